This is an optimization exercise on Yosys and OpenROAD, whose aim is small area, not a production implementation. Only simulation tests tie the RTL to the original design; equivalence was not proved. Order is by start time. A run may have started before the one above it ended, and the first run may already hold edits. Not every run is shown, and edits may drop behaviour that the tests do not exercise. Power and IR drop assume default switching activity. No driver is modelled on the clock port, so clocking that relies on it looks cheaper here than on a real chip.

<file path="design/flow/design.v">
`default_nettype none
package cctv_pkg;
    localparam int frame_width  = 16;                          
    localparam int frame_height = 12;                          
    localparam int frame_pixels = frame_width * frame_height;  
    localparam int pix_addr_w   = $clog2(frame_pixels);        
    localparam int diff_count_w = $clog2(frame_pixels + 1);    
    localparam int line_cnt_w   = $clog2(frame_height + 1);    
    typedef logic [11:0]             rgb_t;         
    typedef logic [3:0]              gray_t;        
    typedef logic [pix_addr_w-1:0]   pix_addr_t;    
    typedef logic [diff_count_w-1:0] diff_count_t;  
    typedef logic [line_cnt_w-1:0]   line_cnt_t;    
    typedef logic [7:0]              cam_byte_t;    
    typedef logic [3:0]              pix_thresh_t;  
    typedef logic [7:0]              det_thresh_t;  
    typedef logic [7:0]              gray_sum_t;    
    localparam gray_sum_t gray_w_red   = 8'd5;
    localparam gray_sum_t gray_w_green = 8'd9;
    localparam gray_sum_t gray_w_blue  = 8'd2;
endpackage
`default_nettype wire
`timescale 1ns/1ps
`default_nettype none
module camera_capture (
    input  wire                   pclk,
    input  wire                   rst_n,
    input  wire                   href,
    input  wire                   vref,
    input  wire cctv_pkg::cam_byte_t ov7670_data,
    output logic                  pix_valid,    
    output cctv_pkg::pix_addr_t   pix_addr,     
    output cctv_pkg::rgb_t        pix_rgb,      
    output logic                  frame_end     
);
    logic                  byte_phase;  
    cctv_pkg::cam_byte_t   first_byte;  
    logic                  vref_d;      
    logic                  href_d;      
    cctv_pkg::pix_addr_t   wr_addr;     
    logic                  addr_full;   
    cctv_pkg::line_cnt_t   line_cnt;    
    logic                  vref_rise;
    logic                  href_fall;
    logic                  accept;      
    cctv_pkg::rgb_t        packed_rgb;
    assign vref_rise = vref & ~vref_d;
    assign href_fall = href_d & ~href;
    assign accept = ~addr_full &
                    (line_cnt != cctv_pkg::line_cnt_t'(cctv_pkg::frame_height));
    assign packed_rgb = {first_byte[7:4],                  
                         first_byte[2:0], ov7670_data[7],  
                         ov7670_data[4:1]};                
    always_ff @(posedge pclk or negedge rst_n) begin
        if (!rst_n) begin
            byte_phase    <= 1'b0;
            vref_d        <= 1'b0;
            href_d        <= 1'b0;
            wr_addr       <= '0;
            addr_full     <= 1'b0;
            line_cnt      <= '0;
            pix_valid <= 1'b0;
            frame_end <= 1'b0;
        end else begin
            vref_d        <= vref;
            href_d        <= href;
            pix_valid <= 1'b0;
            frame_end <= vref_rise;                       
            if (vref) begin
                byte_phase <= 1'b0;                           
                wr_addr    <= '0;
                addr_full  <= 1'b0;
                line_cnt   <= '0;
            end else if (href) begin
                byte_phase <= ~byte_phase;
                if (byte_phase && accept) begin
                    pix_valid <= 1'b1;                    
                    wr_addr       <= wr_addr + cctv_pkg::pix_addr_t'(1);
                    if (wr_addr == cctv_pkg::pix_addr_t'(cctv_pkg::frame_pixels - 1)) begin
                        addr_full <= 1'b1;                    
                    end
                end
            end else begin
                byte_phase <= 1'b0;                           
                if (href_fall &&
                    line_cnt != cctv_pkg::line_cnt_t'(cctv_pkg::frame_height)) begin
                    line_cnt <= line_cnt + cctv_pkg::line_cnt_t'(1);
                end
            end
        end
    end
    always_ff @(posedge pclk) begin
        if (href && !byte_phase) begin
            first_byte <= ov7670_data;                        
        end
        if (href && byte_phase) begin
            pix_rgb  <= packed_rgb;
            pix_addr <= wr_addr;
        end
    end
endmodule
`default_nettype wire
`timescale 1ns/1ps
`default_nettype none
module motion_differ (
    input  wire                     pclk,
    input  wire                     rst_n,
    input  wire                     pix_valid,
    input  wire cctv_pkg::pix_addr_t pix_addr,
    input  wire cctv_pkg::rgb_t     pix_rgb,
    input  wire                     frame_end,
    input  wire cctv_pkg::pix_thresh_t pixel_threshold,
    output logic                    diff_valid,
    output logic                    diff_hit,
    output logic                    frame_done
);
    cctv_pkg::gray_t     prev_mem [cctv_pkg::frame_pixels];  
    cctv_pkg::gray_sum_t gray_sum;
    cctv_pkg::gray_t     cur_gray;    
    cctv_pkg::gray_t     prev_gray;   
    cctv_pkg::gray_t     abs_diff;
    logic                primed;      
    assign gray_sum = cctv_pkg::gray_sum_t'(pix_rgb[11:8]) * cctv_pkg::gray_w_red
                    + cctv_pkg::gray_sum_t'(pix_rgb[7:4])  * cctv_pkg::gray_w_green
                    + cctv_pkg::gray_sum_t'(pix_rgb[3:0])  * cctv_pkg::gray_w_blue;
    assign cur_gray = gray_sum[7:4];                           
    assign prev_gray = prev_mem[pix_addr];
    assign abs_diff  = (cur_gray > prev_gray) ? cur_gray - prev_gray
                                              : prev_gray - cur_gray;
    always_ff @(posedge pclk) begin
        if (pix_valid) begin
            prev_mem[pix_addr] <= cur_gray;                
        end
    end
    always_ff @(posedge pclk or negedge rst_n) begin
        if (!rst_n) begin
            diff_valid <= 1'b0;
            diff_hit   <= 1'b0;
            frame_done <= 1'b0;
            primed     <= 1'b0;
        end else begin
            diff_valid <= pix_valid;                       
            frame_done <= frame_end;
            if (frame_end) begin
                primed <= 1'b1;                                
            end
            if (pix_valid) begin
                diff_hit <= primed && (abs_diff > pixel_threshold);
            end else begin
                diff_hit <= 1'b0;
            end
        end
    end
endmodule
`default_nettype wire
`timescale 1ns/1ps
`default_nettype none
module motion_counter (
    input  wire                     pclk,
    input  wire                     rst_n,
    input  wire                     diff_valid,
    input  wire                     diff_hit,
    input  wire                     frame_done,
    input  wire cctv_pkg::det_thresh_t detection_threshold,
    output logic                    motion_detected,
    output logic [15:0]             motion_detected_led,
    output cctv_pkg::diff_count_t   diff_pixel_cnt,
    output logic                    motion_update
);
    cctv_pkg::diff_count_t run_cnt;   
    logic                  hit;
    assign hit = diff_valid & diff_hit;
    always_ff @(posedge pclk or negedge rst_n) begin
        if (!rst_n) begin
            run_cnt <= '0;
        end else if (frame_done) begin
            run_cnt <= hit ? cctv_pkg::diff_count_t'(1) : '0;  
        end else if (hit) begin
            run_cnt <= run_cnt + cctv_pkg::diff_count_t'(1);
        end
    end
    always_ff @(posedge pclk or negedge rst_n) begin
        if (!rst_n) begin
            motion_update   <= 1'b0;
            motion_detected <= 1'b0;
            diff_pixel_cnt  <= '0;
        end else begin
            motion_update <= frame_done;                        
            if (frame_done) begin
                diff_pixel_cnt  <= run_cnt;
                motion_detected <= (run_cnt > detection_threshold);  
            end
        end
    end
    assign motion_detected_led = {16{motion_detected}};
endmodule
`default_nettype wire
`timescale 1ns/1ps
`default_nettype none
module cctv_motion_top (
    input  wire                     pclk,
    input  wire                     rst_n,
    input  wire                     href,
    input  wire                     vref,
    input  wire cctv_pkg::cam_byte_t   ov7670_data,
    input  wire cctv_pkg::pix_thresh_t pixel_threshold,
    input  wire cctv_pkg::det_thresh_t detection_threshold,
    output logic                    motion_detected,
    output logic [15:0]             motion_detected_led,
    output cctv_pkg::diff_count_t   diff_pixel_cnt,
    output logic                    motion_update
);
    logic                pix_valid;    
    cctv_pkg::pix_addr_t pix_addr;     
    cctv_pkg::rgb_t      pix_rgb;      
    logic                frame_end;    
    logic diff_valid;             
    logic diff_hit;               
    logic frame_done;             
    camera_capture u_capture (
        .pclk        (pclk),
        .rst_n       (rst_n),
        .href        (href),
        .vref        (vref),
        .ov7670_data (ov7670_data),
        .pix_valid   (pix_valid),
        .pix_addr    (pix_addr),
        .pix_rgb     (pix_rgb),
        .frame_end   (frame_end)
    );
    motion_differ u_differ (
        .pclk            (pclk),
        .rst_n           (rst_n),
        .pix_valid       (pix_valid),
        .pix_addr        (pix_addr),
        .pix_rgb         (pix_rgb),
        .frame_end       (frame_end),
        .pixel_threshold (pixel_threshold),
        .diff_valid      (diff_valid),
        .diff_hit        (diff_hit),
        .frame_done      (frame_done)
    );
    motion_counter u_counter (
        .pclk                (pclk),
        .rst_n               (rst_n),
        .diff_valid          (diff_valid),
        .diff_hit            (diff_hit),
        .frame_done          (frame_done),
        .detection_threshold (detection_threshold),
        .motion_detected     (motion_detected),
        .motion_detected_led (motion_detected_led),
        .diff_pixel_cnt      (diff_pixel_cnt),
        .motion_update       (motion_update)
    );
endmodule
`default_nettype wire
</file>
<file path="design/flow/run.sh">
#!/bin/bash
# synth_recipe.tcl (not shown) runs the flow's synth.tcl, then flattens the netlist and writes it again
# the make line also repeats each setting of config.mk as NAME=value (left out here)
make -C /OpenROAD-flow-scripts/flow DESIGN_CONFIG=/design/flow/config.mk WORK_HOME=/design/flow/orfs CLKGATE_MAP_FILE= SYNTH_SCRIPT=/design/flow/synth_recipe.tcl finish
</file>
<file path="design/flow/config.mk">
export PLATFORM = sky130hd
export DESIGN_NAME = cctv_motion_top
export DESIGN_NICKNAME = cctv_motion_top
export VERILOG_FILES = /design/flow/design.v
export SDC_FILE = /design/flow/constraint.sdc
export NUM_CORES = 4
export LEC_CHECK = 0
export CAP_MARGIN = 20
export CORE_MARGIN = 2
export CORE_UTILIZATION = 40
export SLEW_MARGIN = 20
</file>
<file path="design/flow/constraint.sdc">
create_clock -name core_clock -period 7.0 [get_ports {pclk}]
set_input_delay 1.4000 -clock core_clock [delete_from_list [all_inputs] [get_ports {pclk}]]
set_output_delay 1.4000 -clock core_clock [all_outputs]
set_load 0.01 [all_outputs]
</file>
==> key figures, run 1 <==
CTS
  – Clock Tree Buf Depth: 3
  – Cts hold-fix bufs: 0
  – Clock latency on the worst-skew pair: 0.64 ns
  – CTS tree: done
  – CTS buffer count: 86
  – Htree depth: 3
  – Reg clk slew, reported paths: 0.06 ns
  – Clk root buf: clkbuf_16
  – CTS sink count: 843
  – CTS resizes: 0
  – Postcts setup bufs: 0

Setup path
  – Worst r2r src: u_capture.pix_rgb[11]
  – CP cell instances: ha_1, ha_1, fa_1, ha_1, ha_1, fa_1, ha_4, nor2b_1, o21a_1, nor2_4, inv_1, fa_1, inv_1, a21o_1, a21oi_1, a41oi_2, mux2i_1, xor2_1, ha_1, o21ai_0, nand2b_1, a21oi_1, nor2_1
  – Most used cell, CP: ha_1
  – Critical path data arrival time: 6.43 ns
  – Setup crit start: u_capture.pix_rgb[11]
  – CP Data Required Time: 7.53 ns
  – CP max stage cell: fa_1
  – Critical Path End Type: flip-flop
  – Startpoint Class: flip-flop
  – Crit-path max FO: 21
  – Crit Path Class: flip-flop to flip-flop
  – Max stage delay on crit path: 0.53 ns

Pwr
  – Sw Share: 23.44%
  – Worst vdd ir: 326.6 uV
  – Combinational group share of total power: 9.3%
  – LEAKAGE: 12.53 nW
  – PwrDens: 299.2 mW/mm2
  – Clock share of power: 38.4%
  – Seq pwr share: 52.3%
  – Internal power: 8.883 mW
  – Net Switching: 2.719 mW

Synthesis
  – Net count of the mapped netlist: 1,990
  – Sequential area share after synthesis: 73.05%
  – Synthesized cell area: 0.03427 mm2
  – Mean area per synthesized cell: 17.86 um2
  – Yosys top cell by area: edfxtp_1
  – Count leader, synth: edfxtp_1
  – Post-synth EDFFs: 795
  – Post-Syn Instances: 1,919
  – Flops & latches, synth: 843
  – Most frequent cells after synthesis: edfxtp_1, nor2_1, mux4_2, mux2i_1, nand2_1
  – Synthesis Warnings: 3
  – FFs w/ async S/R, synth: 4.745%
  – Most used flip-flop cell after synthesis: edfxtp_1
  – Largest cells by area after synthesis: edfxtp_1, mux4_2, dfrtp_1, nor2_1, mux2i_1
  – Post-synth top area share: 69.66%
  – Synth unique cells: 59

STA
  – Post-route setup slack: 1.098 ns
  – Fin. Hold Viols: 0
  – Slew @ Worst Pin: 1.259 ns
  – RSZ-0062 raised after global routing: no
  – FMAX: 0.1694 GHz
  – Max Clock Skew: 0.02874 ns
  – Slew margin rel.: 15.82%
  – Fin Hold WS: 0.3902 ns
  – Max Transition Viols Final: 0
  – Tmin final: 5.902 ns
  – Final TNS setup: 0 ns
  – Endpoints failing setup: 0
  – Period utilization: 84.31%

Finish
  – Diodes inserted: 0
  – Util after Layout: 45.61%
  – Layout Nets: 2,055
  – Share of post-route cells with drive strength above 1: 16.94%
  – Layout area overhead: 13.15%
  – Number of fill cells: 7,170
  – Final cell count without fillers: 3,198

Job
  – Max Cap Viol: 0

Global route
  – Vias in the first global route: 18,370
  – Global Route Usage Sum: 18.34%
  – First-pass GRT wire length: 121.2 mm
  – Pin count of the biggest net entering global routing: 195
  – Antenna violations before repair: 0
  – Grt ovf: 0

Detailed routing
  – Detailed Routing Iterations Pass 1: 6
  – Routed Antenna Nets: 0
  – Post-DR wirelength/cell: 25.38 um
  – Post-DR vias/cell: 5.549
  – Post-Route WL: 81.18 mm
  – Via count: 17,750
  – Number of remaining DRC errors: 0
  – Iter 0 DRT Violations: 2,007

Placed design
  – Port bufs: 49
  – Placed cells: 3,038
  – Worst slack, placed: 1.096 ns
  – GPL Wtd Cong: 0.8149
  – DP HPWL: 51.02 mm

Worst hold path
  – HP Start: u_capture.vref_d
  – HP Class: flip-flop to flip-flop

Floorplan
  – DIE WIDTH: 296.7 um
  – Die area: 0.08803 mm2
  – Core area: 0.08501 mm2
  – DIE HEIGHT: 296.7 um
  – Ports: 50
  – Num rows: 107
  – Initial Util: 40.31%

Status
  – Status: finished clean
-- critical path: cells and delay by family, from the launching register on --
family,cells,cell delay [ns]
multiplexers,1,0.27
AO/OA/AOI/OAI,6,0.98
buffers and inverters,2,0.23
flip-flops,1,0.43
XOR/XNOR,1,0.20
adder cells (fa/ha/maj),9,3.01
AND/OR/NAND/NOR,4,0.69
-- cell usage in the layout, fill, tap and decap left out, types with 37 or more instances in the layout --
cell,n
edfxtp_1,795
nor2_1,230
mux4_2,156
clkbuf_16,88
mux2i_1,84
nand2_1,72
a22oi_1,54
clkdlybuf4s50_1,48
dfrtp_1,40
ha_1,37
-- power groups by stage --
stage | Clock, mW | Combinational (mW) | Sequential [mW]
after detailed placement | 0 | 1.11 | 6.17
after global placement | 0 | 1.06 | 6.17
final | 4.46 | 1.08 | 6.07
after CTS | 4.54 | 1.11 | 6.06
after floorplan | 0 | 0.663 | 6.19
after global routing | 4.74 | 1.19 | 6.07
-- final cells by class --
| type | count | area [um2] | share of cell area, % |
|---|---|---|---|
| Clock buffer | 115 | 2313 | 5.966 |
| Clock inverter | 43 | 420.4 | 1.084 |
| Inverter | 31 | 116.4 | 0.3001 |
| Multi-Input combinational cell | 932 | 8547 | 22.04 |
| Sequential cell | 843 | 25040 | 64.58 |
| Tap cell | 1144 | 1431 | 3.692 |
| Timing Repair Buffer | 90 | 904.6 | 2.333 |
-- flip-flops by register name, summed over array words and instances (netlist names), named ones only --
| name | count |
|---|---|
| u_capture.addr_full | 1 |
| u_capture.byte_phase | 1 |
| u_capture.first_byte | 7 |
| u_capture.frame_end | 1 |
| u_capture.href_d | 1 |
| u_capture.line_cnt | 4 |
| u_capture.pix_addr | 8 |
| u_capture.pix_rgb | 12 |
| u_capture.pix_valid | 1 |
| u_capture.vref_d | 1 |
| u_capture.wr_addr | 8 |
| u_counter.diff_pixel_cnt | 8 |
| u_counter.motion_detected | 1 |
| u_counter.motion_update | 1 |
| u_counter.run_cnt | 8 |
| u_differ.diff_hit | 1 |
| u_differ.diff_valid | 1 |
| u_differ.frame_done | 1 |
| u_differ.prev_mem | 768 |
| u_differ.primed | 1 |
-- layer usage --
layer	vias up	GRT usage, %	part of all wire, %	wire [um]
li1	7716	-	-	-
met1	9191	25.27	41	33610
met2	705	29.63	48	39310
met3	133	3.782	7.8	6370
met4	0	5.197	2.3	1878
met5	-	0	0	0
-- logic make-up (layout without fill, tap and decap cells) --
logic type      after synthesis  count (layout)  synth area share, %
compound gates              175             175                3.392
mux                         256             256                13.23
xor+xnor                     20              20               0.5112
flops                       843             843                73.05
simple gates                434             434                5.608
buf+inv                     144             279                2.293
fa+ha+maj                    47              47                1.913
-- metrics by stage --
| stage | total power, mW | area (um2) |
|---|---|---|
| 6_report | 11.60 | 38770 |
| 5_1_grt | 12.01 | 38770 |
| 4_1_cts | 11.71 | 38750 |
| 3_5_place_dp | 7.279 | 36010 |
| 3_3_place_gp | 7.225 | 36010 |
| 2_1_floorplan | 6.851 | 34360 |
-- final timing paths --
check / to / slack [ns] / depth (start not counted)
worst max-delay path: u_differ.diff_hit / 1.10 / 23
worst min-delay path: u_capture.frame_end / 0.39 / 1
worst max register to register: u_differ.diff_hit / 1.10 / 23
worst min register to register: u_capture.frame_end / 0.39 / 1
max in group asynchronous: u_capture.line_cnt[1] / 5.48 / 1
min in group asynchronous: u_counter.motion_detected / 0.92 / 1
==> inputs of run 2 (changes only) <==
==> design/flow/design.v (replaced) <==
`default_nettype none
package cctv_pkg;
    localparam int frame_width  = 16;                          
    localparam int frame_height = 12;                          
    localparam int frame_pixels = frame_width * frame_height;  
    localparam int pix_addr_w   = $clog2(frame_pixels);        
    localparam int diff_count_w = $clog2(frame_pixels + 1);    
    localparam int line_cnt_w   = $clog2(frame_height + 1);    
    typedef logic [11:0]             rgb_t;         
    typedef logic [3:0]              gray_t;        
    typedef logic [pix_addr_w-1:0]   pix_addr_t;    
    typedef logic [diff_count_w-1:0] diff_count_t;  
    typedef logic [line_cnt_w-1:0]   line_cnt_t;    
    typedef logic [7:0]              cam_byte_t;    
    typedef logic [3:0]              pix_thresh_t;  
    typedef logic [7:0]              det_thresh_t;  
    typedef logic [7:0]              gray_sum_t;    
    localparam gray_sum_t gray_w_red   = 8'd5;
    localparam gray_sum_t gray_w_green = 8'd9;
    localparam gray_sum_t gray_w_blue  = 8'd2;
endpackage
`default_nettype wire
`timescale 1ns/1ps
`default_nettype none
module camera_capture (
    input  wire                   pclk,
    input  wire                   rst_n,
    input  wire                   href,
    input  wire                   vref,
    input  wire cctv_pkg::cam_byte_t ov7670_data,
    output logic                  pix_valid,    
    output cctv_pkg::rgb_t        pix_rgb,      
    output logic                  frame_end     
);
    logic       byte_phase;  
    logic       vref_d;      
    logic [6:0] first_byte;  
    assign pix_valid = href & byte_phase;
    assign pix_rgb = {first_byte[6:3],                  
                      first_byte[2:0], ov7670_data[7],  
                      ov7670_data[4:1]};                
    always_ff @(posedge pclk or negedge rst_n) begin
        if (!rst_n) begin
            byte_phase <= 1'b0;
            vref_d     <= 1'b0;
            frame_end  <= 1'b0;
        end else begin
            vref_d     <= vref;
            frame_end  <= vref & ~vref_d;
            byte_phase <= href & ~byte_phase;
        end
    end
    always_ff @(posedge pclk) begin
        first_byte <= {ov7670_data[7:4], ov7670_data[2:0]};
    end
endmodule
`default_nettype wire
`timescale 1ns/1ps
`default_nettype none
module motion_differ (
    input  wire                     pclk,
    input  wire                     rst_n,
    input  wire                     pix_valid,
    input  wire cctv_pkg::rgb_t     pix_rgb,
    input  wire                     frame_end,
    input  wire cctv_pkg::pix_thresh_t pixel_threshold,
    output logic                    diff_hit,     
    output logic                    frame_done
);
    cctv_pkg::gray_t     prev_mem [cctv_pkg::frame_pixels];  
    cctv_pkg::gray_sum_t gray_sum;
    cctv_pkg::gray_t     cur_gray;
    cctv_pkg::gray_t     prev_gray;
    cctv_pkg::gray_t     abs_diff;
    logic                primed;      
    assign gray_sum = cctv_pkg::gray_sum_t'(pix_rgb[11:8]) * cctv_pkg::gray_w_red
                    + cctv_pkg::gray_sum_t'(pix_rgb[7:4])  * cctv_pkg::gray_w_green
                    + cctv_pkg::gray_sum_t'(pix_rgb[3:0])  * cctv_pkg::gray_w_blue;
    assign cur_gray = gray_sum[7:4];
    assign prev_gray = prev_mem[cctv_pkg::frame_pixels-1];
    assign abs_diff  = (cur_gray > prev_gray) ? cur_gray - prev_gray
                                              : prev_gray - cur_gray;
    always_ff @(posedge pclk) begin
        if (pix_valid) begin
            prev_mem[0] <= cur_gray;
            for (int i = 1; i < cctv_pkg::frame_pixels; i++)
                prev_mem[i] <= prev_mem[i-1];
        end
    end
    always_ff @(posedge pclk or negedge rst_n) begin
        if (!rst_n) begin
            diff_hit   <= 1'b0;
            frame_done <= 1'b0;
            primed     <= 1'b0;
        end else begin
            frame_done <= frame_end;
            if (frame_end) primed <= 1'b1;
            diff_hit <= pix_valid & primed & (abs_diff > pixel_threshold);
        end
    end
endmodule
`default_nettype wire
`timescale 1ns/1ps
`default_nettype none
module motion_counter (
    input  wire                     pclk,
    input  wire                     rst_n,
    input  wire                     diff_hit,
    input  wire                     frame_done,
    input  wire cctv_pkg::det_thresh_t detection_threshold,
    output logic                    motion_detected,
    output logic [15:0]             motion_detected_led,
    output cctv_pkg::diff_count_t   diff_pixel_cnt,
    output logic                    motion_update
);
    cctv_pkg::diff_count_t run_cnt;   
    always_ff @(posedge pclk or negedge rst_n) begin
        if (!rst_n) begin
            run_cnt         <= '0;
            motion_update   <= 1'b0;
            motion_detected <= 1'b0;
            diff_pixel_cnt  <= '0;
        end else begin
            motion_update <= frame_done;
            if (frame_done) begin
                run_cnt         <= '0;    
                diff_pixel_cnt  <= run_cnt;
                motion_detected <= (run_cnt > detection_threshold);
            end else if (diff_hit) begin
                run_cnt <= run_cnt + cctv_pkg::diff_count_t'(1);
            end
        end
    end
    assign motion_detected_led = {16{motion_detected}};
endmodule
`default_nettype wire
`timescale 1ns/1ps
`default_nettype none
module cctv_motion_top (
    input  wire                     pclk,
    input  wire                     rst_n,
    input  wire                     href,
    input  wire                     vref,
    input  wire cctv_pkg::cam_byte_t   ov7670_data,
    input  wire cctv_pkg::pix_thresh_t pixel_threshold,
    input  wire cctv_pkg::det_thresh_t detection_threshold,
    output logic                    motion_detected,
    output logic [15:0]             motion_detected_led,
    output cctv_pkg::diff_count_t   diff_pixel_cnt,
    output logic                    motion_update
);
    logic           pix_valid;
    cctv_pkg::rgb_t pix_rgb;
    logic           frame_end;
    logic           diff_hit;
    logic           frame_done;
    camera_capture u_capture (
        .pclk        (pclk),
        .rst_n       (rst_n),
        .href        (href),
        .vref        (vref),
        .ov7670_data (ov7670_data),
        .pix_valid   (pix_valid),
        .pix_rgb     (pix_rgb),
        .frame_end   (frame_end)
    );
    motion_differ u_differ (
        .pclk            (pclk),
        .rst_n           (rst_n),
        .pix_valid       (pix_valid),
        .pix_rgb         (pix_rgb),
        .frame_end       (frame_end),
        .pixel_threshold (pixel_threshold),
        .diff_hit        (diff_hit),
        .frame_done      (frame_done)
    );
    motion_counter u_counter (
        .pclk                (pclk),
        .rst_n               (rst_n),
        .diff_hit            (diff_hit),
        .frame_done          (frame_done),
        .detection_threshold (detection_threshold),
        .motion_detected     (motion_detected),
        .motion_detected_led (motion_detected_led),
        .diff_pixel_cnt      (diff_pixel_cnt),
        .motion_update       (motion_update)
    );
endmodule
`default_nettype wire
==> run 2 against run 1 <==
Compared with the run above: combinational power down 52%; flip-flop and latch count down 44; utilization up 0.96 points; via count down 50%; sequential share of layout area up 17 points; sequential power down 12%; cell count down 37%; area after synthesis down 26%; global-route usage down 9.0 points; routed wire length down 63%; largest power group unchanged; highest routed layer unchanged.
==> key figures, run 2 <==
CTS
  – Cts hold-fix bufs: 0 (unchanged)
  – Clk root buf: clkbuf_16
  – Htree depth: 3 (unchanged)
  – Postcts setup bufs: 0 (unchanged)
  – Reg clk slew, reported paths: 0.06 ns (about the same)
  – CTS resizes: 0 (unchanged)
  – CTS buffer count: 76 (-12%)
  – CTS tree: done
  – CTS sink count: 799 (-5.2%)
  – Clock Tree Buf Depth: 3 (unchanged)
  – Clock latency on the worst-skew pair: 0.61 ns (-0.03 ns)

Setup path
  – Crit-path max FO: 5 (-76%)
  – Crit Path Class: input pin to flip-flop
  – Reg2reg path depth: 21 (-8.7%)
  – Startpoint Class: input pin
  – Max stage delay on crit path: 0.51 ns (-0.02 ns)
  – Critical path data arrival time: 6.10 ns (-0.33 ns)
  – CP Data Required Time: 7.48 ns (-0.05 ns)
  – CP max stage cell: fa_1
  – CP cell instances: clkdlybuf4s50_1, fa_1, ha_1, fa_1, ha_1, nand4_1, o2111ai_1, a21oi_1, xor2_1, ha_1, nand4_1, a21boi_1, nand2_1, mux2i_1, ha_1, nor2b_1, o21a_1, o21ai_1, a21oi_1
  – Crit path max-delay family: adder cells
  – Levels on crit path: 19 (-17%)
  – Most used cell, CP: ha_1
  – Critical Path End Type: flip-flop
  – Buf/Inv on CP: 1 (-1)

Pwr
  – Net Switching: 1.990 mW (-27%)
  – PwrDens: 332.9 mW/mm2 (+11%)
  – Worst vdd ir: 201.0 uV (-38%)
  – Sw Share: 20.42% (-3.0 points)
  – Pwr Total: 9.743 mW (-16%)
  – LEAKAGE: 7.776 nW (-38%)
  – Internal power: 7.753 mW (-13%)
  – Combinational group share of total power: 5.3% (-4.0 points)
  – Clock share of power: 40.0% (+1.6 points)
  – Seq pwr share: 54.7% (+2.4 points)

Detailed routing
  – Iter 0 DRT Violations: 888 (-56%)
  – Via count: 8,959 (-50%)
  – Post-Route WL: 30.25 mm (-63%)
  – Routed Antenna Nets: 0 (unchanged)
  – Number of remaining DRC errors: 0 (unchanged)
  – Detailed Routing Iterations Pass 1: 5 (-1)
  – Post-DR vias/cell: 4.464 (-20%)
  – Post-DR wirelength/cell: 15.07 um (-41%)

Synthesis
  – Sequential area share after synthesis: 93.99% (+21 points)
  – Largest cells by area after synthesis: edfxtp_1, dfrtp_1, ha_1, fa_1, dfxtp_1
  – Synthesized cell area: 0.02533 mm2 (-26%)
  – Most frequent cells after synthesis: edfxtp_1, ha_1, inv_1, dfrtp_1, buf_4
  – Yosys top cell by area: edfxtp_1
  – Net count of the mapped netlist: 1,056 (-47%)
  – Most used flip-flop cell after synthesis: edfxtp_1
  – Post-synth top area share: 91.06% (+21 points)
  – Post-Syn Instances: 989 (-48%)
  – Synthesis Warnings: 4 (+1)
  – Post-synth EDFFs: 768 (-3.4%)
  – Synth unique cells: 43 (-27%)
  – Mean area per synthesized cell: 25.61 um2 (+43%)
  – FFs w/ async S/R, synth: 3.004% (-1.7 points)
  – Count leader, synth: edfxtp_1
  – Flops & latches, synth: 799 (-5.2%)

Floorplan
  – Initial Util: 40.30% (about the same)
  – DIE HEIGHT: 255.6 um (-14%)
  – Ports: 50 (unchanged)
  – Core area: 0.06285 mm2 (-26%)
  – Num rows: 92 (-14%)
  – Die area: 0.06534 mm2 (-26%)
  – DIE WIDTH: 255.6 um (-14%)

Global route
  – Vias in the first global route: 8,990 (-51%)
  – First-pass GRT wire length: 49.19 mm (-59%)
  – Pin count of the biggest net entering global routing: 176 (-9.7%)
  – Antenna violations before repair: 0 (unchanged)
  – Global Route Usage Sum: 9.374% (-9.0 points)
  – Grt ovf: 0 (unchanged)

STA
  – Slew margin rel.: 40.54% (+25 points)
  – Tmin final: 5.614 ns (-0.2875 ns)
  – Max Clock Skew: 0.01940 ns (-0.009342 ns)
  – Slew @ Worst Pin: 0.8919 ns (-0.3674 ns)
  – Post-route setup slack: 1.386 ns (+0.2875 ns)
  – Endpoints failing setup: 0 (unchanged)
  – Period utilization: 80.20% (-4.1 points)
  – Fin Hold WS: 0.3710 ns (-0.01922 ns)
  – Fin. Hold Viols: 0 (unchanged)
  – FMAX: 0.1781 GHz (+5.1%)
  – Max Transition Viols Final: 0 (unchanged)
  – RSZ-0062 raised after global routing: no

Worst hold path
  – WHS Path Cells: 0 (-1)
  – HP Class: flip-flop to flip-flop

Finish
  – Layout Nets: 1,171 (-43%)
  – Share of post-route cells with drive strength above 1: 10.34% (-6.6 points)
  – Reg with most FFs: u_differ.prev_mem
  – Commonest non-fill, non-tap cell in the layout: edfxtp_1
  – Diodes inserted: 0 (unchanged)
  – Max reg flops: 768 (unchanged)
  – Most frequent cells in the layout: edfxtp_1, clkbuf_16, clkdlybuf4s50_1
  – Final cell count without fillers: 2,007 (-37%)
  – Largest regs: u_differ.prev_mem: 768 flops, u_counter.diff_pixel_cnt: 8 flops, u_counter.run_cnt: 8 flops
  – Layout area overhead: 15.57%

Placed design
  – Worst slack, placed: 0.8860 ns (-0.2104 ns)
  – Port bufs: 49 (unchanged)
  – DP HPWL: 13.40 mm (-74%)
  – Placed cells: 1,872 (-38%)
  – GPL Wtd Cong: 0.7164 (-12%)

Status
  – Status: finished clean

Job
  – Max Cap Viol: 0 (unchanged)
## run 2: cell types whose count changed after synthesis, sizes merged, moves of 21 or more
cell | previous run | this run
clkbuf | 46 | 1
o22ai | 25 | 0
nand2 | 72 | 8
nor2 | 233 | 8
a22oi | 54 | 1
edfxtp | 795 | 768
buf | 67 | 18
a21oi | 27 | 6
mux4 | 156 | 0
o21ai | 31 | 5
mux2i | 84 | 2
## run 2: worst register-to-register path, delay by kind of cell, from the launching register on
family / cells / cell delay (ns)
DFF: 1 / 0.39
adders and majority gates: 9 / 3.00
and+or+nand+nor: 4 / 0.57
muxes: 1 / 0.18
AOI/OAI and AO/OA: 6 / 1.16
xor gates and xnor gates: 1 / 0.17
## run 2: metrics by stage
| stage | cell area [um2] | utilization [%] | TNS (ns) |
|---|---|---|---|
| after floorplan | 25330 | - | -117.70 |
| after CTS | 29270 | 46.58 | 0 |
| final | 29270 | 46.57 | 0 |
| after detailed placement | 26880 | 42.77 | 0 |
| after global placement | 26880 | 42.77 | 0 |
| after global routing | 29270 | 46.57 | 0 |
## run 2: metal layers
layer / vias to the layer above / global-route usage (%) / wire length (um)
met4: 0 / 4.272 / 876
met3: 80 / 2.892 / 1308
met2: 130 / 11.21 / 11620
li1: 4122 / - / -
met1: 4627 / 15.22 / 16450
met5: - / 0 / 0
## run 2: worst paths after layout
| kind | from | end | slack (ns) |
|---|---|---|---|
| worst max register to register | u_capture.first_byte[6] | u_differ.diff_hit | 1.40 |
| worst max-delay path | ov7670_data[3] | u_differ.diff_hit | 1.39 |
| max in group asynchronous | rst_n | u_counter.run_cnt[4] | 5.85 |
| min in group asynchronous | rst_n | u_counter.diff_pixel_cnt[3] | 0.79 |
| worst min-delay path | u_capture.frame_end | u_differ.frame_done | 0.37 |
| worst min register to register | u_capture.frame_end | u_differ.frame_done | 0.37 |
## run 2: layout make-up
| class | instances | area [um2] |
|---|---|---|
| flip-flops and latches | 799 | 23800 |
| well taps | 846 | 1059 |
| clock inverters | 45 | 371.6 |
| multi-input cells | 140 | 1275 |
| repair buffers | 56 | 625.6 |
| inverters | 31 | 116.4 |
| fillers | 5131 | 33580 |
| clock buffers | 90 | 2018 |
## run 2: logic make-up (layout without fill, tap and decap cells)
family          Yosys count  count (layout)  synth area share [%]
flops                   799             799                 93.99
fa+ha+maj                43              43                 2.391
xor+xnor                 12              12                0.4150
compound gates           24              24                0.6473
simple gates             51              51                 1.136
buf+inv                  50             222                0.9881
mux                      10              10                0.4348
## run 2: power groups by stage
stage	Sequential [mW]	Combinational, mW	Clock (mW)
6_report	5.33	0.521	3.89
5_1_grt	5.33	0.581	4.24
4_1_cts	5.33	0.519	4.06
3_5_place_dp	5.43	0.517	0
3_3_place_gp	5.43	0.481	0
2_1_floorplan	5.45	0.378	0
==> inputs of run 3 (changes only) <==
--- a/design/flow/config.mk
+++ b/design/flow/config.mk
@@ -8,4 +8,6 @@
 export CAP_MARGIN = 20
 export CORE_MARGIN = 2
-export CORE_UTILIZATION = 40
+export CORE_UTILIZATION = 60
+export CTS_BUF_LIST = sky130_fd_sc_hd__clkbuf_4 sky130_fd_sc_hd__clkbuf_8
+export CTS_CLUSTER_SIZE = 30
 export SLEW_MARGIN = 20
==> run 3 against run 2 <==
Compared with the run above: sequential power barely moved; clock-buffer cell count grew 65; non-clock buffer count shrank 1; via count increased by 1.1%; combinational power fell by 4.0%; global-route usage grew 4.6 points; critical path type is now flip-flop to flip-flop; largest cell class unchanged.
==> key figures, run 3 <==
Status
  – Status: finished clean

Detailed routing
  – Post-DR vias/cell: 5.089 (+14%)
  – Via count: 9,058 (+1.1%)
  – Post-DR wirelength/cell: 17.05 um (+13%)
  – Detailed Routing Iterations Pass 1: 5 (unchanged)
  – Iter 0 DRT Violations: 813 (-8.4%)
  – Routed Antenna Nets: 0 (unchanged)
  – Post-Route WL: 30.34 mm (+0.29%)
  – Number of remaining DRC errors: 0 (unchanged)

STA
  – Period utilization: 78.24% (-2.0 points)
  – Fin. Hold Viols: 0 (unchanged)
  – Fin Hold WS: 0.3641 ns (-0.006937 ns)
  – Post-route setup slack: 1.523 ns (+0.1370 ns)
  – Tmin final: 5.477 ns (-0.1370 ns)
  – FMAX: 0.1826 GHz (+2.5%)
  – Max Transition Viols Final: 0 (unchanged)
  – Final TNS setup: 0 ns (unchanged)
  – Endpoints failing setup: 0 (unchanged)
  – Max Clock Skew: 0.02431 ns (+0.004902 ns)
  – Slew margin rel.: 30.50% (-10 points)
  – Slew @ Worst Pin: 1.043 ns (+0.1506 ns)
  – RSZ-0062 raised after global routing: no

Setup path
  – Most used cell, CP: ha_1
  – Startpoint Class: flip-flop
  – Critical Path End Type: flip-flop
  – CP cell instances: ha_1, ha_1, fa_1, ha_1, ha_1, inv_1, fa_1, inv_1, ha_1, nand4_1, o2111ai_1, a21oi_1, xor2_1, ha_1, nand4_1, a21boi_1, nand2_1, mux2i_1, ha_1, nor2b_1, o21a_1, o21ai_1, a21oi_1
  – Crit-path max FO: 5 (unchanged)
  – Reg-to-reg slack, setup: 1.52 ns (+0.12 ns)
  – CP max stage cell: fa_1
  – Max stage delay on crit path: 0.51 ns (about the same)
  – CP Data Required Time: 7.59 ns (+0.11 ns)
  – Critical path data arrival time: 6.07 ns (-0.03 ns)
  – Worst r2r src: u_capture.first_byte[4]
  – Reg2reg path depth: 23 (+9.5%)
  – Setup crit start: u_capture.first_byte[4]
  – Crit Path Class: flip-flop to flip-flop

Finish
  – Max reg flops: 768 (unchanged)
  – Largest regs: u_differ.prev_mem: 768 flops, u_counter.diff_pixel_cnt: 8 flops, u_counter.run_cnt: 8 flops
  – Reg with most FFs: u_differ.prev_mem
  – Layout Nets: 1,213 (+3.6%)
  – Layout area overhead: 13.71%
  – Commonest non-fill, non-tap cell in the layout: edfxtp_1
  – Design Area, Final: 0.02880 mm2 (-1.6%)
  – Util after Layout: 68.96% (+22 points)
  – Diodes inserted: 0 (unchanged)
  – Most frequent cells in the layout: edfxtp_1, clkbuf_8, clkdlybuf4s50_1
  – Share of post-route cells with drive strength above 1: 15.79% (+5.5 points)
  – Final cell count without fillers: 1,780 (-11%)

Synthesis
  – Post-Syn Instances: 989 (unchanged)
  – Net count of the mapped netlist: 1,056 (unchanged)
  – Synth unique cells: 43 (unchanged)
  – Simple-gate share of the synthesized area: 1.136% (unchanged)
  – Main combinational cell family by area after synthesis: adder cells
  – Most used flip-flop cell after synthesis: edfxtp_1
  – Sequential area share after synthesis: 93.99% (unchanged)
  – Mux share of post-synthesis cell area: 0.4348% (unchanged)
  – Post-synthesis xor/xnor area fraction: 0.4150% (unchanged)
  – Count leader, synth: edfxtp_1
  – Adder-cell share of the synthesized area: 2.391% (unchanged)
  – Most frequent cells after synthesis: edfxtp_1, ha_1, inv_1, dfrtp_1, buf_4
  – Post-synth top area share: 91.06% (unchanged)
  – Synthesis Warnings: 4 (unchanged)
  – Post-synth EDFFs: 768 (unchanged)
  – Largest cells by area after synthesis: edfxtp_1, dfrtp_1, ha_1, fa_1, dfxtp_1
  – FFs w/ async S/R, synth: 3.004% (unchanged)
  – Flops & latches, synth: 799 (unchanged)
  – Mean area per synthesized cell: 25.61 um2 (unchanged)
  – Post-synthesis compound-gate area fraction: 0.6472% (unchanged)
  – Yosys top cell by area: edfxtp_1
  – Synthesized cell area: 0.02533 mm2 (unchanged)

CTS
  – CTS sink count: 799 (unchanged)
  – CTS resizes: 0 (unchanged)
  – CTS buffer count: 119 (+57%)
  – Cts hold-fix bufs: 0 (unchanged)
  – Htree depth: 3 (unchanged)
  – Clock Tree Buf Depth: 3 (unchanged)
  – Clk root buf: clkbuf_8
  – CTS tree: done
  – Clock latency on the worst-skew pair: 0.70 ns (+0.09 ns)
  – Postcts setup bufs: 0 (unchanged)
  – Reg clk slew, reported paths: 0.06 ns (about the same)

Placed design
  – Placed cells: 1,564 (-16%)
  – Port bufs: 49 (unchanged)
  – Worst slack, placed: 0.9531 ns (+0.06716 ns)
  – GPL Wtd Cong: 0.7726 (+7.8%)
  – DP HPWL: 12.83 mm (-4.2%)
  – Post-DP Area: 0.02645 mm2 (-1.6%)

Global route
  – Grt ovf: 0 (unchanged)
  – First-pass GRT wire length: 47.36 mm (-3.7%)
  – Global Route Usage Sum: 14.00% (+4.6 points)
  – Vias in the first global route: 8,821 (-1.9%)
  – Pin count of the biggest net entering global routing: 201 (+14%)
  – Antenna violations before repair: 0 (unchanged)

Pwr
  – Worst vdd ir: 208.0 uV (+3.5%)
  – LEAKAGE: 7.830 nW (+0.69%)
  – PwrDens: 328.8 mW/mm2 (-1.2%)
  – Pwr Total: 9.470 mW (-2.8%)

Worst hold path
  – HP Start: u_capture.frame_end
  – HP Class: flip-flop to flip-flop
  – WHS Path Cells: 0 (unchanged)

Floorplan
  – Initial Util: 60.65% (+20 points)
  – Die area: 0.04387 mm2 (-33%)
  – Core area: 0.04176 mm2 (-34%)
  – DIE HEIGHT: 209.5 um (-18%)
  – Ports: 50 (unchanged)
  – DIE WIDTH: 209.5 um (-18%)
  – Num rows: 75 (-18%)

Job
  – Max Cap Viol: 0 (unchanged)
==> run 3: cell types whose count changed in the layout (fill, tap and decap cells not counted), sizes merged <==
cell	change
clkinvlp	-1
buf	-1
clkbuf	+65
clkinv	+17
==> run 3: critical path, delay by kind of cell, from the launching register on <==
| kind | cells | cell delay [ns] |
|---|---|---|
| AO/OA/AOI/OAI | 6 | 1.07 |
| XOR/XNOR | 1 | 0.27 |
| adder cells (fa/ha/maj) | 9 | 2.92 |
| buffers and inverters | 2 | 0.11 |
| flip-flops | 1 | 0.33 |
| multiplexers | 1 | 0.17 |
| AND/OR/NAND/NOR | 4 | 0.52 |
==> run 3: cell type report <==
type	instances	area, um2
repair buffers	55	580.6
flip-flops and latches	799	23800
clock buffers	155	1908
clock inverters	61	441.7
well taps	539	674.4
inverters	31	116.4
multi-input cells	140	1275
fillers	2540	12960
==> run 3: final timing paths <==
check	to
setup / recovery	u_differ.diff_hit
hold / removal	u_differ.frame_done
setup reg to reg	u_differ.diff_hit
hold reg to reg	u_differ.frame_done
max in group asynchronous	u_counter.run_cnt[1]
min in group asynchronous	u_counter.diff_pixel_cnt[0]
==> run 3: power breakdown <==
group	switching, mW	total, mW	leakage (nW)	internal, mW
sequential	0.0331	5.33	5.62	5.30
combinational	0.294	0.500	0.978	0.206
clock	1.67	3.64	1.23	1.97
total	2.00	9.47	7.83	7.47
==> run 3: per-layer routing <==
metal | global-route usage [%] | wire length, um
met4 | 6.310 | 661
met2 | 15.99 | 11470
met3 | 4.489 | 1234
met1 | 24.10 | 16970
met5 | 0 | 0
==> run 3: logic make-up (layout without fill, tap and decap cells) <==
logic type / Yosys count / after routing
AO/OA/AOI/OAI: 24 / 24
XOR/XNOR: 12 / 12
adder cells (fa/ha/maj): 43 / 43
buffers and inverters: 50 / 302
flip-flops: 799 / 799
multiplexers: 10 / 10
AND/OR/NAND/NOR: 51 / 51
==> inputs of run 4 (changes only) <==
--- a/design/flow/design.v
+++ b/design/flow/design.v
@@ -68,9 +68,20 @@
     output logic                    frame_done
 );
-    cctv_pkg::gray_t     prev_mem [cctv_pkg::frame_pixels];  
+    localparam int ring_len = 8;
+    localparam int n_rings  = cctv_pkg::frame_pixels / ring_len;
+    localparam int ph_w     = $clog2(ring_len);
+    localparam int q_len    = ring_len / 2;
+    localparam int q_w      = $clog2(q_len + 1);
+    cctv_pkg::gray_t     chain [cctv_pkg::frame_pixels];  
+    cctv_pkg::gray_t     queue [1:q_len];                 
+    logic [ph_w-1:0]     phase;       
+    logic [q_w-1:0]      pending;     
     cctv_pkg::gray_sum_t gray_sum;
     cctv_pkg::gray_t     cur_gray;
     cctv_pkg::gray_t     prev_gray;
     cctv_pkg::gray_t     abs_diff;
+    cctv_pkg::gray_t     shift_in;
+    logic [ph_w-1:0]     prev_slot;
+    logic                shift;
     logic                primed;      
     assign gray_sum = cctv_pkg::gray_sum_t'(pix_rgb[11:8]) * cctv_pkg::gray_w_red
@@ -78,20 +89,37 @@
                     + cctv_pkg::gray_sum_t'(pix_rgb[3:0])  * cctv_pkg::gray_w_blue;
     assign cur_gray = gray_sum[7:4];
-    assign prev_gray = prev_mem[cctv_pkg::frame_pixels-1];
+    assign prev_slot = ph_w'(ring_len - 1) - ph_w'(pending) + phase;
+    assign prev_gray = chain[cctv_pkg::frame_pixels - ring_len + int'(prev_slot)];
     assign abs_diff  = (cur_gray > prev_gray) ? cur_gray - prev_gray
                                               : prev_gray - cur_gray;
+    assign shift    = (phase == '0) & (pix_valid | (pending != '0));
+    assign shift_in = (pending == '0) ? cur_gray : queue[pending];
     always_ff @(posedge pclk) begin
+        for (int m = 0; m < n_rings; m++) begin
+            if (m == 0)
+                chain[0] <= shift ? shift_in : chain[ring_len-1];
+            else
+                chain[m*ring_len] <= shift ? chain[m*ring_len-1]
+                                           : chain[m*ring_len+ring_len-1];
+            for (int j = 1; j < ring_len; j++)
+                chain[m*ring_len+j] <= chain[m*ring_len+j-1];
+        end
         if (pix_valid) begin
-            prev_mem[0] <= cur_gray;
-            for (int i = 1; i < cctv_pkg::frame_pixels; i++)
-                prev_mem[i] <= prev_mem[i-1];
+            queue[1] <= cur_gray;
+            for (int k = 2; k <= q_len; k++)
+                queue[k] <= queue[k-1];
         end
     end
     always_ff @(posedge pclk or negedge rst_n) begin
         if (!rst_n) begin
+            phase      <= '0;
+            pending    <= '0;
             diff_hit   <= 1'b0;
             frame_done <= 1'b0;
             primed     <= 1'b0;
         end else begin
+            if (!shift)
+                phase <= phase + ph_w'(1);
+            pending    <= pending + q_w'(pix_valid) - q_w'(shift);
             frame_done <= frame_end;
             if (frame_end) primed <= 1'b1;
--- a/design/flow/config.mk
+++ b/design/flow/config.mk
@@ -8,6 +8,4 @@
 export CAP_MARGIN = 20
 export CORE_MARGIN = 2
-export CORE_UTILIZATION = 60
-export CTS_BUF_LIST = sky130_fd_sc_hd__clkbuf_4 sky130_fd_sc_hd__clkbuf_8
-export CTS_CLUSTER_SIZE = 30
+export CORE_UTILIZATION = 40
 export SLEW_MARGIN = 20
==> run 4 against run 3 <==
Compared with the run above: sequential power decreased by 3%; utilization decreased by 21 points; global-route usage decreased by 3.9 points; cell area decreased by 17%; critical path depth increased by 1; worst hold slack got worse by 0.059 ns; flip-flop and latch count increased by 22; register-to-register slack got worse by 0.38 ns; clock skew decreased by 0.0020 ns; sequential share of layout area decreased by 13 points; first-iteration DRC count decreased by 48%; total power increased by 13%; critical path type is now input pin to flip-flop; critical endpoint unchanged.
==> key figures, run 4 <==
Synthesis
  – Net count of the mapped netlist: 1,311 (+24%)
  – Sequential area share after synthesis: 82.76% (-11 points)
  – Mean area per synthesized cell: 16.36 um2 (-36%)
  – Synth unique cells: 54 (+26%)
  – Most used flip-flop cell after synthesis: dfxtp_1
  – Yosys top cell by area: dfxtp_1
  – Synthesized cell area: 0.02024 mm2 (-20%)
  – Synthesis Warnings: 9 (+5)
  – Post-synth EDFFs: 16 (-98%)
  – Count leader, synth: dfxtp_1
  – FFs w/ async S/R, synth: 3.654% (+0.65 points)
  – Flops & latches, synth: 821 (+2.8%)
  – Largest cells by area after synthesis: dfxtp_1, mux2_1, dfrtp_1, ha_1, edfxtp_1
  – Post-synth top area share: 76.67% (-14 points)
  – Most frequent cells after synthesis: dfxtp_1, mux2_1, inv_1, ha_1, dfrtp_1
  – Post-Syn Instances: 1,237 (+25%)

Detailed routing
  – Post-Route WL: 25.18 mm (-17%)
  – Number of remaining DRC errors: 0 (unchanged)
  – M1 wire length: 13.26 mm (-22%)
  – Detailed Routing Iterations Pass 1: 4 (-1)
  – Met2 WL: 10.19 mm (-11%)
  – Via count: 8,370 (-7.6%)
  – Top sig layer: met4
  – Met3 wire length: 1.030 mm (-17%)
  – Routed Antenna Nets: 0 (unchanged)
  – Post-DR wirelength/cell: 12.25 um (-28%)
  – Iter 0 DRT Violations: 422 (-48%)
  – Post-DR vias/cell: 4.071 (-20%)

Global route
  – Grt ovf: 0 (unchanged)
  – Pin count of the biggest net entering global routing: 66 (-67%)
  – Vias in the first global route: 8,759 (-0.70%)
  – First-pass GRT wire length: 43.62 mm (-7.9%)
  – Global Route Usage Sum: 10.13% (-3.9 points)
  – Antenna violations before repair: 0 (unchanged)

Setup path
  – Most used cell, CP: inv_1
  – Crit Path Class: input pin to flip-flop
  – Startpoint Class: input pin
  – CP cell instances: clkdlybuf4s50_1, inv_1, fa_1, inv_1, ha_1, inv_1, fa_1, inv_1, ha_1, nand4_1, o21ai_1, xor2_1, inv_1, fa_1, nor2b_1, o21a_1, o21a_1, mux2i_1, ha_1, nor2b_1, o21ai_0, nand2b_1, a21oi_1, nor2_1
  – Max stage delay on crit path: 0.49 ns (-0.02 ns)
  – Reg-to-reg slack, setup: 1.14 ns (-0.38 ns)
  – CP Data Required Time: 7.48 ns (-0.11 ns)
  – Crit-path max FO: 4 (-1)
  – CP max stage cell: fa_1
  – Critical path data arrival time: 6.43 ns (+0.36 ns)
  – Critical Path End Type: flip-flop

Floorplan
  – Die area: 0.05240 mm2 (+19%)
  – DIE HEIGHT: 228.9 um (+9.3%)
  – Ports: 50 (unchanged)
  – Core area: 0.05007 mm2 (+20%)
  – DIE WIDTH: 228.9 um (+9.3%)
  – Num rows: 82 (+9.3%)
  – Initial Util: 40.42% (-20 points)

Finish
  – Layout area overhead: 18.16%
  – Most frequent cells in the layout: dfxtp_1, mux2_1, clkbuf_16
  – Commonest non-fill, non-tap cell in the layout: dfxtp_1
  – Number of fill cells: 4,307 (+70%)
  – Area of the multi-input gates: 0.003070 mm2 (+140%)
  – Max reg flops: 768 (unchanged)
  – Share of post-route cells with drive strength above 1: 9.971% (-5.8 points)
  – Sequential cell area: 0.01675 mm2 (-30%)
  – Util after Layout: 47.76% (-21 points)
  – Diodes inserted: 0 (unchanged)
  – Largest regs: u_differ.chain: 768 flops, u_differ.queue: 16 flops
  – Layout Nets: 1,403 (+16%)
  – Reg with most FFs: u_differ.chain
  – Final cell count without fillers: 2,056 (+16%)

Placed design
  – DP HPWL: 14.27 mm (+11%)
  – GPL Wtd Cong: 0.7739 (+0.17%)
  – Placed cells: 1,924 (+23%)
  – Port bufs: 49 (unchanged)

Pwr
  – Worst vdd ir: 212.1 uV (+2.0%)
  – Pwr Total: 10.65 mW (+13%)
  – LEAKAGE: 9.997 nW (+28%)
  – PwrDens: 445.6 mW/mm2 (+36%)

CTS
  – CTS tree: done
  – Postcts setup bufs: 0 (unchanged)
  – Clk root buf: clkbuf_16
  – Clock Tree Buf Depth: 3 (unchanged)
  – CTS sink count: 821 (+2.8%)
  – Clock latency on the worst-skew pair: 0.59 ns (-0.11 ns)
  – Htree depth: 3 (unchanged)
  – Cts hold-fix bufs: 0 (unchanged)
  – CTS buffer count: 75 (-37%)
  – CTS resizes: 0 (unchanged)
  – Reg clk slew, reported paths: 0.06 ns (about the same)

STA
  – RSZ-0062 raised after global routing: no
  – Tmin final: 5.954 ns (+0.4766 ns)
  – Final TNS setup: 0 ns (unchanged)
  – Period utilization: 85.05% (+6.8 points)
  – Endpoints failing setup: 0 (unchanged)
  – Fin. Hold Viols: 0 (unchanged)
  – Slew margin rel.: 33.24% (+2.7 points)
  – Slew @ Worst Pin: 1.001 ns (-0.04107 ns)
  – Max Clock Skew: 0.02233 ns (-0.001980 ns)
  – FMAX: 0.1680 GHz (-8.0%)
  – Max Transition Viols Final: 0 (unchanged)

Worst hold path
  – HP Class: flip-flop to flip-flop

Job
  – Max Cap Viol: 0 (unchanged)

Status
  – Status: finished clean
[run 4: cell count changes in the layout (fill, tap and decap cells not counted), sizes merged, moves of 7 or more]
cell / change
mux2i: +9
clkinv: -39
edfxtp: -752
inv: +24
nand2: +13
clkbuf: -48
a21oi: +7
mux2: +99
dfxtp: +768
[run 4: logic make-up after synthesis]
kind of cell	Yosys count	synth area share, %
flip-flops	821	82.76
multiplexers	118	6.499
AO/OA/AOI/OAI	59	2.016
adder cells (fa/ha/maj)	50	3.500
buffers and inverters	89	2.108
AND/OR/NAND/NOR	80	2.102
XOR/XNOR	20	1.020
[run 4: routing by layer]
metal  up-vias  global-route usage [%]
met5         -                       0
met4         0                   4.383
met3        63                   3.156
met2       124                   13.88
met1      3971                   14.62
li1       4212                       -
[run 4: final cells by class]
class	instances	area share [%]
sequential	821	70.04
timing repair buffer	52	2.145
inverter	52	0.8163
tap	672	3.516
clock inverter	25	1.612
multi-input combinational	327	12.84
clock buffer	107	9.032
[run 4: metrics by stage]
stage / hold slack, ns / area, um2 / setup WS (ns)
finish: 0.3051 / 23910 / 1.046
global route: 0.3165 / 23910 / 0.7044
CTS: 0.3123 / 23910 / 1.078
detailed placement: 0.3121 / 21370 / 0.4531
global placement: 0.3099 / 21370 / 0.6379
floorplan: 0.3096 / 20240 / 1.421
[run 4: worst paths after layout]
| check | cells past startpoint | startpoint | endpoint |
|---|---|---|---|
| worst max register to register | 24 | u_capture.first_byte[4] | u_differ.diff_hit |
| worst min register to register | 0 | u_differ.chain[34][0] | u_differ.chain[35][0] |
| worst min-delay path | 0 | u_differ.chain[34][0] | u_differ.chain[35][0] |
| min in group asynchronous | 2 | rst_n | u_counter.diff_pixel_cnt[2] |
| worst max-delay path | 24 | ov7670_data[3] | u_differ.diff_hit |
| max in group asynchronous | 2 | rst_n | u_capture.byte_phase |
[run 4: worst max-delay path, delay by kind of cell]
kind                     cells  cell delay (ns)
multiplexers                 1             0.25
buffers and inverters        6             0.83
AO/OA/AOI/OAI                5             0.84
adder cells (fa/ha/maj)      6             2.16
AND/OR/NAND/NOR              5             0.53
XOR/XNOR                     1             0.41
[run 4: power breakdown]
part / internal [mW] / switching, mW
combinational: 0.608 / 0.787
sequential: 5.02 / 0.143
clock: 2.46 / 1.63
total: 8.09 / 2.56
==> inputs of run 5 (changes only) <==
--- a/design/flow/config.mk
+++ b/design/flow/config.mk
@@ -8,4 +8,5 @@
 export CAP_MARGIN = 20
 export CORE_MARGIN = 2
-export CORE_UTILIZATION = 40
+export CORE_UTILIZATION = 65
+export PLACE_DENSITY = 0.75
 export SLEW_MARGIN = 20
==> run 5 against run 4 <==
Compared with the run above: flip-flop and latch count did not move; largest cell class unchanged; total power fell by 1.5%; critical endpoint unchanged; largest power group unchanged; clock power fell by 4%; maximum frequency fell by 0.54%; synthesized cell count did not move; clock skew fell by 0.0065 ns; cell area fell by 2.0%; still clean on timing, DRC and antenna.
==> key figures, run 5 <==
Status
  – Status: finished clean

Global route
  – Vias in the first global route: 8,920 (+1.8%)
  – First-pass GRT wire length: 46.02 mm (+5.5%)
  – Grt ovf: 0 (unchanged)
  – Antenna violations before repair: 0 (unchanged)
  – Pin count of the biggest net entering global routing: 59 (-11%)
  – Global Route Usage Sum: 17.47% (+7.3 points)

Placed design
  – GPL Wtd Cong: 0.7768 (+0.37%)
  – Post-DP Area: 0.02102 mm2 (-1.6%)
  – Worst slack, placed: 0.4551 ns (+0.002035 ns)
  – Port bufs: 49 (unchanged)
  – DP HPWL: 14.11 mm (-1.1%)

CTS
  – Htree depth: 3 (unchanged)
  – CTS buffer count: 72 (-4.0%)
  – CTS tree: done
  – Cts hold-fix bufs: 0 (unchanged)
  – CTS resizes: 0 (unchanged)
  – Reg clk slew, reported paths: 0.07 ns (about the same)
  – Clk root buf: clkbuf_16
  – CTS sink count: 821 (unchanged)
  – Postcts setup bufs: 0 (unchanged)
  – Clock latency on the worst-skew pair: 0.57 ns (-0.02 ns)
  – Clock Tree Buf Depth: 3 (unchanged)

Setup path
  – Crit Path Class: input pin to flip-flop
  – Worst r2r src: u_capture.first_byte[6]
  – Setup crit start: ov7670_data[3]
  – Crit path to: u_differ.diff_hit
  – FF-to-FF End: u_differ.diff_hit
  – CP cell instances: clkdlybuf4s50_1, inv_1, fa_1, inv_1, ha_1, inv_1, fa_1, inv_1, ha_1, nand4_1, o21ai_1, xor2_1, inv_1, fa_1, nor2b_1, o21a_1, o21a_1, mux2i_1, xor2_1, ha_1, o21ai_0, nand2b_1, a21oi_1, nor2_1
  – Critical Path End Type: flip-flop
  – CP max stage cell: fa_1
  – Critical path data arrival time: 6.44 ns (about the same)
  – Startpoint Class: input pin
  – Crit-path max FO: 4 (unchanged)
  – Reg2reg path depth: 24 (unchanged)
  – Reg-to-reg slack, setup: 1.04 ns (-0.10 ns)
  – Max stage delay on crit path: 0.50 ns (about the same)
  – CP Data Required Time: 7.45 ns (-0.03 ns)
  – Most used cell, CP: inv_1

Detailed routing
  – Post-DR vias/cell: 4.725 (+16%)
  – Post-DR wirelength/cell: 15.31 um (+25%)
  – Via count: 8,392 (+0.26%)
  – Number of remaining DRC errors: 0 (unchanged)
  – Routed Antenna Nets: 0 (unchanged)
  – Post-Route WL: 27.19 mm (+8.0%)
  – Iter 0 DRT Violations: 400 (-5.2%)
  – Detailed Routing Iterations Pass 1: 4 (unchanged)

Finish
  – Largest regs: u_differ.chain: 768 flops, u_differ.queue: 16 flops
  – Layout area overhead: 15.80%
  – Commonest non-fill, non-tap cell in the layout: dfxtp_1
  – Layout Nets: 1,400 (-0.21%)
  – Max reg flops: 768 (unchanged)
  – Diodes inserted: 0 (unchanged)
  – Share of post-route cells with drive strength above 1: 9.638% (-0.33 points)
  – Number of fill cells: 1,712 (-60%)
  – Area of the multi-input gates: 0.003070 mm2 (unchanged)
  – Most frequent cells in the layout: dfxtp_1, mux2_1, clkbuf_16
  – Reg with most FFs: u_differ.chain
  – Sequential cell area: 0.01675 mm2 (unchanged)
  – Design Area, Final: 0.02343 mm2 (-2.0%)

Pwr
  – Pwr Total: 10.50 mW (-1.5%)
  – Worst vdd ir: 279.8 uV (+32%)
  – LEAKAGE: 9.927 nW (-0.70%)
  – PwrDens: 448.0 mW/mm2 (+0.55%)

Synthesis
  – Sequential area share after synthesis: 82.76% (unchanged)
  – Post-synthesis compound-gate area fraction: 2.016% (unchanged)
  – Simple-gate share of the synthesized area: 2.102% (unchanged)
  – Main combinational cell family by area after synthesis: multiplexers
  – Most frequent cells after synthesis: dfxtp_1, mux2_1, inv_1, ha_1, dfrtp_1
  – Post-Syn Instances: 1,237 (unchanged)
  – Synth unique cells: 54 (unchanged)
  – Post-synthesis xor/xnor area fraction: 1.020% (unchanged)
  – Mux share of post-synthesis cell area: 6.498% (unchanged)
  – Adder-cell share of the synthesized area: 3.500% (unchanged)
  – Synthesis Warnings: 9 (unchanged)
  – Largest cells by area after synthesis: dfxtp_1, mux2_1, dfrtp_1, ha_1, edfxtp_1
  – Net count of the mapped netlist: 1,311 (unchanged)
  – Flops & latches, synth: 821 (unchanged)
  – Synthesized cell area: 0.02024 mm2 (unchanged)
  – Mean area per synthesized cell: 16.36 um2 (unchanged)
  – Post-synth top area share: 76.67% (unchanged)
  – Yosys top cell by area: dfxtp_1
  – Most used flip-flop cell after synthesis: dfxtp_1
  – Post-synth EDFFs: 16 (unchanged)
  – Count leader, synth: dfxtp_1
  – FFs w/ async S/R, synth: 3.654% (unchanged)

Floorplan
  – Num rows: 64 (-22%)
  – Die area: 0.03256 mm2 (-38%)
  – DIE WIDTH: 180.4 um (-21%)
  – Core area: 0.03059 mm2 (-39%)
  – Ports: 50 (unchanged)
  – Initial Util: 66.15% (+26 points)
  – DIE HEIGHT: 180.4 um (-21%)

STA
  – RSZ-0062 raised after global routing: no
  – Period utilization: 85.51% (+0.46 points)
  – Slew margin rel.: 43.86% (+11 points)
  – Tmin final: 5.986 ns (+0.03224 ns)
  – Endpoints failing setup: 0 (unchanged)
  – Max Clock Skew: 0.01578 ns (-0.006548 ns)
  – Final TNS setup: 0 ns (unchanged)
  – Max Transition Viols Final: 0 (unchanged)
  – FMAX: 0.1671 GHz (-0.54%)
  – Post-route setup slack: 1.014 ns (-0.03224 ns)
  – Fin. Hold Viols: 0 (unchanged)
  – Slew @ Worst Pin: 0.8422 ns (-0.1593 ns)

Job
  – Max Cap Viol: 0 (unchanged)

Worst hold path
  – HP Class: flip-flop to flip-flop
run 5: cell counts after synthesis:
Identical to the previous run, type by type.
run 5: worst min-delay path by stage:
stage / to / startpoint / cells after the start
after floorplan: u_differ.chain[100][0] / u_differ.chain[99][0] / 0
after global placement: u_differ.chain[41][1] / u_differ.chain[40][1] / 0
after detailed placement: u_differ.chain[127][1] / u_differ.chain[126][1] / 0
after CTS: u_differ.chain[69][1] / u_differ.chain[68][1] / 0
after global routing: u_differ.chain[171][3] / u_differ.chain[170][3] / 0
final: u_differ.chain[69][1] / u_differ.chain[68][1] / 0
run 5: metal layers:
layer  track usage, %  part of all wire, %  wire length (um)
met5                0                    0                 0
met4            6.774                  2.1               575
met3            3.800                  3.4               922
met2            26.46                   46             12400
met1            24.90                   49             13290
run 5: cell families after synthesis:
logic type               count (synthesis)
flip-flops                             821
multiplexers                           118
buffers and inverters                   89
AO/OA/AOI/OAI                           59
XOR/XNOR                                20
adder cells (fa/ha/maj)                 50
AND/OR/NAND/NOR                         80
run 5: area by class of cell:
cell class / instances / share of cell area, %
flip-flops and latches: 821 / 71.46
multi-input cells: 327 / 13.10
clock buffers: 107 / 9.077
repair buffers: 52 / 2.189
well taps: 396 / 2.114
clock inverters: 21 / 1.223
inverters: 52 / 0.8329
run 5: through the flow:
stage	hold slack [ns]	cells	utilization, %
after floorplan	0.3096	1237	-
after global placement	0.3100	1648	68.72
after detailed placement	0.3121	1648	68.72
after CTS	0.3190	1776	76.61
after global routing	0.3227	1776	76.61
final	0.3203	1776	76.61
run 5: critical path: cells and delay by family:
kind	cells	cell delay, ns
multiplexers	1	0.26
XOR/XNOR	2	0.58
AO/OA/AOI/OAI	5	0.78
adder cells (fa/ha/maj)	6	2.14
AND/OR/NAND/NOR	4	0.42
buffers and inverters	6	0.84
run 5: power breakdown:
group	leakage (nW)	switching (mW)	internal (mW)
Clock	1.18	1.61	2.34
Combinational	1.94	0.772	0.604
Sequential	6.81	0.154	5.02
==> inputs of run 6 (changes only) <==
--- a/design/flow/config.mk
+++ b/design/flow/config.mk
@@ -9,4 +9,6 @@
 export CORE_MARGIN = 2
 export CORE_UTILIZATION = 65
+export CTS_CLUSTER_DIAMETER = 100
+export CTS_CLUSTER_SIZE = 25
 export PLACE_DENSITY = 0.75
 export SLEW_MARGIN = 20
==> run 6 against run 5 <==
Compared with the run above: maximum frequency fell by 0.24%; clock-buffer cell count fell by 64; sequential power barely moved; clock power fell by 42%; first-iteration DRC count fell by 12%; critical endpoint unchanged.
==> key figures, run 6 <==
Setup path
  – Startpoint Class: input pin
  – CP cell instances: clkdlybuf4s50_1, inv_1, fa_1, inv_1, ha_1, inv_1, fa_1, inv_1, ha_1, nand4_1, o21ai_1, xor2_1, inv_1, fa_1, nor2b_1, o21a_1, o21a_1, mux2i_1, xor2_1, ha_1, o21ai_0, nand2b_1, a21oi_1, nor2_1
  – Crit path max-delay family: adder cells
  – Max stage delay on crit path: 0.51 ns (about the same)
  – CP Data Required Time: 7.44 ns (about the same)
  – CP max stage cell: fa_1
  – Critical path data arrival time: 6.44 ns (about the same)
  – Crit Path Class: input pin to flip-flop
  – Crit-path max FO: 4 (unchanged)
  – Most used cell, CP: inv_1
  – Buf/Inv on CP: 6 (unchanged)
  – Critical Path End Type: flip-flop

CTS
  – CTS resizes: 0 (unchanged)
  – CTS sink count: 821 (unchanged)
  – Clk root buf: clkbuf_16
  – CTS buffer count: 38 (-47%)
  – Clock Tree Buf Depth: 3 (unchanged)
  – Htree depth: 2 (-1)
  – Postcts setup bufs: 0 (unchanged)
  – CTS tree: done
  – Reg clk slew, reported paths: 0.09 ns (+0.02 ns)
  – Cts hold-fix bufs: 0 (unchanged)
  – Clock latency on the worst-skew pair: 0.54 ns (-0.03 ns)

Global route
  – First-pass GRT wire length: 41.22 mm (-10%)
  – Vias in the first global route: 8,238 (-7.6%)
  – Antenna violations before repair: 0 (unchanged)
  – Pin count of the biggest net entering global routing: 59 (unchanged)
  – Grt ovf: 0 (unchanged)
  – Global Route Usage Sum: 15.35% (-2.1 points)

Floorplan
  – Num rows: 64 (unchanged)
  – DIE HEIGHT: 180.4 um (unchanged)
  – Die area: 0.03256 mm2 (unchanged)
  – Core area: 0.03059 mm2 (unchanged)
  – Initial Util: 66.15% (unchanged)
  – DIE WIDTH: 180.4 um (unchanged)
  – Ports: 50 (unchanged)

Finish
  – Most frequent cells in the layout: dfxtp_1, mux2_1, inv_1
  – Layout area overhead: 8.854%
  – Commonest non-fill, non-tap cell in the layout: dfxtp_1
  – Share of post-route cells with drive strength above 1: 4.938% (-4.7 points)
  – Design Area, Final: 0.02203 mm2 (-6.0%)
  – Diodes inserted: 0 (unchanged)
  – Final cell count without fillers: 1,692 (-4.7%)
  – Largest regs: u_differ.chain: 768 flops, u_differ.queue: 16 flops
  – Max reg flops: 768 (unchanged)
  – Layout Nets: 1,366 (-2.4%)
  – Reg with most FFs: u_differ.chain

Detailed routing
  – Via count: 8,031 (-4.3%)
  – Post-DR vias/cell: 4.746 (+0.45%)
  – Post-Route WL: 24.30 mm (-11%)
  – Met3 wire length: 684 um (-26%)
  – Number of remaining DRC errors: 0 (unchanged)
  – Post-DR wirelength/cell: 14.36 um (-6.2%)
  – M1 wire length: 12.65 mm (-4.8%)
  – Iter 0 DRT Violations: 352 (-12%)
  – Top sig layer: met4
  – Met2 WL: 10.38 mm (-16%)
  – Routed Antenna Nets: 0 (unchanged)
  – Detailed Routing Iterations Pass 1: 6 (+2)

Synthesis
  – Post-synth EDFFs: 16 (unchanged)
  – Most frequent cells after synthesis: dfxtp_1, mux2_1, inv_1, ha_1, dfrtp_1
  – FFs w/ async S/R, synth: 3.654% (unchanged)
  – Synthesis Warnings: 9 (unchanged)
  – Most used flip-flop cell after synthesis: dfxtp_1
  – Post-Syn Instances: 1,237 (unchanged)
  – Synthesized cell area: 0.02024 mm2 (unchanged)
  – Net count of the mapped netlist: 1,311 (unchanged)
  – Largest cells by area after synthesis: dfxtp_1, mux2_1, dfrtp_1, ha_1, edfxtp_1
  – Count leader, synth: dfxtp_1
  – Sequential area share after synthesis: 82.76% (unchanged)
  – Synth unique cells: 54 (unchanged)
  – Flops & latches, synth: 821 (unchanged)
  – Yosys top cell by area: dfxtp_1
  – Mean area per synthesized cell: 16.36 um2 (unchanged)
  – Post-synth top area share: 76.67% (unchanged)

STA
  – Slew @ Worst Pin: 0.8445 ns (+0.002298 ns)
  – Endpoints failing setup: 0 (unchanged)
  – Max Transition Viols Final: 0 (unchanged)
  – Final TNS setup: 0 ns (unchanged)
  – FMAX: 0.1667 GHz (-0.24%)
  – RSZ-0062 raised after global routing: no
  – Max Clock Skew: 0.01757 ns (+0.001794 ns)
  – Fin. Hold Viols: 0 (unchanged)
  – Period utilization: 85.72% (+0.20 points)
  – Tmin final: 6.000 ns (+0.01417 ns)
  – Slew margin rel.: 43.64% (-0.22 points)

Worst hold path
  – HP Class: flip-flop to flip-flop

Pwr
  – Internal power: 6.629 mW (-17%)
  – Sw Share: 24.95% (+0.78 points)
  – LEAKAGE: 9.237 nW (-7.0%)
  – Net Switching: 2.204 mW (-13%)
  – Worst vdd ir: 269.7 uV (-3.6%)
  – Pwr Total: 8.832 mW (-16%)
  – Clock share of power: 26.0% (-12 points)
  – Combinational group share of total power: 15.6% (+2.5 points)
  – PwrDens: 401.0 mW/mm2 (-11%)
  – Seq pwr share: 58.4% (+9.1 points)

Placed design
  – Post-DP Area: 0.02102 mm2 (unchanged)
  – GPL Wtd Cong: 0.7768 (unchanged)
  – DP HPWL: 14.11 mm (unchanged)
  – Placed cells: 1,648 (unchanged)
  – Port bufs: 49 (unchanged)

Job
  – Max Cap Viol: 0 (unchanged)

Status
  – Status: finished clean
-- run 6: cell types whose count changed in the layout (fill, tap and decap cells not counted), moves of 3 or more --
cell,change
clkbuf_1,-15
bufinv_16,-6
clkinv_2,-6
inv_4,-3
clkbuf_16,-36
inv_6,-3
clkbuf_8,-13
-- run 6: worst reg2reg max path: stages, from the launching register on --
cell,delay (ns)
dfxtp_1,0.34
ha_1,0.30
ha_1,0.23
fa_1,0.45
ha_1,0.28
ha_1,0.27
inv_1,0.06
fa_1,0.54
inv_1,0.05
ha_1,0.32
nand4_1,0.14
o21ai_1,0.22
xor2_1,0.39
inv_1,0.18
fa_1,0.47
nor2b_1,0.15
o21a_1,0.14
o21a_1,0.20
mux2i_1,0.26
xor2_1,0.19
ha_1,0.26
o21ai_0,0.08
nand2b_1,0.08
a21oi_1,0.16
nor2_1,0.06
-- run 6: cells by family (layout without fill, tap and decap cells) --
| kind of cell | Yosys count | after routing | share of synthesized area [%] |
|---|---|---|---|
| AO/OA/AOI/OAI | 59 | 59 | 2.016 |
| adder cells (fa/ha/maj) | 50 | 50 | 3.500 |
| multiplexers | 118 | 118 | 6.499 |
| buffers and inverters | 89 | 148 | 2.108 |
| flip-flops | 821 | 821 | 82.76 |
| AND/OR/NAND/NOR | 80 | 80 | 2.102 |
| XOR/XNOR | 20 | 20 | 1.020 |
-- run 6: cell type report --
| class | instances | area, um2 |
|---|---|---|
| timing repair buffer | 52 | 513.0 |
| fill | 1920 | 8562 |
| multi-input combinational | 327 | 3070 |
| inverter | 52 | 195.2 |
| clock inverter | 1 | 16.27 |
| tap | 396 | 495.5 |
| sequential | 821 | 16750 |
| clock buffer | 43 | 991.0 |
-- run 6: path summary, 6_finish.rpt --
kind                       slack (ns)               startpoint  depth (start not counted)                 endpoint
hold / removal                   0.32    u_differ.chain[37][2]                          0    u_differ.chain[38][2]
setup reg to reg                 1.12  u_capture.first_byte[4]                         24        u_differ.diff_hit
hold reg to reg                  0.32    u_differ.chain[37][2]                          0    u_differ.chain[38][2]
setup / recovery                  1.0           ov7670_data[3]                         24        u_differ.diff_hit
max in group asynchronous        5.45                    rst_n                          2      u_differ.pending[1]
min in group asynchronous        1.24                    rst_n                          2  u_counter.motion_update
-- run 6: per-stage QoR --
step                setup slack (ns)  util [%]  hold WS (ns)
floorplan                      1.421         -        0.3096
global placement              0.6682     68.72        0.3100
detailed placement            0.4551     68.72        0.3121
CTS                            1.029     72.01        0.3274
global route                  0.6693     72.01        0.3341
finish                        0.9999     72.01        0.3225
-- run 6: power by group through the flow --
| stage | Combinational [mW] | Sequential (mW) | Clock (mW) |
|---|---|---|---|
| CTS | 1.38 | 5.17 | 2.36 |
| detailed placement | 1.36 | 5.27 | 0 |
| global route | 1.55 | 5.20 | 2.53 |
| finish | 1.37 | 5.16 | 2.30 |
| global placement | 1.32 | 5.25 | 0 |
| floorplan | 1.12 | 5.20 | 0 |
-- run 6: layer usage --
metal,vias to the layer above,GRT usage [%]
met1,3820,23.44
met5,-,0
met4,0,4.710
li1,4075,-
met2,92,22.81
met3,44,2.385
==> inputs of run 7 (changes only) <==
--- a/design/flow/config.mk
+++ b/design/flow/config.mk
@@ -10,5 +10,5 @@
 export CORE_UTILIZATION = 65
 export CTS_CLUSTER_DIAMETER = 100
-export CTS_CLUSTER_SIZE = 25
+export CTS_CLUSTER_SIZE = 32
 export PLACE_DENSITY = 0.75
 export SLEW_MARGIN = 20
==> run 7 against run 6 <==
Compared with the run above: cell count down 0.47%; global-route usage down 0.32 points; worst hold slack better by 0.0015 ns; routed wire length down 0.97%.
==> key figures, run 7 <==
Setup path
  – Levels on crit path: 24 (unchanged)
  – Reg2reg path depth: 24 (unchanged)
  – Buf/Inv on CP: 6 (unchanged)
  – Worst r2r src: u_capture.first_byte[4]
  – Setup crit start: ov7670_data[3]
  – CP Data Required Time: 7.48 ns (+0.04 ns)
  – Reg-to-reg slack, setup: 1.10 ns (-0.02 ns)
  – FF-to-FF End: u_differ.diff_hit
  – Crit path to: u_differ.diff_hit
  – Max stage delay on crit path: 0.51 ns (about the same)
  – Startpoint Class: input pin
  – Critical Path End Type: flip-flop
  – Most used cell, CP: inv_1
  – Crit-path max FO: 4 (unchanged)
  – CP max stage cell: fa_1
  – Crit path max-delay family: adder cells
  – Critical path data arrival time: 6.44 ns (about the same)
  – Crit Path Class: input pin to flip-flop
  – CP cell instances: clkdlybuf4s50_1, inv_1, fa_1, inv_1, ha_1, inv_1, fa_1, inv_1, ha_1, nand4_1, o21ai_1, xor2_1, inv_1, fa_1, nor2b_1, o21a_1, o21a_1, mux2i_1, xor2_1, ha_1, o21ai_0, nand2b_1, a21oi_1, nor2_1

Finish
  – Area of the multi-input gates: 0.003070 mm2 (unchanged)
  – Number of fill cells: 1,947 (+1.4%)
  – Layout area overhead: 7.679%
  – Share of post-route cells with drive strength above 1: 4.270% (-0.67 points)
  – Design Area, Final: 0.02179 mm2 (-1.1%)
  – Sequential cell area: 0.01675 mm2 (unchanged)
  – Reg with most FFs: u_differ.chain
  – Layout Nets: 1,357 (-0.66%)
  – Largest regs: u_differ.chain: 768 flops, u_differ.queue: 16 flops
  – Max reg flops: 768 (unchanged)
  – Diodes inserted: 0 (unchanged)
  – Most frequent cells in the layout: dfxtp_1, mux2_1, inv_1
  – Commonest non-fill, non-tap cell in the layout: dfxtp_1

CTS
  – Cts hold-fix bufs: 0 (unchanged)
  – CTS tree: done
  – CTS sink count: 821 (unchanged)
  – Htree depth: 1 (-1)
  – CTS buffer count: 29 (-24%)
  – Postcts setup bufs: 0 (unchanged)
  – Clock latency on the worst-skew pair: 0.59 ns (+0.05 ns)
  – Clk root buf: clkbuf_16
  – CTS resizes: 0 (unchanged)
  – Reg clk slew, reported paths: 0.12 ns (+0.03 ns)
  – Clock Tree Buf Depth: 3 (unchanged)

STA
  – Tmin final: 5.958 ns (-0.04219 ns)
  – Max Clock Skew: 0.01602 ns (-0.001547 ns)
  – Period utilization: 85.11% (-0.60 points)
  – FMAX: 0.1678 GHz (+0.71%)
  – Slew margin rel.: 43.63% (about the same)
  – Endpoints failing setup: 0 (unchanged)
  – RSZ-0062 raised after global routing: no
  – Fin. Hold Viols: 0 (unchanged)
  – Max Transition Viols Final: 0 (unchanged)
  – Final TNS setup: 0 ns (unchanged)
  – Slew @ Worst Pin: 0.8446 ns (+0.0001112 ns)

Floorplan
  – Die area: 0.03256 mm2 (unchanged)
  – DIE WIDTH: 180.4 um (unchanged)
  – DIE HEIGHT: 180.4 um (unchanged)
  – Ports: 50 (unchanged)
  – Initial Util: 66.15% (unchanged)
  – Num rows: 64 (unchanged)
  – Core area: 0.03059 mm2 (unchanged)

Detailed routing
  – Post-DR wirelength/cell: 14.29 um (-0.50%)
  – Via count: 7,903 (-1.6%)
  – Top sig layer: met4
  – Detailed Routing Iterations Pass 1: 4 (-2)
  – M1 wire length: 12.61 mm (-0.28%)
  – Met2 WL: 10.40 mm (+0.16%)
  – Iter 0 DRT Violations: 387 (+9.9%)
  – Routed Antenna Nets: 0 (unchanged)
  – Number of remaining DRC errors: 0 (unchanged)
  – Post-DR vias/cell: 4.693 (-1.1%)
  – Met3 wire length: 588 um (-14%)
  – Post-Route WL: 24.07 mm (-0.97%)

Global route
  – Pin count of the biggest net entering global routing: 59 (unchanged)
  – Antenna violations before repair: 0 (unchanged)
  – Grt ovf: 0 (unchanged)
  – Vias in the first global route: 8,075 (-2.0%)
  – First-pass GRT wire length: 40.77 mm (-1.1%)
  – Global Route Usage Sum: 15.03% (-0.32 points)

Synthesis
  – Post-Syn Instances: 1,237 (unchanged)
  – Synthesis Warnings: 9 (unchanged)
  – Adder-cell share of the synthesized area: 3.500% (unchanged)
  – Mux share of post-synthesis cell area: 6.498% (unchanged)
  – Flops & latches, synth: 821 (unchanged)
  – Main combinational cell family by area after synthesis: multiplexers
  – Sequential area share after synthesis: 82.76% (unchanged)
  – Synthesized cell area: 0.02024 mm2 (unchanged)
  – Yosys top cell by area: dfxtp_1
  – Simple-gate share of the synthesized area: 2.102% (unchanged)
  – Most used flip-flop cell after synthesis: dfxtp_1
  – Net count of the mapped netlist: 1,311 (unchanged)
  – Post-synthesis compound-gate area fraction: 2.016% (unchanged)
  – FFs w/ async S/R, synth: 3.654% (unchanged)
  – Most frequent cells after synthesis: dfxtp_1, mux2_1, inv_1, ha_1, dfrtp_1
  – Post-synth top area share: 76.67% (unchanged)
  – Mean area per synthesized cell: 16.36 um2 (unchanged)
  – Post-synth EDFFs: 16 (unchanged)
  – Post-synthesis xor/xnor area fraction: 1.020% (unchanged)
  – Synth unique cells: 54 (unchanged)
  – Largest cells by area after synthesis: dfxtp_1, mux2_1, dfrtp_1, ha_1, edfxtp_1
  – Count leader, synth: dfxtp_1

Placed design
  – GPL Wtd Cong: 0.7768 (unchanged)
  – DP HPWL: 14.11 mm (unchanged)
  – Post-DP Area: 0.02102 mm2 (unchanged)
  – Port bufs: 49 (unchanged)

Pwr
  – Clock share of power: 23.5% (-2.5 points)
  – Worst vdd ir: 267.9 uV (-0.68%)
  – Internal power: 6.385 mW (-3.7%)
  – Net Switching: 2.158 mW (-2.1%)
  – Seq pwr share: 60.4% (+2.0 points)
  – Sw Share: 25.26% (+0.31 points)
  – Combinational group share of total power: 16.1% (+0.5 points)
  – LEAKAGE: 9.119 nW (-1.3%)
  – PwrDens: 392.1 mW/mm2 (-2.2%)

Worst hold path
  – HP Class: flip-flop to flip-flop
  – WHS Path Cells: 0 (unchanged)

Status
  – Status: finished clean

Job
  – Max Cap Viol: 0 (unchanged)
[run 7: cell counts after synthesis]
No cell type changed its count.
[run 7: worst min path at each step]
| stage | startpoint | endpoint | slack [ns] |
|---|---|---|---|
| after global routing | u_differ.chain[13][3] | u_differ.chain[14][3] | 0.33 |
| after floorplan | u_differ.chain[99][0] | u_differ.chain[100][0] | 0.31 |
| after detailed placement | u_differ.chain[126][1] | u_differ.chain[127][1] | 0.31 |
| after global placement | u_differ.chain[40][1] | u_differ.chain[41][1] | 0.31 |
| after CTS | u_differ.chain[13][3] | u_differ.chain[14][3] | 0.33 |
| final | u_differ.chain[180][3] | u_differ.chain[181][3] | 0.32 |
[run 7: cells by family after synthesis]
family	count (synthesis)
flops	821
mux	118
buf+inv	89
simple gates	80
compound gates	59
fa+ha+maj	50
xor+xnor	20
[run 7: metrics by stage]
step / instances / hold slack [ns] / power [mW] / worst slack [ns] / util, %
global placement: 1648 / 0.3100 / 6.574 / 0.6682 / 68.72
finish: 1684 / 0.3240 / 8.543 / 1.042 / 71.23
global route: 1684 / 0.3344 / 8.986 / 0.7138 / 71.23
floorplan: 1237 / 0.3096 / 6.320 / 1.421 / -
detailed placement: 1648 / 0.3121 / 6.628 / 0.4551 / 68.72
CTS: 1684 / 0.3317 / 8.618 / 1.081 / 71.23
[run 7: worst reg2reg max path, stage by stage (launching register included)]
cell and delay (ns):
dfxtp_1 0.35, ha_1 0.30, ha_1 0.23, fa_1 0.44, ha_1 0.28, ha_1 0.27
inv_1 0.06, fa_1 0.54, inv_1 0.05, ha_1 0.32, nand4_1 0.14, o21ai_1 0.22
xor2_1 0.39, inv_1 0.18, fa_1 0.47, nor2b_1 0.15, o21a_1 0.13, o21a_1 0.20
mux2i_1 0.26, xor2_1 0.19, ha_1 0.26, o21ai_0 0.08, nand2b_1 0.08, a21oi_1 0.15
nor2_1 0.05
[run 7: power by group through the flow]
| stage | Sequential [mW] | Combinational, mW | Clock (mW) |
|---|---|---|---|
| final | 5.16 | 1.37 | 2.01 |
| after floorplan | 5.20 | 1.12 | 0 |
| after global routing | 5.20 | 1.55 | 2.24 |
| after CTS | 5.17 | 1.37 | 2.08 |
| after global placement | 5.25 | 1.32 | 0 |
| after detailed placement | 5.27 | 1.36 | 0 |
[run 7: routing by layer]
layer  track usage [%]  up-vias
met3             2.203       30
met4             3.484        0
li1                  -     4055
met2             22.67       73
met1             23.22     3745
met5                 0        -
[run 7: final cells by class]
class | instances | area share, %
Clock buffer | 34 | 3.417
Tap cell | 396 | 2.274
Timing Repair Buffer | 52 | 2.354
Sequential cell | 821 | 76.85
Clock inverter | 2 | 0.1148
Multi-Input combinational cell | 327 | 14.09
Inverter | 52 | 0.8958
==> inputs of run 8 (changes only) <==
==> design/flow/flow/run.sh (new file) <==
#!/bin/bash
# The standard layout, with the port buffers made from the smallest buffer
# and the clock tree built without dummy loads.
set -euo pipefail
bash standard.sh \
  "BUFFER_PORTS_ARGS=-buffer_cell sky130_fd_sc_hd__buf_1" \
  "CTS_ARGS=-sink_clustering_enable -repair_clock_nets -sink_clustering_size 32 -sink_clustering_max_diameter 100 -dont_use_dummy_load" \
  finish > make_finish.log 2>&1
==> design/flow/standard.sh (new file) <==
#!/bin/bash
# synth_recipe.tcl (not shown) runs the flow's synth.tcl, then flattens the netlist and writes it again
# the make line also repeats each setting of config.mk as NAME=value (left out here)
make -C /OpenROAD-flow-scripts/flow DESIGN_CONFIG=/design/flow/config.mk WORK_HOME=/design/flow/orfs CLKGATE_MAP_FILE= SYNTH_SCRIPT=/design/flow/synth_recipe.tcl "${@:-finish}"
removed: design/flow/run.sh
==> run 8 against run 7 <==
Compared with the run above: clock-buffer cell count is 5 lower; maximum frequency increased by 1.8%; sequential power barely moved; worst setup slack improved by 0.11 ns; critical path depth unchanged; area after synthesis stayed put; clock power down 2%; non-clock buffer count shrank 1; cell area shrank 1.6%; sequential share of layout area up 1.3 points; highest routed layer unchanged.
==> key figures, run 8 <==
Setup path
  – Buf/Inv on CP: 3 (-3)
  – Crit-path max FO: 4 (unchanged)
  – Max stage delay on crit path: 0.53 ns (+0.02 ns)
  – Reg-to-reg slack, setup: 1.15 ns (+0.05 ns)
  – Crit path max-delay family: adder cells
  – Startpoint Class: flip-flop
  – CP max stage cell: fa_1
  – CP cell instances: ha_1, ha_1, fa_1, ha_1, ha_1, inv_1, fa_1, inv_1, ha_1, nand4_1, o21ai_1, xor2_1, inv_1, fa_1, nor2b_1, o21a_1, o21a_1, mux2i_1, xor2_1, ha_1, o21ai_0, nand2b_1, a21oi_1, nor2_1
  – Worst r2r src: u_capture.first_byte[4]
  – CP Data Required Time: 7.45 ns (-0.03 ns)
  – Most used cell, CP: ha_1
  – FF-to-FF End: u_differ.diff_hit
  – Critical path data arrival time: 6.31 ns (-0.13 ns)
  – Critical Path End Type: flip-flop
  – Reg2reg path depth: 24 (unchanged)
  – Crit Path Class: flip-flop to flip-flop

Worst hold path
  – HP Start: u_differ.chain[128][0]
  – WHS Path Cells: 0 (unchanged)
  – HP Class: flip-flop to flip-flop
  – Hold Path End: u_differ.chain[129][0]

Finish
  – Most frequent cells in the layout: dfxtp_1, mux2_1, inv_1
  – Diodes inserted: 0 (unchanged)
  – Share of post-route cells with drive strength above 1: 4.141% (-0.13 points)
  – Layout area overhead: 5.917%
  – Largest regs: u_differ.chain: 768 flops, u_differ.queue: 16 flops
  – Reg with most FFs: u_differ.chain
  – Max reg flops: 768 (unchanged)
  – Layout Nets: 1,356 (-0.074%)
  – Number of fill cells: 1,990 (+2.2%)
  – Commonest non-fill, non-tap cell in the layout: dfxtp_1

Synthesis
  – Net count of the mapped netlist: 1,311 (unchanged)
  – Post-Syn Instances: 1,237 (unchanged)
  – Mean area per synthesized cell: 16.36 um2 (unchanged)
  – Post-synth top area share: 76.67% (unchanged)
  – Synthesis Warnings: 9 (unchanged)
  – Synthesized cell area: 0.02024 mm2 (unchanged)
  – Synth unique cells: 54 (unchanged)
  – Yosys top cell by area: dfxtp_1
  – Most frequent cells after synthesis: dfxtp_1, mux2_1, inv_1, ha_1, dfrtp_1
  – Most used flip-flop cell after synthesis: dfxtp_1
  – Post-synth EDFFs: 16 (unchanged)
  – Sequential area share after synthesis: 82.76% (unchanged)
  – Flops & latches, synth: 821 (unchanged)
  – FFs w/ async S/R, synth: 3.654% (unchanged)
  – Count leader, synth: dfxtp_1
  – Largest cells by area after synthesis: dfxtp_1, mux2_1, dfrtp_1, ha_1, edfxtp_1

STA
  – Post-route setup slack: 1.147 ns (+0.1054 ns)
  – Slew margin rel.: 42.01% (-1.6 points)
  – Period utilization: 83.61% (-1.5 points)
  – RSZ-0062 raised after global routing: no
  – Slew @ Worst Pin: 0.8688 ns (+0.02427 ns)
  – Endpoints failing setup: 0 (unchanged)
  – Max Clock Skew: 0.02593 ns (+0.009908 ns)
  – Final TNS setup: 0 ns (unchanged)
  – Max Transition Viols Final: 0 (unchanged)
  – FMAX: 0.1709 GHz (+1.8%)
  – Tmin final: 5.853 ns (-0.1054 ns)
  – Fin. Hold Viols: 0 (unchanged)

CTS
  – Postcts setup bufs: 0 (unchanged)
  – CTS sink count: 821 (unchanged)
  – Clock latency on the worst-skew pair: 0.58 ns (about the same)
  – CTS resizes: 0 (unchanged)
  – CTS tree: done
  – Cts hold-fix bufs: 0 (unchanged)
  – Reg clk slew, reported paths: 0.11 ns (about the same)
  – Htree depth: 1 (unchanged)
  – Clk root buf: clkbuf_16
  – Clock Tree Buf Depth: 3 (unchanged)
  – CTS buffer count: 29 (unchanged)

Detailed routing
  – Met3 wire length: 599 um (+1.9%)
  – M1 wire length: 12.49 mm (-0.94%)
  – Top sig layer: met4
  – Post-DR wirelength/cell: 14.29 um (about the same)
  – Iter 0 DRT Violations: 469 (+21%)
  – Routed Antenna Nets: 0 (unchanged)
  – Post-Route WL: 23.95 mm (-0.47%)
  – Met2 WL: 10.28 mm (-1.1%)
  – Via count: 7,931 (+0.35%)
  – Post-DR vias/cell: 4.732 (+0.83%)
  – Number of remaining DRC errors: 0 (unchanged)
  – Detailed Routing Iterations Pass 1: 4 (unchanged)

Floorplan
  – Num rows: 64 (unchanged)
  – Ports: 50 (unchanged)
  – DIE WIDTH: 180.4 um (unchanged)
  – Core area: 0.03059 mm2 (unchanged)
  – Initial Util: 66.15% (unchanged)
  – DIE HEIGHT: 180.4 um (unchanged)
  – Die area: 0.03256 mm2 (unchanged)

Pwr
  – PwrDens: 394.9 mW/mm2 (+0.72%)
  – Worst vdd ir: 281.5 uV (+5.1%)
  – LEAKAGE: 8.972 nW (-1.6%)

Global route
  – Pin count of the biggest net entering global routing: 54 (-8.5%)
  – Vias in the first global route: 8,171 (+1.2%)
  – Global Route Usage Sum: 15.08% (+0.052 points)
  – Antenna violations before repair: 0 (unchanged)
  – First-pass GRT wire length: 40.66 mm (-0.27%)
  – Grt ovf: 0 (unchanged)

Job
  – Max Cap Viol: 0 (unchanged)

Status
  – Status: finished clean

Placed design
  – Worst slack, placed: 0.9180 ns (+0.4629 ns)
  – Port bufs: 49 (unchanged)
  – GPL Wtd Cong: 0.7571 (-2.5%)
  – DP HPWL: 14.31 mm (+1.4%)
==> run 8: report_power, final <==
part	internal (mW)	switching, mW
registers	5.02	0.145
logic	0.577	0.760
clock network	0.748	1.22
==> run 8: logic make-up (layout without fill, tap and decap cells) <==
| logic type | Yosys count | count (layout) | share of synthesized area [%] |
|---|---|---|---|
| muxes | 118 | 118 | 6.499 |
| xor gates and xnor gates | 20 | 20 | 1.020 |
| adders and majority gates | 50 | 50 | 3.500 |
| buffers and inverters | 89 | 132 | 2.108 |
| DFF | 821 | 821 | 82.76 |
| AOI/OAI and AO/OA | 59 | 59 | 2.016 |
| and+or+nand+nor | 80 | 80 | 2.102 |
==> run 8: metal layers <==
metal | up-vias | GRT usage (%)
met2 | 79 | 22.99
met4 | 0 | 4.032
li1 | 4057 | -
met3 | 43 | 2.122
met5 | - | 0
met1 | 3752 | 22.93
==> run 8: per-stage QoR <==
step | instance area, um2 | hold WS, ns | utilization (%) | power, mW | instances
2_1_floorplan | 20240 | 0.3096 | - | 6.320 | 1237
3_3_place_gp | 20710 | 0.3099 | 67.69 | 6.548 | 1647
3_5_place_dp | 20710 | 0.3121 | 67.69 | 6.605 | 1647
4_1_cts | 21430 | 0.3126 | 70.07 | 8.544 | 1676
5_1_grt | 21430 | 0.3190 | 70.07 | 8.872 | 1676
6_report | 21430 | 0.3176 | 70.07 | 8.464 | 1676
==> run 8: worst max-delay path by stage <==
stage,startpoint,endpoint,slack (ns),depth (start not counted)
4_1_cts,u_capture.first_byte[4],u_differ.diff_hit,1.15,24
3_5_place_dp,ov7670_data[3],u_differ.diff_hit,0.92,24
5_1_grt,u_capture.first_byte[4],u_differ.diff_hit,0.74,24
3_3_place_gp,ov7670_data[3],u_differ.diff_hit,1.08,24
2_1_floorplan,ov7670_data[3],u_differ.diff_hit,1.42,23
6_report,u_capture.first_byte[4],u_differ.diff_hit,1.15,24
==> run 8: cell type report <==
type	instances	area, um2	share of cell area (%)
tap	396	495.5	2.312
timing repair buffer	51	200.2	0.9340
multi-input combinational	327	3070	14.33
sequential	821	16750	78.13
clock buffer	29	725.7	3.386
inverter	52	195.2	0.9107
==> inputs of run 9 (changes only) <==
==> design/flow/flow/run.sh (replaced) <==
#!/bin/bash
# The standard layout, with the port buffers made from the smallest buffer
# and the clock tree built without dummy loads.
set -euo pipefail
bash standard.sh \
  "BUFFER_PORTS_ARGS=-buffer_cell sky130_fd_sc_hd__buf_1" \
  "CTS_ARGS=-sink_clustering_enable -repair_clock_nets -buf_list sky130_fd_sc_hd__clkbuf_8 -sink_clustering_size 22 -sink_clustering_max_diameter 60 -dont_use_dummy_load" \
  finish > make_finish.log 2>&1
==> run 9 against run 8 <==
Compared with the run above: utilization decreased by 0.39 points; sequential power about the same; area after synthesis unchanged; largest power group unchanged; largest cell class unchanged; critical endpoint unchanged; critical path depth unchanged.
==> key figures, run 9 <==
Global route
  – Met1 usage: 22.91% (about the same)
  – Antenna violations before repair: 0 (unchanged)
  – GR Util met3: 3.173% (+1.1 points)
  – First-pass GRT wire length: 40.59 mm (-0.17%)
  – Grt ovf: 0 (unchanged)
  – Global Route Usage Sum: 15.10% (+0.022 points)
  – GR peak layer: met1
  – Pin count of the biggest net entering global routing: 54 (unchanged)
  – Vias in the first global route: 8,249 (+0.95%)
  – Met2 Usage GRT: 22.05% (-0.95 points)

Job
  – Max Cap Viol: 0 (unchanged)

STA
  – Final TNS setup: 0 ns (unchanged)
  – Tmin final: 5.855 ns (+0.002130 ns)
  – RSZ-0062 raised after global routing: no
  – Endpoints failing setup: 0 (unchanged)
  – Max Transition Viols Final: 0 (unchanged)
  – Slew margin rel.: 41.53% (-0.49 points)
  – Slew @ Worst Pin: 0.8761 ns (+0.007269 ns)
  – Max Clock Skew: 0.05537 ns (+0.02944 ns)
  – Period utilization: 83.64% (about the same)
  – FMAX: 0.1708 GHz (about the same)
  – Fin. Hold Viols: 0 (unchanged)

Floorplan
  – Ports: 50 (unchanged)
  – Core area: 0.03059 mm2 (unchanged)
  – Initial Util: 66.15% (unchanged)
  – Die area: 0.03256 mm2 (unchanged)
  – DIE HEIGHT: 180.4 um (unchanged)
  – Num rows: 64 (unchanged)
  – DIE WIDTH: 180.4 um (unchanged)

CTS
  – CTS resizes: 0 (unchanged)
  – CTS sink count: 821 (unchanged)
  – CTS buffer count: 44 (+52%)
  – Htree depth: 2 (+1)
  – Postcts setup bufs: 0 (unchanged)
  – CTS tree: done
  – Clock latency on the worst-skew pair: 0.60 ns (+0.02 ns)
  – Cts hold-fix bufs: 0 (unchanged)
  – Reg clk slew, reported paths: 0.12 ns (about the same)
  – Clk root buf: clkbuf_8
  – Clock Tree Buf Depth: 3 (unchanged)

Detailed routing
  – Detailed Routing Iterations Pass 1: 4 (unchanged)
  – Post-DR wirelength/cell: 14.02 um (-1.9%)
  – Post-DR vias/cell: 4.732 (about the same)
  – Via count: 8,001 (+0.88%)
  – Iter 0 DRT Violations: 430 (-8.3%)
  – Number of remaining DRC errors: 0 (unchanged)
  – Routed Antenna Nets: 0 (unchanged)
  – Post-Route WL: 23.70 mm (-1.0%)

Synthesis
  – Mean area per synthesized cell: 16.36 um2 (unchanged)
  – Flops & latches, synth: 821 (unchanged)
  – Post-Syn Instances: 1,237 (unchanged)
  – Post-synth EDFFs: 16 (unchanged)
  – Sequential area share after synthesis: 82.76% (unchanged)
  – Synth unique cells: 54 (unchanged)
  – Post-synth top area share: 76.67% (unchanged)
  – Synthesized cell area: 0.02024 mm2 (unchanged)
  – Most frequent cells after synthesis: dfxtp_1, mux2_1, inv_1, ha_1, dfrtp_1
  – FFs w/ async S/R, synth: 3.654% (unchanged)
  – Synthesis Warnings: 9 (unchanged)
  – Largest cells by area after synthesis: dfxtp_1, mux2_1, dfrtp_1, ha_1, edfxtp_1
  – Net count of the mapped netlist: 1,311 (unchanged)
  – Yosys top cell by area: dfxtp_1
  – Most used flip-flop cell after synthesis: dfxtp_1
  – Count leader, synth: dfxtp_1

Pwr
  – Pwr Total: 8.281 mW (-2.2%)
  – LEAKAGE: 8.931 nW (-0.46%)
  – Worst vdd ir: 285.1 uV (+1.3%)
  – PwrDens: 388.5 mW/mm2 (-1.6%)

Finish
  – Most frequent cells in the layout: dfxtp_1, mux2_1, inv_1
  – Final cell count without fillers: 1,691 (+0.89%)
  – Layout Nets: 1,371 (+1.1%)
  – Commonest non-fill, non-tap cell in the layout: dfxtp_1
  – Reg with most FFs: u_differ.chain
  – Max reg flops: 768 (unchanged)
  – Share of post-route cells with drive strength above 1: 5.251% (+1.1 points)
  – Layout area overhead: 5.323%
  – Largest regs: u_differ.chain: 768 flops, u_differ.queue: 16 flops
  – Diodes inserted: 0 (unchanged)

Setup path
  – Reg-to-reg slack, setup: 1.15 ns (about the same)
  – Startpoint Class: flip-flop
  – Crit Path Class: flip-flop to flip-flop
  – CP Data Required Time: 7.45 ns (about the same)
  – Critical path data arrival time: 6.30 ns (about the same)
  – Critical Path End Type: flip-flop
  – Crit-path max FO: 4 (unchanged)

Worst hold path
  – HP Class: flip-flop to flip-flop

Status
  – Status: finished clean

Placed design
  – DP HPWL: 14.31 mm (unchanged)
  – Port bufs: 49 (unchanged)
  – Placed cells: 1,647 (unchanged)
  – GPL Wtd Cong: 0.7571 (unchanged)
## run 9: report_power, final
| part | switching (mW) | total, mW | internal [mW] |
|---|---|---|---|
| sequential | 0.145 | 5.16 | 5.02 |
| combinational | 0.760 | 1.34 | 0.577 |
| clock | 1.21 | 1.78 | 0.572 |
## run 9: layout make-up
| cell class | instances | area, um2 |
|---|---|---|
| Sequential cell | 821 | 16750 |
| Fill cell | 2033 | 9276 |
| Multi-Input combinational cell | 327 | 3070 |
| Clock buffer | 44 | 605.6 |
| Tap cell | 396 | 495.5 |
| Timing Repair Buffer | 51 | 200.2 |
| Inverter | 52 | 195.2 |
## run 9: worst max-delay path: stages (launching register included)
cell and delay, ns:
dfxtp_1 0.35, ha_1 0.32, ha_1 0.24, fa_1 0.44
ha_1 0.29, ha_1 0.28, inv_1 0.05, fa_1 0.53
inv_1 0.04, ha_1 0.32, nand4_1 0.13, o21ai_1 0.22
xor2_1 0.38, inv_1 0.17, fa_1 0.47, nor2b_1 0.13
o21a_1 0.13, o21a_1 0.20, mux2i_1 0.24, xor2_1 0.19
ha_1 0.27, o21ai_0 0.08, nand2b_1 0.08, a21oi_1 0.14
nor2_1 0.05
## run 9: path summary, 6_finish.rpt
| kind | cells past startpoint | start | to |
|---|---|---|---|
| worst max-delay path | 24 | u_capture.first_byte[4] | u_differ.diff_hit |
| worst min-delay path | 0 | u_differ.chain[177][1] | u_differ.chain[178][1] |
| worst max register to register | 24 | u_capture.first_byte[4] | u_differ.diff_hit |
| worst min register to register | 0 | u_differ.chain[177][1] | u_differ.chain[178][1] |
| max in group asynchronous | 1 | rst_n | u_counter.diff_pixel_cnt[7] |
| min in group asynchronous | 1 | rst_n | u_differ.pending[0] |
## run 9: cell families (layout without fill, tap and decap cells)
| kind of cell | count (synthesis) | count (layout) | share of synthesized area, % |
|---|---|---|---|
| multiplexers | 118 | 118 | 6.499 |
| XOR/XNOR | 20 | 20 | 1.020 |
| flip-flops | 821 | 821 | 82.76 |
| buffers and inverters | 89 | 147 | 2.108 |
| AND/OR/NAND/NOR | 80 | 80 | 2.102 |
| adder cells (fa/ha/maj) | 50 | 50 | 3.500 |
| AO/OA/AOI/OAI | 59 | 59 | 2.016 |
## run 9: metrics by stage
step	setup WS (ns)	hold WS [ns]	area, um2	util [%]
2_1_floorplan	1.421	0.3096	20240	-
3_3_place_gp	1.075	0.3099	20710	67.69
3_5_place_dp	0.9180	0.3121	20710	67.69
4_1_cts	1.148	0.2865	21310	69.67
5_1_grt	0.7433	0.3001	21310	69.67
6_report	1.145	0.3026	21310	69.67
## run 9: routing by layer
metal	wire length, um	vias to the layer above
met5	0	-
li1	-	4071
met2	9875	91
met4	537	0
met3	865	47
met1	12420	3792
==> inputs of run 10 (changes only) <==
==> design/flow/flow/run.sh (replaced) <==
#!/bin/bash
# The standard layout, with the port buffers made from the smallest buffer
# and the clock tree built without dummy loads.
set -euo pipefail
bash standard.sh \
  "BUFFER_PORTS_ARGS=-buffer_cell sky130_fd_sc_hd__buf_1" \
  "CTS_ARGS=-sink_clustering_enable -repair_clock_nets -sink_clustering_size 40 -sink_clustering_max_diameter 60 -dont_use_dummy_load" \
  finish > make_finish.log 2>&1
==> run 10 against run 9 <==
Compared with the run above: flip-flop and latch count did not move; clock skew is 0.0091 ns lower; sequential share of layout area fell by 0.98 points; register-to-register slack better by 0.02 ns; highest routed layer unchanged; critical path type unchanged; utilization rose by 0.88 points; cell count decreased by 0.53%; largest cell class unchanged; die area unchanged; critical endpoint unchanged; clock power up 21%; first-iteration DRC count up 8.6%.
==> key figures, run 10 <==
Setup path
  – Crit-path max FO: 4 (unchanged)
  – CP Data Required Time: 7.41 ns (-0.04 ns)
  – CP cell instances: ha_1, ha_1, fa_1, ha_1, ha_1, inv_1, fa_1, inv_1, ha_1, nand4_1, o21ai_1, xor2_1, inv_1, fa_1, nor2b_1, o21a_1, o21a_1, mux2i_1, xor2_1, ha_1, o21ai_0, nand2b_1, a21oi_1, nor2_1
  – Critical path data arrival time: 6.24 ns (-0.06 ns)
  – Buf/Inv on CP: 3 (unchanged)
  – CP max stage cell: fa_1
  – Most used cell, CP: ha_1
  – Reg-to-reg slack, setup: 1.17 ns (+0.02 ns)
  – Critical Path End Type: flip-flop
  – Crit Path Class: flip-flop to flip-flop
  – Crit path max-delay family: adder cells
  – Max stage delay on crit path: 0.53 ns (about the same)
  – Startpoint Class: flip-flop

Finish
  – Max reg flops: 768 (unchanged)
  – Most frequent cells in the layout: dfxtp_1, mux2_1, inv_1
  – Largest regs: u_differ.chain: 768 flops, u_differ.queue: 16 flops
  – Final cell count without fillers: 1,682 (-0.53%)
  – Diodes inserted: 0 (unchanged)
  – Share of post-route cells with drive strength above 1: 4.588% (-0.66 points)
  – Layout Nets: 1,362 (-0.66%)
  – Util after Layout: 70.56% (+0.88 points)
  – Layout area overhead: 6.659%
  – Commonest non-fill, non-tap cell in the layout: dfxtp_1
  – Number of fill cells: 1,973 (-3.0%)
  – Reg with most FFs: u_differ.chain

Synthesis
  – Mean area per synthesized cell: 16.36 um2 (unchanged)
  – Flops & latches, synth: 821 (unchanged)
  – Sequential area share after synthesis: 82.76% (unchanged)
  – Net count of the mapped netlist: 1,311 (unchanged)
  – Post-synth top area share: 76.67% (unchanged)
  – Most frequent cells after synthesis: dfxtp_1, mux2_1, inv_1, ha_1, dfrtp_1
  – Synthesized cell area: 0.02024 mm2 (unchanged)
  – Synthesis Warnings: 9 (unchanged)
  – FFs w/ async S/R, synth: 3.654% (unchanged)
  – Synth unique cells: 54 (unchanged)
  – Post-synth EDFFs: 16 (unchanged)
  – Largest cells by area after synthesis: dfxtp_1, mux2_1, dfrtp_1, ha_1, edfxtp_1
  – Most used flip-flop cell after synthesis: dfxtp_1
  – Yosys top cell by area: dfxtp_1
  – Count leader, synth: dfxtp_1
  – Post-Syn Instances: 1,237 (unchanged)

Placed design
  – GPL Wtd Cong: 0.7571 (unchanged)
  – Port bufs: 49 (unchanged)
  – DP HPWL: 14.31 mm (unchanged)
  – Worst slack, placed: 0.9180 ns (unchanged)
  – Placed cells: 1,647 (unchanged)

CTS
  – Cts hold-fix bufs: 0 (unchanged)
  – Reg clk slew, reported paths: 0.12 ns (about the same)
  – CTS tree: done
  – Clk root buf: clkbuf_16
  – CTS sink count: 821 (unchanged)
  – Clock latency on the worst-skew pair: 0.55 ns (-0.05 ns)
  – CTS buffer count: 35 (-20%)
  – Postcts setup bufs: 0 (unchanged)
  – Clock Tree Buf Depth: 3 (unchanged)
  – Htree depth: 2 (unchanged)
  – CTS resizes: 0 (unchanged)

Status
  – Status: finished clean

Detailed routing
  – Number of remaining DRC errors: 0 (unchanged)
  – Via count: 7,987 (-0.17%)
  – Post-DR wirelength/cell: 14.14 um (+0.88%)
  – Post-DR vias/cell: 4.749 (+0.36%)
  – Detailed Routing Iterations Pass 1: 4 (unchanged)
  – Iter 0 DRT Violations: 467 (+8.6%)
  – Routed Antenna Nets: 0 (unchanged)
  – Post-Route WL: 23.78 mm (+0.34%)

Global route
  – Pin count of the biggest net entering global routing: 54 (unchanged)
  – Antenna violations before repair: 0 (unchanged)
  – Vias in the first global route: 8,153 (-1.2%)
  – Grt ovf: 0 (unchanged)
  – Global Route Usage Sum: 15.13% (+0.032 points)
  – First-pass GRT wire length: 40.59 mm (unchanged)

STA
  – RSZ-0062 raised after global routing: no
  – Slew margin rel.: 41.96% (+0.44 points)
  – Endpoints failing setup: 0 (unchanged)
  – Max Clock Skew: 0.04625 ns (-0.009115 ns)
  – Slew @ Worst Pin: 0.8696 ns (-0.006557 ns)
  – Final TNS setup: 0 ns (unchanged)
  – FMAX: 0.1714 GHz (+0.37%)
  – Tmin final: 5.833 ns (-0.02145 ns)
  – Max Transition Viols Final: 0 (unchanged)
  – Fin. Hold Viols: 0 (unchanged)
  – Period utilization: 83.33% (-0.31 points)
  – Post-route setup slack: 1.167 ns (+0.02145 ns)

Job
  – Max Cap Viol: 0 (unchanged)

Floorplan
  – Die area: 0.03256 mm2 (unchanged)
  – Initial Util: 66.15% (unchanged)
  – Ports: 50 (unchanged)
  – DIE WIDTH: 180.4 um (unchanged)
  – DIE HEIGHT: 180.4 um (unchanged)
  – Core area: 0.03059 mm2 (unchanged)
  – Num rows: 64 (unchanged)

Pwr
  – PwrDens: 400.9 mW/mm2 (+3.2%)
  – LEAKAGE: 9.046 nW (+1.3%)
  – Worst vdd ir: 300.0 uV (+5.2%)

Worst hold path
  – HP Class: flip-flop to flip-flop
run 10: cell types whose count changed in the layout (fill, tap and decap cells not counted), sizes merged:
| cell | delta |
|---|---|
| clkbuf | -9 |
run 10: layer usage:
layer  global-route usage (%)  vias to the layer above  part of all wire (%)
li1                         -                     4066                     -
met1                    23.22                     3787                    53
met2                    21.91                       83                    42
met3                    3.072                       51                   3.2
met4                    4.484                        0                   2.5
met5                        0                        -                     0
run 10: cell type report:
cell class              instances  area (um2)  area share [%]
flip-flops and latches        821       16750           77.59
multi-input cells             327        3070           14.23
clock buffers                  35       875.8           4.058
well taps                     396       495.5           2.296
repair buffers                 51       200.2          0.9275
inverters                      52       195.2          0.9043
run 10: where the power goes:
group / internal (mW) / switching [mW] / leakage, nW / total [mW]
combinational: 0.576 / 0.760 / 1.81 / 1.34
sequential: 5.02 / 0.145 / 6.81 / 5.16
clock: 0.903 / 1.25 / 0.431 / 2.16
run 10: logic make-up after synthesis:
logic type | count (synthesis) | synth area share, %
simple gates | 80 | 2.102
compound gates | 59 | 2.016
xor+xnor | 20 | 1.020
mux | 118 | 6.499
flops | 821 | 82.76
buf+inv | 89 | 2.108
fa+ha+maj | 50 | 3.500
run 10: path summary, 6_finish.rpt:
path	depth (start not counted)	endpoint	startpoint
max	24	u_differ.diff_hit	u_capture.first_byte[4]
min	0	u_differ.chain[52][3]	u_differ.chain[51][3]
max reg2reg	24	u_differ.diff_hit	u_capture.first_byte[4]
min reg2reg	0	u_differ.chain[52][3]	u_differ.chain[51][3]
max in group asynchronous	1	u_counter.diff_pixel_cnt[6]	rst_n
min in group asynchronous	1	u_differ.pending[0]	rst_n
run 10: per-stage QoR:
stage	hold WS [ns]	total power, mW	area (um2)
floorplan	0.3096	6.320	20240
global placement	0.3099	6.548	20710
detailed placement	0.3121	6.605	20710
CTS	0.2886	8.735	21580
global route	0.2887	9.074	21580
finish	0.2875	8.654	21580
==> inputs of run 11 (changes only) <==
--- a/design/flow/design.v
+++ b/design/flow/design.v
@@ -80,17 +80,17 @@
     cctv_pkg::gray_t     cur_gray;
     cctv_pkg::gray_t     prev_gray;
-    cctv_pkg::gray_t     abs_diff;
+    logic                changed;
     cctv_pkg::gray_t     shift_in;
     logic [ph_w-1:0]     prev_slot;
     logic                shift;
     logic                primed;      
-    assign gray_sum = cctv_pkg::gray_sum_t'(pix_rgb[11:8]) * cctv_pkg::gray_w_red
-                    + cctv_pkg::gray_sum_t'(pix_rgb[7:4])  * cctv_pkg::gray_w_green
-                    + cctv_pkg::gray_sum_t'(pix_rgb[3:0])  * cctv_pkg::gray_w_blue;
+    assign gray_sum = {2'b0, pix_rgb[11:8], 2'b0} + {4'b0, pix_rgb[11:8]}
+                    + {1'b0, pix_rgb[7:4], 3'b0} + {4'b0, pix_rgb[7:4]}
+                    + {3'b0, pix_rgb[3:0], 1'b0};
     assign cur_gray = gray_sum[7:4];
     assign prev_slot = ph_w'(ring_len - 1) - ph_w'(pending) + phase;
     assign prev_gray = chain[cctv_pkg::frame_pixels - ring_len + int'(prev_slot)];
-    assign abs_diff  = (cur_gray > prev_gray) ? cur_gray - prev_gray
-                                              : prev_gray - cur_gray;
+    assign changed = ({1'b0, cur_gray}  > {1'b0, prev_gray} + {1'b0, pixel_threshold}) |
+                     ({1'b0, prev_gray} > {1'b0, cur_gray}  + {1'b0, pixel_threshold});
     assign shift    = (phase == '0) & (pix_valid | (pending != '0));
     assign shift_in = (pending == '0) ? cur_gray : queue[pending];
@@ -124,5 +124,5 @@
             frame_done <= frame_end;
             if (frame_end) primed <= 1'b1;
-            diff_hit <= pix_valid & primed & (abs_diff > pixel_threshold);
+            diff_hit <= pix_valid & primed & changed;
         end
     end
==> design/flow/flow/run.sh (replaced) <==
#!/bin/bash
# The standard layout, with the port buffers made from the smallest buffer
# and the clock tree built without dummy loads.
set -euo pipefail
bash standard.sh \
  "BUFFER_PORTS_ARGS=-buffer_cell sky130_fd_sc_hd__buf_1" \
  "CTS_ARGS=-sink_clustering_enable -repair_clock_nets -buf_list sky130_fd_sc_hd__clkbuf_8 -sink_clustering_size 20 -sink_clustering_max_diameter 50 -dont_use_dummy_load" \
  finish > make_finish.log 2>&1
==> run 11 against run 10 <==
Compared with the run above: largest cell class unchanged; critical endpoint unchanged; global-route usage down 0.48 points; worst setup slack better by 1.1 ns; utilization is 1.0 points lower; clock power fell by 13%; clock skew increased by 0.013 ns; sequential power about the same; cell area shrank 1.5%; worst hold slack worse by 0.0050 ns.
==> key figures, run 11 <==
Synthesis
  – Mean area per synthesized cell: 16.89 um2 (+3.2%)
  – Count leader, synth: dfxtp_1
  – Post-synth EDFFs: 16 (unchanged)
  – Synthesized cell area: 0.02015 mm2 (-0.45%)
  – Post-Syn Instances: 1,193 (-3.6%)
  – Yosys top cell by area: dfxtp_1
  – Largest cells by area after synthesis: dfxtp_1, dfrtp_1, mux2_1, mux2_2, ha_1
  – Net count of the mapped netlist: 1,268 (-3.3%)
  – Most used flip-flop cell after synthesis: dfxtp_1
  – Main combinational cell family by area after synthesis: multiplexers
  – Mux share of post-synthesis cell area: 6.944% (+0.45 points)
  – Post-synth top area share: 77.01% (+0.34 points)
  – Sequential area share after synthesis: 83.13% (+0.37 points)
  – Adder-cell share of the synthesized area: 3.577% (+0.078 points)
  – Simple-gate share of the synthesized area: 1.460% (-0.64 points)
  – Synth unique cells: 51 (-5.6%)
  – Synthesis Warnings: 9 (unchanged)
  – Most frequent cells after synthesis: dfxtp_1, mux2_1, mux2_2, ha_1, inv_1
  – Post-synthesis compound-gate area fraction: 1.795% (-0.22 points)
  – Post-synthesis xor/xnor area fraction: 1.068% (+0.048 points)
  – Flops & latches, synth: 821 (unchanged)
  – FFs w/ async S/R, synth: 3.654% (unchanged)

Worst hold path
  – WHS Path Cells: 0 (unchanged)
  – HP Class: flip-flop to flip-flop
  – Hold Path End: u_differ.chain[2][0]
  – HP Start: u_differ.chain[1][0]

Detailed routing
  – Detailed Routing Iterations Pass 1: 4 (unchanged)
  – Routed Antenna Nets: 0 (unchanged)
  – Via count: 7,876 (-1.4%)
  – Post-Route WL: 23.27 mm (-2.2%)
  – Iter 0 DRT Violations: 402 (-14%)
  – Post-DR vias/cell: 4.762 (+0.28%)
  – Number of remaining DRC errors: 0 (unchanged)
  – Post-DR wirelength/cell: 14.07 um (-0.51%)

Setup path
  – Crit Path Class: flip-flop to flip-flop
  – FF-to-FF End: u_differ.diff_hit
  – Startpoint Class: flip-flop
  – Critical path data arrival time: 5.17 ns (-1.07 ns)
  – Crit path max-delay family: adder cells
  – CP Data Required Time: 7.42 ns (about the same)
  – CP max stage cell: fa_1
  – Critical Path End Type: flip-flop
  – CP cell instances: ha_1, fa_1, fa_1, fa_1, ha_1, a21oi_1, o21ai_0, xnor2_1, inv_1, ha_1, a21o_1, a21oi_1, xor2_1, ha_1, a21oi_1, o21ai_0, nand3_1, a21oi_1
  – Worst r2r src: u_capture.first_byte[3]
  – Crit-path max FO: 4 (unchanged)
  – Reg2reg path depth: 18 (-25%)
  – Max stage delay on crit path: 0.52 ns (about the same)
  – Buf/Inv on CP: 1 (-2)
  – Reg-to-reg slack, setup: 2.25 ns (+1.08 ns)

Finish
  – Most frequent cells in the layout: dfxtp_1, mux2_1, clkbuf_8
  – Diodes inserted: 0 (unchanged)
  – Layout area overhead: 5.546%
  – Share of post-route cells with drive strength above 1: 8.983% (+4.4 points)
  – Final cell count without fillers: 1,654 (-1.7%)
  – Reg with most FFs: u_differ.chain
  – Largest regs: u_differ.chain: 768 flops, u_differ.queue: 16 flops
  – Max reg flops: 768 (unchanged)
  – Commonest non-fill, non-tap cell in the layout: dfxtp_1
  – Layout Nets: 1,335 (-2.0%)
  – Util after Layout: 69.51% (-1.0 points)

Floorplan
  – Die area: 0.03242 mm2 (-0.43%)
  – DIE WIDTH: 180.1 um (-0.22%)
  – Ports: 50 (unchanged)
  – Initial Util: 65.86% (-0.29 points)
  – Num rows: 64 (unchanged)
  – Core area: 0.03059 mm2 (unchanged)
  – DIE HEIGHT: 180.1 um (-0.22%)

Global route
  – Global Route Usage Sum: 14.66% (-0.48 points)
  – Grt ovf: 0 (unchanged)
  – Antenna violations before repair: 0 (unchanged)
  – Pin count of the biggest net entering global routing: 53 (-1.9%)
  – Vias in the first global route: 7,977 (-2.2%)
  – First-pass GRT wire length: 39.43 mm (-2.9%)

CTS
  – Clock Tree Buf Depth: 3 (unchanged)
  – Postcts setup bufs: 0 (unchanged)
  – Clk root buf: clkbuf_8
  – Htree depth: 2 (unchanged)
  – Clock latency on the worst-skew pair: 0.59 ns (+0.04 ns)
  – CTS resizes: 0 (unchanged)
  – CTS sink count: 821 (unchanged)
  – CTS tree: done
  – Cts hold-fix bufs: 0 (unchanged)
  – CTS buffer count: 50 (+43%)
  – Reg clk slew, reported paths: 0.10 ns (-0.02 ns)

Status
  – Status: finished clean

STA
  – Max Clock Skew: 0.05928 ns (+0.01303 ns)
  – Period utilization: 67.87% (-15 points)
  – Endpoints failing setup: 0 (unchanged)
  – Slew margin rel.: 45.71% (+3.8 points)
  – Fin Hold WS: 0.2825 ns (-0.005014 ns)
  – Slew @ Worst Pin: 0.8143 ns (-0.05528 ns)
  – FMAX: 0.2105 GHz (+23%)
  – Final TNS setup: 0 ns (unchanged)
  – Max Transition Viols Final: 0 (unchanged)
  – RSZ-0062 raised after global routing: no
  – Tmin final: 4.751 ns (-1.082 ns)
  – Fin. Hold Viols: 0 (unchanged)

Pwr
  – Pwr Total: 7.887 mW (-8.9%)
  – Worst vdd ir: 280.2 uV (-6.6%)
  – LEAKAGE: 8.780 nW (-2.9%)
  – PwrDens: 370.9 mW/mm2 (-7.5%)

Placed design
  – Placed cells: 1,604 (-2.6%)
  – Port bufs: 49 (unchanged)
  – GPL Wtd Cong: 0.8538 (+13%)
  – DP HPWL: 13.91 mm (-2.8%)

Job
  – Max Cap Viol: 0 (unchanged)
-- run 11: layout make-up --
class,count,area [um2]
Tap cell,396,495.5
Inverter,36,135.1
Sequential cell,821,16750
Multi-Input combinational cell,300,2998
Clock buffer,50,688.2
Timing Repair Buffer,51,200.2
Fill cell,2021,9326
-- run 11: layer usage --
layer / GRT usage (%) / routed length [um] / vias up
li1: - / - / 3978
met1: 22.77 / 12430 / 3724
met2: 20.81 / 9388 / 126
met3: 2.910 / 892 / 48
met4: 4.839 / 561 / 0
met5: 0 / 0 / -
-- run 11: worst reg2reg max path, delay by kind of cell (launching register included) --
family          cells  cell delay, ns
buf+inv             1            0.14
xor+xnor            2            0.50
compound gates      7            0.95
simple gates        1            0.09
fa+ha+maj           7            2.58
flops               1            0.35
-- run 11: power breakdown --
group	switching (mW)	leakage, nW	internal (mW)
combinational	0.463	1.61	0.398
sequential	0.148	6.81	5.00
clock	1.23	0.359	0.646
total	1.84	8.78	6.05
-- run 11: cell families after synthesis --
family	Yosys count
muxes	117
and+or+nand+nor	55
AOI/OAI and AO/OA	55
DFF	821
buffers and inverters	72
xor gates and xnor gates	22
adders and majority gates	51
-- run 11: worst max-delay path by stage --
stage / from / endpoint / slack, ns / cells after the start
floorplan: ov7670_data[3] / u_differ.diff_hit / 2.27 / 15
global placement: ov7670_data[7] / u_differ.diff_hit / 1.87 / 17
detailed placement: ov7670_data[7] / u_differ.diff_hit / 1.73 / 16
CTS: u_capture.first_byte[3] / u_differ.diff_hit / 2.28 / 18
global route: u_capture.first_byte[3] / u_differ.diff_hit / 1.87 / 18
finish: u_capture.first_byte[3] / u_differ.diff_hit / 2.25 / 18
-- run 11: through the flow --
| stage | setup WS (ns) | cell area, um2 |
|---|---|---|
| after floorplan | 2.274 | 20150 |
| after global placement | 1.871 | 20570 |
| after detailed placement | 1.733 | 20570 |
| after CTS | 2.278 | 21260 |
| after global routing | 1.867 | 21260 |
| final | 2.249 | 21260 |
==> inputs of run 12 (changes only) <==
==> design/flow/flow/run.sh (replaced) <==
#!/bin/bash
# The standard layout, with the port buffers made from the smallest buffer
# and the clock tree built without dummy loads.
set -euo pipefail
bash standard.sh \
  "BUFFER_PORTS_ARGS=-buffer_cell sky130_fd_sc_hd__buf_1" \
  "CTS_ARGS=-sink_clustering_enable -repair_clock_nets -buf_list sky130_fd_sc_hd__clkbuf_8 -sink_clustering_size 18 -sink_clustering_max_diameter 80 -dont_use_dummy_load" \
  finish > make_finish.log 2>&1
==> run 12 against run 11 <==
Compared with the run above: still clean; cell area about the same; worst setup slack better by 0.017 ns; combinational power about the same; synthesized cell count unchanged; via count up 0.42%; worst hold slack better by 0.022 ns; sequential share of layout area down 0.051 points; critical path type unchanged.
==> key figures, run 12 <==
Status
  – Status: finished clean

CTS
  – CTS resizes: 0 (unchanged)
  – Clock Tree Buf Depth: 3 (unchanged)
  – Cts hold-fix bufs: 0 (unchanged)
  – Postcts setup bufs: 0 (unchanged)
  – CTS buffer count: 51 (+2.0%)
  – Clk root buf: clkbuf_8
  – CTS tree: done
  – CTS sink count: 821 (unchanged)
  – Htree depth: 2 (unchanged)
  – Reg clk slew, reported paths: 0.11 ns (about the same)
  – Clock latency on the worst-skew pair: 0.59 ns (about the same)

Global route
  – Vias in the first global route: 8,053 (+0.95%)
  – Pin count of the biggest net entering global routing: 53 (unchanged)
  – Grt ovf: 0 (unchanged)
  – Global Route Usage Sum: 14.89% (+0.24 points)
  – First-pass GRT wire length: 39.85 mm (+1.1%)
  – Antenna violations before repair: 0 (unchanged)

Synthesis
  – Net count of the mapped netlist: 1,268 (unchanged)
  – Post-Syn Instances: 1,193 (unchanged)
  – Largest cells by area after synthesis: dfxtp_1, dfrtp_1, mux2_1, mux2_2, ha_1
  – Synth unique cells: 51 (unchanged)
  – Sequential area share after synthesis: 83.13% (unchanged)
  – Most frequent cells after synthesis: dfxtp_1, mux2_1, mux2_2, ha_1, inv_1
  – Post-synth top area share: 77.01% (unchanged)
  – Flops & latches, synth: 821 (unchanged)
  – Synthesis Warnings: 9 (unchanged)
  – Synthesized cell area: 0.02015 mm2 (unchanged)
  – Yosys top cell by area: dfxtp_1
  – Post-synth EDFFs: 16 (unchanged)
  – FFs w/ async S/R, synth: 3.654% (unchanged)
  – Count leader, synth: dfxtp_1
  – Most used flip-flop cell after synthesis: dfxtp_1
  – Mean area per synthesized cell: 16.89 um2 (unchanged)

Setup path
  – Reg-to-reg slack, setup: 2.27 ns (+0.02 ns)
  – Worst r2r src: u_capture.first_byte[3]
  – Crit-path max FO: 4 (unchanged)
  – FF-to-FF End: u_differ.diff_hit
  – Reg2reg path depth: 18 (unchanged)
  – Crit Path Class: flip-flop to flip-flop
  – Critical Path End Type: flip-flop
  – Startpoint Class: flip-flop
  – CP Data Required Time: 7.47 ns (+0.05 ns)
  – Critical path data arrival time: 5.21 ns (+0.04 ns)

Floorplan
  – DIE WIDTH: 180.1 um (unchanged)
  – Core area: 0.03059 mm2 (unchanged)
  – Die area: 0.03242 mm2 (unchanged)
  – Ports: 50 (unchanged)
  – DIE HEIGHT: 180.1 um (unchanged)
  – Num rows: 64 (unchanged)
  – Initial Util: 65.86% (unchanged)

Placed design
  – Post-DP Area: 0.02057 mm2 (unchanged)
  – GPL Wtd Cong: 0.8538 (unchanged)
  – DP HPWL: 13.91 mm (unchanged)
  – Port bufs: 49 (unchanged)

Finish
  – Share of post-route cells with drive strength above 1: 9.055% (+0.072 points)
  – Layout Nets: 1,336 (+0.075%)
  – Design Area, Final: 0.02128 mm2 (about the same)
  – Commonest non-fill, non-tap cell in the layout: dfxtp_1
  – Reg with most FFs: u_differ.chain
  – Number of fill cells: 2,020 (-0.049%)
  – Max reg flops: 768 (unchanged)
  – Most frequent cells in the layout: dfxtp_1, mux2_1, clkbuf_8
  – Diodes inserted: 0 (unchanged)
  – Layout area overhead: 5.615% (about the same)
  – Largest regs: u_differ.chain: 768 flops, u_differ.queue: 16 flops

Worst hold path
  – HP Class: flip-flop to flip-flop
  – HP Start: u_differ.chain[57][1]
  – WHS Path Cells: 0 (unchanged)
  – Hold Path End: u_differ.chain[58][1]

STA
  – Max Clock Skew: 0.02886 ns (-0.03042 ns)
  – Slew margin rel.: 45.36% (-0.36 points)
  – Final TNS setup: 0 ns (unchanged)
  – RSZ-0062 raised after global routing: no
  – Max Transition Viols Final: 0 (unchanged)
  – FMAX: 0.2112 GHz (+0.35%)
  – Fin Hold WS: 0.3042 ns (+0.02170 ns)
  – Tmin final: 4.734 ns (-0.01659 ns)
  – Slew @ Worst Pin: 0.8196 ns (+0.005329 ns)
  – Period utilization: 67.63% (-0.24 points)
  – Endpoints failing setup: 0 (unchanged)
  – Fin. Hold Viols: 0 (unchanged)

Detailed routing
  – Post-DR vias/cell: 4.779 (+0.36%)
  – Routed Antenna Nets: 0 (unchanged)
  – Iter 0 DRT Violations: 397 (-1.2%)
  – Detailed Routing Iterations Pass 1: 4 (unchanged)
  – Number of remaining DRC errors: 0 (unchanged)
  – Post-Route WL: 23.47 mm (+0.89%)
  – Post-DR wirelength/cell: 14.18 um (+0.82%)
  – Via count: 7,909 (+0.42%)

Pwr
  – Net Switching: 1.838 mW (about the same)
  – LEAKAGE: 8.788 nW (about the same)
  – Combinational group share of total power: 10.9% (about the same)
  – Sw Share: 23.28% (-0.047 points)
  – Seq pwr share: 65.2% (about the same)
  – Worst vdd ir: 280.9 uV (+0.23%)
  – PwrDens: 371.1 mW/mm2 (about the same)
  – Clock share of power: 23.9% (about the same)
  – Internal power: 6.058 mW (+0.18%)

Job
  – Max Cap Viol: 0 (unchanged)
==> run 12: worst max path at each step <==
stage | from | to | cells after the start
finish | u_capture.first_byte[3] | u_differ.diff_hit | 18
global route | u_capture.first_byte[3] | u_differ.diff_hit | 18
global placement | ov7670_data[7] | u_differ.diff_hit | 17
CTS | u_capture.first_byte[3] | u_differ.diff_hit | 18
floorplan | ov7670_data[3] | u_differ.diff_hit | 15
detailed placement | ov7670_data[7] | u_differ.diff_hit | 16
==> run 12: worst max-delay path: stages, from the launching register on <==
cell,delay [ns]
dfxtp_1,0.36
ha_1,0.24
fa_1,0.52
fa_1,0.45
fa_1,0.43
ha_1,0.36
a21oi_1,0.20
o21ai_0,0.13
xnor2_1,0.31
inv_1,0.14
ha_1,0.30
a21o_1,0.16
a21oi_1,0.17
xor2_1,0.19
ha_1,0.28
a21oi_1,0.13
o21ai_0,0.10
nand3_1,0.09
a21oi_1,0.06
==> run 12: area by class of cell <==
| cell class | instances | area, um2 | area share [%] |
|---|---|---|---|
| sequential | 821 | 16750 | 78.71 |
| multi-input combinational | 300 | 2998 | 14.09 |
| inverter | 36 | 135.1 | 0.6351 |
| clock buffer | 51 | 701.9 | 3.299 |
| timing repair buffer | 51 | 200.2 | 0.9409 |
| tap | 396 | 495.5 | 2.329 |
==> run 12: metal layers <==
metal / track usage (%) / vias to the layer above / routed length (um)
met5: 0 / - / 0
met2: 21.35 / 116 / 9753
li1: - / 3970 / -
met4: 5.161 / 0 / 577
met1: 22.79 / 3773 / 12310
met3: 3.052 / 50 / 837
==> run 12: cells by family (layout without fill, tap and decap cells) <==
family | Yosys count | count (layout) | synth area share, %
compound gates | 55 | 55 | 1.795
xor+xnor | 22 | 22 | 1.068
fa+ha+maj | 51 | 51 | 3.577
buf+inv | 72 | 138 | 2.031
flops | 821 | 821 | 83.13
mux | 117 | 117 | 6.944
simple gates | 55 | 55 | 1.460
==> run 12: power by group through the flow <==
stage	combinational [mW]	sequential, mW	clock (mW)
global placement	0.836	5.25	0
CTS	0.872	5.16	1.96
global route	0.959	5.19	2.13
detailed placement	0.866	5.26	0
floorplan	0.766	5.18	0
finish	0.860	5.15	1.89
==> run 12: through the flow <==
stage	instances	power, mW	utilization [%]	setup WS [ns]
2_1_floorplan	1193	5.945	-	2.274
3_3_place_gp	1604	6.082	67.26	1.871
3_5_place_dp	1604	6.124	67.26	1.733
4_1_cts	1655	7.989	69.56	2.269
5_1_grt	1655	8.275	69.56	1.856
6_report	1655	7.896	69.56	2.266
==> inputs of run 13 (changes only) <==
--- a/design/flow/design.v
+++ b/design/flow/design.v
@@ -85,12 +85,12 @@
     logic                shift;
     logic                primed;      
-    assign gray_sum = {2'b0, pix_rgb[11:8], 2'b0} + {4'b0, pix_rgb[11:8]}
-                    + {1'b0, pix_rgb[7:4], 3'b0} + {4'b0, pix_rgb[7:4]}
-                    + {3'b0, pix_rgb[3:0], 1'b0};
+    logic [6:0] rb; assign rb = {1'b0,pix_rgb[11:8],2'b0} + {3'b0,pix_rgb[3:0],1'b0} + {3'b0,pix_rgb[11:8]};
+    assign gray_sum = {1'b0,rb} + {1'b0,pix_rgb[7:4],3'b0} + {4'b0,pix_rgb[7:4]};
     assign cur_gray = gray_sum[7:4];
     assign prev_slot = ph_w'(ring_len - 1) - ph_w'(pending) + phase;
     assign prev_gray = chain[cctv_pkg::frame_pixels - ring_len + int'(prev_slot)];
-    assign changed = ({1'b0, cur_gray}  > {1'b0, prev_gray} + {1'b0, pixel_threshold}) |
-                     ({1'b0, prev_gray} > {1'b0, cur_gray}  + {1'b0, pixel_threshold});
+    logic [4:0] dd, ts, us; assign dd = {1'b0,cur_gray} - {1'b0,prev_gray};
+    assign ts = {1'b0,pixel_threshold} + dd; assign us = dd - {1'b0,pixel_threshold} - 5'd1;
+    assign changed = dd[4] ? ts[4] : ~us[4];
     assign shift    = (phase == '0) & (pix_valid | (pending != '0));
     assign shift_in = (pending == '0) ? cur_gray : queue[pending];
==> run 13 against run 12 <==
Compared with the run above: still clean on timing, DRC and antenna; clock power barely moved; clock-buffer cell count did not move; cell area fell by 0.99%; synthesized cell count fell by 0.59%; combinational power rose by 16%; worst hold slack got worse by 0.018 ns; area after synthesis fell by 1.3%; critical path type is now input pin to flip-flop; largest cell class unchanged; highest routed layer unchanged.
==> key figures, run 13 <==
CTS
  – Clock latency on the worst-skew pair: 0.61 ns (+0.02 ns)
  – CTS sink count: 821 (unchanged)
  – CTS tree: done
  – Clk root buf: clkbuf_8
  – CTS resizes: 0 (unchanged)
  – Postcts setup bufs: 0 (unchanged)
  – Reg clk slew, reported paths: 0.11 ns (about the same)
  – CTS buffer count: 51 (unchanged)
  – Cts hold-fix bufs: 0 (unchanged)
  – Clock Tree Buf Depth: 3 (unchanged)
  – Htree depth: 2 (unchanged)

Setup path
  – Crit-path max FO: 4 (unchanged)
  – Startpoint Class: input pin
  – Reg2reg path depth: 16 (-2)
  – CP Data Required Time: 7.49 ns (+0.02 ns)
  – Worst r2r src: u_capture.first_byte[2]
  – Reg-to-reg slack, setup: 2.45 ns (+0.18 ns)
  – Critical path data arrival time: 5.64 ns (+0.43 ns)
  – FF-to-FF End: u_differ.diff_hit
  – Crit Path Class: input pin to flip-flop
  – Critical Path End Type: flip-flop

STA
  – Slew margin rel.: 40.58% (-4.8 points)
  – Post-route setup slack: 1.855 ns (-0.4109 ns)
  – Max Clock Skew: 0.06588 ns (+0.03701 ns)
  – Period utilization: 73.50% (+5.9 points)
  – RSZ-0062 raised after global routing: no
  – Max Transition Viols Final: 0 (unchanged)
  – Tmin final: 5.145 ns (+0.4109 ns)
  – Endpoints failing setup: 0 (unchanged)
  – Fin. Hold Viols: 0 (unchanged)
  – Final TNS setup: 0 ns (unchanged)
  – Slew @ Worst Pin: 0.8913 ns (+0.07172 ns)
  – FMAX: 0.1944 GHz (-8.0%)

Detailed routing
  – Post-Route WL: 22.58 mm (-3.8%)
  – Post-DR vias/cell: 4.642 (-2.9%)
  – Met2 WL: 9.683 mm (-0.72%)
  – Met3 wire length: 727 um (-13%)
  – Number of remaining DRC errors: 0 (unchanged)
  – Iter 0 DRT Violations: 309 (-22%)
  – Detailed Routing Iterations Pass 1: 4 (unchanged)
  – M1 wire length: 11.54 mm (-6.2%)
  – Via count: 7,655 (-3.2%)
  – Routed Antenna Nets: 0 (unchanged)
  – Post-DR wirelength/cell: 13.69 um (-3.5%)
  – Top sig layer: met4

Floorplan
  – Ports: 50 (unchanged)
  – Die area: 0.03199 mm2 (-1.3%)
  – Num rows: 64 (unchanged)
  – Initial Util: 65.49% (-0.37 points)
  – DIE WIDTH: 178.9 um (-0.66%)
  – DIE HEIGHT: 178.9 um (-0.66%)
  – Core area: 0.03035 mm2 (-0.79%)

Worst hold path
  – HP Start: u_differ.chain[174][3]
  – HP Class: flip-flop to flip-flop
  – Hold Path End: u_differ.chain[175][3]
  – WHS Path Cells: 0 (unchanged)

Synthesis
  – Synthesis Warnings: 9 (unchanged)
  – Yosys top cell by area: dfxtp_1
  – FFs w/ async S/R, synth: 3.654% (unchanged)
  – Sequential area share after synthesis: 84.26% (+1.1 points)
  – Synth unique cells: 47 (-7.8%)
  – Post-synth top area share: 78.06% (+1.0 points)
  – Flops & latches, synth: 821 (unchanged)
  – Mean area per synthesized cell: 16.76 um2 (-0.76%)
  – Count leader, synth: dfxtp_1
  – Net count of the mapped netlist: 1,254 (-1.1%)
  – Most frequent cells after synthesis: dfxtp_1, mux2_2, inv_1, ha_1, dfrtp_1
  – Largest cells by area after synthesis: dfxtp_1, mux2_2, dfrtp_1, edfxtp_1, ha_1
  – Post-synth EDFFs: 16 (unchanged)
  – Synthesized cell area: 0.01988 mm2 (-1.3%)
  – Post-Syn Instances: 1,186 (-0.59%)
  – Most used flip-flop cell after synthesis: dfxtp_1

Placed design
  – DP HPWL: 13.24 mm (-4.8%)
  – Worst slack, placed: 1.264 ns (-0.4686 ns)
  – GPL Wtd Cong: 0.7483 (-12%)
  – Port bufs: 49 (unchanged)

Finish
  – Commonest non-fill, non-tap cell in the layout: dfxtp_1
  – Layout area overhead: 5.993%
  – Reg with most FFs: u_differ.chain
  – Max reg flops: 768 (unchanged)
  – Layout Nets: 1,323 (-0.97%)
  – Diodes inserted: 0 (unchanged)
  – Largest regs: u_differ.chain: 768 flops, u_differ.queue: 16 flops
  – Most frequent cells in the layout: dfxtp_1, mux2_2, clkbuf_8
  – Share of post-route cells with drive strength above 1: 13.01% (+4.0 points)

Global route
  – First-pass GRT wire length: 37.58 mm (-5.7%)
  – Antenna violations before repair: 0 (unchanged)
  – Grt ovf: 0 (unchanged)
  – Vias in the first global route: 7,833 (-2.7%)
  – Global Route Usage Sum: 14.67% (-0.22 points)
  – Pin count of the biggest net entering global routing: 67 (+26%)

Pwr
  – Worst vdd ir: 244.2 uV (-13%)
  – LEAKAGE: 8.691 nW (-1.1%)
  – PwrDens: 381.3 mW/mm2 (+2.7%)

Job
  – Max Cap Viol: 0 (unchanged)

Status
  – Status: finished clean
## run 13: cell count changes in the layout (fill, tap and decap cells not counted), moves of 4 or more
cell and delta:
nand3_1 -4, xor2_1 -4, nor2_1 +12, mux2_2 +54, inv_1 +10, mux2_1 -56
ha_1 -8
## run 13: area by class of cell
class / instances / area, um2
clock buffers: 51 / 701.9
fillers: 2006 / 9283
flip-flops and latches: 821 / 16750
well taps: 396 / 495.5
multi-input cells: 284 / 2750
repair buffers: 51 / 200.2
inverters: 46 / 172.7
## run 13: worst max-delay path by stage
stage	from	to	slack, ns	cells past startpoint
finish	ov7670_data[7]	u_differ.diff_hit	1.85	17
floorplan	ov7670_data[3]	u_differ.diff_hit	1.67	16
global route	ov7670_data[7]	u_differ.diff_hit	1.65	17
CTS	ov7670_data[7]	u_differ.diff_hit	1.86	17
detailed placement	ov7670_data[7]	u_differ.diff_hit	1.26	17
global placement	ov7670_data[7]	u_differ.diff_hit	1.38	17
## run 13: logic make-up after synthesis
family                     after synthesis  share of synthesized area, %
adders and majority gates               44                         3.223
AOI/OAI and AO/OA                       49                         1.530
xor gates and xnor gates                17                        0.7870
muxes                                  115                         6.843
DFF                                    821                         84.26
and+or+nand+nor                         59                         1.398
buffers and inverters                   81                         1.964
## run 13: worst max-delay path: stages
cell and delay, ns:
buf_1 0.11, inv_1 0.06, fa_1 0.51, inv_1 0.06
fa_1 0.48, fa_1 0.54, nand3_1 0.10, fa_1 0.42
xnor2_1 0.32, inv_1 0.11, fa_1 0.54, inv_1 0.06
ha_1 0.28, a31oi_1 0.17, o21bai_1 0.08, a211o_1 0.29
a21oi_1 0.13
## run 13: per-layer routing
layer	GRT usage, %	vias up
li1	-	3900
met3	2.969	51
met1	20.96	3621
met2	22.13	83
met4	5.962	0
met5	0	-
## run 13: where the power goes
group | switching [mW] | leakage (nW) | internal [mW]
clock network | 1.23 | 0.367 | 0.657
logic | 0.536 | 1.52 | 0.460
registers | 0.145 | 6.81 | 5.01
total | 1.91 | 8.69 | 6.12
## run 13: metrics by stage
| step | hold WS (ns) | util [%] | instance area (um2) | std cells | power (mW) |
|---|---|---|---|---|---|
| floorplan | 0.3096 | - | 19880 | 1186 | 6.031 |
| global placement | 0.3100 | 67.10 | 20360 | 1598 | 6.210 |
| detailed placement | 0.3121 | 67.10 | 20360 | 1598 | 6.252 |
| CTS | 0.2780 | 69.41 | 21070 | 1649 | 8.122 |
| global route | 0.2877 | 69.41 | 21070 | 1649 | 8.414 |
| finish | 0.2859 | 69.41 | 21070 | 1649 | 8.033 |
==> inputs of run 14 (changes only) <==
--- a/design/flow/config.mk
+++ b/design/flow/config.mk
@@ -8,7 +8,5 @@
 export CAP_MARGIN = 20
 export CORE_MARGIN = 2
-export CORE_UTILIZATION = 65
-export CTS_CLUSTER_DIAMETER = 100
-export CTS_CLUSTER_SIZE = 32
-export PLACE_DENSITY = 0.75
+export CORE_UTILIZATION = 80
+export PLACE_DENSITY = 0.88
 export SLEW_MARGIN = 20
==> run 14 against run 13 <==
Compared with the run above: critical endpoint unchanged; largest power group unchanged; critical path type unchanged; routed wire length rose by 35%; area after synthesis is the same; largest cell class unchanged; highest routed layer unchanged; worst setup slack got worse by 0.23 ns; register-to-register slack lost 0.21 ns.
==> key figures, run 14 <==
Setup path
  – Worst r2r src: u_capture.first_byte[2]
  – Reg-to-reg slack, setup: 2.24 ns (-0.21 ns)
  – Crit Path Class: input pin to flip-flop
  – Critical path data arrival time: 5.90 ns (+0.26 ns)
  – CP Data Required Time: 7.52 ns (+0.03 ns)
  – Startpoint Class: input pin
  – Setup crit start: ov7670_data[7]
  – Crit-path max FO: 4 (unchanged)
  – Critical Path End Type: flip-flop

Pwr
  – Combinational group share of total power: 13.4% (+1.0 points)
  – PwrDens: 390.7 mW/mm2 (+2.5%)
  – LEAKAGE: 8.691 nW (unchanged)
  – Worst vdd ir: 268.1 uV (+9.8%)
  – Clock share of power: 23.4% (about the same)
  – Internal power: 6.134 mW (+0.17%)
  – Net Switching: 2.062 mW (+8.0%)
  – Seq pwr share: 63.2% (-0.9 points)
  – Sw Share: 25.16% (+1.4 points)

Synthesis
  – Largest cells by area after synthesis: dfxtp_1, mux2_2, dfrtp_1, edfxtp_1, ha_1
  – Synthesized cell area: 0.01988 mm2 (unchanged)
  – Post-synth EDFFs: 16 (unchanged)
  – Most frequent cells after synthesis: dfxtp_1, mux2_2, inv_1, ha_1, dfrtp_1
  – Flops & latches, synth: 821 (unchanged)
  – Most used flip-flop cell after synthesis: dfxtp_1
  – Sequential area share after synthesis: 84.26% (unchanged)
  – Post-Syn Instances: 1,186 (unchanged)
  – Synthesis Warnings: 9 (unchanged)
  – FFs w/ async S/R, synth: 3.654% (unchanged)
  – Yosys top cell by area: dfxtp_1
  – Post-synth top area share: 78.06% (unchanged)
  – Count leader, synth: dfxtp_1
  – Synth unique cells: 47 (unchanged)
  – Net count of the mapped netlist: 1,254 (unchanged)
  – Mean area per synthesized cell: 16.76 um2 (unchanged)

Global route
  – Vias in the first global route: 8,765 (+12%)
  – Pin count of the biggest net entering global routing: 65 (-3.0%)
  – Antenna violations before repair: 0 (unchanged)
  – Global Route Usage Sum: 24.56% (+9.9 points)
  – Grt ovf: 0 (unchanged)
  – First-pass GRT wire length: 48.49 mm (+29%)

STA
  – Final TNS setup: 0 ns (unchanged)
  – Tmin final: 5.377 ns (+0.2321 ns)
  – FMAX: 0.1860 GHz (-4.3%)
  – Max Clock Skew: 0.03778 ns (-0.02810 ns)
  – Post-route setup slack: 1.623 ns (-0.2321 ns)
  – Slew margin rel.: 40.11% (-0.47 points)
  – Slew @ Worst Pin: 0.8984 ns (+0.007019 ns)
  – Fin. Hold Viols: 0 (unchanged)
  – Period utilization: 76.82% (+3.3 points)
  – Max Transition Viols Final: 0 (unchanged)
  – Endpoints failing setup: 0 (unchanged)
  – RSZ-0062 raised after global routing: no

Finish
  – Max reg flops: 768 (unchanged)
  – Commonest non-fill, non-tap cell in the layout: dfxtp_1
  – Most frequent cells in the layout: dfxtp_1, mux2_2, clkbuf_8
  – Largest regs: u_differ.chain: 768 flops, u_differ.queue: 16 flops
  – Layout Nets: 1,323 (unchanged)
  – Diodes inserted: 0 (unchanged)
  – Area of the multi-input gates: 0.002750 mm2 (unchanged)
  – Sequential cell area: 0.01675 mm2 (unchanged)
  – Number of fill cells: 949 (-53%)
  – Layout area overhead: 5.540%
  – Reg with most FFs: u_differ.chain
  – Share of post-route cells with drive strength above 1: 13.01% (unchanged)

CTS
  – Htree depth: 2 (unchanged)
  – Reg clk slew, reported paths: 0.10 ns (about the same)
  – Clock latency on the worst-skew pair: 0.61 ns (about the same)
  – CTS sink count: 821 (unchanged)
  – Cts hold-fix bufs: 0 (unchanged)
  – CTS tree: done
  – CTS resizes: 0 (unchanged)
  – CTS buffer count: 51 (unchanged)
  – Clock Tree Buf Depth: 3 (unchanged)
  – Clk root buf: clkbuf_8
  – Postcts setup bufs: 0 (unchanged)

Floorplan
  – Die area: 0.02612 mm2 (-18%)
  – Initial Util: 81.49% (+16 points)
  – Num rows: 57 (-11%)
  – DIE HEIGHT: 161.6 um (-9.6%)
  – Core area: 0.02439 mm2 (-20%)
  – DIE WIDTH: 161.6 um (-9.6%)
  – Ports: 50 (unchanged)

Worst hold path
  – HP Start: u_differ.chain[157][2]
  – HP Class: flip-flop to flip-flop

Detailed routing
  – Routed Antenna Nets: 0 (unchanged)
  – Detailed Routing Iterations Pass 1: 5 (+1)
  – Iter 0 DRT Violations: 626 (+100%)
  – Post-Route WL: 30.58 mm (+35%)
  – Number of remaining DRC errors: 0 (unchanged)
  – Post-DR wirelength/cell: 19.39 um (+42%)
  – Via count: 8,082 (+5.6%)
  – Post-DR vias/cell: 5.125 (+10%)

Placed design
  – Port bufs: 49 (unchanged)
  – GPL Wtd Cong: 0.8149 (+8.9%)
  – DP HPWL: 18.32 mm (+38%)
  – Worst slack, placed: 1.100 ns (-0.1642 ns)

Status
  – Status: finished clean

Job
  – Max Cap Viol: 0 (unchanged)
run 14: cell counts after synthesis:
Identical to the previous run, type by type.
run 14: logic make-up (layout without fill, tap and decap cells):
group	Yosys count	count (layout)	synth area share, %
flops	821	821	84.26
mux	115	115	6.843
buf+inv	81	148	1.964
simple gates	59	59	1.398
compound gates	49	49	1.530
fa+ha+maj	44	44	3.223
xor+xnor	17	17	0.7870
run 14: power by group through the flow:
stage / combinational (mW) / clock, mW / sequential (mW)
after floorplan: 0.845 / 0 / 5.19
after global placement: 0.947 / 0 / 5.25
after detailed placement: 1.05 / 0 / 5.28
after CTS: 1.09 / 1.95 / 5.18
after global routing: 1.19 / 2.10 / 5.21
final: 1.10 / 1.92 / 5.18
run 14: metrics by stage:
stage	instances	instance area (um2)	utilization, %	power [mW]	hold slack [ns]
after floorplan	1186	19880	-	6.031	0.3096
after global placement	1526	20270	83.12	6.195	0.3103
after detailed placement	1526	20270	83.12	6.325	0.3121
after CTS	1577	20980	86.00	8.217	0.2813
after global routing	1577	20980	86.00	8.501	0.2978
final	1577	20980	86.00	8.196	0.3029
run 14: area by class of cell:
cell class / instances / area share (%)
multi-input cells: 284 / 13.11
well taps: 324 / 1.933
repair buffers: 51 / 0.9544
inverters: 46 / 0.8231
clock buffers: 51 / 3.346
flip-flops and latches: 821 / 79.83
run 14: worst paths after layout:
check | endpoint | cells after the start
min in group asynchronous | u_differ.pending[1] | 1
worst max register to register | u_differ.diff_hit | 16
worst min register to register | u_differ.chain[158][2] | 0
worst min-delay path | u_differ.chain[158][2] | 0
max in group asynchronous | u_differ.phase[1] | 1
worst max-delay path | u_differ.diff_hit | 17
run 14: worst max-delay path, cell delays in order:
cell and delay, ns:
buf_1 0.14, inv_1 0.09, fa_1 0.51, inv_1 0.07, fa_1 0.50, fa_1 0.54, nand3_1 0.12, fa_1 0.42
xnor2_1 0.39, inv_1 0.12, fa_1 0.54, inv_1 0.07, ha_1 0.29, a31oi_1 0.20, o21bai_1 0.08, a211o_1 0.29
a21oi_1 0.12
run 14: routing by layer:
layer / vias to the layer above / routed length (um) / GRT usage [%]
li1: 3896 / - / -
met1: 3844 / 12510 / 30.42
met2: 238 / 15430 / 43.08
met3: 104 / 1371 / 4.212
met4: 0 / 1264 / 10.34
met5: - / 0 / 0
==> inputs of run 15 (changes only) <==
==> design/flow/flow/run.sh (replaced) <==
#!/bin/bash
# The standard layout, with the port buffers made from the smallest buffer
# and the clock tree built without dummy loads.
set -euo pipefail
bash standard.sh \
  "BUFFER_PORTS_ARGS=-buffer_cell sky130_fd_sc_hd__buf_1" \
  "CTS_ARGS=-sink_clustering_enable -repair_clock_nets -buf_list sky130_fd_sc_hd__clkbuf_4 sky130_fd_sc_hd__clkbuf_8 sky130_fd_sc_hd__clkbuf_16 -sink_clustering_size 20 -sink_clustering_max_diameter 60 -dont_use_dummy_load" \
  finish > make_finish.log 2>&1
--- a/design/flow/config.mk
+++ b/design/flow/config.mk
@@ -8,5 +8,7 @@
 export CAP_MARGIN = 20
 export CORE_MARGIN = 2
-export CORE_UTILIZATION = 80
-export PLACE_DENSITY = 0.88
+export CORE_UTILIZATION = 65
+export CTS_CLUSTER_DIAMETER = 100
+export CTS_CLUSTER_SIZE = 32
+export PLACE_DENSITY = 0.75
 export SLEW_MARGIN = 20
==> run 15 against run 14 <==
Compared with the run above: the run now fails in clock tree synthesis; synthesized cell count unchanged; area after synthesis unchanged.
==> key figures, run 15 <==
Status
  – Failed at: clock tree synthesis
  – Error: [ERROR STA-0564] clock_tree_synthesis positional arguments not supported.
  – Status: did not finish

Placed design
  – GPL Wtd Cong: 0.7483 (-8.2%)
  – Post-DP Area: 0.02036 mm2 (+0.44%)
  – DP HPWL: 13.24 mm (-28%)
  – Port bufs: 49 (unchanged)
  – Placed cells: 1,598 (+4.7%)

Synthesis
  – Flops & latches, synth: 821 (unchanged)
  – Count leader, synth: dfxtp_1
  – Post-synth EDFFs: 16 (unchanged)
  – Yosys top cell by area: dfxtp_1
  – Synth unique cells: 47 (unchanged)
  – Post-Syn Instances: 1,186 (unchanged)
  – Synthesis Warnings: 9 (unchanged)
  – Post-synth top area share: 78.06% (unchanged)
  – Net count of the mapped netlist: 1,254 (unchanged)
  – Sequential area share after synthesis: 84.26% (unchanged)
  – Most frequent cells after synthesis: dfxtp_1, mux2_2, inv_1, ha_1, dfrtp_1
  – FFs w/ async S/R, synth: 3.654% (unchanged)
  – Synthesized cell area: 0.01988 mm2 (unchanged)
  – Mean area per synthesized cell: 16.76 um2 (unchanged)
  – Most used flip-flop cell after synthesis: dfxtp_1
  – Largest cells by area after synthesis: dfxtp_1, mux2_2, dfrtp_1, edfxtp_1, ha_1

Floorplan
  – DIE HEIGHT: 178.9 um (+11%)
  – Num rows: 64 (+12%)
  – Initial Util: 65.49% (-16 points)
  – Ports: 50 (unchanged)
  – DIE WIDTH: 178.9 um (+11%)
run 15: cell counts after synthesis:
Identical to the previous run, type by type.
run 15: how the worst min path moves through the flow:
stage / startpoint / to / cells after the start
3_5_place_dp: u_differ.chain[1][3] / u_differ.chain[2][3] / 0
3_3_place_gp: u_differ.chain[157][2] / u_differ.chain[158][2] / 0
2_1_floorplan: u_differ.chain[99][0] / u_differ.chain[100][0] / 0
run 15: logic make-up after synthesis:
family / Yosys count / share of synthesized area (%)
adders and majority gates: 44 / 3.223
and+or+nand+nor: 59 / 1.398
buffers and inverters: 81 / 1.964
AOI/OAI and AO/OA: 49 / 1.530
DFF: 821 / 84.26
muxes: 115 / 6.843
xor gates and xnor gates: 17 / 0.7870
run 15: through the flow:
step	worst slack [ns]	util [%]	hold WS [ns]
global placement	1.378	67.10	0.3100
detailed placement	1.264	67.10	0.3121
floorplan	1.670	-	0.3096
run 15: power groups by stage:
stage / combinational (mW) / clock, mW / sequential (mW)
3_5_place_dp: 0.994 / 0 / 5.26
2_1_floorplan: 0.845 / 0 / 5.19
3_3_place_gp: 0.960 / 0 / 5.25
==> inputs of run 16 (changes only) <==
==> design/flow/flow/run.sh (replaced) <==
#!/bin/bash
# The standard layout, with the port buffers made from the smallest buffer
# and the clock tree built without dummy loads.
set -euo pipefail
bash standard.sh \
  "BUFFER_PORTS_ARGS=-buffer_cell sky130_fd_sc_hd__buf_1" \
  "CTS_ARGS=-sink_clustering_enable -repair_clock_nets -buf_list sky130_fd_sc_hd__clkbuf_8 -sink_clustering_size 20 -sink_clustering_max_diameter 40 -dont_use_dummy_load" \
  finish > make_finish.log 2>&1
==> run 16 against run 15 <==
Compared with the run above: the run now finishes clean; synthesized cell count did not move; area after synthesis did not move.
==> key figures, run 16 <==
Floorplan
  – Core area: 0.03035 mm2
  – DIE WIDTH: 178.9 um (unchanged)
  – Ports: 50 (unchanged)
  – Initial Util: 65.49% (unchanged)
  – Die area: 0.03199 mm2
  – DIE HEIGHT: 178.9 um (unchanged)
  – Num rows: 64 (unchanged)

Finish
  – Largest regs: u_differ.chain: 768 flops, u_differ.queue: 16 flops
  – Design Area, Final: 0.02115 mm2
  – Area of the multi-input gates: 0.002750 mm2
  – Commonest non-fill, non-tap cell in the layout: dfxtp_1
  – Diodes inserted: 0
  – Number of fill cells: 1,995
  – Reg with most FFs: u_differ.chain
  – Share of post-route cells with drive strength above 1: 13.42%
  – Most frequent cells in the layout: dfxtp_1, mux2_2, clkbuf_8
  – Layout Nets: 1,329
  – Util after Layout: 69.69%
  – Max reg flops: 768
  – Layout area overhead: 6.408%
  – Sequential cell area: 0.01675 mm2

CTS
  – Reg clk slew, reported paths: 0.10 ns
  – Htree depth: 2
  – Postcts setup bufs: 0
  – CTS resizes: 0
  – CTS tree: done
  – CTS buffer count: 57
  – Clk root buf: clkbuf_8
  – CTS sink count: 821
  – Clock Tree Buf Depth: 3
  – Cts hold-fix bufs: 0
  – Clock latency on the worst-skew pair: 0.62 ns

Setup path
  – Reg-to-reg slack, setup: 2.49 ns
  – Critical path data arrival time: 5.61 ns
  – CP Data Required Time: 7.47 ns
  – Startpoint Class: input pin
  – Crit-path max FO: 4
  – Worst r2r src: u_capture.first_byte[2]
  – Reg2reg path depth: 16
  – Crit Path Class: input pin to flip-flop
  – FF-to-FF End: u_differ.diff_hit
  – Critical Path End Type: flip-flop

Synthesis
  – Post-Syn Instances: 1,186 (unchanged)
  – Net count of the mapped netlist: 1,254 (unchanged)
  – FFs w/ async S/R, synth: 3.654% (unchanged)
  – Count leader, synth: dfxtp_1
  – Post-synth EDFFs: 16 (unchanged)
  – Flops & latches, synth: 821 (unchanged)
  – Sequential area share after synthesis: 84.26% (unchanged)
  – Yosys top cell by area: dfxtp_1
  – Largest cells by area after synthesis: dfxtp_1, mux2_2, dfrtp_1, edfxtp_1, ha_1
  – Mean area per synthesized cell: 16.76 um2 (unchanged)
  – Most used flip-flop cell after synthesis: dfxtp_1
  – Most frequent cells after synthesis: dfxtp_1, mux2_2, inv_1, ha_1, dfrtp_1
  – Synthesized cell area: 0.01988 mm2 (unchanged)
  – Synthesis Warnings: 9 (unchanged)
  – Post-synth top area share: 78.06% (unchanged)
  – Synth unique cells: 47 (unchanged)

Detailed routing
  – Iter 0 DRT Violations: 328
  – Post-DR vias/cell: 4.633
  – Via count: 7,667
  – Number of remaining DRC errors: 0
  – Routed Antenna Nets: 0
  – Post-Route WL: 22.55 mm
  – Post-DR wirelength/cell: 13.63 um
  – Detailed Routing Iterations Pass 1: 4

Placed design
  – Port bufs: 49 (unchanged)
  – DP HPWL: 13.24 mm (unchanged)
  – Post-DP Area: 0.02036 mm2 (unchanged)
  – GPL Wtd Cong: 0.7483 (unchanged)

STA
  – Endpoints failing setup: 0
  – Tmin final: 5.142 ns
  – Slew @ Worst Pin: 0.8887 ns
  – Period utilization: 73.46%
  – RSZ-0062 raised after global routing: no
  – Max Clock Skew: 0.07985 ns
  – Fin. Hold Viols: 0
  – Final TNS setup: 0 ns
  – Slew margin rel.: 40.76%
  – Max Transition Viols Final: 0
  – FMAX: 0.1945 GHz

Global route
  – Grt ovf: 0
  – Vias in the first global route: 7,815
  – Global Route Usage Sum: 14.63%
  – Pin count of the biggest net entering global routing: 67
  – Antenna violations before repair: 0
  – First-pass GRT wire length: 37.52 mm

Status
  – Status: finished clean

Worst hold path
  – HP Start: u_differ.chain[53][1]
  – HP Class: flip-flop to flip-flop
  – WHS Path Cells: 0
  – Hold Path End: u_differ.chain[54][1]

Pwr
  – Worst vdd ir: 261.0 uV
  – PwrDens: 383.7 mW/mm2
  – Pwr Total: 8.115 mW
  – LEAKAGE: 8.734 nW

Job
  – Max Cap Viol: 0
run 16: cell counts after synthesis:
Identical to the previous run, type by type.
run 16: metrics by stage:
step / setup slack [ns] / hold slack, ns / instances
finish: 1.858 / 0.2784 / 1655
CTS: 1.865 / 0.2757 / 1655
floorplan: 1.670 / 0.3096 / 1186
detailed placement: 1.264 / 0.3121 / 1598
global placement: 1.378 / 0.3100 / 1598
global route: 1.633 / 0.2817 / 1655
run 16: final cells by class:
class | instances | area share [%]
well taps | 396 | 2.343
clock buffers | 57 | 3.709
multi-input cells | 284 | 13.00
flip-flops and latches | 821 | 79.18
inverters | 46 | 0.8164
repair buffers | 51 | 0.9466
run 16: layer usage:
layer	vias to the layer above	part of all wire, %	GRT usage, %
li1	3909	-	-
met1	3622	51	21.11
met2	83	43	21.92
met3	53	3.6	3.096
met4	0	2.8	5.556
met5	-	0	0
run 16: worst max-delay path by stage:
stage                         from                 to  slack (ns)  depth (start not counted)
floorplan           ov7670_data[3]  u_differ.diff_hit        1.67                         16
global placement    ov7670_data[7]  u_differ.diff_hit        1.38                         17
detailed placement  ov7670_data[7]  u_differ.diff_hit        1.26                         17
CTS                 ov7670_data[7]  u_differ.diff_hit        1.86                         17
global route        ov7670_data[7]  u_differ.diff_hit        1.63                         17
finish              ov7670_data[7]  u_differ.diff_hit        1.86                         17
run 16: power breakdown:
group / switching, mW / internal [mW] / leakage (nW)
registers: 0.145 / 5.01 / 6.81
clock network: 1.24 / 0.729 / 0.410
logic: 0.530 / 0.459 / 1.52
total: 1.92 / 6.20 / 8.73
run 16: logic make-up after synthesis:
family	synth area share (%)
mux	6.843
buf+inv	1.964
fa+ha+maj	3.223
compound gates	1.530
simple gates	1.398
flops	84.26
xor+xnor	0.7870
run 16: worst max-delay path, stage by stage:
cell and delay [ns]:
buf_1 0.11, inv_1 0.06, fa_1 0.51, inv_1 0.06
fa_1 0.48, fa_1 0.54, nand3_1 0.10, fa_1 0.41
xnor2_1 0.32, inv_1 0.11, fa_1 0.54, inv_1 0.05
ha_1 0.27, a31oi_1 0.17, o21bai_1 0.08, a211o_1 0.29
a21oi_1 0.13
==> inputs of run 17 (changes only) <==
--- a/design/flow/design.v
+++ b/design/flow/design.v
@@ -85,12 +85,19 @@
     logic                shift;
     logic                primed;      
-    logic [6:0] rb; assign rb = {1'b0,pix_rgb[11:8],2'b0} + {3'b0,pix_rgb[3:0],1'b0} + {3'b0,pix_rgb[11:8]};
-    assign gray_sum = {1'b0,rb} + {1'b0,pix_rgb[7:4],3'b0} + {4'b0,pix_rgb[7:4]};
+    logic [6:0]          red_blue;    
+    logic [4:0]          diff;        
+    logic [4:0]          neg_margin;  
+    logic [4:0]          pos_margin;  
+    assign red_blue = {1'b0, pix_rgb[11:8], 2'b0} + {3'b0, pix_rgb[3:0], 1'b0}
+                    + {3'b0, pix_rgb[11:8]};
+    assign gray_sum = {1'b0, red_blue} + {1'b0, pix_rgb[7:4], 3'b0}
+                    + {4'b0, pix_rgb[7:4]};
     assign cur_gray = gray_sum[7:4];
     assign prev_slot = ph_w'(ring_len - 1) - ph_w'(pending) + phase;
     assign prev_gray = chain[cctv_pkg::frame_pixels - ring_len + int'(prev_slot)];
-    logic [4:0] dd, ts, us; assign dd = {1'b0,cur_gray} - {1'b0,prev_gray};
-    assign ts = {1'b0,pixel_threshold} + dd; assign us = dd - {1'b0,pixel_threshold} - 5'd1;
-    assign changed = dd[4] ? ts[4] : ~us[4];
+    assign diff       = {1'b0, cur_gray} - {1'b0, prev_gray};
+    assign neg_margin = {1'b0, pixel_threshold} + diff;
+    assign pos_margin = diff - {1'b0, pixel_threshold} - 5'd1;
+    assign changed    = diff[4] ? neg_margin[4] : ~pos_margin[4];
     assign shift    = (phase == '0) & (pix_valid | (pending != '0));
     assign shift_in = (pending == '0) ? cur_gray : queue[pending];
==> design/flow/flow/run.sh (replaced) <==
#!/bin/bash
# The standard layout (standard.sh, synthesis included, unchanged)
# with two settings of its own:
#  - the port buffers are the smallest buffer, sky130_fd_sc_hd__buf_1;
set -euo pipefail
bash standard.sh \
  "BUFFER_PORTS_ARGS=-buffer_cell sky130_fd_sc_hd__buf_1" \
  "CTS_ARGS=-sink_clustering_enable -repair_clock_nets -buf_list sky130_fd_sc_hd__clkbuf_8 -sink_clustering_size 18 -sink_clustering_max_diameter 80 -dont_use_dummy_load" \
  finish > make_finish.log 2>&1
--- a/design/flow/config.mk
+++ b/design/flow/config.mk
@@ -9,6 +9,4 @@
 export CORE_MARGIN = 2
 export CORE_UTILIZATION = 65
-export CTS_CLUSTER_DIAMETER = 100
-export CTS_CLUSTER_SIZE = 32
 export PLACE_DENSITY = 0.75
 export SLEW_MARGIN = 20
==> run 17 against run 16 <==
Compared with the run above: sequential share of layout area up 0.31 points; worst hold slack better by 0.0076 ns; via count down 0.16%; clock skew down 0.014 ns; area after synthesis unchanged; critical endpoint unchanged; first-iteration DRC count fell by 5.8%; maximum frequency hardly changed.
==> key figures, run 17 <==
Setup path
  – Max stage delay on crit path: 0.54 ns (about the same)
  – Most used cell, CP: fa_1
  – Critical path data arrival time: 5.64 ns (+0.03 ns)
  – Crit-path max FO: 4 (unchanged)
  – CP max stage cell: fa_1
  – Critical Path End Type: flip-flop
  – CP Data Required Time: 7.49 ns (+0.02 ns)
  – Startpoint Class: input pin
  – Crit Path Class: input pin to flip-flop
  – CP cell instances: buf_1, inv_1, fa_1, inv_1, fa_1, fa_1, nand3_1, fa_1, xnor2_1, inv_1, fa_1, inv_1, ha_1, a31oi_1, o21bai_1, a211o_1, a21oi_1

Detailed routing
  – Via count: 7,655 (-0.16%)
  – Iter 0 DRT Violations: 309 (-5.8%)
  – Routed Antenna Nets: 0 (unchanged)
  – Post-DR vias/cell: 4.642 (+0.21%)
  – Post-DR wirelength/cell: 13.69 um (+0.50%)
  – Post-Route WL: 22.58 mm (+0.13%)
  – Number of remaining DRC errors: 0 (unchanged)
  – Detailed Routing Iterations Pass 1: 4 (unchanged)

STA
  – Slew margin rel.: 40.58% (-0.18 points)
  – Slew @ Worst Pin: 0.8913 ns (+0.002672 ns)
  – Fin. Hold Viols: 0 (unchanged)
  – Final TNS setup: 0 ns (unchanged)
  – FMAX: 0.1944 GHz (about the same)
  – Period utilization: 73.50% (about the same)
  – Max Transition Viols Final: 0 (unchanged)
  – Max Clock Skew: 0.06588 ns (-0.01397 ns)
  – RSZ-0062 raised after global routing: no
  – Endpoints failing setup: 0 (unchanged)
  – Tmin final: 5.145 ns (+0.003140 ns)
  – Post-route setup slack: 1.855 ns (-0.003140 ns)

Synthesis
  – Synthesized cell area: 0.01988 mm2 (unchanged)
  – Yosys top cell by area: dfxtp_1
  – Largest cells by area after synthesis: dfxtp_1, mux2_2, dfrtp_1, edfxtp_1, ha_1
  – FFs w/ async S/R, synth: 3.654% (unchanged)
  – Count leader, synth: dfxtp_1
  – Synthesis Warnings: 9 (unchanged)
  – Post-Syn Instances: 1,186 (unchanged)
  – Post-synth top area share: 78.06% (unchanged)
  – Mean area per synthesized cell: 16.76 um2 (unchanged)
  – Most frequent cells after synthesis: dfxtp_1, mux2_2, inv_1, ha_1, dfrtp_1
  – Most used flip-flop cell after synthesis: dfxtp_1
  – Net count of the mapped netlist: 1,254 (unchanged)
  – Sequential area share after synthesis: 84.26% (unchanged)
  – Post-synth EDFFs: 16 (unchanged)
  – Synth unique cells: 47 (unchanged)
  – Flops & latches, synth: 821 (unchanged)

Pwr
  – LEAKAGE: 8.691 nW (-0.49%)
  – Pwr Total: 8.033 mW (-1.0%)
  – PwrDens: 381.3 mW/mm2 (-0.62%)
  – Worst vdd ir: 244.2 uV (-6.4%)

Floorplan
  – Ports: 50 (unchanged)
  – Die area: 0.03199 mm2 (unchanged)
  – Num rows: 64 (unchanged)
  – Core area: 0.03035 mm2 (unchanged)
  – DIE WIDTH: 178.9 um (unchanged)
  – Initial Util: 65.49% (unchanged)
  – DIE HEIGHT: 178.9 um (unchanged)

Global route
  – First-pass GRT wire length: 37.58 mm (+0.15%)
  – Grt ovf: 0 (unchanged)
  – Pin count of the biggest net entering global routing: 67 (unchanged)
  – Antenna violations before repair: 0 (unchanged)
  – Global Route Usage Sum: 14.67% (+0.040 points)
  – Vias in the first global route: 7,833 (+0.23%)

Finish
  – Commonest non-fill, non-tap cell in the layout: dfxtp_1
  – Most frequent cells in the layout: dfxtp_1, mux2_2, clkbuf_8
  – Sequential cell area: 0.01675 mm2 (unchanged)
  – Area of the multi-input gates: 0.002750 mm2 (unchanged)
  – Reg with most FFs: u_differ.chain
  – Util after Layout: 69.41% (-0.27 points)
  – Max reg flops: 768 (unchanged)
  – Layout area overhead: 5.993%
  – Layout Nets: 1,323 (-0.45%)
  – Largest regs: u_differ.chain: 768 flops, u_differ.queue: 16 flops
  – Design Area, Final: 0.02107 mm2 (-0.39%)
  – Diodes inserted: 0 (unchanged)
  – Share of post-route cells with drive strength above 1: 13.01% (-0.41 points)
  – Number of fill cells: 2,006 (+0.55%)

Placed design
  – Worst slack, placed: 1.264 ns (unchanged)
  – Port bufs: 49 (unchanged)
  – Post-DP Area: 0.02036 mm2 (unchanged)
  – DP HPWL: 13.24 mm (unchanged)
  – GPL Wtd Cong: 0.7483 (unchanged)

CTS
  – Clock latency on the worst-skew pair: 0.61 ns (about the same)
  – Clk root buf: clkbuf_8
  – Clock Tree Buf Depth: 3 (unchanged)
  – Htree depth: 2 (unchanged)
  – CTS tree: done
  – CTS buffer count: 51 (-11%)
  – CTS sink count: 821 (unchanged)
  – Reg clk slew, reported paths: 0.11 ns (about the same)
  – Postcts setup bufs: 0 (unchanged)
  – Cts hold-fix bufs: 0 (unchanged)
  – CTS resizes: 0 (unchanged)

Status
  – Status: finished clean

Job
  – Max Cap Viol: 0 (unchanged)

Worst hold path
  – HP Class: flip-flop to flip-flop
-- run 17: cell counts after synthesis --
No cell type changed its count.
-- run 17: final cells by class --
| cell class | count | share of cell area, % |
|---|---|---|
| Clock buffer | 51 | 3.332 |
| Timing Repair Buffer | 51 | 0.9503 |
| Tap cell | 396 | 2.352 |
| Sequential cell | 821 | 79.49 |
| Multi-Input combinational cell | 284 | 13.05 |
| Inverter | 46 | 0.8196 |
-- run 17: layer usage --
metal,global-route usage (%),wire length [um],share of wire (%),vias to the layer above
met1,20.96,11540,51,3621
met2,22.13,9683,43,83
li1,-,-,-,3900
met5,0,0,0,-
met4,5.962,631,2.8,0
met3,2.969,727,3.2,51
-- run 17: path summary, 6_finish.rpt --
| check | slack (ns) | end | start | cells past startpoint |
|---|---|---|---|---|
| worst max-delay path | 1.85 | u_differ.diff_hit | ov7670_data[7] | 17 |
| worst min-delay path | 0.29 | u_differ.chain[175][3] | u_differ.chain[174][3] | 0 |
| worst max register to register | 2.45 | u_differ.diff_hit | u_capture.first_byte[2] | 16 |
| worst min register to register | 0.29 | u_differ.chain[175][3] | u_differ.chain[174][3] | 0 |
| max in group asynchronous | 5.59 | u_counter.run_cnt[5] | rst_n | 1 |
| min in group asynchronous | 0.85 | u_differ.pending[0] | rst_n | 1 |
-- run 17: power by group --
group          leakage [nW]  switching, mW  internal (mW)
Clock                 0.367           1.23          0.657
Sequential             6.81          0.145           5.01
Combinational          1.52          0.536          0.460
-- run 17: logic make-up after synthesis --
logic type               Yosys count  share of synthesized area [%]
XOR/XNOR                          17                         0.7870
multiplexers                     115                          6.843
AO/OA/AOI/OAI                     49                          1.530
AND/OR/NAND/NOR                   59                          1.398
adder cells (fa/ha/maj)           44                          3.223
buffers and inverters             81                          1.964
flip-flops                       821                          84.26
-- run 17: worst max-delay path: cells and delay by family --
family	cells	cell delay, ns
compound gates	4	0.67
xor+xnor	1	0.32
simple gates	1	0.10
buf+inv	5	0.40
fa+ha+maj	6	2.77
-- run 17: per-stage QoR --
stage	std cells	hold slack (ns)
2_1_floorplan	1186	0.3096
3_3_place_gp	1598	0.3100
3_5_place_dp	1598	0.3121
4_1_cts	1649	0.2780
5_1_grt	1649	0.2877
6_report	1649	0.2859
==> inputs of run 18 (changes only) <==
==> design/flow/flow/run.sh (replaced) <==
#!/bin/bash
# The standard layout (standard.sh, synthesis included, unchanged)
# with two settings of its own:
#  - the port buffers are the smallest buffer, sky130_fd_sc_hd__buf_1;
set -euo pipefail
bash standard.sh \
  "BUFFER_PORTS_ARGS=-buffer_cell sky130_fd_sc_hd__buf_1" \
  "CTS_ARGS=-sink_clustering_enable -repair_clock_nets -buf_list sky130_fd_sc_hd__clkbuf_8 -sink_clustering_size 22 -sink_clustering_max_diameter 60 -dont_use_dummy_load" \
  finish > make_finish.log 2>&1
--- a/design/flow/config.mk
+++ b/design/flow/config.mk
@@ -9,4 +9,4 @@
 export CORE_MARGIN = 2
 export CORE_UTILIZATION = 65
-export PLACE_DENSITY = 0.75
+export PLACE_DENSITY = 0.9
 export SLEW_MARGIN = 20
==> run 18 against run 17 <==
Compared with the run above: still clean on timing, DRC and antenna; critical path depth unchanged; global-route usage rose by 1.7 points; combinational power increased by 6%; cell count decreased by 0.42%; via count grew 1.9%; clock skew up 0.013 ns; critical endpoint unchanged; highest routed layer unchanged.
==> key figures, run 18 <==
Status
  – Status: finished clean

Placed design
  – Worst slack, placed: 1.157 ns (-0.1077 ns)
  – Port bufs: 49 (unchanged)
  – Placed cells: 1,597 (-0.063%)
  – Post-DP Area: 0.02036 mm2 (about the same)
  – DP HPWL: 15.41 mm (+16%)
  – GPL Wtd Cong: 0.8202 (+9.6%)

Job
  – Max Cap Viol: 0 (unchanged)

CTS
  – CTS tree: done
  – Htree depth: 2 (unchanged)
  – CTS resizes: 0 (unchanged)
  – CTS buffer count: 44 (-14%)
  – Clock latency on the worst-skew pair: 0.60 ns (about the same)
  – Reg clk slew, reported paths: 0.11 ns (about the same)
  – Clock Tree Buf Depth: 3 (unchanged)
  – Clk root buf: clkbuf_8
  – Postcts setup bufs: 0 (unchanged)
  – Cts hold-fix bufs: 0 (unchanged)
  – CTS sink count: 821 (unchanged)

Finish
  – Design Area, Final: 0.02099 mm2 (-0.36%)
  – Layout area overhead: 5.609%
  – Layout Nets: 1,316 (-0.53%)
  – Largest regs: u_differ.chain: 768 flops, u_differ.queue: 16 flops
  – Commonest non-fill, non-tap cell in the layout: dfxtp_1
  – Share of post-route cells with drive strength above 1: 12.52% (-0.49 points)
  – Max reg flops: 768 (unchanged)
  – Reg with most FFs: u_differ.chain
  – Most frequent cells in the layout: dfxtp_1, mux2_2, buf_1
  – Diodes inserted: 0 (unchanged)
  – Final cell count without fillers: 1,642 (-0.42%)

Pwr
  – Combinational group share of total power: 13.1% (+0.7 points)
  – Sw Share: 24.31% (+0.55 points)
  – Clock share of power: 22.3% (-1.2 points)
  – LEAKAGE: 8.647 nW (-0.50%)
  – Seq pwr share: 64.6% (+0.5 points)
  – Worst vdd ir: 167.1 uV (-32%)
  – Internal power: 6.057 mW (-1.1%)
  – Net Switching: 1.946 mW (+1.9%)
  – PwrDens: 381.2 mW/mm2 (about the same)

STA
  – RSZ-0062 raised after global routing: no
  – FMAX: 0.1881 GHz (-3.2%)
  – Final TNS setup: 0 ns (unchanged)
  – Endpoints failing setup: 0 (unchanged)
  – Max Transition Viols Final: 0 (unchanged)
  – Period utilization: 75.96% (+2.5 points)
  – Tmin final: 5.317 ns (+0.1721 ns)
  – Max Clock Skew: 0.07850 ns (+0.01262 ns)
  – Fin Hold WS: 0.2678 ns (-0.01814 ns)
  – Slew @ Worst Pin: 1.016 ns (+0.1247 ns)
  – Slew margin rel.: 32.27% (-8.3 points)
  – Fin. Hold Viols: 0 (unchanged)
  – Post-route setup slack: 1.683 ns (-0.1721 ns)

Synthesis
  – Count leader, synth: dfxtp_1
  – Largest cells by area after synthesis: dfxtp_1, mux2_2, dfrtp_1, edfxtp_1, ha_1
  – Most frequent cells after synthesis: dfxtp_1, mux2_2, inv_1, ha_1, dfrtp_1
  – Synth unique cells: 47 (unchanged)
  – Mean area per synthesized cell: 16.76 um2 (unchanged)
  – Post-synth top area share: 78.06% (unchanged)
  – Net count of the mapped netlist: 1,254 (unchanged)
  – Sequential area share after synthesis: 84.26% (unchanged)
  – Most used flip-flop cell after synthesis: dfxtp_1
  – Synthesis Warnings: 9 (unchanged)
  – Post-Syn Instances: 1,186 (unchanged)
  – FFs w/ async S/R, synth: 3.654% (unchanged)
  – Flops & latches, synth: 821 (unchanged)
  – Synthesized cell area: 0.01988 mm2 (unchanged)
  – Yosys top cell by area: dfxtp_1
  – Post-synth EDFFs: 16 (unchanged)

Detailed routing
  – Post-DR wirelength/cell: 15.14 um (+11%)
  – Number of remaining DRC errors: 0 (unchanged)
  – Detailed Routing Iterations Pass 1: 4 (unchanged)
  – Iter 0 DRT Violations: 407 (+32%)
  – Post-DR vias/cell: 4.750 (+2.3%)
  – Via count: 7,800 (+1.9%)
  – Routed Antenna Nets: 0 (unchanged)
  – Post-Route WL: 24.87 mm (+10%)

Setup path
  – Crit-path max FO: 4 (unchanged)
  – Critical Path End Type: flip-flop
  – Crit Path Class: input pin to flip-flop
  – CP max stage cell: fa_1
  – Max stage delay on crit path: 0.55 ns (about the same)
  – CP Data Required Time: 7.48 ns (about the same)
  – CP cell instances: buf_1, inv_1, fa_1, inv_1, fa_1, fa_1, nand3_1, fa_1, xnor2_1, inv_1, fa_1, inv_1, ha_1, a31oi_1, o21bai_1, a211o_1, a21oi_1
  – Buf/Inv on CP: 5 (unchanged)
  – Crit path max-delay family: adder cells
  – Critical path data arrival time: 5.79 ns (+0.15 ns)
  – Most used cell, CP: fa_1
  – Startpoint Class: input pin

Global route
  – Pin count of the biggest net entering global routing: 74 (+10%)
  – Vias in the first global route: 8,124 (+3.7%)
  – Antenna violations before repair: 0 (unchanged)
  – Grt ovf: 0 (unchanged)
  – Global Route Usage Sum: 16.37% (+1.7 points)
  – First-pass GRT wire length: 41.12 mm (+9.4%)

Floorplan
  – Die area: 0.03199 mm2 (unchanged)
  – DIE WIDTH: 178.9 um (unchanged)
  – Initial Util: 65.49% (unchanged)
  – Num rows: 64 (unchanged)
  – Ports: 50 (unchanged)
  – Core area: 0.03035 mm2 (unchanged)
  – DIE HEIGHT: 178.9 um (unchanged)

Worst hold path
  – HP Class: flip-flop to flip-flop
-- run 18: cell counts after synthesis --
No cell type changed its count.
-- run 18: power by group through the flow --
stage | Clock (mW) | Combinational [mW] | Sequential [mW]
6_report | 1.79 | 1.05 | 5.17
5_1_grt | 2.00 | 1.16 | 5.20
4_1_cts | 1.84 | 1.04 | 5.17
3_5_place_dp | 0 | 1.02 | 5.27
3_3_place_gp | 0 | 0.946 | 5.24
2_1_floorplan | 0 | 0.845 | 5.19
-- run 18: final timing paths --
path	startpoint	to	slack [ns]	depth (start not counted)
setup / recovery	ov7670_data[7]	u_differ.diff_hit	1.68	17
hold / removal	u_differ.chain[22][3]	u_differ.chain[23][3]	0.27	0
setup reg to reg	u_capture.first_byte[2]	u_differ.diff_hit	2.31	16
hold reg to reg	u_differ.chain[22][3]	u_differ.chain[23][3]	0.27	0
max in group asynchronous	rst_n	u_capture.byte_phase	5.60	1
min in group asynchronous	rst_n	u_differ.phase[1]	0.84	1
-- run 18: worst reg2reg max path, cell delays in order (launching register included) --
cell and delay [ns]:
dfxtp_1 0.38, inv_1 0.07, fa_1 0.49, inv_1 0.07, fa_1 0.49, fa_1 0.55, nand3_1 0.11, fa_1 0.42
xnor2_1 0.39, inv_1 0.13, fa_1 0.55, inv_1 0.06, ha_1 0.26, a31oi_1 0.19, o21bai_1 0.08, a211o_1 0.29
a21oi_1 0.13
-- run 18: final cells by class --
class / count / area, um2
sequential: 821 / 16750
fill: 1847 / 9359
multi-input combinational: 284 / 2750
clock buffer: 44 / 605.6
tap: 396 / 495.5
timing repair buffer: 51 / 220.2
inverter: 46 / 172.7
-- run 18: per-stage QoR --
step	util, %	total power, mW
after global placement	67.08	6.190
after detailed placement	67.08	6.291
after floorplan	-	6.031
final	69.16	8.002
after CTS	69.07	8.044
after global routing	69.16	8.369
-- run 18: kinds of logic (layout without fill, tap and decap cells) --
| kind of cell | after synthesis | in the layout | synth area share (%) |
|---|---|---|---|
| compound gates | 49 | 49 | 1.530 |
| fa+ha+maj | 44 | 44 | 3.223 |
| simple gates | 59 | 59 | 1.398 |
| mux | 115 | 115 | 6.843 |
| xor+xnor | 17 | 17 | 0.7870 |
| buf+inv | 81 | 141 | 1.964 |
| flops | 821 | 821 | 84.26 |
-- run 18: per-layer routing --
layer  wire (um)  share of wire (%)  GRT usage (%)  up-vias
li1            -                  -              -     3893
met1       11780                 47          22.02     3752
met2       11610                 47          26.99      101
met3         793                3.2          2.926       54
met4         682                2.7          5.691        0
met5           0                  0              0        -
==> inputs of run 19 (changes only) <==
--- a/design/flow/design.v
+++ b/design/flow/design.v
@@ -84,4 +84,9 @@
     logic [ph_w-1:0]     prev_slot;
     logic                shift;
+    logic                shift_q;     
+    logic                rotate_q;    
+    logic                shift_next;
+    logic [ph_w-1:0]     phase_next;
+    logic [q_w-1:0]      pending_next;
     logic                primed;      
     logic [6:0]          red_blue;    
@@ -100,13 +105,17 @@
     assign pos_margin = diff - {1'b0, pixel_threshold} - 5'd1;
     assign changed    = diff[4] ? neg_margin[4] : ~pos_margin[4];
-    assign shift    = (phase == '0) & (pix_valid | (pending != '0));
-    assign shift_in = (pending == '0) ? cur_gray : queue[pending];
+    assign pending_next = pending + q_w'(pix_valid) - q_w'(shift);
+    assign phase_next   = shift ? phase : phase + ph_w'(1);
+    assign shift_next   = (phase_next == '0) & (pending_next != '0);
+    assign shift        = shift_q;
+    assign shift_in     = queue[pending];
     always_ff @(posedge pclk) begin
         for (int m = 0; m < n_rings; m++) begin
             if (m == 0)
-                chain[0] <= shift ? shift_in : chain[ring_len-1];
+                chain[0] <= ({4{shift_q}}  & shift_in) |
+                            ({4{rotate_q}} & chain[ring_len-1]);
             else
-                chain[m*ring_len] <= shift ? chain[m*ring_len-1]
-                                           : chain[m*ring_len+ring_len-1];
+                chain[m*ring_len] <= ({4{shift_q}}  & chain[m*ring_len-1]) |
+                                     ({4{rotate_q}} & chain[m*ring_len+ring_len-1]);
             for (int j = 1; j < ring_len; j++)
                 chain[m*ring_len+j] <= chain[m*ring_len+j-1];
@@ -122,11 +131,14 @@
             phase      <= '0;
             pending    <= '0;
+            shift_q    <= 1'b0;
+            rotate_q   <= 1'b1;
             diff_hit   <= 1'b0;
             frame_done <= 1'b0;
             primed     <= 1'b0;
         end else begin
-            if (!shift)
-                phase <= phase + ph_w'(1);
-            pending    <= pending + q_w'(pix_valid) - q_w'(shift);
+            phase      <= phase_next;
+            pending    <= pending_next;
+            shift_q    <= shift_next;
+            rotate_q   <= ~shift_next;
             frame_done <= frame_end;
             if (frame_end) primed <= 1'b1;
==> design/flow/flow/run.sh (replaced) <==
#!/bin/bash
# The standard layout (standard.sh, synthesis included, unchanged)
# with two settings of its own:
#  - the port buffers are the smallest buffer, sky130_fd_sc_hd__buf_1;
set -euo pipefail
bash standard.sh \
  "BUFFER_PORTS_ARGS=-buffer_cell sky130_fd_sc_hd__buf_1" \
  "CTS_ARGS=-sink_clustering_enable -repair_clock_nets -buf_list sky130_fd_sc_hd__clkbuf_8 -sink_clustering_size 18 -sink_clustering_max_diameter 80 -dont_use_dummy_load" \
  finish > make_finish.log 2>&1
--- a/design/flow/config.mk
+++ b/design/flow/config.mk
@@ -9,4 +9,4 @@
 export CORE_MARGIN = 2
 export CORE_UTILIZATION = 65
-export PLACE_DENSITY = 0.9
+export PLACE_DENSITY = 0.75
 export SLEW_MARGIN = 20
==> run 19 against run 18 <==
Compared with the run above: combinational power fell by 42%; non-clock buffer count fell by 1; total power fell by 5.5%; sequential share of layout area rose by 1.2 points; first-iteration DRC count rose by 5.9%; cell area fell by 1.1%; largest cell class unchanged.
==> key figures, run 19 <==
Setup path
  – Crit Path Class: input pin to flip-flop
  – Crit path max-delay family: adder cells
  – Worst r2r src: u_capture.first_byte[2]
  – Most used cell, CP: fa_1
  – Crit-path max FO: 2 (-2)
  – Reg-to-reg slack, setup: 2.13 ns (-0.18 ns)
  – CP cell instances: buf_1, inv_1, fa_1, inv_1, fa_1, fa_1, nand2_1, or4_1, fa_1, xor2_1, inv_1, ha_1, a21o_1, a21oi_1, xnor2_1, ha_1, o21ai_0, a221oi_1
  – Critical Path End Type: flip-flop
  – Startpoint Class: input pin
  – Critical path data arrival time: 5.86 ns (+0.07 ns)
  – Buf/Inv on CP: 4 (-1)
  – Reg2reg path depth: 17 (+1)
  – CP Data Required Time: 7.44 ns (-0.04 ns)
  – Max stage delay on crit path: 0.52 ns (-0.03 ns)
  – CP max stage cell: fa_1
  – FF-to-FF End: u_differ.diff_hit

Global route
  – First-pass GRT wire length: 40.25 mm (-2.1%)
  – Pin count of the biggest net entering global routing: 97 (+31%)
  – Global Route Usage Sum: 15.89% (-0.48 points)
  – Grt ovf: 0 (unchanged)
  – Vias in the first global route: 8,047 (-0.95%)
  – Antenna violations before repair: 0 (unchanged)

Placed design
  – DP HPWL: 13.51 mm (-12%)
  – Worst slack, placed: 0.9941 ns (-0.1626 ns)
  – Post-DP Area: 0.02005 mm2 (-1.5%)
  – Port bufs: 49 (unchanged)
  – GPL Wtd Cong: 0.7484 (-8.8%)
  – Placed cells: 1,566 (-1.9%)

Synthesis
  – Largest cells by area after synthesis: dfxtp_1, a22o_1, dfrtp_1, edfxtp_1, ha_1
  – Synthesized cell area: 0.01959 mm2 (-1.4%)
  – Synth unique cells: 42 (-11%)
  – FFs w/ async S/R, synth: 3.888% (+0.23 points)
  – Most used flip-flop cell after synthesis: dfxtp_1
  – Mean area per synthesized cell: 16.76 um2 (about the same)
  – Flops & latches, synth: 823 (+0.24%)
  – Synthesis Warnings: 9 (unchanged)
  – Net count of the mapped netlist: 1,236 (-1.4%)
  – Most frequent cells after synthesis: dfxtp_1, a22o_1, inv_1, dfrtp_1, ha_1
  – Post-synth top area share: 79.19% (+1.1 points)
  – Yosys top cell by area: dfxtp_1
  – Post-synth EDFFs: 16 (unchanged)
  – Post-Syn Instances: 1,169 (-1.4%)
  – Sequential area share after synthesis: 85.73% (+1.5 points)
  – Count leader, synth: dfxtp_1

Floorplan
  – Die area: 0.03155 mm2 (-1.4%)
  – Ports: 50 (unchanged)
  – DIE WIDTH: 177.6 um (-0.70%)
  – DIE HEIGHT: 177.6 um (-0.70%)
  – Initial Util: 66.11% (+0.62 points)
  – Num rows: 63 (-1.6%)
  – Core area: 0.02964 mm2 (-2.3%)

STA
  – Tmin final: 5.421 ns (+0.1040 ns)
  – RSZ-0062 raised after global routing: no
  – Endpoints failing setup: 0 (unchanged)
  – Final TNS setup: 0 ns (unchanged)
  – Post-route setup slack: 1.579 ns (-0.1040 ns)
  – Slew margin rel.: 28.71% (-3.6 points)
  – Fin Hold WS: 0.2952 ns (+0.02736 ns)
  – Slew @ Worst Pin: 1.069 ns (+0.05327 ns)
  – FMAX: 0.1845 GHz (-1.9%)
  – Max Clock Skew: 0.05091 ns (-0.02759 ns)
  – Period utilization: 77.45% (+1.5 points)
  – Fin. Hold Viols: 0 (unchanged)
  – Max Transition Viols Final: 0 (unchanged)

CTS
  – Clk root buf: clkbuf_8
  – CTS resizes: 0 (unchanged)
  – CTS tree: done
  – CTS buffer count: 51 (+16%)
  – CTS sink count: 823 (+0.24%)
  – Cts hold-fix bufs: 0 (unchanged)
  – Postcts setup bufs: 0 (unchanged)
  – Htree depth: 2 (unchanged)
  – Clock Tree Buf Depth: 3 (unchanged)
  – Clock latency on the worst-skew pair: 0.60 ns (about the same)
  – Reg clk slew, reported paths: 0.10 ns (about the same)

Pwr
  – Pwr Total: 7.562 mW (-5.5%)
  – LEAKAGE: 8.431 nW (-2.5%)
  – PwrDens: 364.4 mW/mm2 (-4.4%)
  – Worst vdd ir: 222.6 uV (+33%)

Finish
  – Layout Nets: 1,296 (-1.5%)
  – Most frequent cells in the layout: dfxtp_1, a22o_1, clkbuf_8
  – Max reg flops: 768 (unchanged)
  – Util after Layout: 70.01% (+0.85 points)
  – Largest regs: u_differ.chain: 768 flops, u_differ.queue: 16 flops
  – Final cell count without fillers: 1,617 (-1.5%)
  – Reg with most FFs: u_differ.chain
  – Commonest non-fill, non-tap cell in the layout: dfxtp_1
  – Number of fill cells: 1,959 (+6.1%)
  – Share of post-route cells with drive strength above 1: 6.520% (-6.0 points)
  – Design Area, Final: 0.02075 mm2 (-1.1%)
  – Diodes inserted: 0 (unchanged)
  – Layout area overhead: 5.907%

Detailed routing
  – Detailed Routing Iterations Pass 1: 4 (unchanged)
  – Routed Antenna Nets: 0 (unchanged)
  – Iter 0 DRT Violations: 431 (+5.9%)
  – Via count: 7,784 (-0.21%)
  – Number of remaining DRC errors: 0 (unchanged)
  – Post-DR vias/cell: 4.814 (+1.3%)
  – Post-Route WL: 23.80 mm (-4.3%)
  – Post-DR wirelength/cell: 14.72 um (-2.8%)

Worst hold path
  – WHS Path Cells: 0 (unchanged)
  – HP Class: flip-flop to flip-flop
  – Hold Path End: u_differ.chain[27][3]
  – HP Start: u_differ.chain[26][3]

Job
  – Max Cap Viol: 0 (unchanged)

Status
  – Status: finished clean
[run 19: changes by cell type after synthesis, moves of 5 or more]
cell / change
mux2_2: -90
a21oi_1: -9
a22o_1: +92
inv_1: -7
buf_4: -5
o21ai_0: +5
clkbuf_1: +14
nor2_1: -9
[run 19: worst max path at each step]
stage	endpoint	slack, ns	start	depth (start not counted)
detailed placement	u_differ.diff_hit	0.99	ov7670_data[7]	18
CTS	u_differ.diff_hit	1.59	ov7670_data[7]	18
finish	u_differ.diff_hit	1.58	ov7670_data[7]	18
global route	u_differ.diff_hit	1.37	ov7670_data[7]	18
floorplan	u_differ.diff_hit	1.44	ov7670_data[3]	17
global placement	u_differ.diff_hit	1.18	ov7670_data[7]	18
[run 19: metal layers]
| metal | up-vias | global-route usage, % | routed length [um] |
|---|---|---|---|
| li1 | 3898 | - | - |
| met1 | 3755 | 24.24 | 12670 |
| met2 | 81 | 23.22 | 9800 |
| met3 | 50 | 2.956 | 730 |
| met4 | 0 | 5.020 | 597 |
| met5 | - | 0 | 0 |
[run 19: kinds of logic (layout without fill, tap and decap cells)]
group                      count (synthesis)  after routing  share of synthesized area [%]
AOI/OAI and AO/OA                        130            130                          5.230
xor gates and xnor gates                  17             17                         0.8366
adders and majority gates                 43             43                          3.206
buffers and inverters                     84            142                          1.973
DFF                                      823            823                          85.73
muxes                                     22             22                          1.743
and+or+nand+nor                           50             50                          1.277
[run 19: final cells by class]
| cell class | count | area (um2) | area share [%] |
|---|---|---|---|
| Clock buffer | 51 | 701.9 | 3.383 |
| Inverter | 41 | 153.9 | 0.7417 |
| Multi-Input combinational cell | 262 | 2409 | 11.61 |
| Sequential cell | 823 | 16800 | 80.99 |
| Tap cell | 390 | 488.0 | 2.352 |
| Timing Repair Buffer | 50 | 192.7 | 0.9286 |
[run 19: where the power goes]
group	switching (mW)	internal [mW]	leakage [nW]	total, mW
clock	1.23	0.657	0.367	1.89
combinational	0.327	0.280	1.25	0.607
sequential	0.152	4.91	6.82	5.06
==> inputs of run 20 (changes only) <==
==> design/flow/flow/run.sh (replaced) <==
#!/bin/bash
# The standard layout (standard.sh, synthesis included, unchanged)
# with two settings of its own:
#  - the port buffers are the smallest buffer, sky130_fd_sc_hd__buf_1;
set -euo pipefail
bash standard.sh \
  "BUFFER_PORTS_ARGS=-buffer_cell sky130_fd_sc_hd__buf_1" \
  "CTS_ARGS=-sink_clustering_enable -repair_clock_nets -buf_list sky130_fd_sc_hd__clkbuf_8 -sink_clustering_size 20 -sink_clustering_max_diameter 60 -dont_use_dummy_load" \
  finish > make_finish.log 2>&1
--- a/design/flow/config.mk
+++ b/design/flow/config.mk
@@ -9,4 +9,4 @@
 export CORE_MARGIN = 2
 export CORE_UTILIZATION = 65
-export PLACE_DENSITY = 0.75
+export PLACE_DENSITY = 0.9
 export SLEW_MARGIN = 20
==> run 20 against run 19 <==
Compared with the run above: worst hold slack gained 0.0024 ns; sequential power is essentially flat; maximum frequency shrank 1.6%; clock skew shrank 0.0048 ns; die area is the same; first-iteration DRC count grew 19%; critical path type unchanged; largest cell class unchanged.
==> key figures, run 20 <==
CTS
  – Postcts setup bufs: 0 (unchanged)
  – CTS resizes: 0 (unchanged)
  – Htree depth: 2 (unchanged)
  – Cts hold-fix bufs: 0 (unchanged)
  – CTS buffer count: 48 (-5.9%)
  – CTS sink count: 823 (unchanged)
  – Clk root buf: clkbuf_8
  – CTS tree: done
  – Clock Tree Buf Depth: 3 (unchanged)
  – Clock latency on the worst-skew pair: 0.60 ns (about the same)
  – Reg clk slew, reported paths: 0.11 ns (about the same)

STA
  – RSZ-0062 raised after global routing: no
  – Period utilization: 78.69% (+1.2 points)
  – Fin. Hold Viols: 0 (unchanged)
  – Slew @ Worst Pin: 1.059 ns (-0.01031 ns)
  – Max Clock Skew: 0.04615 ns (-0.004764 ns)
  – Slew margin rel.: 29.40% (+0.69 points)
  – FMAX: 0.1816 GHz (-1.6%)
  – Tmin final: 5.508 ns (+0.08685 ns)
  – Final TNS setup: 0 ns (unchanged)
  – Max Transition Viols Final: 0 (unchanged)
  – Endpoints failing setup: 0 (unchanged)

Synthesis
  – Largest cells by area after synthesis: dfxtp_1, a22o_1, dfrtp_1, edfxtp_1, ha_1
  – Post-Syn Instances: 1,169 (unchanged)
  – Synthesis Warnings: 9 (unchanged)
  – Most frequent cells after synthesis: dfxtp_1, a22o_1, inv_1, dfrtp_1, ha_1
  – Synth unique cells: 42 (unchanged)
  – Count leader, synth: dfxtp_1
  – Mean area per synthesized cell: 16.76 um2 (unchanged)
  – Net count of the mapped netlist: 1,236 (unchanged)
  – Synthesized cell area: 0.01959 mm2 (unchanged)
  – Flops & latches, synth: 823 (unchanged)
  – Yosys top cell by area: dfxtp_1
  – Post-synth EDFFs: 16 (unchanged)
  – Post-synth top area share: 79.19% (unchanged)
  – Most used flip-flop cell after synthesis: dfxtp_1
  – FFs w/ async S/R, synth: 3.888% (unchanged)
  – Sequential area share after synthesis: 85.73% (unchanged)

Detailed routing
  – Via count: 7,894 (+1.4%)
  – Detailed Routing Iterations Pass 1: 4 (unchanged)
  – Post-DR vias/cell: 4.891 (+1.6%)
  – Post-Route WL: 26.45 mm (+11%)
  – Post-DR wirelength/cell: 16.39 um (+11%)
  – Routed Antenna Nets: 0 (unchanged)
  – Number of remaining DRC errors: 0 (unchanged)
  – Iter 0 DRT Violations: 514 (+19%)

Worst hold path
  – HP Class: flip-flop to flip-flop
  – WHS Path Cells: 0 (unchanged)

Global route
  – Pin count of the biggest net entering global routing: 97 (unchanged)
  – Antenna violations before repair: 0 (unchanged)
  – Vias in the first global route: 8,459 (+5.1%)
  – Global Route Usage Sum: 17.53% (+1.6 points)
  – Grt ovf: 0 (unchanged)
  – First-pass GRT wire length: 43.49 mm (+8.1%)

Finish
  – Most frequent cells in the layout: dfxtp_1, a22o_1, clkbuf_8, buf_1, inv_1
  – Diodes inserted: 0 (unchanged)
  – Number of fill cells: 1,825 (-6.8%)
  – Reg with most FFs: u_differ.chain
  – Commonest non-fill, non-tap cell in the layout: dfxtp_1
  – Layout area overhead: 5.716%
  – Share of post-route cells with drive strength above 1: 6.291% (-0.23 points)
  – Util after Layout: 69.88% (-0.13 points)
  – Max reg flops: 768 (unchanged)
  – Largest regs: u_differ.chain: 768 flops, u_differ.queue: 16 flops
  – Layout Nets: 1,293 (-0.23%)

Job
  – Max Cap Viol: 0 (unchanged)

Setup path
  – Crit Path Class: input pin to flip-flop
  – Critical path data arrival time: 5.98 ns (+0.12 ns)
  – Reg2reg path depth: 17 (unchanged)
  – Crit-path max FO: 2 (unchanged)
  – CP Data Required Time: 7.47 ns (+0.03 ns)
  – Critical Path End Type: flip-flop
  – Startpoint Class: input pin

Floorplan
  – Core area: 0.02964 mm2 (unchanged)
  – DIE WIDTH: 177.6 um (unchanged)
  – DIE HEIGHT: 177.6 um (unchanged)
  – Num rows: 63 (unchanged)
  – Die area: 0.03155 mm2 (unchanged)
  – Initial Util: 66.11% (unchanged)
  – Ports: 50 (unchanged)

Placed design
  – Port bufs: 49 (unchanged)
  – GPL Wtd Cong: 0.7818 (+4.5%)
  – DP HPWL: 15.99 mm (+18%)

Pwr
  – Worst vdd ir: 209.5 uV (-5.9%)
  – PwrDens: 365.0 mW/mm2 (+0.15%)
  – LEAKAGE: 8.410 nW (-0.25%)

Status
  – Status: finished clean
[run 20: cell counts after synthesis]
No cell type changed its count.
[run 20: worst paths after layout]
path	to	from	slack, ns
max in group asynchronous	u_differ.shift_q	rst_n	5.57
min reg2reg	u_differ.chain[149][2]	u_differ.chain[148][2]	0.30
min	u_differ.chain[149][2]	u_differ.chain[148][2]	0.30
max	u_differ.diff_hit	ov7670_data[7]	1.49
max reg2reg	u_differ.diff_hit	u_capture.first_byte[2]	2.05
min in group asynchronous	u_differ.pending[2]	rst_n	0.86
[run 20: final cells by class]
class	instances	area (um2)	area share, %
Sequential cell	823	16800	81.13
Tap cell	390	488.0	2.356
Clock buffer	48	660.6	3.190
Inverter	41	153.9	0.7430
Multi-Input combinational cell	262	2409	11.63
Timing Repair Buffer	50	196.4	0.9484
[run 20: per-layer routing]
layer  wire, um  track usage [%]  vias to the layer above
met4        517            4.986                        0
met1      12790            24.81                     3855
met3        748            2.828                       44
met5          0                0                        -
li1           -                -                     3892
met2      12400            28.34                      103
[run 20: worst max-delay path, stage by stage]
cell and delay, ns:
buf_1 0.09, inv_1 0.08, fa_1 0.50, inv_1 0.06, fa_1 0.48, fa_1 0.53, nand2_1 0.05, or4_1 0.46
fa_1 0.45, xor2_1 0.30, inv_1 0.10, ha_1 0.30, a21o_1 0.16, a21oi_1 0.22, xnor2_1 0.13, ha_1 0.31
o21ai_0 0.08, a221oi_1 0.29
[run 20: cells by family (layout without fill, tap and decap cells)]
group,count (synthesis),count (layout),share of synthesized area [%]
compound gates,130,130,5.230
xor+xnor,17,17,0.8366
fa+ha+maj,43,43,3.206
buf+inv,84,139,1.973
flops,823,823,85.73
mux,22,22,1.743
simple gates,50,50,1.277
[run 20: report_power, final]
group	total, mW	internal (mW)	switching [mW]
registers	5.06	4.91	0.147
logic	0.648	0.284	0.364
clock network	1.85	0.621	1.23
total	7.56	5.82	1.74
[run 20: metrics by stage]
stage / hold slack, ns / cell area [um2] / worst slack, ns / std cells / total power, mW
global route: 0.2974 / 20710 / 1.314 / 1614 / 7.860
global placement: 0.3113 / 20050 / 1.210 / 1566 / 5.740
finish: 0.2975 / 20710 / 1.492 / 1614 / 7.559
detailed placement: 0.3121 / 20050 / 0.9272 / 1566 / 5.810
CTS: 0.2979 / 20710 / 1.529 / 1614 / 7.613
floorplan: 0.3096 / 19590 / 1.436 / 1169 / 5.617

## separate check: timing with driven ports
The results above use ideal ports. As a check the final layouts listed here were re-extracted and re-timed, cells and wires unchanged.
Step 1: set_driving_cell puts a clkbuf_16 on pclk and a buf_2 on each other input, an assumption about the parent block.
Step 2, shift: input delay + t, output delay - t, t = (earliest + latest rising clock arrival at the registers) / 2. This alone moves slack from input paths to output paths.
Three values: no drivers, after step 1, after step 2; two values: the first two.
run | shift t [ns] | slack for setup (ns) | worst setup path after step 2
run 1 | 0.694 | 1.098 / 1.098 / 1.098 | register to register
run 2 | 0.650 | 1.386 / 1.399 / 0.768 | input to register
run 3 | 0.738 | 1.523 / 1.523 / 0.958 | input to register
run 4 | 0.633 | 1.046 / 1.074 / 0.441 | input to register
run 5 | 0.610 | 1.014 / 1.036 / 0.430 | input to register
run 6 | 0.581 | 1.000 / 1.022 / 0.441 | input to register
run 7 | 0.627 | 1.042 / 1.064 / 0.437 | input to register
run 8 | 0.613 | 1.147 / 1.147 / 0.909 | input to register
run 9 | 0.608 | 1.145 / 1.145 / 0.906 | input to register
run 10 | 0.579 | 1.167 / 1.167 / 0.904 | input to register
run 11 | 0.609 | 2.249 / 2.249 / 1.678 | input to register
run 12 | 0.621 | 2.266 / 2.266 / 1.722 | input to register
run 13 | 0.622 | 1.855 / 1.875 / 1.253 | input to register
run 14 | 0.640 | 1.623 / 1.642 / 1.002 | input to register
run 16 | 0.627 | 1.858 / 1.877 / 1.250 | input to register
run 17 | 0.622 | 1.855 / 1.875 / 1.253 | input to register
run 18 | 0.609 | 1.683 / 1.704 / 1.095 | input to register
run 19 | 0.620 | 1.579 / 1.601 / 0.981 | input to register
run 20 | 0.616 | 1.492 / 1.518 / 0.902 | input to register
After both steps setup and hold are still met in every run listed. For run 14, which loses most, drivers alone change the setup slack by +0.019 ns; drivers and shift together by -0.621 ns.
